This is an optimization exercise on Yosys and OpenROAD, whose aim is small area, a short achievable clock period and few clock cycles, not a production implementation. RTL that was checked went through simulation tests only; none was proved equivalent to the original. Order is by start time. A run may have started before the one above it ended, and the first run may already hold edits. The series may have gaps, and a smaller design here may also do less where the tests do not look. Only the layout flow was run in run 1; the RTL was not checked for function there.

==> flow/design.v <==
package ram_skeleton_pkg;
  typedef enum logic [2:0] {
    S_IDLE,
    S_MAN_ACC,
    S_MAN_OUT,
    S_BIST_WR,
    S_BIST_RD,
    S_BIST_FLUSH,
    S_BIST_DONE
  } state_t;
  localparam logic [3:0] HEAD_TYPE_ID = 4'd5;
  localparam int         MAX_BANKS    = 4;
  localparam int         BANK_W       = 2;
  function automatic logic [30:0] bist_pattern(input logic [30:0] seed,
                                               input logic [30:0] index,
                                               input logic        pass);
    logic [30:0] p;
    p = seed ^ index;
    bist_pattern = pass ? ~p : p;
  endfunction
endpackage
module bram_single #(
  parameter int DW = 12,
  parameter int AW = 6
) (
  input  logic          clk,
  input  logic          en,
  input  logic          we,
  input  logic [AW-1:0] adr,
  input  logic [DW-1:0] din,
  output logic [DW-1:0] dout
);
  logic [DW-1:0] mem [2**AW];
  logic [DW-1:0] rd_q;
  always_ff @(posedge clk) begin
    if (en) begin
      if (we) mem[adr] <= din;
      else    rd_q     <= mem[adr];
    end
  end
  assign dout = rd_q;
endmodule
module skeleton_ram_bist
#(
  parameter int BITWIDTH_IN   = 12,
  parameter int BITWIDTH_SYS  = 16,
  parameter int BITWIDTH_HEAD = 26,
  parameter int BITWIDTH_ADR  = 6,
  parameter int NUM_BANKS     = 2
) (
  input  logic                     CLK_SYS,
  input  logic                     RSTN,
  input  logic                     EN,
  input  logic                     TRGG_START_CALC,
  input  logic                     MODE,
  input  logic                     RnW,
  input  logic [1:0]               BANK_SEL,
  input  logic [BITWIDTH_ADR-1:0]  ADR,
  input  logic [BITWIDTH_SYS-1:0]  DATA_IN,
  output logic [BITWIDTH_SYS-1:0]  DATA_OUT,
  output logic [BITWIDTH_HEAD-1:0] DATA_HEAD,
  output logic                     RDY,
  output logic                     ERR
);
  localparam int IN    = BITWIDTH_IN;
  localparam int SYS   = BITWIDTH_SYS;
  localparam int AW    = BITWIDTH_ADR;
  localparam int NB    = (NUM_BANKS > ram_skeleton_pkg::MAX_BANKS) ? ram_skeleton_pkg::MAX_BANKS : NUM_BANKS;
  localparam int IDX_W = AW + ram_skeleton_pkg::BANK_W;
  localparam int WORDS = NB * (2**AW);
  ram_skeleton_pkg::state_t state_q, state_d;
  logic [ram_skeleton_pkg::BANK_W-1:0] bank_q, bank_d_q;
  logic [AW-1:0]     adr_q;
  logic [IN-1:0]     din_q;
  logic              rnw_q;
  logic [IDX_W-1:0]  idx_q, cmp_idx_q;
  logic              pass_q, cmp_pend_q;
  logic [SYS-1:0]    cnt_q, data_out_q;
  logic              err_q;
  logic              accept, idx_last, rdy;
  logic              acc_en, acc_we;
  logic [ram_skeleton_pkg::BANK_W-1:0] acc_bank;
  logic [AW-1:0]     acc_adr;
  logic [IN-1:0]     acc_wdata;
  logic [IN-1:0]     rd_data, wr_pattern, exp_word;
  logic              mismatch;
  logic              unused_din;
  logic [NB-1:0]     bank_en;
  logic [IN-1:0]     bank_dout [NB];
  assign accept     = (state_q == ram_skeleton_pkg::S_IDLE) && EN && TRGG_START_CALC;
  assign idx_last   = (idx_q == IDX_W'(WORDS - 1));
  assign wr_pattern = IN'(ram_skeleton_pkg::bist_pattern(31'(din_q), 31'(idx_q), pass_q));
  assign exp_word   = IN'(ram_skeleton_pkg::bist_pattern(31'(din_q), 31'(cmp_idx_q), pass_q));
  assign mismatch   = cmp_pend_q && (rd_data != exp_word);
  assign unused_din = ^DATA_IN;
  always_ff @(posedge CLK_SYS or negedge RSTN) begin
    if (!RSTN) state_q <= ram_skeleton_pkg::S_IDLE;
    else       state_q <= state_d;
  end
  always_comb begin
    state_d = state_q;
    case (state_q)
      ram_skeleton_pkg::S_IDLE:       if (accept) state_d = MODE ? ram_skeleton_pkg::S_BIST_WR : ram_skeleton_pkg::S_MAN_ACC;
      ram_skeleton_pkg::S_MAN_ACC:    state_d = ram_skeleton_pkg::S_MAN_OUT;
      ram_skeleton_pkg::S_MAN_OUT:    state_d = ram_skeleton_pkg::S_IDLE;
      ram_skeleton_pkg::S_BIST_WR:    if (idx_last) state_d = ram_skeleton_pkg::S_BIST_RD;
      ram_skeleton_pkg::S_BIST_RD:    if (idx_last) state_d = ram_skeleton_pkg::S_BIST_FLUSH;
      ram_skeleton_pkg::S_BIST_FLUSH: state_d = pass_q ? ram_skeleton_pkg::S_BIST_DONE : ram_skeleton_pkg::S_BIST_WR;
      ram_skeleton_pkg::S_BIST_DONE:  state_d = ram_skeleton_pkg::S_IDLE;
      default:      state_d = ram_skeleton_pkg::S_IDLE;
    endcase
  end
  always_comb begin
    rdy       = 1'b0;
    acc_en    = 1'b0;
    acc_we    = 1'b0;
    acc_bank  = bank_q;
    acc_adr   = adr_q;
    acc_wdata = din_q;
    case (state_q)
      ram_skeleton_pkg::S_IDLE:    rdy = 1'b1;
      ram_skeleton_pkg::S_MAN_ACC: begin
        acc_en = (32'(bank_q) < NB);
        acc_we = rnw_q;
      end
      ram_skeleton_pkg::S_BIST_WR, ram_skeleton_pkg::S_BIST_RD: begin
        acc_en    = 1'b1;
        acc_we    = (state_q == ram_skeleton_pkg::S_BIST_WR);
        acc_bank  = idx_q[IDX_W-1 -: ram_skeleton_pkg::BANK_W];
        acc_adr   = idx_q[AW-1:0];
        acc_wdata = wr_pattern;
      end
      default: ;
    endcase
  end
  always_ff @(posedge CLK_SYS or negedge RSTN) begin
    if (!RSTN) begin
      bank_q     <= '0;
      adr_q      <= '0;
      din_q      <= '0;
      rnw_q      <= 1'b0;
      idx_q      <= '0;
      cmp_idx_q  <= '0;
      pass_q     <= 1'b0;
      cmp_pend_q <= 1'b0;
      bank_d_q   <= '0;
      cnt_q      <= '0;
      data_out_q <= '0;
      err_q      <= 1'b0;
    end else begin
      if (accept) begin
        bank_q <= BANK_SEL;
        adr_q  <= ADR;
        din_q  <= DATA_IN[SYS-1 -: IN];
        rnw_q  <= RnW;
      end
      if (state_q == ram_skeleton_pkg::S_BIST_WR || state_q == ram_skeleton_pkg::S_BIST_RD)
        idx_q <= idx_last ? '0 : idx_q + IDX_W'(1);
      else
        idx_q <= '0;
      if (accept)                       pass_q <= 1'b0;
      else if (state_q == ram_skeleton_pkg::S_BIST_FLUSH) pass_q <= 1'b1;
      cmp_pend_q <= (state_q == ram_skeleton_pkg::S_BIST_RD);
      cmp_idx_q  <= idx_q;
      bank_d_q   <= acc_bank;
      if (accept && MODE)             cnt_q <= '0;
      else if (mismatch && (cnt_q != '1)) cnt_q <= cnt_q + SYS'(1);
      if (state_q == ram_skeleton_pkg::S_MAN_OUT && !rnw_q)
        data_out_q <= SYS'(rd_data) << (SYS - IN);
      else if (state_q == ram_skeleton_pkg::S_BIST_DONE)
        data_out_q <= cnt_q;
      if (state_q == ram_skeleton_pkg::S_BIST_DONE) err_q <= (cnt_q != '0);
    end
  end
  for (genvar b = 0; b < NB; b++) begin : g_bank
    assign bank_en[b] = acc_en && (acc_bank == ram_skeleton_pkg::BANK_W'(b));
    bram_single #(.DW(IN), .AW(AW)) u_bram (
      .clk  (CLK_SYS),
      .en   (bank_en[b]),
      .we   (acc_we),
      .adr  (acc_adr),
      .din  (acc_wdata),
      .dout (bank_dout[b])
    );
  end
  always_comb begin
    rd_data = '0;
    for (int b = 0; b < NB; b++)
      if (bank_d_q == ram_skeleton_pkg::BANK_W'(b)) rd_data = bank_dout[b];
  end
  assign DATA_OUT  = data_out_q;
  assign RDY       = rdy;
  assign ERR       = err_q;
  assign DATA_HEAD = BITWIDTH_HEAD'({ram_skeleton_pkg::HEAD_TYPE_ID, 6'(BITWIDTH_ADR), 2'(NB - 1), 4'd0,
                                         5'(BITWIDTH_IN), 5'(BITWIDTH_IN)});
endmodule
==> flow/run.sh <==
#!/bin/bash
# synth_recipe.tcl (not shown) runs the flow's synth.tcl, then flattens the netlist and writes it again
# the make line also repeats each setting of config.mk as NAME=value (left out here)
make -C /OpenROAD-flow-scripts/flow DESIGN_CONFIG=/design/flow/config.mk WORK_HOME=/design/flow/orfs CLKGATE_MAP_FILE= SYNTH_SCRIPT=/design/flow/synth_recipe.tcl finish
==> flow/config.mk <==
export PLATFORM = sky130hd
export DESIGN_NAME = skeleton_ram_bist
export DESIGN_NICKNAME = skeleton_ram_bist
export VERILOG_FILES = /design/flow/design.v
export SDC_FILE = /design/flow/constraint.sdc
export NUM_CORES = 4
export LEC_CHECK = 0
export CAP_MARGIN = 20
export CORE_MARGIN = 2
export CORE_UTILIZATION = 40
export SLEW_MARGIN = 20
==> flow/constraint.sdc <==
create_clock -name core_clock -period 5.0 [get_ports {CLK_SYS}]
set_input_delay 1.0000 -clock core_clock [delete_from_list [all_inputs] [get_ports {CLK_SYS}]]
set_output_delay 1.0000 -clock core_clock [all_outputs]
set_load 0.01 [all_outputs]
==> summary.log, run 1 <==
qor: run_status.outcome no timing/DRC/antenna violations
qor: clock_tree.cts.root.buffer_cell clkbuf_16
qor: sta.timing.final.crit_period 4.669 ns
qor: sta.finalSetupViolCount 0
qor: floorplan.die_area 165,500 sq um
qor: finish.drive_gt1_share 16.02%
qor: worst_setup_path.critical_path.endpoint_type register
qor: sta.final_worst_path_cycle_share 93.38%
qor: sta.worst_margin_slew 1.248 ns
qor: worst_setup_path.worst-setup-path-type register to register
qor: route.vias_per_cell 6.078
qor: worst_setup_path.cp_data_arrival_time 5.22 ns
qor: clock_tree.clock-sinks 1,637
qor: finish.layout_common_cells 1,560 x edfxtp_1, 336 x nand2_1, 318 x buf_4
qor: worst_setup_path.crit_path_start state_q[1]$_DFFE_PN0P_
qor: clock_tree.holdBufCountCts 0
qor: worst_setup_path.worst-r2r-cell-count 10
qor: clock_tree.clk-insertion-delay-late 0.83 ns
qor: worst_setup_path.r2r_slack 0.33 ns
qor: logic_synthesis.synth-main-ff-cell edfxtp_1
qor: finish.multiInputGateArea 15,100 sq um
qor: worst_setup_path.critPathCapture g_bank[0].u_bram.rd_q[3]$_DFFE_PP_
qor: floorplan.top_level_ports 74
qor: finish.ff_latch_area 48,770 sq um
qor: floorplan.core_region_area 160,900 sq um
qor: worst_setup_path.crit_fanout 44
qor: sta.timing.clock.skew 0.06161 ns
qor: route.detailroute.via_count 40,830
qor: clock_tree.tritoncts done
qor: logic_synthesis.synth_cell_types 91
qor: worst_setup_path.cell_with_the_biggest_individual_delay_on_the_critical_path o31ai_1
qor: clock_tree.ctsHtreeMaxLevel 4
qor: place.dp_hpwl 129,700 um
qor: grt.grt_remaining_overflow 0
qor: route.post-route-drc-count 0
qor: place.place_ws 0.4153 ns
qor: finish.area_delta_synth_final 16.22%
qor: worst_setup_path.setup.worst_path.start_class register
qor: place.gpl.final_weighted_congestion 0.9380
qor: sta.hold_viol 0
qor: floorplan.die_y 406.8 um
qor: logic_synthesis.mappedNetlistArea 64,900 sq um
qor: route.first_iter_violations 5,988
qor: finish.fill_cells 13,860
qor: floorplan.starting_utilization_of_the_core_area 40.33%
qor: floorplan.num_rows 147
qor: sta.fin_setup_tns 0 ns
qor: sta.grt_setup_unrepaired false
qor: worst_setup_path.timing.rr.start state_q[1]$_DFFE_PN0P_
qor: sta.maxClockFrequency 214.2 MHz
qor: worst_setup_path.crit-reg2reg-capture g_bank[0].u_bram.rd_q[3]$_DFFE_PP_
qor: logic_synthesis.total_of_warnings_raised_by_yosys 3
qor: route.totalWireLength 211,600 um
qor: logic_synthesis.synthCells 4,130
qor: sta.layout_setup_ws 0.3311 ns
qor: logic_synthesis.avgSynthCellArea 15.72 sq um
qor: sta.timing_max_transition_violations_final 0
qor: worst_setup_path.critical_path_required 5.55 ns
qor: clock_tree.cts.repair_timing.setup_buffer_count 0
qor: logic_synthesis.synth_async_sr_flop_share 4.704%
qor: grt.grt_pass1_wl 294,900 um
qor: grt.grt_start_max_net_pins 129
qor: clock_tree.clock_path_buffers 3
qor: finish.finalNetCount 4,466
qor: logic_synthesis.flops_latches_synth 1,637
qor: clock_tree.cts_resized 0
qor: place.port-buffer-count 43
qor: grt.via_count_of_the_first_global_routing_pass 38,120
qor: grt.gr_usage_total 25.31%
qor: grt.grt_antenna_before_repair 9
qor: sta.maxSlewHeadroom 16.38%
qor: floorplan.die_x 406.8 um
qor: finish.final_common_cell edfxtp_1
qor: clock_tree.cts-buffers-inserted 164
qor: logic_synthesis.synth_enable_flop_cells 1,560
qor: clock_tree.clk_pin_slew 0.06 ns
qor: run.drv_cap 0
qor: logic_synthesis.yosysSeqAreaShare 75.14%
qor: worst_setup_path.critical_path.max_stage_delay 0.74 ns
qor: route.routed_wire_length_per_instance 31.50 um
qor: route.drt_pre_antenna_iters 8
qor: route.antenna_violating_nets_post_route 0
qor: hold_path.timing.hold.worst.class input port to asynchronous set/reset pin
qor: worst_setup_path.crit_path_cell_trace nand2b_1 -> a31o_1 -> nor2_8 -> buf_12 -> buf_4 -> mux2i_1 -> o22ai_1 -> o31ai_1 -> o211ai_1 -> or4_1
==> per-layer routing <==
layer  part of all wire, %  vias up  global-route usage (%)
li1                      -    16930                       -
met1                    39    20980                   34.78
met2                    45     2470                   38.42
met3                    11      447                   5.921
met4                   4.7        6                   11.09
met5                 0.017        -                 0.05947
==> critical path, delay by kind of cell (launching register included) <==
family	cells	cell delay, ns
compound gates	4	1.76
mux	1	0.21
simple gates	3	1.26
buf+inv	2	0.60
flops	1	0.55
==> Yosys cell counts, types with 35 or more instances <==
master,number,area share [%]
xnor2_1,44,0.59
nand2_1,338,2.0
o21ai_0,154,1.2
a31oi_1,49,0.47
o221ai_1,35,0.47
mux2_2,96,1.7
nor2_1,216,1.2
o22ai_1,44,0.42
buf_2,128,0.99
edfxtp_1,1560,72
a211oi_1,41,0.47
nand3_1,137,1.1
a22oi_1,157,1.8
buf_4,39,0.45
mux2i_1,269,4.1
dfrtp_1,77,3.0
a21oi_1,147,1.1
a221oi_1,50,0.67
clkbuf_1,88,0.51
==> flip-flops by register name, indices dropped and copies added, names as in the netlist, 2 cells and up <==
signal	cells
cmp_idx_q	8
bank_d_q	2
g_bank.u_bram.rd_q	24
state_q	3
g_bank.u_bram.mem	1536
cnt_q	16
idx_q	8
adr_q	6
din_q	12
data_out_q	16
bank_q	2
==> area by class of cell <==
| class | instances | area share, % |
|---|---|---|
| Multi-Input combinational cell | 2211 | 20.02 |
| Sequential cell | 1637 | 64.66 |
| Timing Repair Buffer | 408 | 5.006 |
| Inverter | 11 | 0.05474 |
| Clock inverter | 72 | 0.9256 |
| Clock buffer | 218 | 5.751 |
| Antenna cell | 1 | 0.003318 |
| Tap cell | 2160 | 3.583 |
==> per-stage QoR <==
stage / utilization [%] / cells / instance area (sq um) / hold slack [ns]
6_report: 46.87 / 6718 / 75430 / 0.2009
2_1_floorplan: - / 4154 / 65050 / 0.3519
5_1_grt: 46.87 / 6717 / 75430 / 0.2162
4_1_cts: 46.84 / 6715 / 75380 / 0.3861
3_3_place_gp: 43.71 / 6425 / 70340 / 0.4819
3_5_place_dp: 43.71 / 6425 / 70340 / 0.4868
==> kinds of logic after synthesis <==
| group | synth area share, % |
|---|---|
| DFF | 75.14 |
| AOI/OAI and AO/OA | 9.837 |
| and+or+nand+nor | 5.934 |
| muxes | 5.883 |
| buffers and inverters | 2.323 |
| xor gates and xnor gates | 0.8096 |
| adders and majority gates | 0.05784 |
| other | 0.01157 |
==> worst min path at each step <==
stage                     slack (ns)  depth (start not counted)                       from                         to
after floorplan                 0.35                          0         idx_q[2]$_DFF_PN0_     cmp_idx_q[2]$_DFF_PN0_
after global placement          0.48                          1  data_out_q[3]$_DFFE_PN0P_  data_out_q[3]$_DFFE_PN0P_
after detailed placement        0.49                          0         idx_q[6]$_DFF_PN0_     cmp_idx_q[6]$_DFF_PN0_
after CTS                       0.39                          1                       RSTN     cmp_idx_q[7]$_DFF_PN0_
after global routing            0.22                          1                       RSTN         idx_q[6]$_DFF_PN0_
final                           0.20                          1                       RSTN      bank_d_q[0]$_DFF_PN0_
Power of run 1 is not shown: the default activity estimate is doubtful for this run.
==> run 2, diff against run 1 <==
==> flow/design.v (replaced) <==
package ram_skeleton_pkg;
  localparam logic [3:0] HEAD_TYPE_ID = 4'd5;
  localparam int         MAX_BANKS    = 4;
  localparam int         BANK_W       = 2;
  function automatic logic [11:0] bist_pattern(input logic [11:0] seed,
                                               input logic [6:0]  index,
                                               input logic        pass);
    logic [11:0] p;
    p = seed ^ {5'd0, index};
    bist_pattern = pass ? ~p : p;
  endfunction
endpackage
module bram_single #(
  parameter int DW = 12,
  parameter int AW = 7
) (
  input  logic          clk,
  input  logic          we,
  input  logic [AW-1:0] wadr,
  input  logic [DW-1:0] din,
  input  logic [AW-1:0] radr,
  output logic [DW-1:0] dout
);
  logic [DW-1:0] mem [2**AW];
  always_ff @(posedge clk) begin
    if (we) mem[wadr] <= din;
  end
  assign dout = mem[radr];
endmodule
module skeleton_ram_bist
#(
  parameter int BITWIDTH_IN   = 12,
  parameter int BITWIDTH_SYS  = 16,
  parameter int BITWIDTH_HEAD = 26,
  parameter int BITWIDTH_ADR  = 6,
  parameter int NUM_BANKS     = 2
) (
  input  logic                     CLK_SYS,
  input  logic                     RSTN,
  input  logic                     EN,
  input  logic                     TRGG_START_CALC,
  input  logic                     MODE,
  input  logic                     RnW,
  input  logic [1:0]               BANK_SEL,
  input  logic [BITWIDTH_ADR-1:0]  ADR,
  input  logic [BITWIDTH_SYS-1:0]  DATA_IN,
  output logic [BITWIDTH_SYS-1:0]  DATA_OUT,
  output logic [BITWIDTH_HEAD-1:0] DATA_HEAD,
  output logic                     RDY,
  output logic                     ERR
);
  localparam int IN    = BITWIDTH_IN;
  localparam int SYS   = BITWIDTH_SYS;
  localparam int AW    = BITWIDTH_ADR;
  localparam int IDX_W = AW + 1;
  localparam int CNT_W = 9;    
  logic              busy_q;    
  logic              rdy_q;     
  logic              rd_q;      
  logic              pass_q;
  logic [IDX_W-1:0]  idx_q;
  logic [IN-1:0]     seed_q;
  logic [SYS-1:0]    data_out_q;
  logic              err_q;
  logic              accept, idx_last;
  logic              man_wr, man_rd;
  logic              mem_we;
  logic [IDX_W-1:0]  mem_wadr, mem_radr;
  logic [IN-1:0]     mem_din, mem_dout, pattern;
  logic              mismatch;
  assign accept   = rdy_q && EN && TRGG_START_CALC;
  assign man_wr   = accept && !MODE && RnW && !BANK_SEL[1];
  assign man_rd   = accept && !MODE && !RnW;
  assign idx_last = &idx_q;
  assign pattern  = ram_skeleton_pkg::bist_pattern(seed_q, idx_q, pass_q);
  assign mismatch = busy_q && rd_q && (mem_dout != pattern);
  assign mem_we   = busy_q ? !rd_q   : man_wr;
  assign mem_wadr = busy_q ? idx_q   : {BANK_SEL[0], ADR};
  assign mem_radr = busy_q ? idx_q   : {BANK_SEL[0], ADR};
  assign mem_din  = busy_q ? pattern : DATA_IN[SYS-1 -: IN];
  bram_single #(.DW(IN), .AW(IDX_W)) u_mem (
    .clk  (CLK_SYS),
    .we   (mem_we),
    .wadr (mem_wadr),
    .din  (mem_din),
    .radr (mem_radr),
    .dout (mem_dout)
  );
  always_ff @(posedge CLK_SYS or negedge RSTN) begin
    if (!RSTN) begin
      busy_q     <= 1'b0;
      rdy_q      <= 1'b0;
      rd_q       <= 1'b0;
      pass_q     <= 1'b0;
      idx_q      <= '0;
      seed_q     <= '0;
      data_out_q <= '0;
      err_q      <= 1'b0;
    end else if (!busy_q) begin
      rdy_q <= 1'b1;
      if (accept && MODE) begin
        busy_q     <= 1'b1;
        rdy_q      <= 1'b0;
        rd_q       <= 1'b0;
        pass_q     <= 1'b0;
        idx_q      <= '0;
        seed_q     <= DATA_IN[SYS-1 -: IN];
        data_out_q <= '0;    
        err_q      <= 1'b0;  
      end else if (man_rd) begin
        data_out_q <= BANK_SEL[1] ? '0 : {mem_dout, 4'b0000};
      end
    end else begin
      idx_q <= idx_q + IDX_W'(1);
      if (idx_last) begin
        rd_q <= !rd_q;
        if (rd_q) begin
          pass_q <= 1'b1;
          if (pass_q) begin
            busy_q <= 1'b0;
            rdy_q  <= 1'b1;
          end
        end
      end
      if (mismatch) begin
        data_out_q[CNT_W-1:0] <= data_out_q[CNT_W-1:0] + CNT_W'(1);
        err_q                 <= 1'b1;
      end
    end
  end
  assign DATA_OUT  = data_out_q;
  assign RDY       = rdy_q;
  assign ERR       = err_q;
  assign DATA_HEAD = BITWIDTH_HEAD'({ram_skeleton_pkg::HEAD_TYPE_ID, 6'(BITWIDTH_ADR), 2'(NUM_BANKS - 1),
                                     4'd0, 5'(BITWIDTH_IN), 5'(BITWIDTH_IN)});
endmodule
==> run 2 against run 1 <==
Flip-flop and latch count fell by 61. Worst hold slack improved by 0.16 ns. Critical endpoint is now data_out_q[7]$_DFFE_PN0P_. Synthesized cell count rose by 5.4%. Clock-buffer cell count fell by 14. Cell count rose by 6.3%. Utilization rose by 1.6 points. Still clean. First-iteration DRC count fell by 18%.
==> summary.log, run 2 <==
qor: logic_synthesis.synth.cells.most_frequent 1,536 x edfxtp_1, 859 x nand2_1, 284 x nand3_1, 194 x nor2_1, 141 x a31oi_1
qor: floorplan.die_x 399.2 um
qor: floorplan.top_level_ports 74
qor: run.drv_cap 0
qor: worst_setup_path.worst-setup-path-type input port to register
qor: sta.finalSetupViolCount 0
qor: logic_synthesis.synth_cell_types 85
qor: run_status.outcome no timing/DRC/antenna violations
qor: grt.grt_antenna_before_repair 4
qor: sta.final_worst_path_cycle_share 97.85%
qor: grt.grt_remaining_overflow 0
qor: clock_tree.clk_pin_slew 0.06 ns
qor: logic_synthesis.synth_enable_flop_cells 1,536
qor: logic_synthesis.avgSynthCellArea 14.35 sq um
qor: worst_setup_path.cp_data_arrival_time 5.59 ns
qor: logic_synthesis.flops_latches_synth 1,576
qor: route.post-route-drc-count 0
qor: worst_setup_path.setup.worst_path.start_class input port
qor: logic_synthesis.synth_most_common_cell edfxtp_1
qor: worst_setup_path.crit_path_start ADR[1]
qor: route.antenna_violating_nets_post_route 0
qor: logic_synthesis.synth-main-ff-cell edfxtp_1
qor: sta.fin_setup_tns 0 ns
qor: sta.maxSlewHeadroom 33.33%
qor: clock_tree.clk-insertion-delay-late 0.81 ns
qor: finish.drive_gt1_share 19.47%
qor: worst_setup_path.critical_path.endpoint_type register
qor: route.totalWireLength 183,900 um
qor: finish.layout_common_cells 1,536 x edfxtp_1, 855 x nand2_1, 612 x buf_4
qor: finish.finalNetCount 4,986
qor: worst_setup_path.crit_fanout 11
qor: clock_tree.cts.root.buffer_cell clkbuf_16
qor: hold_path.timing.hold.worst.class input port to asynchronous set/reset pin
qor: grt.grt_start_max_net_pins 88
qor: logic_synthesis.yosysSeqAreaShare 75.43%
qor: floorplan.num_rows 145
qor: clock_tree.cts.repair_timing.setup_buffer_count 0
qor: clock_tree.clock_path_buffers 3
qor: logic_synthesis.total_of_warnings_raised_by_yosys 2
qor: sta.holdWs 0.3563 ns
qor: floorplan.core_region_area 155,700 sq um
qor: route.routed_wire_length_per_instance 25.75 um
qor: sta.timing_max_transition_violations_final 0
qor: sta.timing.clock.skew 0.02908 ns
qor: grt.gr_usage_total 22.77%
qor: finish.area_delta_synth_final 20.77%
qor: route.vias_per_cell 5.727
qor: floorplan.die_y 399.2 um
qor: place.dp_hpwl 121,400 um
qor: route.drt_pre_antenna_iters 6
qor: finish.top_register u_mem.mem
qor: grt.via_count_of_the_first_global_routing_pass 39,050
qor: worst_setup_path.timing.rr.start busy_q$_DFF_PN0_
qor: clock_tree.cts-buffers-inserted 162
qor: clock_tree.tritoncts done
qor: clock_tree.holdBufCountCts 0
qor: place.gpl.final_weighted_congestion 0.9677
qor: place.port-buffer-count 43
qor: sta.worst_margin_slew 1.000 ns
qor: finish.largest_register_ffs 1,536
qor: logic_synthesis.synth_async_sr_flop_share 2.538%
qor: clock_tree.ctsHtreeMaxLevel 4
qor: logic_synthesis.synthCells 4,353
qor: sta.hold_viol 0
qor: floorplan.starting_utilization_of_the_core_area 40.13%
qor: route.detailroute.via_count 40,890
qor: sta.timing.final.crit_period 4.893 ns
qor: finish.final_common_cell edfxtp_1
qor: clock_tree.clock-sinks 1,576
qor: logic_synthesis.synthTopCellsByArea edfxtp_1 74%, nand2_1 5.2%, nand3_1 2.3%, mux2i_1 2.2%, a32oi_1 1.8%
qor: logic_synthesis.synth_area_leader_cell edfxtp_1
qor: grt.grt_pass1_wl 266,400 um
qor: floorplan.die_area 159,400 sq um
qor: route.first_iter_violations 4,905
qor: sta.maxClockFrequency 204.4 MHz
qor: finish.biggestRegsByFlops u_mem.mem x1536, data_out_q x16, seed_q x12
qor: worst_setup_path.critical_path_required 5.70 ns
qor: logic_synthesis.synth_largest_type_area_fraction 73.83%
qor: logic_synthesis.mappedNetlistArea 62,470 sq um
## run 2: cell type report
cell class              instances  area (sq um)
inverters                      15         56.30
fillers                     13300         80210
clock buffers                 204          4264
flip-flops and latches       1576         47130
multi-input cells            2474         14210
diodes                          1         2.502
clock inverters                86         823.3
well taps                    2058          2575
repair buffers                725          6390
## run 2: final timing paths
| kind | endpoint | slack (ns) | cells after the start |
|---|---|---|---|
| setup reg to reg | data_out_q[7]$_DFFE_PN0P_ | 0.14 | 18 |
| setup / recovery | data_out_q[7]$_DFFE_PN0P_ | 0.11 | 20 |
| min in group core_clock | data_out_q[14]$_DFFE_PN0P_ | 0.50 | 1 |
| max in group asynchronous | busy_q$_DFF_PN0_ | 3.93 | 1 |
| hold reg to reg | data_out_q[14]$_DFFE_PN0P_ | 0.50 | 1 |
| hold / removal | data_out_q[3]$_DFFE_PN0P_ | 0.36 | 1 |
## run 2: metal layers
metal  share of wire [%]  vias up  global-route usage (%)
met5                   0        -                       0
met3                 9.0      328                   4.036
met1                  42    20660                   32.27
met4                 4.1        0                   9.070
met2                  45     1993                   34.89
li1                    -    17910                       -
## run 2: repair_timing
item / 4_1_cts / 5_1_grt
setup endpoints to repair: 9 / 10
gates resized for setup: 2 / 24
cloned: 0 / 1
pin swaps: 0 / 1
## run 2: per-stage QoR
step	setup slack, ns	instance area, sq um	cells	utilization, %
2_1_floorplan	-0.06352	62590	4377	-
3_3_place_gp	-0.8099	70190	6847	45.09
3_5_place_dp	-0.8737	70190	6847	45.09
4_1_cts	0.05015	75290	7137	48.37
5_1_grt	-0.01994	75450	7138	48.47
6_report	0.1073	75450	7139	48.47
## run 2: cells by family (layout without fill, tap and decap cells)
kind of cell / Yosys count / in the layout / synth area share, %
DFF: 1576 / 1576 / 75.43
and+or+nand+nor: 1505 / 1505 / 10.31
AOI/OAI and AO/OA: 736 / 736 / 8.422
buffers and inverters: 327 / 1030 / 2.483
muxes: 168 / 168 / 2.782
xor gates and xnor gates: 37 / 37 / 0.5187
adders and majority gates: 2 / 2 / 0.04005
other: 2 / 27 / 0.01202
## run 2: critical path, cell delays in order
cell,delay (ns)
clkdlybuf4s50_1,0.40
buf_4,0.18
buf_4,0.16
buf_4,0.16
nor3b_2,0.18
nor2_4,0.11
buf_4,0.31
buf_12,0.15
o221ai_1,0.12
a2111oi_0,0.68
o22a_1,0.29
a21oi_1,0.13
a32oi_2,0.17
buf_4,0.18
xnor2_1,0.08
or4_4,0.44
a2111oi_4,0.30
buf_4,0.21
o21ai_2,0.08
o211a_1,0.24
Testbench counts for the RTL of run 2, summed over its fixed seeds: cycles 3,200.
Power of run 2 is not shown: the default activity estimate is doubtful for this run.
==> run 3, diff against run 2 <==
==> flow/design.v (replaced) <==
package ram_skeleton_pkg;
  localparam logic [3:0] HEAD_TYPE_ID = 4'd5;
  localparam int         MAX_BANKS    = 4;
  localparam int         BANK_W       = 2;
  function automatic logic [11:0] bist_pattern(input logic [11:0] seed,
                                               input logic [6:0]  index,
                                               input logic        pass);
    logic [11:0] p;
    p = seed ^ {5'd0, index};
    bist_pattern = pass ? ~p : p;
  endfunction
endpackage
module ram_aoi222 (input logic a0, s0, a1, s1, a2, s2, output logic y);
  assign y = !((a0 && s0) || (a1 && s1) || (a2 && s2));
endmodule
module ram_aoi22 (input logic a0, s0, a1, s1, output logic y);
  assign y = !((a0 && s0) || (a1 && s1));
endmodule
module ram_a22o (input logic a0, b0, a1, b1, output logic y);
  assign y = (a0 && b0) || (a1 && b1);
endmodule
module ram_nand4 (input logic a, b, c, d, output logic y);
  assign y = !(a && b && c && d);
endmodule
module ram_nand3 (input logic a, b, c, output logic y);
  assign y = !(a && b && c);
endmodule
module ram_nor4 (input logic a, b, c, d, output logic y);
  assign y = !(a || b || c || d);
endmodule
module ram_nor3 (input logic a, b, c, output logic y);
  assign y = !(a || b || c);
endmodule
module skeleton_ram_bist
#(
  parameter int BITWIDTH_IN   = 12,
  parameter int BITWIDTH_SYS  = 16,
  parameter int BITWIDTH_HEAD = 26,
  parameter int BITWIDTH_ADR  = 6,
  parameter int NUM_BANKS     = 2
) (
  input  logic                     CLK_SYS,
  input  logic                     RSTN,
  input  logic                     EN,
  input  logic                     TRGG_START_CALC,
  input  logic                     MODE,
  input  logic                     RnW,
  input  logic [1:0]               BANK_SEL,
  input  logic [BITWIDTH_ADR-1:0]  ADR,
  input  logic [BITWIDTH_SYS-1:0]  DATA_IN,
  output logic [BITWIDTH_SYS-1:0]  DATA_OUT,
  output logic [BITWIDTH_HEAD-1:0] DATA_HEAD,
  output logic                     RDY,
  output logic                     ERR
);
  localparam int IN    = BITWIDTH_IN;    
  localparam int SYS   = BITWIDTH_SYS;   
  localparam int NW    = 128;            
  localparam int NG    = 43;             
  localparam int NQ    = 11;             
  localparam int CNT_W = 9;              
  logic              rdy_q;       
  logic              busy_q;      
  logic              rd_q;        
  logic              pass_q;
  logic              done_q;      
  logic              fin_q;       
  logic [6:0]        idx_q;
  logic [IN-1:0]     seed_q;
  logic              cmp_q, cmp_pass_q;
  logic [6:0]        cmp_idx_q;
  logic [CNT_W-1:0]  cnt_q;
  logic [SYS-1:0]    data_out_q;
  logic              err_q;
  logic [IN-1:0]     mem [NW];
  logic              accept, man_wr, man_rd, idx_last;
  logic              we, out_en, mismatch;
  logic [IN-1:0]     mem_din, pattern, exp_word, word;
  logic [7:0]        lo_m, lo_b;
  logic [15:0]       hi_m, hi_b;
  logic [NW-1:0]     sel;
  assign accept   = rdy_q && EN && TRGG_START_CALC;
  assign man_wr   = accept && !MODE && RnW;
  assign man_rd   = accept && !MODE && !RnW;
  assign idx_last = &idx_q;
  assign pattern  = ram_skeleton_pkg::bist_pattern(seed_q, idx_q, pass_q);
  assign exp_word = ram_skeleton_pkg::bist_pattern(seed_q, cmp_idx_q, cmp_pass_q);
  assign mismatch = cmp_q && (data_out_q[SYS-1 -: IN] != exp_word);
  for (genvar a = 0; a < 8; a++) begin : g_lo
    assign lo_m[a] = rdy_q && (ADR[2:0] == 3'(a));
    assign lo_b[a] = busy_q && !fin_q && (idx_q[2:0] == 3'(a));
  end
  for (genvar b = 0; b < 16; b++) begin : g_hi
    assign hi_m[b] = !BANK_SEL[1] && ({BANK_SEL[0], ADR[5:3]} == 4'(b));
    assign hi_b[b] = (idx_q[6:3] == 4'(b));
  end
  assign we      = busy_q ? (!rd_q && !done_q && !fin_q) : (EN && TRGG_START_CALC && !MODE && RnW);
  assign mem_din = busy_q ? pattern : DATA_IN[SYS-1 -: IN];
  for (genvar i = 0; i < NW; i++) begin : g_word
    ram_a22o u_sel (.a0(lo_m[i % 8]), .b0(hi_m[i / 8]), .a1(lo_b[i % 8]), .b1(hi_b[i / 8]), .y(sel[i]));
    always_ff @(posedge CLK_SYS) begin
      if (we && sel[i]) mem[i] <= mem_din;
    end
  end
  for (genvar b = 0; b < IN; b++) begin : g_bit
    logic [NG-1:0] aoi_n;
    logic [NQ-1:0] q;
    logic [2:0]    r_n;
    for (genvar g = 0; g < NG - 1; g++) begin : g_grp
      ram_aoi222 u_aoi (.a0(mem[3*g][b]), .s0(sel[3*g]), .a1(mem[3*g+1][b]), .s1(sel[3*g+1]),
                        .a2(mem[3*g+2][b]), .s2(sel[3*g+2]), .y(aoi_n[g]));
    end
    if (b < CNT_W - 4) begin : g_last_cnt
      ram_aoi222 u_aoi (.a0(mem[NW-2][b]), .s0(sel[NW-2]), .a1(mem[NW-1][b]), .s1(sel[NW-1]),
                        .a2(cnt_q[b+4]), .s2(fin_q), .y(aoi_n[NG-1]));
    end else begin : g_last
      ram_aoi22 u_aoi (.a0(mem[NW-2][b]), .s0(sel[NW-2]), .a1(mem[NW-1][b]), .s1(sel[NW-1]),
                       .y(aoi_n[NG-1]));
    end
    for (genvar k = 0; k < NQ - 1; k++) begin : g_q
      ram_nand4 u_nand (.a(aoi_n[4*k]), .b(aoi_n[4*k+1]), .c(aoi_n[4*k+2]), .d(aoi_n[4*k+3]), .y(q[k]));
    end
    ram_nand3 u_nand_l (.a(aoi_n[40]), .b(aoi_n[41]), .c(aoi_n[42]), .y(q[NQ-1]));
    ram_nor4  u_nor0 (.a(q[0]), .b(q[1]), .c(q[2]), .d(q[3]), .y(r_n[0]));
    ram_nor4  u_nor1 (.a(q[4]), .b(q[5]), .c(q[6]), .d(q[7]), .y(r_n[1]));
    ram_nor3  u_nor2 (.a(q[8]), .b(q[9]), .c(q[10]),          .y(r_n[2]));
    ram_nand3 u_out  (.a(r_n[0]), .b(r_n[1]), .c(r_n[2]),     .y(word[b]));
  end
  assign out_en = man_rd || (busy_q && rd_q && !done_q) || fin_q || (!rdy_q && !busy_q);
  always_ff @(posedge CLK_SYS) begin
    if (out_en) data_out_q <= {word, fin_q ? cnt_q[3:0] : 4'b0000};
  end
  always_ff @(posedge CLK_SYS or negedge RSTN) begin
    if (!RSTN) begin
      rdy_q  <= 1'b0;
      busy_q <= 1'b0;
      fin_q  <= 1'b0;
      err_q  <= 1'b0;
    end else begin
      if (!busy_q) begin
        rdy_q <= 1'b1;
        if (accept && MODE) begin
          busy_q <= 1'b1;
          rdy_q  <= 1'b0;
          err_q  <= 1'b0;
        end
      end else begin
        if (done_q) fin_q <= 1'b1;
        if (fin_q) begin
          fin_q  <= 1'b0;
          busy_q <= 1'b0;
          rdy_q  <= 1'b1;
        end
        if (mismatch) err_q <= 1'b1;
      end
    end
  end
  always_ff @(posedge CLK_SYS) begin
    if (!busy_q) begin
      rd_q   <= 1'b0;
      pass_q <= 1'b0;
      done_q <= 1'b0;
      idx_q  <= '0;
      cnt_q  <= '0;
      seed_q <= DATA_IN[SYS-1 -: IN];
    end else begin
      if (!done_q && !fin_q) begin
        idx_q <= idx_q + 7'd1;
        if (idx_last) begin
          rd_q <= !rd_q;
          if (rd_q) begin
            pass_q <= 1'b1;
            if (pass_q) done_q <= 1'b1;
          end
        end
      end else begin
        done_q <= 1'b0;
      end
      if (mismatch) cnt_q <= cnt_q + CNT_W'(1);
    end
    cmp_q      <= busy_q && rd_q && !done_q && !fin_q;
    cmp_idx_q  <= idx_q;
    cmp_pass_q <= pass_q;
  end
  assign DATA_OUT  = data_out_q;
  assign RDY       = rdy_q;
  assign ERR       = err_q;
  assign DATA_HEAD = BITWIDTH_HEAD'({ram_skeleton_pkg::HEAD_TYPE_ID, 6'(BITWIDTH_ADR), 2'(NUM_BANKS - 1),
                                     4'd0, 5'(BITWIDTH_IN), 5'(BITWIDTH_IN)});
endmodule
--- a/flow/config.mk
+++ b/flow/config.mk
@@ -10,2 +10,3 @@
 export CORE_UTILIZATION = 40
 export SLEW_MARGIN = 20
+export SYNTH_HIERARCHICAL = 1
==> run 3 against run 2 <==
Worst hold slack better by 0.080 ns. Still clean. Setup slack improved by 0.64 ns. Clock skew grew 0.0021 ns. Global-route usage is 2.1 points lower. Register-to-register slack better by 0.60 ns. Synthesized cell count decreased by 34%. Die area decreased by 7.2%. Critical path depth down 12.
==> summary.log, run 3 <==
qor: logic_synthesis.yosysSeqAreaShare 82.22%
qor: sta.maxClockFrequency 235.0 MHz
qor: hold_path.timing.hold.worst.class input port to asynchronous set/reset pin
qor: logic_synthesis.synthTopCellsByArea edfxtp_1 81%, a222oi_1 8.8%, a22o_1 1.9%, and2_1 1.4%, nand4_1 1.4%
qor: finish.stdcell_count 5,204
qor: place.place_ws 0.1898 ns
qor: logic_synthesis.synth.cells.most_frequent 1,564 x edfxtp_1, 509 x a222oi_1, 132 x and2_1, 128 x a22o_1, 126 x nand4_1
qor: grt.grt_start_max_net_pins 129
qor: logic_synthesis.synth_area_leader_cell edfxtp_1
qor: finish.area_delta_synth_final 15.44%
qor: finish.finalNetCount 3,209
qor: clock_tree.clock-sinks 1,596
qor: sta.layout_setup_ws 0.7444 ns
qor: clock_tree.clk_pin_slew 0.06 ns
qor: floorplan.top_level_ports 74
qor: clock_tree.ctsHtreeMaxLevel 4
qor: clock_tree.clock_path_buffers 3
qor: floorplan.core_region_area 143,700 sq um
qor: worst_setup_path.worst-setup-path-type register to register
qor: finish.top_register mem
qor: finish.multiInputGateArea 10,190 sq um
qor: logic_synthesis.synth-main-ff-cell edfxtp_1
qor: finish.largest_register_ffs 1,536
qor: logic_synthesis.synth_most_common_cell edfxtp_1
qor: logic_synthesis.flops_latches_synth 1,596
qor: route.vias_per_cell 6.218
qor: logic_synthesis.synth_cell_types 45
qor: sta.finalSetupViolCount 0
qor: finish.ff_latch_area 47,630 sq um
qor: place.dp_hpwl 95,110 um
qor: grt.grt_pass1_wl 220,700 um
qor: run_status.outcome no timing/DRC/antenna violations
qor: clock_tree.holdBufCountCts 0
qor: clock_tree.cts_resized 0
qor: sta.fin_setup_tns 0 ns
qor: route.routed_wire_length_per_instance 29.87 um
qor: route.detailroute.via_count 32,360
qor: route.post-route-drc-count 0
qor: sta.grt_setup_unrepaired false
qor: grt.use_met2 32.03%
qor: grt.gr-usage-met1 29.34%
qor: sta.final_worst_path_cycle_share 85.11%
qor: route.antenna_violating_nets_post_route 0
qor: grt.grt_antenna_before_repair 5
qor: floorplan.die_area 147,900 sq um
qor: grt.grt_remaining_overflow 0
qor: logic_synthesis.synth_async_sr_flop_share 0.2506%
qor: clock_tree.tritoncts done
qor: finish.layout_common_cells 1,564 x edfxtp_1, 509 x a222oi_1, 162 x clkbuf_16
qor: logic_synthesis.avgSynthCellArea 20.30 sq um
qor: grt.gr_usage_total 20.66%
qor: floorplan.die_x 384.5 um
qor: place.port-buffer-count 43
qor: floorplan.starting_utilization_of_the_core_area 40.32%
qor: clock_tree.cts.repair_timing.setup_buffer_count 0
qor: logic_synthesis.synth_largest_type_area_fraction 81.08%
qor: finish.fill_cells 12,130
qor: logic_synthesis.synthCells 2,854
qor: sta.timing_max_transition_violations_final 0
qor: logic_synthesis.synth_enable_flop_cells 1,564
qor: finish.drive_gt1_share 12.98%
qor: place.post-place-cells 4,914
qor: sta.hold_viol 0
qor: floorplan.num_rows 139
qor: grt.via_count_of_the_first_global_routing_pass 31,430
qor: worst_setup_path.critical_path_required 5.50 ns
qor: clock_tree.clk-insertion-delay-late 0.79 ns
qor: worst_setup_path.critical_path.endpoint_type register
qor: finish.design_area 66,870 sq um
qor: finish.biggestRegsByFlops mem x1536, data_out_q x16, seed_q x12
qor: floorplan.die_y 384.5 um
qor: sta.timing.clock.skew 0.03118 ns
qor: place.dpl-instance-area 61,860 sq um
qor: route.first_iter_violations 5,584
qor: run.drv_cap 0
qor: sta.maxSlewHeadroom 20.38%
qor: worst_setup_path.crit_fanout 14
qor: sta.worst_margin_slew 1.190 ns
qor: route.totalWireLength 155,400 um
qor: route.drt_pre_antenna_iters 22
qor: clock_tree.cts.root.buffer_cell clkbuf_16
qor: finish.final_common_cell edfxtp_1
qor: worst_setup_path.cp_data_arrival_time 4.75 ns
qor: grt.met3_usage 4.130%
qor: clock_tree.cts-buffers-inserted 158
qor: logic_synthesis.mappedNetlistArea 57,920 sq um
qor: place.gpl.final_weighted_congestion 0.8289
qor: grt.grt_most_used_layer met2
qor: sta.timing.final.crit_period 4.256 ns
qor: worst_setup_path.setup.worst_path.start_class register
qor: logic_synthesis.total_of_warnings_raised_by_yosys 9
## run 3: final timing paths
check / from / endpoint / slack, ns / cells after the start
max in group asynchronous: RSTN / busy_q$_DFF_PN0_ / 4.36 / 1
min in group core_clock: idx_q[1]$_SDFFE_PN0P_ / cmp_idx_q[1]$_DFF_P_ / 0.45 / 0
max: fin_q$_DFFE_PN0P_ / data_out_q[14]$_DFFE_PP_ / 0.74 / 8
max reg2reg: fin_q$_DFFE_PN0P_ / data_out_q[14]$_DFFE_PP_ / 0.74 / 8
min: RSTN / err_q$_DFFE_PN0P_ / 0.44 / 1
min reg2reg: idx_q[1]$_SDFFE_PN0P_ / cmp_idx_q[1]$_DFF_P_ / 0.45 / 0
## run 3: Yosys stat by module, one instance, submodules excluded
module | area [sq um] | copies in the design
ram_a22o | 8.758 | 128
ram_nor3 | 10.01 | 12
ram_aoi22 | 12.51 | 7
ram_nand3 | 5.005 | 24
skeleton_ram_bist | 50330 | 1
ram_aoi222 | 10.01 | 509
ram_nor4 | 12.51 | 24
ram_nand4 | 6.256 | 120
## run 3: final cells by class
class | instances | share of cell area [%]
well taps | 1903 | 3.561
multi-input cells | 1222 | 15.23
inverters | 5 | 0.02807
repair buffers | 189 | 2.507
flip-flops and latches | 1596 | 71.22
clock inverters | 71 | 0.9730
diodes | 3 | 0.01123
clock buffers | 215 | 6.465
## run 3: stage by stage
stage                     util, %  hold WS (ns)
final                       46.55        0.4361
after global routing        46.54        0.4077
after CTS                   46.53        0.3863
after detailed placement    43.06        0.4337
after global placement      43.06        0.4368
after floorplan                 -        0.3290
## run 3: metal layers
layer / wire (um) / vias up
met5: 0 / -
met4: 4571 / 0
met3: 15820 / 221
met2: 72430 / 1758
met1: 62610 / 16700
li1: - / 13680
## run 3: logic make-up (layout without fill, tap and decap cells)
kind of cell             Yosys count  in the layout  synth area share [%]
XOR/XNOR                          45             45                0.6804
AND/OR/NAND/NOR                  456            456                 4.854
buffers and inverters             60            480                0.5595
multiplexers                      18             18                0.3262
AO/OA/AOI/OAI                    670            670                 11.20
other                              2             29               0.01297
adder cells (fa/ha/maj)            7              7                0.1512
flip-flops                      1596           1596                 82.22
## run 3: worst max-delay path, stage by stage, from the launching register on
cell and delay [ns]:
dfrtp_1 0.67, inv_1 0.24, and3_1 0.56, buf_4 0.34, a22o_1 0.44, a222oi_1 0.61
nand4_1 0.34, nor4_2 0.61, nand3_1 0.13
Testbench counts for the RTL of run 3, summed over its fixed seeds: cycles 3,200.
Power of run 3 is not shown: the default activity estimate is doubtful for this run.
==> run 4, diff against run 3 <==
--- a/flow/config.mk
+++ b/flow/config.mk
@@ -9,4 +9,5 @@
 export CORE_MARGIN = 2
 export CORE_UTILIZATION = 40
+export SETUP_SLACK_MARGIN = 2.4
 export SLEW_MARGIN = 20
 export SYNTH_HIERARCHICAL = 1
==> run 4 against run 3 <==
Setup slack gained 1.0 ns. Critical endpoint is now data_out_q[5]$_DFFE_PP_. Critical path depth grew 2. Non-clock buffer count grew 121. Via count grew 4.9%. Utilization grew 2.0 points. First-iteration DRC count grew 12%. Final area grew 4.3%. Still clean on timing, DRC and antenna. Highest routed layer is now met5. Global-route usage grew 1.5 points. Wire length grew 8.7%. Clock skew shrank 0.0083 ns. Cell count grew 2.8%. Sequential share of layout area shrank 2.9 points. Largest cell class unchanged.
==> summary.log, run 4 <==
qor: clock_tree.tritoncts done
qor: logic_synthesis.synthTopCellsByArea edfxtp_1 81%, a222oi_1 8.8%, a22o_1 1.9%, and2_1 1.4%, nand4_1 1.4%
qor: place.port-buffer-count 43
qor: grt.grt_pass1_wl 233,600 um
qor: worst_setup_path.cp_data_arrival_time 3.77 ns
qor: sta.hold_viol 0
qor: sta.fin_setup_tns 0 ns
qor: finish.final_common_cell edfxtp_1
qor: logic_synthesis.synthCells 2,854
qor: worst_setup_path.worst-setup-path-type register to register
qor: floorplan.num_rows 139
qor: finish.layout_common_cells 1,564 x edfxtp_1, 509 x a222oi_1, 207 x buf_4
qor: route.first_iter_violations 6,264
qor: sta.timing.clock.skew 0.02287 ns
qor: logic_synthesis.synth_enable_flop_cells 1,564
qor: clock_tree.clock_path_buffers 3
qor: worst_setup_path.critPathCapture data_out_q[5]$_DFFE_PP_
qor: hold_path.timing.hold.worst.class input port to asynchronous set/reset pin
qor: floorplan.die_area 147,900 sq um
qor: route.detailroute.via_count 33,960
qor: logic_synthesis.synth.cells.most_frequent 1,564 x edfxtp_1, 509 x a222oi_1, 132 x and2_1, 128 x a22o_1, 126 x nand4_1
qor: route.post-route-drc-count 0
qor: worst_setup_path.setup.worst_path.start_class register
qor: finish.area_delta_synth_final 20.38%
qor: sta.final_worst_path_cycle_share 64.85%
qor: worst_setup_path.timing.rr.start idx_q[1]$_SDFFE_PN0P_
qor: clock_tree.clock-sinks 1,596
qor: logic_synthesis.synth_largest_type_area_fraction 81.08%
qor: sta.worst_margin_slew 1.062 ns
qor: finish.fill_cells 11,840
qor: logic_synthesis.mappedNetlistArea 57,920 sq um
qor: place.dp_hpwl 97,130 um
qor: clock_tree.cts.root.buffer_cell clkbuf_16
qor: finish.biggestRegsByFlops mem x1536, data_out_q x16, seed_q x12
qor: clock_tree.clk-insertion-delay-late 0.79 ns
qor: floorplan.die_x 384.5 um
qor: run_status.outcome no timing/DRC/antenna violations
qor: finish.top_register mem
qor: run.drv_cap 0
qor: logic_synthesis.synth_area_leader_cell edfxtp_1
qor: worst_setup_path.r2r_slack 1.76 ns
qor: grt.grt_remaining_overflow 0
qor: worst_setup_path.critical_path.endpoint_type register
qor: route.antenna_violating_nets_post_route 0
qor: logic_synthesis.synth_cell_types 45
qor: logic_synthesis.synth_most_common_cell edfxtp_1
qor: floorplan.starting_utilization_of_the_core_area 40.32%
qor: finish.finalNetCount 3,346
qor: floorplan.core_region_area 143,700 sq um
qor: logic_synthesis.total_of_warnings_raised_by_yosys 9
qor: grt.grt_antenna_before_repair 4
qor: route.routed_wire_length_per_instance 31.59 um
qor: logic_synthesis.avgSynthCellArea 20.30 sq um
qor: finish.drive_gt1_share 26.20%
qor: logic_synthesis.synth_async_sr_flop_share 0.2506%
qor: place.gpl.final_weighted_congestion 0.8270
qor: worst_setup_path.worst-r2r-cell-count 10
qor: logic_synthesis.synth-main-ff-cell edfxtp_1
qor: clock_tree.cts-buffers-inserted 159
qor: worst_setup_path.crit-reg2reg-capture data_out_q[5]$_DFFE_PP_
qor: route.vias_per_cell 6.350
qor: sta.timing.final.crit_period 3.242 ns
qor: sta.grt_setup_unrepaired true
qor: worst_setup_path.crit_path_start idx_q[1]$_SDFFE_PN0P_
qor: sta.finalSetupViolCount 0
qor: grt.grt_start_max_net_pins 129
qor: route.drt_pre_antenna_iters 21
qor: finish.largest_register_ffs 1,536
qor: grt.gr_usage_total 22.15%
qor: clock_tree.clk_pin_slew 0.06 ns
qor: logic_synthesis.flops_latches_synth 1,596
qor: route.totalWireLength 168,900 um
qor: clock_tree.ctsHtreeMaxLevel 4
qor: sta.timing_max_transition_violations_final 0
qor: clock_tree.holdBufCountCts 0
qor: floorplan.top_level_ports 74
qor: worst_setup_path.crit_fanout 7
qor: floorplan.die_y 384.5 um
qor: grt.via_count_of_the_first_global_routing_pass 32,060
qor: worst_setup_path.critical_path_required 5.53 ns
qor: logic_synthesis.yosysSeqAreaShare 82.22%
qor: sta.maxClockFrequency 308.4 MHz
qor: sta.maxSlewHeadroom 29.18%
[run 4: cell counts after synthesis]
Identical to the previous run, type by type.
[run 4: area by class of cell]
type	count	area, sq um	share of cell area [%]
Timing Repair Buffer	310	2989	4.287
Multi-Input combinational cell	1237	11690	16.77
Antenna cell	2	5.005	0.007177
Tap cell	1903	2381	3.415
Inverter	5	18.77	0.02692
Clock buffer	201	4263	6.113
Clock inverter	94	726.9	1.043
Sequential cell	1596	47650	68.34
[run 4: per-layer routing]
metal | wire, um | up-vias | GRT usage, %
li1 | - | 14000 | -
met1 | 66810 | 17640 | 31.45
met2 | 78270 | 2035 | 34.10
met3 | 18670 | 282 | 4.675
met4 | 5165 | 2 | 7.321
met5 | 9 | - | 0
[run 4: what timing repair did]
action / 4_1_cts / 5_1_grt
pin swaps: 141 / 79
endpoints found under the setup margin: 1811 / 1115
gates resized for setup: 307 / 93
cloned: 13 / 7
setup buffers: 95 / 42
[run 4: cell families after synthesis]
group,after synthesis,share of synthesized area (%)
buffers and inverters,60,0.5595
flip-flops,1596,82.22
XOR/XNOR,45,0.6804
AND/OR/NAND/NOR,456,4.854
other,2,0.01297
AO/OA/AOI/OAI,670,11.20
adder cells (fa/ha/maj),7,0.1512
multiplexers,18,0.3262
[run 4: how the worst min path moves through the flow]
| stage | end | from | cells past startpoint | slack (ns) |
|---|---|---|---|---|
| after floorplan | cmp_idx_q[5]$_DFF_P_ | idx_q[5]$_SDFFE_PN0P_ | 0 | 0.33 |
| after global routing | err_q$_DFFE_PN0P_ | RSTN | 1 | 0.44 |
| after global placement | cnt_q[8]$_SDFFE_PN0P_ | cnt_q[8]$_SDFFE_PN0P_ | 2 | 0.46 |
| after CTS | err_q$_DFFE_PN0P_ | RSTN | 1 | 0.42 |
| final | busy_q$_DFF_PN0_ | RSTN | 1 | 0.46 |
| after detailed placement | cnt_q[8]$_SDFFE_PN0P_ | cnt_q[8]$_SDFFE_PN0P_ | 2 | 0.47 |
[run 4: worst max-delay path: stages (launching register included)]
cell,delay (ns)
dfxtp_4,0.37
ha_4,0.19
ha_4,0.18
and3_4,0.21
a22o_4,0.27
buf_12,0.14
a222oi_1,0.56
nand4_1,0.38
nor4_2,0.37
buf_4,0.23
nand3_2,0.07
[run 4: stage by stage]
stage / worst slack, ns / instance area (sq um) / hold WS (ns) / util [%] / instances
finish: 1.758 / 69730 / 0.4578 / 48.54 / 5348
global route: 1.779 / 69730 / 0.4353 / 48.54 / 5346
CTS: 1.887 / 68910 / 0.4157 / 47.97 / 5297
detailed placement: 0.4155 / 62120 / 0.4742 / 43.24 / 4894
global placement: 0.4661 / 62120 / 0.4596 / 43.24 / 4894
floorplan: 2.267 / 58460 / 0.3290 / - / 2878
[run 4: Yosys stat by module, one instance, submodules excluded]
| module | area, sq um | copies in the design | flops+latches | cells |
|---|---|---|---|---|
| ram_aoi22 | 12.51 | 7 | 0 | 1 |
| skeleton_ram_bist | 50330 | 1 | 1596 | 2030 |
| ram_aoi222 | 10.01 | 509 | 0 | 1 |
| ram_nor4 | 12.51 | 24 | 0 | 1 |
| ram_a22o | 8.758 | 128 | 0 | 1 |
| ram_nor3 | 10.01 | 12 | 0 | 1 |
| ram_nand3 | 5.005 | 24 | 0 | 1 |
| ram_nand4 | 6.256 | 120 | 0 | 1 |
Power of run 4 is not shown: the default activity estimate is doubtful for this run.
==> run 5, diff against run 4 <==
--- a/flow/design.v
+++ b/flow/design.v
@@ -89,9 +89,7 @@
   for (genvar a = 0; a < 8; a++) begin : g_lo
     assign lo_m[a] = rdy_q && (ADR[2:0] == 3'(a));
-    assign lo_b[a] = busy_q && !fin_q && (idx_q[2:0] == 3'(a));
   end
   for (genvar b = 0; b < 16; b++) begin : g_hi
     assign hi_m[b] = !BANK_SEL[1] && ({BANK_SEL[0], ADR[5:3]} == 4'(b));
-    assign hi_b[b] = (idx_q[6:3] == 4'(b));
   end
   assign we      = busy_q ? (!rd_q && !done_q && !fin_q) : (EN && TRGG_START_CALC && !MODE && RnW);
@@ -138,48 +136,70 @@
       err_q  <= 1'b0;
     end else begin
+      busy_q <= busy_d;
+      fin_q  <= fin_d;
+      rdy_q  <= !busy_d;
       if (!busy_q) begin
-        rdy_q <= 1'b1;
-        if (accept && MODE) begin
-          busy_q <= 1'b1;
-          rdy_q  <= 1'b0;
-          err_q  <= 1'b0;
+        if (accept && MODE) err_q <= 1'b0;
+      end else if (mismatch) begin
+        err_q <= 1'b1;
+      end
+    end
+  end
+  logic       busy_d, rd_d, pass_d, done_d, fin_d;
+  logic [6:0] idx_d;
+  always_comb begin
+    busy_d = busy_q;
+    fin_d  = fin_q;
+    rd_d   = rd_q;
+    pass_d = pass_q;
+    done_d = done_q;
+    idx_d  = idx_q;
+    if (!busy_q) begin
+      busy_d = accept && MODE;
+      fin_d  = 1'b0;
+      rd_d   = 1'b0;
+      pass_d = 1'b0;
+      done_d = 1'b0;
+      idx_d  = '0;
+    end else if (fin_q) begin
+      busy_d = 1'b0;
+      fin_d  = 1'b0;
+    end else if (done_q) begin
+      done_d = 1'b0;
+      fin_d  = 1'b1;
+    end else begin
+      idx_d = idx_q + 7'd1;
+      if (idx_last) begin
+        rd_d = !rd_q;
+        if (rd_q) begin
+          pass_d = 1'b1;
+          if (pass_q) done_d = 1'b1;
         end
-      end else begin
-        if (done_q) fin_q <= 1'b1;
-        if (fin_q) begin
-          fin_q  <= 1'b0;
-          busy_q <= 1'b0;
-          rdy_q  <= 1'b1;
-        end
-        if (mismatch) err_q <= 1'b1;
       end
     end
   end
   always_ff @(posedge CLK_SYS) begin
+    rd_q   <= rd_d;
+    pass_q <= pass_d;
+    done_q <= done_d;
+    idx_q  <= idx_d;
     if (!busy_q) begin
-      rd_q   <= 1'b0;
-      pass_q <= 1'b0;
-      done_q <= 1'b0;
-      idx_q  <= '0;
       cnt_q  <= '0;
       seed_q <= DATA_IN[SYS-1 -: IN];
-    end else begin
-      if (!done_q && !fin_q) begin
-        idx_q <= idx_q + 7'd1;
-        if (idx_last) begin
-          rd_q <= !rd_q;
-          if (rd_q) begin
-            pass_q <= 1'b1;
-            if (pass_q) done_q <= 1'b1;
-          end
-        end
-      end else begin
-        done_q <= 1'b0;
-      end
-      if (mismatch) cnt_q <= cnt_q + CNT_W'(1);
+    end else if (mismatch) begin
+      cnt_q <= cnt_q + CNT_W'(1);
     end
     cmp_q      <= busy_q && rd_q && !done_q && !fin_q;
     cmp_idx_q  <= idx_q;
     cmp_pass_q <= pass_q;
+  end
+  for (genvar a = 0; a < 8; a++) begin : g_lo_b
+    always_ff @(posedge CLK_SYS or negedge RSTN) begin
+      if (!RSTN) lo_b[a] <= 1'b0;
+      else       lo_b[a] <= busy_d && !fin_d && (idx_d[2:0] == 3'(a));
+    end
+  end
+  for (genvar b = 0; b < 16; b++) begin : g_hi_b
+    always_ff @(posedge CLK_SYS) hi_b[b] <= (idx_d[6:3] == 4'(b));
   end
   assign DATA_OUT  = data_out_q;
==> run 5 against run 4 <==
Flip-flop and latch count rose by 24. Synthesized cell count rose by 0.63%. Critical path depth rose by 1. Largest cell class unchanged. Non-clock buffer count fell by 114. Critical endpoint is now data_out_q[12]$_DFFE_PP_. Global-route usage fell by 0.64 points.
==> summary.log, run 5 <==
qor: finish.finish.utilization 47.69%
qor: worst_setup_path.r2r_slack 1.79 ns
qor: route.vias_per_cell 6.292
qor: sta.grt_setup_unrepaired true
qor: grt.via_count_of_the_first_global_routing_pass 31,500
qor: worst_setup_path.cp_data_arrival_time 3.74 ns
qor: clock_tree.tritoncts done
qor: floorplan.die_y 386.0 um
qor: route.totalWireLength 162,700 um
qor: clock_tree.clock-sinks 1,620
qor: clock_tree.clk_pin_slew 0.06 ns
qor: floorplan.top_level_ports 74
qor: sta.finalSetupViolCount 0
qor: grt.grt_start_max_net_pins 129
qor: worst_setup_path.critical_path_required 5.52 ns
qor: logic_synthesis.synth_async_sr_flop_share 0.7407%
qor: worst_setup_path.crit-reg2reg-capture data_out_q[12]$_DFFE_PP_
qor: logic_synthesis.synthTopCellsByArea edfxtp_1 80%, a222oi_1 8.7%, a22o_1 1.9%, dfxtp_1 1.5%, and2_1 1.4%
qor: finish.area_delta_synth_final 18.66%
qor: logic_synthesis.total_of_warnings_raised_by_yosys 9
qor: clock_tree.cts.root.buffer_cell clkbuf_16
qor: worst_setup_path.worst-r2r-cell-count 10
qor: sta.timing.clock.skew 0.03313 ns
qor: finish.top_register mem
qor: logic_synthesis.yosysSeqAreaShare 82.50%
qor: worst_setup_path.setup.worst_path.start_class input port
qor: hold_path.timing.hold.worst.class register to register
qor: clock_tree.cts-buffers-inserted 160
qor: route.routed_wire_length_per_instance 30.97 um
qor: logic_synthesis.synth.cells.most_frequent 1,564 x edfxtp_1, 509 x a222oi_1, 132 x and2_1, 130 x nand4_1, 128 x a22o_1
qor: grt.grt_pass1_wl 228,200 um
qor: logic_synthesis.synth_largest_type_area_fraction 80.48%
qor: route.post-route-drc-count 0
qor: logic_synthesis.synth_area_leader_cell edfxtp_1
qor: worst_setup_path.worst-setup-path-type input port to register
qor: finish.finalNetCount 3,239
qor: sta.hold_viol 0
qor: finish.layout_common_cells 1,564 x edfxtp_1, 509 x a222oi_1, 161 x clkbuf_16
qor: logic_synthesis.synth-main-ff-cell edfxtp_1
qor: logic_synthesis.avgSynthCellArea 20.32 sq um
qor: route.antenna_violating_nets_post_route 0
qor: logic_synthesis.flops_latches_synth 1,620
qor: place.gpl.final_weighted_congestion 0.8288
qor: floorplan.die_x 386.0 um
qor: floorplan.core_region_area 145,200 sq um
qor: place.port-buffer-count 43
qor: sta.maxSlewHeadroom 29.74%
qor: floorplan.starting_utilization_of_the_core_area 40.19%
qor: place.dp_hpwl 95,050 um
qor: finish.largest_register_ffs 1,536
qor: logic_synthesis.synth_enable_flop_cells 1,564
qor: sta.final_worst_path_cycle_share 64.42%
qor: logic_synthesis.synth_most_common_cell edfxtp_1
qor: floorplan.num_rows 140
qor: logic_synthesis.synth_cell_types 45
qor: route.first_iter_violations 5,601
qor: hold_path.min_from idx_q[3]$_DFF_P_
qor: clock_tree.clock_path_buffers 3
qor: sta.timing.final.crit_period 3.221 ns
qor: worst_setup_path.critical_path.endpoint_type register
qor: grt.grt_antenna_before_repair 8
qor: sta.timing_max_transition_violations_final 0
qor: finish.drive_gt1_share 22.95%
qor: sta.maxClockFrequency 310.5 MHz
qor: finish.final_common_cell edfxtp_1
qor: worst_setup_path.crit_fanout 7
qor: worst_setup_path.timing.rr.start rdy_q$_DFF_PN0_
qor: finish.fill_cells 11,840
qor: route.drt_pre_antenna_iters 13
qor: route.detailroute.via_count 33,050
qor: grt.gr_usage_total 21.51%
qor: sta.worst_margin_slew 1.049 ns
qor: run.drv_cap 0
qor: sta.fin_setup_tns 0 ns
qor: finish.biggestRegsByFlops mem x1536, data_out_q x16, hi_b x16
qor: grt.grt_remaining_overflow 0
qor: clock_tree.ctsHtreeMaxLevel 4
qor: logic_synthesis.synthCells 2,872
qor: clock_tree.clk-insertion-delay-late 0.80 ns
qor: worst_setup_path.crit_path_start ADR[0]
qor: floorplan.die_area 149,000 sq um
qor: logic_synthesis.mappedNetlistArea 58,360 sq um
qor: worst_setup_path.critPathCapture data_out_q[12]$_DFFE_PP_
qor: clock_tree.holdBufCountCts 0
qor: run_status.outcome no timing/DRC/antenna violations
## run 5: cell count changes in the layout (fill, tap and decap cells not counted), moves of 17 or more
cell,previous run,this run
and2_4,34,55
and2_1,24,7
dfxtp_1,20,43
nor2_1,14,38
buf_4,207,108
## run 5: final cells by class
type | instances | area [sq um] | area share (%)
Multi-Input combinational cell | 1223 | 11580 | 16.73
Inverter | 5 | 18.77 | 0.02710
Antenna cell | 2 | 5.005 | 0.007227
Clock buffer | 213 | 4293 | 6.199
Timing Repair Buffer | 196 | 1949 | 2.815
Sequential cell | 1620 | 48160 | 69.55
Clock inverter | 77 | 839.6 | 1.212
Tap cell | 1917 | 2399 | 3.464
## run 5: kinds of logic after synthesis
family          share of synthesized area, %
compound gates                         11.22
xor+xnor                              0.6453
fa+ha+maj                            0.06433
buf+inv                               0.5488
flops                                  82.50
mux                                   0.2766
other cells                          0.01287
simple gates                           4.728
## run 5: timing repair
action / 4_1_cts / 5_1_grt
resized for setup: 330 / 106
pin swaps: 112 / 40
setup endpoints to repair: 2211 / 1297
cloned: 5 / 1
setup buffers: 71 / 17
## run 5: worst min-delay path by stage
stage	cells past startpoint	slack, ns	endpoint
after floorplan	0	0.33	cmp_idx_q[3]$_DFF_P_
after global placement	0	0.44	cmp_idx_q[0]$_DFF_P_
final	0	0.47	cmp_idx_q[3]$_DFF_P_
after CTS	0	0.46	cmp_idx_q[0]$_DFF_P_
after detailed placement	0	0.44	cmp_idx_q[0]$_DFF_P_
after global routing	0	0.48	cmp_idx_q[3]$_DFF_P_
## run 5: Yosys stat by module, one instance, submodules excluded, a selection
module,copies in the design,cell area [sq um],cells inside,flops+latches
ram_nor3,12,10.01,1,0
ram_nand3,24,5.005,1,0
ram_aoi22,7,12.51,1,0
ram_a22o,128,8.758,1,0
ram_nand4,120,6.256,1,0
skeleton_ram_bist,1,50760,2048,1620
## run 5: worst max-delay path, stage by stage
cell	delay (ns)
clkdlybuf4s15_2	0.26
nand2b_4	0.22
buf_6	0.15
nor2_4	0.09
a22o_4	0.28
buf_12	0.14
buf_4	0.12
a222oi_1	0.39
nand4_1	0.48
nor4_4	0.46
nand3_1	0.14
## run 5: metrics by stage
step | cell area [sq um] | cells | hold slack, ns | setup slack (ns)
floorplan | 58810 | 2896 | 0.3290 | 2.281
global placement | 62010 | 4867 | 0.4373 | 0.3709
detailed placement | 62010 | 4867 | 0.4435 | 0.3376
CTS | 68730 | 5233 | 0.4603 | 1.884
global route | 69240 | 5251 | 0.4773 | 1.787
finish | 69250 | 5253 | 0.4688 | 1.779
## run 5: per-layer routing
layer	up-vias	global-route usage [%]	share of wire, %
met4	4	6.291	2.7
met2	1843	32.85	46
met1	17130	30.90	40
met5	-	0	0.014
met3	270	4.836	11
li1	13800	-	-
Testbench counts for the RTL of run 5, summed over its fixed seeds: cycles 3,200.
Power of run 5 is not shown: the default activity estimate is doubtful for this run.
==> run 6, diff against run 5 <==
--- a/flow/design.v
+++ b/flow/design.v
@@ -97,7 +97,12 @@
   for (genvar i = 0; i < NW; i++) begin : g_word
     ram_a22o u_sel (.a0(lo_m[i % 8]), .b0(hi_m[i / 8]), .a1(lo_b[i % 8]), .b1(hi_b[i / 8]), .y(sel[i]));
-    always_ff @(posedge CLK_SYS) begin
-      if (we && sel[i]) mem[i] <= mem_din;
-    end
+    logic          wsel, wsel_n;
+    logic [IN-1:0] nxt;
+    assign wsel   = we && sel[i];
+    assign wsel_n = !wsel;
+    for (genvar b = 0; b < IN; b++) begin : g_hold
+      ram_a22o u_hold (.a0(mem[i][b]), .b0(wsel_n), .a1(mem_din[b]), .b1(wsel), .y(nxt[b]));
+    end
+    always_ff @(posedge CLK_SYS) mem[i] <= nxt;
   end
   for (genvar b = 0; b < IN; b++) begin : g_bit
==> run 6 against run 5 <==
Final area about the same. Area after synthesis decreased by 3.1%. Register-to-register slack got worse by 0.06 ns. Sequential share of layout area decreased by 22 points. Die area decreased by 3.0%. Global-route usage increased by 5.9 points. Wire length increased by 30%. Flip-flop and latch count unchanged. Critical path depth decreased by 2. Clock skew decreased by 0.0046 ns. Utilization increased by 1.9 points. Largest cell class unchanged.
==> summary.log, run 6 <==
qor: worst_setup_path.crit-reg2reg-capture data_out_q[5]$_DFFE_PP_
qor: grt.grt_most_used_layer met2
qor: finish.layout_common_cells 1,579 x dfxtp_1, 1,553 x a22o_1, 509 x a222oi_1
qor: route.post-route-drc-count 0
qor: finish.design_area 69,300 sq um
qor: logic_synthesis.synth_area_leader_cell dfxtp_1
qor: floorplan.die_x 380.1 um
qor: route.first_iter_violations 7,078
qor: worst_setup_path.crit_path_start rdy_q$_DFF_PN0_
qor: route.routed_wire_length_per_instance 29.75 um
qor: worst_setup_path.cp_data_arrival_time 3.80 ns
qor: clock_tree.ctsHtreeMaxLevel 4
qor: clock_tree.clk-insertion-delay-late 0.80 ns
qor: sta.timing_max_transition_violations_final 0
qor: logic_synthesis.synth_largest_type_area_fraction 55.91%
qor: worst_setup_path.crit_fanout 7
qor: logic_synthesis.synth_cell_types 49
qor: sta.grt_setup_unrepaired true
qor: route.drt_pre_antenna_iters 14
qor: worst_setup_path.timing.rr.start rdy_q$_DFF_PN0_
qor: floorplan.starting_utilization_of_the_core_area 40.44%
qor: route.vias_per_cell 6.718
qor: clock_tree.cts.root.buffer_cell clkbuf_16
qor: worst_setup_path.setup.worst_path.start_class register
qor: sta.fin_setup_tns 0 ns
qor: worst_setup_path.critPathCapture data_out_q[5]$_DFFE_PP_
qor: clock_tree.cts-buffers-inserted 164
qor: clock_tree.holdBufCountCts 0
qor: route.antenna_violating_nets_post_route 0
qor: logic_synthesis.synth_most_common_cell a22o_1
qor: worst_setup_path.r2r_slack 1.73 ns
qor: grt.met3_usage 6.319%
qor: clock_tree.clk_pin_slew 0.06 ns
qor: logic_synthesis.synthCells 4,527
qor: logic_synthesis.synthTopCellsByArea dfxtp_1 56%, a22o_1 26%, a222oi_1 9.0%, edfxtp_1 1.5%, nand4_1 1.4%
qor: finish.finalNetCount 5,103
qor: logic_synthesis.synth-main-ff-cell dfxtp_1
qor: grt.use_met2 39.98%
qor: sta.hold_viol 0
qor: floorplan.top_level_ports 74
qor: sta.finalSetupViolCount 0
qor: sta.final_worst_path_cycle_share 65.37%
qor: grt.gr_usage_total 27.41%
qor: run.drv_cap 0
qor: route.detailroute.via_count 47,590
qor: logic_synthesis.flops_latches_synth 1,620
qor: worst_setup_path.worst-setup-path-type register to register
qor: finish.biggestRegsByFlops mem x1536, data_out_q x16, hi_b x16
qor: grt.gr-usage-met1 38.62%
qor: run_status.outcome no timing/DRC/antenna violations
qor: finish.area_delta_synth_final 22.51%
qor: place.dpl-instance-area 61,450 sq um
qor: place.gpl.final_weighted_congestion 0.8555
qor: worst_setup_path.worst-r2r-cell-count 9
qor: place.dp_hpwl 119,400 um
qor: worst_setup_path.critical_path.endpoint_type register
qor: grt.grt_antenna_before_repair 9
qor: logic_synthesis.avgSynthCellArea 12.50 sq um
qor: grt.grt_pass1_wl 303,400 um
qor: finish.top_register mem
qor: sta.timing.clock.skew 0.02858 ns
qor: route.totalWireLength 210,800 um
qor: logic_synthesis.yosysSeqAreaShare 57.93%
qor: sta.maxClockFrequency 305.9 MHz
qor: clock_tree.clock_path_buffers 3
qor: logic_synthesis.synth_async_sr_flop_share 0.7407%
qor: floorplan.die_area 144,400 sq um
qor: grt.grt_start_max_net_pins 129
qor: sta.timing.final.crit_period 3.269 ns
qor: floorplan.die_y 380.1 um
qor: worst_setup_path.critical_path_required 5.54 ns
qor: finish.largest_register_ffs 1,536
qor: place.port-buffer-count 43
qor: logic_synthesis.mappedNetlistArea 56,570 sq um
qor: clock_tree.tritoncts done
qor: floorplan.num_rows 137
qor: finish.drive_gt1_share 17.95%
qor: logic_synthesis.synth.cells.most_frequent 1,664 x a22o_1, 1,580 x dfxtp_1, 509 x a222oi_1, 146 x nand2_1, 132 x inv_1
qor: hold_path.timing.hold.worst.class register to register
qor: sta.maxSlewHeadroom 21.10%
qor: sta.worst_margin_slew 1.184 ns
qor: finish.final_common_cell dfxtp_1
qor: clock_tree.clock-sinks 1,620
qor: floorplan.core_region_area 139,900 sq um
qor: grt.via_count_of_the_first_global_routing_pass 44,730
qor: logic_synthesis.synth_enable_flop_cells 28
qor: grt.grt_remaining_overflow 0
qor: logic_synthesis.total_of_warnings_raised_by_yosys 9
## run 6: final cells by class
cell class / instances / area [sq um]
repair inverters: 4 / 30.03
fillers: 12470 / 70570
well taps: 1876 / 2347
multi-input cells: 2767 / 24630
clock buffers: 246 / 4940
repair buffers: 380 / 3353
flip-flops and latches: 1620 / 32790
clock inverters: 52 / 513.0
diodes: 6 / 15.01
inverters: 133 / 683.2
## run 6: repair_timing
item                                    in CTS  in global routing
setup buffers                               77                 15
endpoints found under the setup margin    1588               1189
pin swaps                                   86                 68
gates resized for setup                    275                115
cloned                                      18                  7
## run 6: worst min-delay path by stage
stage | from | end | slack [ns] | cells after the start
3_5_place_dp | idx_q[5]$_DFF_P_ | cmp_idx_q[5]$_DFF_P_ | 0.40 | 0
5_1_grt | idx_q[5]$_DFF_P_ | cmp_idx_q[5]$_DFF_P_ | 0.44 | 0
2_1_floorplan | pass_q$_SDFFE_PN0P_ | cmp_pass_q$_DFF_P_ | 0.33 | 0
3_3_place_gp | idx_q[1]$_DFF_P_ | cmp_idx_q[1]$_DFF_P_ | 0.41 | 0
6_report | idx_q[5]$_DFF_P_ | cmp_idx_q[5]$_DFF_P_ | 0.43 | 0
4_1_cts | idx_q[5]$_DFF_P_ | cmp_idx_q[5]$_DFF_P_ | 0.42 | 0
## run 6: metal layers
metal / part of all wire [%] / wire [um] / vias up
met5: 0.020 / 43 / -
met4: 4.2 / 8851 / 6
li1: - / - / 20680
met2: 43 / 89780 / 2529
met3: 11 / 22130 / 430
met1: 43 / 89950 / 23950
## run 6: worst max-delay path, cell delays in order (launching register included)
cell and delay [ns]:
dfrtp_2 0.48, nand2_4 0.11, nor3_4 0.05, buf_12 0.17, buf_8 0.14, a22o_4 0.30, a222oi_1 0.62, nand4_1 0.46
nor4_4 0.52, nand3_1 0.13
## run 6: cell families after synthesis
family / share of synthesized area (%)
mux: 0.2300
compound gates: 35.34
fa+ha+maj: 0.06636
other cells: 0.01328
simple gates: 4.337
xor+xnor: 0.6790
flops: 57.93
buf+inv: 1.404
## run 6: modules after synthesis (local to each module, per instance)
module             flops+latches  copies in the design  cells inside
ram_a22o                       0                  1664             1
ram_aoi22                      0                     7             1
ram_aoi222                     0                   509             1
ram_nand3                      0                    24             1
ram_nand4                      0                   120             1
ram_nor3                       0                    12             1
ram_nor4                       0                    24             1
skeleton_ram_bist           1620                     1          2167
## run 6: per-stage QoR
stage	hold slack [ns]	worst slack [ns]	instances	util (%)
2_1_floorplan	0.3290	2.061	4551	-
3_3_place_gp	0.4075	0.3228	6660	43.89
3_5_place_dp	0.4048	0.3053	6663	43.93
4_1_cts	0.4185	1.828	7056	49.05
5_1_grt	0.4445	1.710	7080	49.54
6_report	0.4292	1.731	7084	49.55
Testbench counts for the RTL of run 6, summed over its fixed seeds: cycles 3,200.
Power of run 6 is not shown: the default activity estimate is doubtful for this run.
==> run 7, diff against run 6 <==
--- a/flow/design.v
+++ b/flow/design.v
@@ -31,4 +31,7 @@
 module ram_nor3 (input logic a, b, c, output logic y);
   assign y = !(a || b || c);
+endmodule
+module ram_nand2 (input logic a, b, output logic y);
+  assign y = !(a && b);
 endmodule
 module skeleton_ram_bist
@@ -57,6 +60,5 @@
   localparam int SYS   = BITWIDTH_SYS;   
   localparam int NW    = 128;            
-  localparam int NG    = 43;             
-  localparam int NQ    = 11;             
+  localparam int NA    = 64;             
   localparam int CNT_W = 9;              
   logic              rdy_q;       
@@ -71,13 +73,18 @@
   logic [6:0]        cmp_idx_q;
   logic [CNT_W-1:0]  cnt_q;
-  logic [SYS-1:0]    data_out_q;
   logic              err_q;
+  logic [1:0][IN-1:0] cand_q;
+  logic [1:0]        show_q;
+  logic [3:0]        low_q;
+  logic [IN-1:0]     out_word;
   logic [IN-1:0]     mem [NW];
   logic              accept, man_wr, man_rd, idx_last;
   logic              we, out_en, mismatch;
-  logic [IN-1:0]     mem_din, pattern, exp_word, word;
+  logic [1:0]        we_bank;
+  logic [IN-1:0]     mem_din, pattern, exp_word;
+  logic [1:0][IN-1:0] word;
   logic [7:0]        lo_m, lo_b;
-  logic [15:0]       hi_m, hi_b;
-  logic [NW-1:0]     sel;
+  logic [7:0]        hi_m, hi_b;
+  logic [NA-1:0]     sel;
   assign accept   = rdy_q && EN && TRGG_START_CALC;
   assign man_wr   = accept && !MODE && RnW;
@@ -86,18 +93,23 @@
   assign pattern  = ram_skeleton_pkg::bist_pattern(seed_q, idx_q, pass_q);
   assign exp_word = ram_skeleton_pkg::bist_pattern(seed_q, cmp_idx_q, cmp_pass_q);
-  assign mismatch = cmp_q && (data_out_q[SYS-1 -: IN] != exp_word);
+  assign out_word = (cand_q[0] & {IN{show_q[0]}}) | (cand_q[1] & {IN{show_q[1]}});
+  assign mismatch = cmp_q && (out_word != exp_word);
   for (genvar a = 0; a < 8; a++) begin : g_lo
     assign lo_m[a] = rdy_q && (ADR[2:0] == 3'(a));
   end
-  for (genvar b = 0; b < 16; b++) begin : g_hi
-    assign hi_m[b] = !BANK_SEL[1] && ({BANK_SEL[0], ADR[5:3]} == 4'(b));
-  end
-  assign we      = busy_q ? (!rd_q && !done_q && !fin_q) : (EN && TRGG_START_CALC && !MODE && RnW);
-  assign mem_din = busy_q ? pattern : DATA_IN[SYS-1 -: IN];
+  for (genvar b = 0; b < 8; b++) begin : g_hi
+    assign hi_m[b] = (ADR[5:3] == 3'(b));
+  end
+  assign we         = busy_q ? (!rd_q && !done_q && !fin_q) : (EN && TRGG_START_CALC && !MODE && RnW);
+  assign we_bank[0] = we && (busy_q ? !idx_q[6] : (BANK_SEL == 2'd0));
+  assign we_bank[1] = we && (busy_q ?  idx_q[6] : (BANK_SEL == 2'd1));
+  assign mem_din    = busy_q ? pattern : DATA_IN[SYS-1 -: IN];
+  for (genvar j = 0; j < NA; j++) begin : g_sel
+    ram_a22o u_sel (.a0(lo_m[j % 8]), .b0(hi_m[j / 8]), .a1(lo_b[j % 8]), .b1(hi_b[j / 8]), .y(sel[j]));
+  end
   for (genvar i = 0; i < NW; i++) begin : g_word
-    ram_a22o u_sel (.a0(lo_m[i % 8]), .b0(hi_m[i / 8]), .a1(lo_b[i % 8]), .b1(hi_b[i / 8]), .y(sel[i]));
     logic          wsel, wsel_n;
     logic [IN-1:0] nxt;
-    assign wsel   = we && sel[i];
+    assign wsel   = we_bank[i / NA] && sel[i % NA];
     assign wsel_n = !wsel;
     for (genvar b = 0; b < IN; b++) begin : g_hold
@@ -106,31 +118,38 @@
     always_ff @(posedge CLK_SYS) mem[i] <= nxt;
   end
-  for (genvar b = 0; b < IN; b++) begin : g_bit
-    logic [NG-1:0] aoi_n;
-    logic [NQ-1:0] q;
-    logic [2:0]    r_n;
-    for (genvar g = 0; g < NG - 1; g++) begin : g_grp
-      ram_aoi222 u_aoi (.a0(mem[3*g][b]), .s0(sel[3*g]), .a1(mem[3*g+1][b]), .s1(sel[3*g+1]),
-                        .a2(mem[3*g+2][b]), .s2(sel[3*g+2]), .y(aoi_n[g]));
-    end
-    if (b < CNT_W - 4) begin : g_last_cnt
-      ram_aoi222 u_aoi (.a0(mem[NW-2][b]), .s0(sel[NW-2]), .a1(mem[NW-1][b]), .s1(sel[NW-1]),
-                        .a2(cnt_q[b+4]), .s2(fin_q), .y(aoi_n[NG-1]));
-    end else begin : g_last
-      ram_aoi22 u_aoi (.a0(mem[NW-2][b]), .s0(sel[NW-2]), .a1(mem[NW-1][b]), .s1(sel[NW-1]),
-                       .y(aoi_n[NG-1]));
-    end
-    for (genvar k = 0; k < NQ - 1; k++) begin : g_q
-      ram_nand4 u_nand (.a(aoi_n[4*k]), .b(aoi_n[4*k+1]), .c(aoi_n[4*k+2]), .d(aoi_n[4*k+3]), .y(q[k]));
-    end
-    ram_nand3 u_nand_l (.a(aoi_n[40]), .b(aoi_n[41]), .c(aoi_n[42]), .y(q[NQ-1]));
-    ram_nor4  u_nor0 (.a(q[0]), .b(q[1]), .c(q[2]), .d(q[3]), .y(r_n[0]));
-    ram_nor4  u_nor1 (.a(q[4]), .b(q[5]), .c(q[6]), .d(q[7]), .y(r_n[1]));
-    ram_nor3  u_nor2 (.a(q[8]), .b(q[9]), .c(q[10]),          .y(r_n[2]));
-    ram_nand3 u_out  (.a(r_n[0]), .b(r_n[1]), .c(r_n[2]),     .y(word[b]));
+  for (genvar k = 0; k < 2; k++) begin : g_bank
+    for (genvar b = 0; b < IN; b++) begin : g_bit
+      logic [21:0] aoi_n;
+      logic [5:0]  q;
+      logic [1:0]  r_n;
+      for (genvar g = 0; g < 21; g++) begin : g_grp
+        localparam int W = NA * k + 3 * g;
+        ram_aoi222 u_aoi (.a0(mem[W][b]), .s0(sel[3*g]), .a1(mem[W+1][b]), .s1(sel[3*g+1]),
+                          .a2(mem[W+2][b]), .s2(sel[3*g+2]), .y(aoi_n[g]));
+      end
+      if (k == 0 && b < CNT_W - 4) begin : g_last_cnt
+        ram_aoi22 u_aoi (.a0(mem[NA-1][b]), .s0(sel[NA-1]), .a1(cnt_q[b+4]), .s1(fin_q),
+                         .y(aoi_n[21]));
+      end else begin : g_last
+        ram_nand2 u_aoi (.a(mem[NA*k+NA-1][b]), .b(sel[NA-1]), .y(aoi_n[21]));
+      end
+      for (genvar m = 0; m < 5; m++) begin : g_q
+        ram_nand4 u_nand (.a(aoi_n[4*m]), .b(aoi_n[4*m+1]), .c(aoi_n[4*m+2]), .d(aoi_n[4*m+3]), .y(q[m]));
+      end
+      ram_nand2 u_nand_l (.a(aoi_n[20]), .b(aoi_n[21]), .y(q[5]));
+      ram_nor3  u_nor0 (.a(q[0]), .b(q[1]), .c(q[2]), .y(r_n[0]));
+      ram_nor3  u_nor1 (.a(q[3]), .b(q[4]), .c(q[5]), .y(r_n[1]));
+      ram_nand2 u_out  (.a(r_n[0]), .b(r_n[1]),       .y(word[k][b]));
+    end
   end
   assign out_en = man_rd || (busy_q && rd_q && !done_q) || fin_q || (!rdy_q && !busy_q);
   always_ff @(posedge CLK_SYS) begin
-    if (out_en) data_out_q <= {word, fin_q ? cnt_q[3:0] : 4'b0000};
+    if (out_en) begin
+      cand_q[0] <= word[0];
+      cand_q[1] <= word[1];
+      low_q     <= fin_q ? cnt_q[3:0] : 4'b0000;
+      if (busy_q) show_q <= fin_q ? 2'b01 : {idx_q[6], !idx_q[6]};
+      else        show_q <= rdy_q ? {BANK_SEL == 2'd1, BANK_SEL == 2'd0} : 2'b00;
+    end
   end
   always_ff @(posedge CLK_SYS or negedge RSTN) begin
@@ -205,8 +224,8 @@
     end
   end
-  for (genvar b = 0; b < 16; b++) begin : g_hi_b
-    always_ff @(posedge CLK_SYS) hi_b[b] <= (idx_d[6:3] == 4'(b));
-  end
-  assign DATA_OUT  = data_out_q;
+  for (genvar b = 0; b < 8; b++) begin : g_hi_b
+    always_ff @(posedge CLK_SYS) hi_b[b] <= (idx_d[5:3] == 3'(b));
+  end
+  assign DATA_OUT  = {out_word, low_q};
   assign RDY       = rdy_q;
   assign ERR       = err_q;
==> run 7 against run 6 <==
Still clean on timing, DRC and antenna. Flip-flop and latch count rose by 6. Worst hold slack lost 0.0075 ns. Via count grew 0.18%. Final area rose by 1.2%. Critical path type unchanged.
==> summary.log, run 7 <==
qor: run_status.outcome no timing/DRC/antenna violations
qor: grt.grt_antenna_before_repair 7
qor: worst_setup_path.cell_with_the_biggest_individual_delay_on_the_critical_path a222oi_1
qor: logic_synthesis.synth_area_leader_cell dfxtp_1
qor: grt.use_met2 40.78%
qor: finish.drive_gt1_share 17.64%
qor: worst_setup_path.crit-reg2reg-capture cand_q[2]$_DFFE_PP_
qor: grt.met3_usage 4.654%
qor: place.gpl.final_weighted_congestion 0.8442
qor: worst_setup_path.timing.rr.start rdy_q$_DFF_PN0_
qor: worst_setup_path.cp.depth 9
qor: finish.layout_common_cells 1,570 x dfxtp_1, 1,539 x a22o_1, 504 x a222oi_1
qor: sta.hold_viol 0
qor: worst_setup_path.critical_path_required 5.53 ns
qor: floorplan.die_y 380.0 um
qor: finish.fill_cells 12,400
qor: sta.timing.clock.skew 0.02512 ns
qor: worst_setup_path.r2r_slack 1.84 ns
qor: floorplan.top_level_ports 74
qor: logic_synthesis.synthCells 4,521
qor: sta.maxClockFrequency 316.7 MHz
qor: floorplan.die_x 380.0 um
qor: route.post-route-drc-count 0
qor: sta.timing.final.crit_period 3.158 ns
qor: sta.timing_max_transition_violations_final 0
qor: logic_synthesis.avgSynthCellArea 12.51 sq um
qor: route.antenna_violating_nets_post_route 0
qor: floorplan.starting_utilization_of_the_core_area 40.44%
qor: route.first_iter_violations 7,021
qor: route.detailroute.via_count 47,680
qor: grt.via_count_of_the_first_global_routing_pass 44,070
qor: hold_path.timing.hold.worst.class register to register
qor: sta.fin_setup_tns 0 ns
qor: worst_setup_path.crit_buf_inv 2
qor: route.totalWireLength 214,000 um
qor: logic_synthesis.synth_cell_types 52
qor: worst_setup_path.setup.worst_path.start_class register
qor: worst_setup_path.cp_data_arrival_time 3.69 ns
qor: route.drt_pre_antenna_iters 8
qor: grt.grt_remaining_overflow 0
qor: worst_setup_path.worst-r2r-cell-count 9
qor: route.routed_wire_length_per_instance 30.27 um
qor: grt.gr-usage-met1 39.20%
qor: sta.maxSlewHeadroom 26.16%
qor: clock_tree.clk-insertion-delay-late 0.80 ns
qor: grt.grt_start_max_net_pins 129
qor: finish.finalNetCount 5,098
qor: worst_setup_path.path_delay_family simple AND/OR/NAND/NOR gates
qor: worst_setup_path.critical_path.max_stage_delay 0.55 ns
qor: worst_setup_path.crit_path_start rdy_q$_DFF_PN0_
qor: logic_synthesis.synth-main-ff-cell dfxtp_1
qor: clock_tree.clock_path_buffers 3
qor: grt.grt_most_used_layer met2
qor: finish.diodes_inserted 0
qor: logic_synthesis.total_of_warnings_raised_by_yosys 9
qor: clock_tree.clk_pin_slew 0.07 ns
qor: worst_setup_path.crit_path_cell_trace nand2b_4 -> nor2_4 -> buf_12 -> a22o_4 -> buf_8 -> a222oi_1 -> nand4_1 -> nor3_4 -> nand2_1
qor: logic_synthesis.flops_latches_synth 1,626
qor: worst_setup_path.critical_path.endpoint_type register
qor: logic_synthesis.yosysSeqAreaShare 58.40%
qor: logic_synthesis.synth.cells.most_frequent 1,607 x a22o_1, 1,572 x dfxtp_1, 504 x a222oi_1, 214 x nand2_1, 140 x inv_1
qor: sta.grt_setup_unrepaired true
qor: floorplan.num_rows 137
qor: logic_synthesis.mappedNetlistArea 56,560 sq um
qor: finish.area_delta_synth_final 24.04%
qor: place.dp_hpwl 112,300 um
qor: route.vias_per_cell 6.745
qor: grt.grt_pass1_wl 300,500 um
qor: logic_synthesis.synth_largest_type_area_fraction 55.64%
qor: finish.largest_register_ffs 1,536
qor: finish.top_register mem
qor: clock_tree.tritoncts done
qor: floorplan.core_region_area 139,900 sq um
qor: worst_setup_path.worst-setup-path-type register to register
qor: sta.final_worst_path_cycle_share 63.16%
qor: logic_synthesis.synth_async_sr_flop_share 0.7380%
qor: floorplan.die_area 144,400 sq um
qor: clock_tree.cts.root.buffer_cell clkbuf_16
qor: sta.worst_margin_slew 1.108 ns
qor: worst_setup_path.critPathCapture cand_q[2]$_DFFE_PP_
qor: logic_synthesis.synthTopCellsByArea dfxtp_1 56%, a22o_1 25%, a222oi_1 8.9%, edfxtp_1 2.2%, nand2_1 1.4%
qor: worst_setup_path.crit_fanout 7
qor: logic_synthesis.synth_enable_flop_cells 42
qor: grt.gr_usage_total 27.20%
qor: sta.finalSetupViolCount 0
qor: clock_tree.clock-sinks 1,626
qor: logic_synthesis.synth_most_common_cell a22o_1
qor: finish.final_common_cell dfxtp_1
qor: finish.biggestRegsByFlops mem x1536, cand_q x24, seed_q x12
qor: run.drv_cap 0
qor: place.port-buffer-count 43
qor: clock_tree.cts-buffers-inserted 160
qor: clock_tree.ctsHtreeMaxLevel 4
[run 7: cell count changes in the layout (fill, tap and decap cells not counted), moves of 17 or more]
cell,change
nor3_4,+21
clkinvlp_4,+29
nand2_1,+55
a22o_2,-32
buf_4,-69
nand3_1,-17
a22o_4,+28
buf_6,+18
[run 7: area by class of cell]
type / count / area (sq um) / share of cell area [%]
flip-flops and latches: 1626 / 33060 / 47.11
repair inverters: 18 / 130.1 / 0.1855
multi-input cells: 2775 / 24830 / 35.38
clock buffers: 245 / 4822 / 6.873
inverters: 141 / 772.0 / 1.100
repair buffers: 343 / 3592 / 5.120
clock inverters: 45 / 616.8 / 0.8791
well taps: 1876 / 2347 / 3.345
[run 7: through the flow]
| stage | area, sq um | hold WS (ns) | utilization, % | std cells | setup WS [ns] |
|---|---|---|---|---|---|
| 2_1_floorplan | 56810 | 0.3290 | - | 4545 | 2.061 |
| 3_3_place_gp | 60630 | 0.4071 | 43.35 | 6565 | 0.5459 |
| 3_5_place_dp | 60630 | 0.4139 | 43.35 | 6565 | 0.5535 |
| 4_1_cts | 68760 | 0.4214 | 49.16 | 6995 | 1.931 |
| 5_1_grt | 70160 | 0.4356 | 50.16 | 7069 | 1.940 |
| 6_report | 70160 | 0.4217 | 50.16 | 7069 | 1.842 |
[run 7: what timing repair did]
action,CTS,global route
endpoints found under the setup margin,1588,973
hold buffers,0,0
gates cloned,54,27
setup buffers,86,46
resized for setup,345,160
pin swaps,165,110
[run 7: worst min path at each step]
| stage | cells past startpoint | slack [ns] | to | start |
|---|---|---|---|---|
| after global routing | 0 | 0.44 | cmp_idx_q[5]$_DFF_P_ | idx_q[5]$_DFF_P_ |
| after global placement | 0 | 0.41 | cmp_idx_q[5]$_DFF_P_ | idx_q[5]$_DFF_P_ |
| after detailed placement | 0 | 0.41 | cmp_idx_q[5]$_DFF_P_ | idx_q[5]$_DFF_P_ |
| after floorplan | 0 | 0.33 | cmp_pass_q$_DFF_P_ | pass_q$_SDFFE_PN0P_ |
| after CTS | 0 | 0.42 | cmp_idx_q[5]$_DFF_P_ | idx_q[5]$_DFF_P_ |
| final | 0 | 0.42 | cmp_idx_q[5]$_DFF_P_ | idx_q[5]$_DFF_P_ |
[run 7: cell families (layout without fill, tap and decap cells)]
kind of cell | after synthesis | in the layout | synth area share [%]
buffers and inverters | 192 | 792 | 1.493
flip-flops | 1626 | 1626 | 58.40
multiplexers | 12 | 15 | 0.2278
AND/OR/NAND/NOR | 482 | 483 | 4.510
other | 2 | 26 | 0.01328
AO/OA/AOI/OAI | 2153 | 2197 | 34.42
adder cells (fa/ha/maj) | 3 | 3 | 0.06637
XOR/XNOR | 51 | 51 | 0.8760
[run 7: routing by layer]
metal	vias up	share of wire (%)
li1	20580	-
met1	24070	43
met2	2646	44
met3	373	9.5
met4	10	3.8
met5	-	0.061
[run 7: worst register-to-register path: cells and delay by family (launching register included)]
kind	cells	cell delay (ns)
buffers and inverters	2	0.33
AO/OA/AOI/OAI	2	0.88
flip-flops	1	0.49
AND/OR/NAND/NOR	5	1.21
[run 7: per-module statistics from Yosys, one instance, submodules excluded]
module,area (sq um),cells inside
ram_a22o,8.758,1
ram_aoi22,12.51,1
ram_aoi222,10.01,1
ram_nand2,3.754,1
ram_nand4,6.256,1
ram_nor3,10.01,1
skeleton_ram_bist,35960,2177
Testbench counts for the RTL of run 7, summed over its fixed seeds: cycles 3,200.
Power of run 7 is not shown: the default activity estimate is doubtful for this run.
==> run 8, diff against run 7 <==
--- a/flow/design.v
+++ b/flow/design.v
@@ -109,12 +109,7 @@
   end
   for (genvar i = 0; i < NW; i++) begin : g_word
-    logic          wsel, wsel_n;
-    logic [IN-1:0] nxt;
-    assign wsel   = we_bank[i / NA] && sel[i % NA];
-    assign wsel_n = !wsel;
-    for (genvar b = 0; b < IN; b++) begin : g_hold
-      ram_a22o u_hold (.a0(mem[i][b]), .b0(wsel_n), .a1(mem_din[b]), .b1(wsel), .y(nxt[b]));
-    end
-    always_ff @(posedge CLK_SYS) mem[i] <= nxt;
+    always_ff @(posedge CLK_SYS) begin
+      if (we_bank[i / NA] && sel[i % NA]) mem[i] <= mem_din;
+    end
   end
   for (genvar k = 0; k < 2; k++) begin : g_bank
--- a/flow/config.mk
+++ b/flow/config.mk
@@ -8,5 +8,8 @@
 export CAP_MARGIN = 20
 export CORE_MARGIN = 2
-export CORE_UTILIZATION = 40
+export CORE_UTILIZATION = 55
+export CTS_CLUSTER_DIAMETER = 60
+export CTS_CLUSTER_SIZE = 30
+export PLACE_DENSITY = 0.7
 export SETUP_SLACK_MARGIN = 2.4
 export SLEW_MARGIN = 20
==> run 8 against run 7 <==
Critical path type is now input port to register. Final area down 4.3%. Die area down 25%. Area after synthesis up 2.9%. Worst hold slack better by 0.034 ns. Wire length down 25%.
==> summary.log, run 8 <==
qor: run_status.outcome no timing/DRC/antenna violations
qor: sta.final_worst_path_cycle_share 60.63%
qor: logic_synthesis.total_of_warnings_raised_by_yosys 9
qor: finish.fill_cells 6,889
qor: clock_tree.clk-insertion-delay-late 0.69 ns
qor: sta.maxClockFrequency 329.9 MHz
qor: floorplan.starting_utilization_of_the_core_area 55.36%
qor: clock_tree.ctsHtreeMaxLevel 3
qor: hold_path.min_delay_worst_endpoint cmp_idx_q[5]$_DFF_P_
qor: grt.grt_antenna_before_repair 1
qor: route.detailroute.via_count 33,730
qor: hold_path.worst_hold_path.num_cells 0
qor: floorplan.num_rows 119
qor: grt.grt_remaining_overflow 0
qor: logic_synthesis.synth_async_sr_flop_share 0.7380%
qor: place.dp_hpwl 85,590 um
qor: route.drt_pre_antenna_iters 11
qor: finish.biggestRegsByFlops mem x1536, cand_q x24, seed_q x12
qor: route.antenna_violating_nets_post_route 0
qor: worst_setup_path.critical_path_required 5.42 ns
qor: finish.multiInputGateArea 11,710 sq um
qor: route.vias_per_cell 7.283
qor: finish.largest_register_ffs 1,536
qor: grt.via_count_of_the_first_global_routing_pass 31,040
qor: worst_setup_path.timing.rr.start lo_b[3]$_DFF_PN0_
qor: finish.ff_latch_area 48,420 sq um
qor: finish.final_common_cell edfxtp_1
qor: route.totalWireLength 160,400 um
qor: floorplan.die_x 329.3 um
qor: place.gpl.final_weighted_congestion 0.8943
qor: sta.grt_setup_unrepaired true
qor: route.post-route-drc-count 0
qor: finish.diodes_inserted 0
qor: floorplan.core_region_area 105,100 sq um
qor: route.first_iter_violations 7,502
qor: place.port-buffer-count 43
qor: sta.timing_max_transition_violations_final 0
qor: logic_synthesis.synthCells 2,853
qor: sta.timing.clock.skew 0.02542 ns
qor: worst_setup_path.critical_path.endpoint_type register
qor: logic_synthesis.flops_latches_synth 1,626
qor: logic_synthesis.synth_cell_types 46
qor: floorplan.die_y 329.3 um
qor: logic_synthesis.avgSynthCellArea 20.40 sq um
qor: sta.fin_setup_tns 0 ns
qor: place.dpl-instance-area 60,840 sq um
qor: floorplan.top_level_ports 74
qor: run.drv_cap 0
qor: logic_synthesis.mappedNetlistArea 58,200 sq um
qor: worst_setup_path.cp_data_arrival_time 3.45 ns
qor: sta.timing.final.crit_period 3.031 ns
qor: clock_tree.cts.root.buffer_cell clkbuf_16
qor: worst_setup_path.worst-setup-path-type input port to register
qor: finish.layout_common_cells 1,578 x edfxtp_1, 504 x a222oi_1, 136 x and2_4
qor: logic_synthesis.synth_enable_flop_cells 1,578
qor: clock_tree.clock-sinks 1,626
qor: worst_setup_path.crit_fanout 7
qor: logic_synthesis.synth-main-ff-cell edfxtp_1
qor: logic_synthesis.synth_largest_type_area_fraction 81.42%
qor: hold_path.timing.hold.worst.class register to register
qor: sta.hold_viol 0
qor: clock_tree.tritoncts done
qor: sta.finalSetupViolCount 0
qor: grt.grt_pass1_wl 218,400 um
qor: floorplan.die_area 108,400 sq um
qor: finish.drive_gt1_share 21.64%
qor: logic_synthesis.synthTopCellsByArea edfxtp_1 81%, a222oi_1 8.7%, and2_1 1.4%, nand4_1 1.4%, dfxtp_1 1.2%
qor: finish.finalNetCount 3,205
qor: logic_synthesis.synth_area_leader_cell edfxtp_1
qor: route.routed_wire_length_per_instance 34.64 um
qor: worst_setup_path.worst-r2r-cell-count 5
qor: logic_synthesis.synth.cells.most_frequent 1,578 x edfxtp_1, 504 x a222oi_1, 132 x and2_1, 129 x nand4_1, 85 x nand2_1
qor: sta.worst_margin_slew 1.145 ns
qor: clock_tree.cts-buffers-inserted 85
qor: clock_tree.clk_pin_slew 0.09 ns
qor: logic_synthesis.synth_most_common_cell edfxtp_1
qor: finish.area_delta_synth_final 15.33%
qor: worst_setup_path.crit-reg2reg-capture cand_q[20]$_DFFE_PP_
qor: grt.gr_usage_total 28.13%
qor: finish.top_register mem
qor: sta.maxSlewHeadroom 23.55%
qor: finish.design_area 67,120 sq um
qor: hold_path.min_from idx_q[5]$_DFF_P_
qor: grt.grt_start_max_net_pins 129
qor: clock_tree.clock_path_buffers 3
qor: worst_setup_path.setup.worst_path.start_class input port
qor: worst_setup_path.crit_path_start ADR[1]
qor: logic_synthesis.yosysSeqAreaShare 83.18%
qor: worst_setup_path.r2r_slack 1.97 ns
[run 8: cell count changes after synthesis, sizes merged, moves of 3 or more]
cell / delta
edfxtp: +1536
a21oi: +4
xnor3: -3
inv: -132
and2: +128
o21ai: +6
a22o: -1534
nand2: -129
or3: +4
nor2: -5
dfxtp: -1536
xor2: -4
[run 8: area by class of cell]
type,count,area share (%)
Tap cell,1391,2.593
Clock buffer,90,3.292
Sequential cell,1626,72.15
Timing Repair Buffer,194,3.046
Clock inverter,65,1.437
Multi-Input combinational cell,1257,17.44
Inverter,8,0.04474
[run 8: what timing repair did]
action	in CTS	in global routing
pin swaps	157	88
cloned	49	20
gates resized for setup	471	71
hold buffers	0	0
setup buffers	68	36
endpoints found under the setup margin	2215	1707
[run 8: logic make-up after synthesis]
group	count (synthesis)	synth area share, %
flops	1626	83.18
compound gates	627	10.37
simple gates	483	4.934
buf+inv	58	0.5805
xor+xnor	43	0.6600
mux	11	0.2043
fa+ha+maj	3	0.06451
other cells	2	0.01290
[run 8: critical path: stages]
cell and delay, ns:
buf_12 0.13, nand2b_4 0.16, buf_6 0.11, nor2_4 0.08, buf_12 0.17, buf_4 0.17, a22o_4 0.33, a222oi_1 0.46
nand4_1 0.44, nor3_2 0.29, nand2_1 0.10
[run 8: worst max-delay path by stage]
stage / end / cells after the start
5_1_grt: cand_q[16]$_DFFE_PP_ / 9
2_1_floorplan: mem[22][0]$_DFFE_PP_ / 4
6_report: cand_q[22]$_DFFE_PP_ / 11
3_3_place_gp: cand_q[21]$_DFFE_PP_ / 8
4_1_cts: DATA_OUT[10] / 4
3_5_place_dp: cand_q[20]$_DFFE_PP_ / 8
[run 8: routing by layer]
layer	share of wire, %	GRT usage, %
met5	0.0081	0
met3	13	5.474
met1	36	40.69
met2	47	43.82
met4	3.3	8.864
[run 8: modules after synthesis, one instance, submodules excluded]
module,cell area (sq um),copies in the design,cells,flops+latches
ram_a22o,8.758,64,1,0
ram_nand4,6.256,120,1,0
ram_aoi222,10.01,504,1,0
ram_aoi22,12.51,5,1,0
ram_nor3,10.01,48,1,0
ram_nand2,3.754,67,1,0
skeleton_ram_bist,51050,1,2045,1626
[run 8: stage by stage]
step / cells / utilization (%) / hold WS (ns) / worst slack, ns
3_5_place_dp: 4303 / 57.88 / 0.4331 / 0.4933
6_report: 4631 / 63.85 / 0.4555 / 1.969
4_1_cts: 4575 / 63.07 / 0.4454 / 2.058
5_1_grt: 4631 / 63.85 / 0.4653 / 1.985
3_3_place_gp: 4303 / 57.88 / 0.4209 / 0.5439
2_1_floorplan: 2877 / - / 0.3290 / 2.300
Testbench counts for the RTL of run 8, summed over its fixed seeds: cycles 3,200.
Power of run 8 is not shown: the default activity estimate is doubtful for this run.
==> run 9, diff against run 8 <==
--- a/flow/design.v
+++ b/flow/design.v
@@ -34,4 +34,7 @@
 module ram_nand2 (input logic a, b, output logic y);
   assign y = !(a && b);
+endmodule
+module ram_a21oi (input logic a0, a1, b, output logic y);
+  assign y = !((a0 && a1) || b);
 endmodule
 module skeleton_ram_bist
@@ -75,6 +78,6 @@
   logic              err_q;
   logic [1:0][IN-1:0] cand_q;
-  logic [1:0]        show_q;
   logic [3:0]        low_q;
+  logic [1:0]        bsel;
   logic [IN-1:0]     out_word;
   logic [IN-1:0]     mem [NW];
@@ -93,5 +96,5 @@
   assign pattern  = ram_skeleton_pkg::bist_pattern(seed_q, idx_q, pass_q);
   assign exp_word = ram_skeleton_pkg::bist_pattern(seed_q, cmp_idx_q, cmp_pass_q);
-  assign out_word = (cand_q[0] & {IN{show_q[0]}}) | (cand_q[1] & {IN{show_q[1]}});
+  assign out_word = cand_q[0] | cand_q[1];
   assign mismatch = cmp_q && (out_word != exp_word);
   for (genvar a = 0; a < 8; a++) begin : g_lo
@@ -113,4 +116,6 @@
     end
   end
+  assign bsel[0] = busy_q ? (fin_q || !idx_q[6]) : (BANK_SEL == 2'd0);
+  assign bsel[1] = busy_q ? (!fin_q && idx_q[6]) : (BANK_SEL == 2'd1);
   for (genvar k = 0; k < 2; k++) begin : g_bank
     for (genvar b = 0; b < IN; b++) begin : g_bit
@@ -135,5 +140,5 @@
       ram_nor3  u_nor0 (.a(q[0]), .b(q[1]), .c(q[2]), .y(r_n[0]));
       ram_nor3  u_nor1 (.a(q[3]), .b(q[4]), .c(q[5]), .y(r_n[1]));
-      ram_nand2 u_out  (.a(r_n[0]), .b(r_n[1]),       .y(word[k][b]));
+      ram_a21oi u_out  (.a0(r_n[0]), .a1(r_n[1]), .b(!bsel[k]), .y(word[k][b]));
     end
   end
@@ -144,6 +149,4 @@
       cand_q[1] <= word[1];
       low_q     <= fin_q ? cnt_q[3:0] : 4'b0000;
-      if (busy_q) show_q <= fin_q ? 2'b01 : {idx_q[6], !idx_q[6]};
-      else        show_q <= rdy_q ? {BANK_SEL == 2'd1, BANK_SEL == 2'd0} : 2'b00;
     end
   end
==> run 9 against run 8 <==
Still clean. Worst hold slack better by 0.0083 ns. Via count increased by 3.0%. Wire length rose by 4.2%. Flip-flop and latch count fell by 2. First-iteration DRC count rose by 10%. Largest cell class unchanged. Highest routed layer unchanged.
==> summary.log, run 9 <==
qor: route.met3RoutedLength 25,280 um
qor: floorplan.num_rows 119
qor: logic_synthesis.synth-compound-area-share 10.36%
qor: logic_synthesis.synthTopCellsByArea edfxtp_1 81%, a222oi_1 8.7%, and2_1 1.4%, nand4_1 1.4%, dfxtp_1 1.2%
qor: logic_synthesis.synth_async_sr_flop_share 0.7389%
qor: logic_synthesis.total_of_warnings_raised_by_yosys 9
qor: sta.maxClockFrequency 332.8 MHz
qor: logic_synthesis.flops_latches_synth 1,624
qor: finish.biggestRegsByFlops mem x1536, cand_q x24, seed_q x12
qor: logic_synthesis.synth_area_leader_cell edfxtp_1
qor: route.met2_wl 76,900 um
qor: logic_synthesis.combinational_family_with_the_most_area_after_synthesis compound AO/OA/AOI/OAI gates
qor: sta.grt_setup_unrepaired true
qor: floorplan.die_y 329.5 um
qor: route.antenna_violating_nets_post_route 0
qor: sta.final_worst_path_cycle_share 60.10%
qor: logic_synthesis.yosys-mux-area-fraction 0.3092%
qor: sta.timing_max_transition_violations_final 0
qor: clock_tree.cts.root.buffer_cell clkbuf_16
qor: sta.worst_margin_slew 1.162 ns
qor: finish.final_common_cell edfxtp_1
qor: logic_synthesis.synth-main-ff-cell edfxtp_1
qor: finish.stdcell_count 4,692
qor: finish.largest_register_ffs 1,536
qor: route.first_iter_violations 8,251
qor: worst_setup_path.crit_path_cell_trace nand2b_4 -> nor2_4 -> buf_8 -> a22o_4 -> a222oi_1 -> nand4_1 -> nor3_2 -> a21oi_2
qor: logic_synthesis.synth_simple_gate_area_share 5.074%
qor: floorplan.die_area 108,600 sq um
qor: hold_path.timing.hold.worst.class register to register
qor: clock_tree.clock-sinks 1,624
qor: grt.via_count_of_the_first_global_routing_pass 31,460
qor: route.drt_pre_antenna_iters 13
qor: logic_synthesis.avgSynthCellArea 20.37 sq um
qor: worst_setup_path.critical_path_required 5.39 ns
qor: run_status.outcome no timing/DRC/antenna violations
qor: finish.ff_latch_area 48,370 sq um
qor: grt.grt_antenna_before_repair 3
qor: finish.fill_cells 6,837
qor: floorplan.starting_utilization_of_the_core_area 55.43%
qor: clock_tree.ctsHtreeMaxLevel 3
qor: sta.hold_viol 0
qor: sta.fin_setup_tns 0 ns
qor: worst_setup_path.cell_with_the_biggest_individual_delay_on_the_critical_path a222oi_1
qor: sta.timing.final.crit_period 3.005 ns
qor: finish.drive_gt1_share 23.64%
qor: worst_setup_path.critical_path.endpoint_type register
qor: logic_synthesis.synth_enable_flop_cells 1,576
qor: finish.multiInputGateArea 12,250 sq um
qor: clock_tree.clock_path_buffers 3
qor: route.topRoutingLayerUsed met5
qor: sta.timing.clock.skew 0.02564 ns
qor: route.vias_per_cell 7.402
qor: finish.area_delta_synth_final 15.67%
qor: place.dp_hpwl 85,760 um
qor: grt.grt_start_max_net_pins 129
qor: route.drt-met1-wl 58,530 um
qor: route.detailroute.via_count 34,730
qor: clock_tree.clk-insertion-delay-late 0.70 ns
qor: floorplan.die_x 329.5 um
qor: worst_setup_path.path_delay_family compound AO/OA/AOI/OAI gates
qor: worst_setup_path.critical_path.max_stage_delay 0.69 ns
qor: place.place_ws 0.5277 ns
qor: logic_synthesis.synth.cells.most_frequent 1,576 x edfxtp_1, 505 x a222oi_1, 133 x and2_1, 128 x nand4_1, 67 x nand2_1
qor: logic_synthesis.synth_most_common_cell edfxtp_1
qor: grt.grt_remaining_overflow 0
qor: worst_setup_path.worst-setup-path-type register to register
qor: place.gpl.final_weighted_congestion 0.8885
qor: clock_tree.tritoncts done
qor: grt.grt_pass1_wl 222,200 um
qor: clock_tree.cts-buffers-inserted 86
qor: finish.layout_common_cells 1,576 x edfxtp_1, 505 x a222oi_1, 161 x and2_4
qor: worst_setup_path.cp_data_arrival_time 3.40 ns
qor: route.post-route-drc-count 0
qor: clock_tree.holdBufCountCts 0
qor: route.routed_wire_length_per_instance 35.61 um
qor: sta.finalSetupViolCount 0
qor: worst_setup_path.crit_fanout 7
qor: logic_synthesis.yosys.area_share.xor_xnor 0.6463%
qor: floorplan.core_region_area 105,100 sq um
qor: logic_synthesis.synth_largest_type_area_fraction 81.22%
qor: logic_synthesis.synthAdderAreaFrac 0.06442%
qor: worst_setup_path.setup.worst_path.start_class register
qor: place.port-buffer-count 43
qor: logic_synthesis.yosysSeqAreaShare 82.97%
qor: finish.finalNetCount 3,266
qor: sta.maxSlewHeadroom 22.56%
qor: sta.holdWs 0.4638 ns
qor: grt.gr_usage_total 28.61%
qor: worst_setup_path.crit_buf_inv 1
qor: floorplan.top_level_ports 74
qor: logic_synthesis.mappedNetlistArea 58,270 sq um
qor: clock_tree.clk_pin_slew 0.10 ns
qor: logic_synthesis.synthCells 2,860
qor: logic_synthesis.synth_cell_types 43
qor: run.drv_cap 0
qor: sta.layout_setup_ws 1.995 ns
qor: finish.top_register mem
qor: route.totalWireLength 167,100 um
qor: place.post-place-cells 4,306
## run 9: changes by cell type after synthesis, sizes merged, moves of 5 or more
cell    before  now
a21oi       16   40
a22o        74   64
mux2i        4    9
nand2       85   67
nand2b       8   13
o21ai       14    9
or2          0   11
## run 9: what timing repair did
item | 4_1_cts | 5_1_grt
setup buffers | 67 | 42
cloned | 37 | 84
pin swaps | 116 | 103
resized for setup | 338 | 158
setup endpoints to repair | 1922 | 1678
## run 9: cell type report
type,instances,area share [%]
Sequential cell,1624,71.76
Multi-Input combinational cell,1318,18.18
Clock buffer,90,3.278
Timing Repair Buffer,194,2.848
Tap cell,1391,2.582
Clock inverter,65,1.305
Inverter,9,0.05012
Antenna cell,1,0.003713
## run 9: cells by family (layout without fill, tap and decap cells)
| family | Yosys count | count (layout) |
|---|---|---|
| buffers and inverters | 58 | 358 |
| AND/OR/NAND/NOR | 487 | 557 |
| multiplexers | 17 | 17 |
| XOR/XNOR | 43 | 43 |
| flip-flops | 1624 | 1624 |
| other | 2 | 27 |
| AO/OA/AOI/OAI | 626 | 672 |
| adder cells (fa/ha/maj) | 3 | 3 |
## run 9: final timing paths
path                             startpoint                    to  slack [ns]  cells after the start
max                         rdy_q$_DFF_PN0_  cand_q[13]$_DFFE_PP_        1.99                      8
min                        idx_q[2]$_DFF_P_  cmp_idx_q[2]$_DFF_P_        0.46                      0
max reg2reg                 rdy_q$_DFF_PN0_  cand_q[13]$_DFFE_PP_        1.99                      8
min reg2reg                idx_q[2]$_DFF_P_  cmp_idx_q[2]$_DFF_P_        0.46                      0
max in group asynchronous              RSTN      busy_q$_DFF_PN0_        3.77                      1
min in group asynchronous              RSTN     lo_b[1]$_DFF_PN0_        0.72                      1
## run 9: Yosys stat by module (local to each module, per instance)
module,cells inside,area (sq um),flip-flops and latches,copies in the design
ram_aoi22,1,12.51,0,5
ram_a22o,1,8.758,0,64
ram_aoi222,1,10.01,0,504
ram_nand2,1,3.754,0,43
ram_a21oi,1,8.758,0,24
ram_nor3,1,10.01,0,48
skeleton_ram_bist,2052,51000,1624,1
ram_nand4,1,6.256,0,120
## run 9: layer usage
metal  vias to the layer above  track usage (%)
li1                      13820                -
met1                     17590            41.36
met2                      3017            44.37
met3                       311            5.643
met4                         2            9.358
met5                         -                0
## run 9: per-stage QoR
| step | util [%] | instance area [sq um] |
|---|---|---|
| floorplan | - | 58740 |
| global placement | 58.08 | 61050 |
| detailed placement | 58.08 | 61050 |
| CTS | 62.69 | 65900 |
| global route | 64.12 | 67400 |
| finish | 64.12 | 67400 |
Testbench counts for the RTL of run 9, summed over its fixed seeds: cycles 3,200.
Power of run 9 is not shown: the default activity estimate is doubtful for this run.
==> run 10, diff against run 9 <==
--- a/flow/config.mk
+++ b/flow/config.mk
@@ -8,8 +8,8 @@
 export CAP_MARGIN = 20
 export CORE_MARGIN = 2
-export CORE_UTILIZATION = 55
-export CTS_CLUSTER_DIAMETER = 60
+export CORE_UTILIZATION = 65
+export CTS_CLUSTER_DIAMETER = 50
 export CTS_CLUSTER_SIZE = 30
-export PLACE_DENSITY = 0.7
+export PLACE_DENSITY = 0.8
 export SETUP_SLACK_MARGIN = 2.4
 export SLEW_MARGIN = 20
==> run 10 against run 9 <==
Critical path depth shrank 3. Worst hold slack worse by 0.0071 ns. Clock-buffer cell count up 35. Non-clock buffer count rose by 6.
==> summary.log, run 10 <==
qor: run_status.outcome no timing/DRC/antenna violations
qor: sta.finalSetupViolCount 0
qor: sta.worst_margin_slew 1.170 ns
qor: worst_setup_path.crit_path_cell_trace a22o_4 -> a222oi_1 -> nand4_1 -> nor3_4 -> a21oi_2
qor: sta.timing.final.crit_period 3.150 ns
qor: grt.grt_antenna_before_repair 6
qor: finish.drive_gt1_share 24.22%
qor: logic_synthesis.synth_area_leader_cell edfxtp_1
qor: route.antenna_violating_nets_post_route 0
qor: route.post-route-drc-count 0
qor: route.first_iter_violations 9,257
qor: route.vias_per_cell 8.080
qor: floorplan.top_level_ports 74
qor: worst_setup_path.crit_fanout 12
qor: sta.final_worst_path_cycle_share 63.00%
qor: worst_setup_path.setup.worst_path.start_class register
qor: route.totalWireLength 176,900 um
qor: grt.gr_usage_total 36.09%
qor: worst_setup_path.critical_path_required 5.42 ns
qor: logic_synthesis.avgSynthCellArea 20.37 sq um
qor: sta.maxSlewHeadroom 22.00%
qor: logic_synthesis.synth_async_sr_flop_share 0.7389%
qor: finish.area_delta_synth_final 16.51%
qor: logic_synthesis.synth-main-ff-cell edfxtp_1
qor: clock_tree.clk-insertion-delay-late 0.72 ns
qor: logic_synthesis.synth_most_common_cell edfxtp_1
qor: clock_tree.ctsHtreeMaxLevel 3
qor: finish.final_common_cell edfxtp_1
qor: sta.timing.clock.skew 0.03225 ns
qor: logic_synthesis.synth_largest_type_area_fraction 81.22%
qor: place.port-buffer-count 43
qor: worst_setup_path.worst-setup-path-type register to register
qor: logic_synthesis.yosys.area_share.xor_xnor 0.6463%
qor: logic_synthesis.synth-compound-area-share 10.36%
qor: sta.fin_setup_tns 0 ns
qor: floorplan.core_region_area 88,650 sq um
qor: finish.layout_common_cells 1,576 x edfxtp_1, 505 x a222oi_1, 140 x and2_4
qor: logic_synthesis.mappedNetlistArea 58,270 sq um
qor: worst_setup_path.cp_data_arrival_time 3.57 ns
qor: logic_synthesis.total_of_warnings_raised_by_yosys 9
qor: logic_synthesis.synthCells 2,860
qor: floorplan.num_rows 109
qor: place.gpl.final_weighted_congestion 0.8948
qor: clock_tree.clk_pin_slew 0.08 ns
qor: grt.grt_remaining_overflow 0
qor: logic_synthesis.synth_simple_gate_area_share 5.074%
qor: logic_synthesis.synth_cell_types 43
qor: logic_synthesis.synth_enable_flop_cells 1,576
qor: logic_synthesis.flops_latches_synth 1,624
qor: finish.top_register mem
qor: clock_tree.cts-buffers-inserted 119
qor: worst_setup_path.cell_with_the_biggest_individual_delay_on_the_critical_path dfrtp_2
qor: logic_synthesis.yosys-mux-area-fraction 0.3092%
qor: clock_tree.clock_path_buffers 3
qor: route.drt_pre_antenna_iters 14
qor: floorplan.die_x 303.4 um
qor: worst_setup_path.path_delay_family simple AND/OR/NAND/NOR gates
qor: floorplan.die_y 303.4 um
qor: logic_synthesis.synth.cells.most_frequent 1,576 x edfxtp_1, 505 x a222oi_1, 133 x and2_1, 128 x nand4_1, 67 x nand2_1
qor: clock_tree.tritoncts done
qor: grt.grt_start_max_net_pins 101
qor: sta.maxClockFrequency 317.5 MHz
qor: worst_setup_path.critical_path.endpoint_type register
qor: logic_synthesis.synthTopCellsByArea edfxtp_1 81%, a222oi_1 8.7%, and2_1 1.4%, nand4_1 1.4%, dfxtp_1 1.2%
qor: clock_tree.clock-sinks 1,624
qor: sta.timing_max_transition_violations_final 0
qor: place.dp_hpwl 86,160 um
qor: logic_synthesis.combinational_family_with_the_most_area_after_synthesis compound AO/OA/AOI/OAI gates
qor: grt.via_count_of_the_first_global_routing_pass 33,140
qor: floorplan.starting_utilization_of_the_core_area 65.73%
qor: logic_synthesis.yosysSeqAreaShare 82.97%
qor: grt.grt_pass1_wl 234,400 um
qor: sta.hold_viol 0
qor: worst_setup_path.critical_path.max_stage_delay 0.70 ns
qor: finish.biggestRegsByFlops mem x1536, cand_q x24, seed_q x12
qor: clock_tree.cts.root.buffer_cell clkbuf_16
qor: logic_synthesis.synthAdderAreaFrac 0.06442%
qor: worst_setup_path.crit_buf_inv 0
qor: finish.finalNetCount 3,259
qor: finish.largest_register_ffs 1,536
qor: clock_tree.holdBufCountCts 0
qor: floorplan.die_area 92,050 sq um
qor: sta.grt_setup_unrepaired true
qor: hold_path.timing.hold.worst.class register to register
qor: route.routed_wire_length_per_instance 39.35 um
qor: run.drv_cap 0
qor: route.detailroute.via_count 36,320
[run 10: cell counts after synthesis]
No cell type changed its count.
[run 10: through the flow]
stage | setup slack (ns) | instances | hold slack [ns] | instance area [sq um] | util, %
3_3_place_gp | 0.6899 | 4074 | 0.4092 | 60670 | 68.44
4_1_cts | 2.082 | 4417 | 0.4354 | 67040 | 75.63
6_report | 1.850 | 4495 | 0.4567 | 67890 | 76.58
2_1_floorplan | 2.297 | 2884 | 0.3290 | 58740 | -
5_1_grt | 1.884 | 4493 | 0.4427 | 67880 | 76.57
3_5_place_dp | 0.6139 | 4074 | 0.4259 | 60670 | 68.44
[run 10: cell families after synthesis]
family | after synthesis
flops | 1624
xor+xnor | 43
simple gates | 487
mux | 17
other cells | 2
compound gates | 626
fa+ha+maj | 3
buf+inv | 58
[run 10: final timing paths]
kind / endpoint / slack, ns / start / cells past startpoint
min in group asynchronous: err_q$_DFFE_PN0P_ / 0.71 / RSTN / 1
min reg2reg: cmp_idx_q[5]$_DFF_P_ / 0.46 / idx_q[5]$_DFF_P_ / 0
max: cand_q[20]$_DFFE_PP_ / 1.85 / lo_b[1]$_DFF_PN0_ / 5
min: cmp_idx_q[5]$_DFF_P_ / 0.46 / idx_q[5]$_DFF_P_ / 0
max reg2reg: cand_q[20]$_DFFE_PP_ / 1.85 / lo_b[1]$_DFF_PN0_ / 5
max in group asynchronous: lo_b[0]$_DFF_PN0_ / 3.77 / RSTN / 1
[run 10: area by class of cell]
class	instances	area [sq um]
multi-input combinational	1272	11830
timing repair buffer	200	1908
fill	4177	20760
antenna	2	5.005
inverter	9	33.78
clock buffer	125	3074
tap	1165	1458
clock inverter	98	1214
sequential	1624	48370
[run 10: timing repair]
action	in CTS	in global routing
endpoints found under the setup margin	1913	1541
gates cloned	40	32
setup buffers	80	44
gates resized for setup	419	60
pin swaps	167	85
[run 10: per-module statistics from Yosys, one instance, submodules excluded]
module             flops+latches  area (sq um)  copies in the design
ram_a21oi                      0         8.758                    24
ram_a22o                       0         8.758                    64
ram_aoi22                      0         12.51                     5
ram_aoi222                     0         10.01                   504
ram_nand2                      0         3.754                    43
ram_nand4                      0         6.256                   120
ram_nor3                       0         10.01                    48
skeleton_ram_bist           1624         51000                     1
[run 10: metal layers]
layer / global-route usage [%] / vias to the layer above / routed length [um]
met5: 0 / - / 47
met4: 16.65 / 8 / 11600
met3: 10.39 / 715 / 32960
met2: 54.82 / 4124 / 78840
met1: 49.30 / 17680 / 53430
li1: - / 13790 / -
Power of run 10 is not shown: the default activity estimate is doubtful for this run.
==> run 11, diff against run 10 <==
--- a/flow/design.v
+++ b/flow/design.v
@@ -87,7 +87,8 @@
   logic [IN-1:0]     mem_din, pattern, exp_word;
   logic [1:0][IN-1:0] word;
-  logic [7:0]        lo_m, lo_b;
+  logic [7:0]        lo_m;
+  logic [1:0][7:0]   lo_b;       
   logic [7:0]        hi_m, hi_b;
-  logic [NA-1:0]     sel;
+  logic [1:0][NA-1:0] sel;       
   assign accept   = rdy_q && EN && TRGG_START_CALC;
   assign man_wr   = accept && !MODE && RnW;
@@ -108,10 +109,13 @@
   assign we_bank[1] = we && (busy_q ?  idx_q[6] : (BANK_SEL == 2'd1));
   assign mem_din    = busy_q ? pattern : DATA_IN[SYS-1 -: IN];
-  for (genvar j = 0; j < NA; j++) begin : g_sel
-    ram_a22o u_sel (.a0(lo_m[j % 8]), .b0(hi_m[j / 8]), .a1(lo_b[j % 8]), .b1(hi_b[j / 8]), .y(sel[j]));
+  for (genvar k = 0; k < 2; k++) begin : g_sel_bank
+    for (genvar j = 0; j < NA; j++) begin : g_sel
+      ram_a22o u_sel (.a0(lo_m[j % 8]), .b0(hi_m[j / 8]), .a1(lo_b[k][j % 8]), .b1(hi_b[j / 8]),
+                      .y(sel[k][j]));
+    end
   end
   for (genvar i = 0; i < NW; i++) begin : g_word
     always_ff @(posedge CLK_SYS) begin
-      if (we_bank[i / NA] && sel[i % NA]) mem[i] <= mem_din;
+      if (we_bank[i / NA] && sel[i / NA][i % NA]) mem[i] <= mem_din;
     end
   end
@@ -125,12 +129,12 @@
       for (genvar g = 0; g < 21; g++) begin : g_grp
         localparam int W = NA * k + 3 * g;
-        ram_aoi222 u_aoi (.a0(mem[W][b]), .s0(sel[3*g]), .a1(mem[W+1][b]), .s1(sel[3*g+1]),
-                          .a2(mem[W+2][b]), .s2(sel[3*g+2]), .y(aoi_n[g]));
+        ram_aoi222 u_aoi (.a0(mem[W][b]), .s0(sel[k][3*g]), .a1(mem[W+1][b]), .s1(sel[k][3*g+1]),
+                          .a2(mem[W+2][b]), .s2(sel[k][3*g+2]), .y(aoi_n[g]));
       end
       if (k == 0 && b < CNT_W - 4) begin : g_last_cnt
-        ram_aoi22 u_aoi (.a0(mem[NA-1][b]), .s0(sel[NA-1]), .a1(cnt_q[b+4]), .s1(fin_q),
+        ram_aoi22 u_aoi (.a0(mem[NA-1][b]), .s0(sel[0][NA-1]), .a1(cnt_q[b+4]), .s1(fin_q),
                          .y(aoi_n[21]));
       end else begin : g_last
-        ram_nand2 u_aoi (.a(mem[NA*k+NA-1][b]), .b(sel[NA-1]), .y(aoi_n[21]));
+        ram_nand2 u_aoi (.a(mem[NA*k+NA-1][b]), .b(sel[k][NA-1]), .y(aoi_n[21]));
       end
       for (genvar m = 0; m < 5; m++) begin : g_q
@@ -216,8 +220,10 @@
     cmp_pass_q <= pass_q;
   end
-  for (genvar a = 0; a < 8; a++) begin : g_lo_b
-    always_ff @(posedge CLK_SYS or negedge RSTN) begin
-      if (!RSTN) lo_b[a] <= 1'b0;
-      else       lo_b[a] <= busy_d && !fin_d && (idx_d[2:0] == 3'(a));
+  for (genvar k = 0; k < 2; k++) begin : g_lo_b_bank
+    for (genvar a = 0; a < 8; a++) begin : g_lo_b
+      always_ff @(posedge CLK_SYS or negedge RSTN) begin
+        if (!RSTN) lo_b[k][a] <= 1'b0;
+        else       lo_b[k][a] <= busy_d && !fin_d && (idx_d[6] == 1'(k)) && (idx_d[2:0] == 3'(a));
+      end
     end
   end
--- a/flow/config.mk
+++ b/flow/config.mk
@@ -8,8 +8,8 @@
 export CAP_MARGIN = 20
 export CORE_MARGIN = 2
-export CORE_UTILIZATION = 65
-export CTS_CLUSTER_DIAMETER = 50
+export CORE_UTILIZATION = 55
+export CTS_CLUSTER_DIAMETER = 60
 export CTS_CLUSTER_SIZE = 30
-export PLACE_DENSITY = 0.8
+export PLACE_DENSITY = 0.7
 export SETUP_SLACK_MARGIN = 2.4
 export SLEW_MARGIN = 20
==> run 11 against run 10 <==
Clock-buffer cell count fell by 33. Maximum frequency rose by 1.5%. Utilization fell by 13 points. Final area rose by 0.78%. Critical endpoint is now cand_q[17]$_DFFE_PP_. Setup slack improved by 0.045 ns. Synthesized cell count rose by 2.9%. First-iteration DRC count fell by 21%. Worst hold slack got worse by 0.015 ns. Clock skew rose by 0.013 ns. Cell count rose by 6.5%. Area after synthesis rose by 1.5%. Global-route usage fell by 8.5 points.
==> summary.log, run 11 <==
qor: worst_setup_path.r2r_slack 1.90 ns
qor: grt.via_count_of_the_first_global_routing_pass 32,090
qor: route.vias_per_cell 7.231
qor: worst_setup_path.setup.worst_path.start_class register
qor: sta.timing.final.crit_period 3.104 ns
qor: worst_setup_path.crit-reg2reg-capture cand_q[17]$_DFFE_PP_
qor: hold_path.min_from idx_q[1]$_DFF_P_
qor: grt.grt_start_max_net_pins 129
qor: sta.finalSetupViolCount 0
qor: clock_tree.ctsHtreeMaxLevel 3
qor: clock_tree.clk_pin_slew 0.10 ns
qor: place.port-buffer-count 43
qor: worst_setup_path.worst-setup-path-type register to register
qor: floorplan.starting_utilization_of_the_core_area 55.31%
qor: worst_setup_path.cp_data_arrival_time 3.57 ns
qor: logic_synthesis.synth_enable_flop_cells 1,576
qor: sta.grt_setup_unrepaired true
qor: logic_synthesis.synth.cells.most_frequent 1,576 x edfxtp_1, 504 x a222oi_1, 132 x and2_1, 128 x a22o_1, 127 x nand4_1
qor: worst_setup_path.worst-r2r-cell-count 8
qor: logic_synthesis.total_of_warnings_raised_by_yosys 9
qor: run.drv_cap 0
qor: place.gpl.final_weighted_congestion 0.9082
qor: logic_synthesis.synth_most_common_cell edfxtp_1
qor: worst_setup_path.timing.rr.start rdy_q$_DFF_PN0_
qor: run_status.outcome no timing/DRC/antenna violations
qor: hold_path.worst_hold_path.num_cells 0
qor: logic_synthesis.synthCells 2,943
qor: clock_tree.clk-insertion-delay-late 0.73 ns
qor: finish.largest_register_ffs 1,536
qor: worst_setup_path.crit_fanout 7
qor: floorplan.die_area 110,100 sq um
qor: hold_path.min_delay_worst_endpoint cmp_idx_q[1]$_DFF_P_
qor: logic_synthesis.synth-main-ff-cell edfxtp_1
qor: finish.final_common_cell edfxtp_1
qor: logic_synthesis.flops_latches_synth 1,632
qor: clock_tree.tritoncts done
qor: grt.grt_pass1_wl 220,700 um
qor: sta.final_worst_path_cycle_share 62.09%
qor: route.detailroute.via_count 34,610
qor: worst_setup_path.critical_path.endpoint_type register
qor: logic_synthesis.mappedNetlistArea 59,130 sq um
qor: floorplan.core_region_area 106,900 sq um
qor: finish.area_delta_synth_final 15.71%
qor: route.totalWireLength 162,200 um
qor: sta.timing_max_transition_violations_final 0
qor: clock_tree.cts-buffers-inserted 90
qor: sta.timing.clock.skew 0.04565 ns
qor: floorplan.die_y 331.9 um
qor: sta.hold_viol 0
qor: sta.worst_margin_slew 1.284 ns
qor: logic_synthesis.synth_async_sr_flop_share 1.225%
qor: logic_synthesis.yosysSeqAreaShare 82.11%
qor: logic_synthesis.synth_area_leader_cell edfxtp_1
qor: logic_synthesis.synthTopCellsByArea edfxtp_1 80%, a222oi_1 8.5%, a22o_1 1.9%, and2_1 1.4%, nand4_1 1.3%
qor: finish.drive_gt1_share 23.82%
qor: place.dp_hpwl 90,260 um
qor: finish.fill_cells 6,879
qor: floorplan.top_level_ports 74
qor: sta.fin_setup_tns 0 ns
qor: route.post-route-drc-count 0
qor: route.antenna_violating_nets_post_route 0
qor: logic_synthesis.avgSynthCellArea 20.09 sq um
qor: clock_tree.cts.root.buffer_cell clkbuf_16
qor: grt.gr_usage_total 27.56%
qor: floorplan.die_x 331.9 um
qor: finish.layout_common_cells 1,576 x edfxtp_1, 504 x a222oi_1, 155 x and2_4
qor: sta.maxClockFrequency 322.1 MHz
qor: route.first_iter_violations 7,279
qor: grt.grt_remaining_overflow 0
qor: finish.finalNetCount 3,337
qor: finish.biggestRegsByFlops mem x1536, cand_q x24, lo_b x16
qor: sta.maxSlewHeadroom 14.31%
qor: grt.grt_antenna_before_repair 9
qor: logic_synthesis.synth_largest_type_area_fraction 80.04%
qor: clock_tree.clock-sinks 1,632
qor: route.routed_wire_length_per_instance 33.88 um
qor: hold_path.timing.hold.worst.class register to register
qor: floorplan.num_rows 120
qor: route.drt_pre_antenna_iters 14
qor: finish.top_register mem
qor: worst_setup_path.critical_path_required 5.46 ns
qor: clock_tree.clock_path_buffers 3
qor: logic_synthesis.synth_cell_types 49
## run 11: cell types whose count changed in the layout (fill, tap and decap cells not counted), sizes merged, moves of 4 or more
cell	previous run	this run
dfrtp	12	20
clkbuf	126	99
o21ai	9	1
a21oi	42	33
clkinvlp	8	4
clkinv	37	26
and2	151	190
a22o	112	146
nor3	58	65
nor2	49	58
inv	51	60
bufinv	11	1
xnor2	36	42
or3	6	1
## run 11: cell type report
class                      count  area [sq um]  area share, %
antenna                        5         12.51        0.01829
inverter                      16         60.06        0.08779
clock inverter                75          1050          1.534
tap                         1403          1755          2.566
timing repair buffer         210          2281          3.334
clock buffer                  92          2260          3.303
sequential                  1632         48560          70.98
multi-input combinational   1354         12430          18.18
## run 11: worst max-delay path, cell delays in order (launching register included)
cell and delay (ns):
dfrtp_4 0.59, nand2b_4 0.19, nor2_4 0.11, buf_12 0.16, a22o_4 0.27, a222oi_1 0.53
nand4_1 0.47, nor3_4 0.41, a21oi_2 0.12
## run 11: cell families (layout without fill, tap and decap cells)
logic type / after synthesis / in the layout / synth area share (%)
flops: 1632 / 1632 / 82.11
compound gates: 678 / 696 / 11.10
simple gates: 494 / 560 / 4.998
buf+inv: 65 / 393 / 0.6285
xor+xnor: 52 / 52 / 0.7830
mux: 17 / 17 / 0.3047
fa+ha+maj: 3 / 3 / 0.06349
other cells: 2 / 31 / 0.01270
## run 11: modules after synthesis, one instance, submodules excluded, excerpt
module | copies in the design | cell area (sq um) | flops+latches
ram_a22o | 128 | 8.758 | 0
ram_nand4 | 120 | 6.256 | 0
ram_aoi222 | 504 | 10.01 | 0
ram_nor3 | 48 | 10.01 | 0
ram_nand2 | 43 | 3.754 | 0
skeleton_ram_bist | 1 | 51290 | 1632
ram_aoi22 | 5 | 12.51 | 0
## run 11: repair_timing
item | 4_1_cts | 5_1_grt
setup buffers | 66 | 49
hold endpoints to repair | 0 | 0
setup endpoints to repair | 2254 | 1352
hold buffers | 0 | 0
gates cloned | 24 | 70
pin swaps | 182 | 127
resized for setup | 502 | 96
## run 11: stage by stage
step	hold WS (ns)	worst slack [ns]	area, sq um	instances	util (%)
finish	0.4420	1.896	68410	4787	64.00
global route	0.4447	1.972	68410	4784	63.99
CTS	0.4342	2.078	67050	4663	62.72
detailed placement	0.4235	0.5700	61800	4406	57.81
global placement	0.4227	0.6314	61800	4406	57.81
floorplan	0.3290	2.279	59510	2967	-
## run 11: worst max-delay path by stage
stage,cells past startpoint,startpoint,end
4_1_cts,8,rdy_q$_DFF_PN0_,cand_q[8]$_DFFE_PP_
3_5_place_dp,9,ADR[0],cand_q[17]$_DFFE_PP_
6_report,8,rdy_q$_DFF_PN0_,cand_q[17]$_DFFE_PP_
5_1_grt,8,rdy_q$_DFF_PN0_,cand_q[23]$_DFFE_PP_
3_3_place_gp,7,ADR[3],cand_q[20]$_DFFE_PP_
2_1_floorplan,7,ADR[0],cand_q[0]$_DFFE_PP_
## run 11: routing by layer
metal	share of wire (%)	up-vias	track usage (%)	wire length [um]
li1	-	14080	-	-
met1	35	17480	37.30	56980
met2	47	2688	44.19	76930
met3	13	355	6.206	21720
met4	4.0	10	10.43	6474
met5	0.036	-	0	59
Testbench counts for the RTL of run 11, summed over its fixed seeds: cycles 3,200.
Power of run 11 is not shown: the default activity estimate is doubtful for this run.
==> run 12, diff against run 11 <==
--- a/flow/design.v
+++ b/flow/design.v
@@ -37,4 +37,7 @@
 module ram_a21oi (input logic a0, a1, b, output logic y);
   assign y = !((a0 && a1) || b);
+endmodule
+module ram_nor2 (input logic a, b, output logic y);
+  assign y = !(a || b);
 endmodule
 module skeleton_ram_bist
@@ -64,4 +67,5 @@
   localparam int NW    = 128;            
   localparam int NA    = 64;             
+  localparam int NQ    = 32;             
   localparam int CNT_W = 9;              
   logic              rdy_q;       
@@ -77,18 +81,19 @@
   logic [CNT_W-1:0]  cnt_q;
   logic              err_q;
-  logic [1:0][IN-1:0] cand_q;
+  logic [3:0][IN-1:0] cand_q;
   logic [3:0]        low_q;
-  logic [1:0]        bsel;
+  logic [3:0]        qsel;
   logic [IN-1:0]     out_word;
   logic [IN-1:0]     mem [NW];
   logic              accept, man_wr, man_rd, idx_last;
   logic              we, out_en, mismatch;
-  logic [1:0]        we_bank;
+  logic [3:0]        we_q;
   logic [IN-1:0]     mem_din, pattern, exp_word;
-  logic [1:0][IN-1:0] word;
+  logic [3:0][IN-1:0] word;
   logic [7:0]        lo_m;
   logic [1:0][7:0]   lo_b;       
-  logic [7:0]        hi_m, hi_b;
-  logic [1:0][NA-1:0] sel;       
+  logic [3:0]        hi_m;
+  logic [1:0][3:0]   hi_b;       
+  logic [3:0][NQ-1:0] sel;       
   assign accept   = rdy_q && EN && TRGG_START_CALC;
   assign man_wr   = accept && !MODE && RnW;
@@ -97,52 +102,54 @@
   assign pattern  = ram_skeleton_pkg::bist_pattern(seed_q, idx_q, pass_q);
   assign exp_word = ram_skeleton_pkg::bist_pattern(seed_q, cmp_idx_q, cmp_pass_q);
-  assign out_word = cand_q[0] | cand_q[1];
+  assign out_word = cand_q[0] | cand_q[1] | cand_q[2] | cand_q[3];
   assign mismatch = cmp_q && (out_word != exp_word);
   for (genvar a = 0; a < 8; a++) begin : g_lo
     assign lo_m[a] = rdy_q && (ADR[2:0] == 3'(a));
   end
-  for (genvar b = 0; b < 8; b++) begin : g_hi
-    assign hi_m[b] = (ADR[5:3] == 3'(b));
+  for (genvar b = 0; b < 4; b++) begin : g_hi
+    assign hi_m[b] = (ADR[4:3] == 2'(b));
   end
   assign we         = busy_q ? (!rd_q && !done_q && !fin_q) : (EN && TRGG_START_CALC && !MODE && RnW);
-  assign we_bank[0] = we && (busy_q ? !idx_q[6] : (BANK_SEL == 2'd0));
-  assign we_bank[1] = we && (busy_q ?  idx_q[6] : (BANK_SEL == 2'd1));
+  for (genvar h = 0; h < 4; h++) begin : g_we_q
+    assign we_q[h] = we && (busy_q ? (idx_q[6:5] == 2'(h)) : ({BANK_SEL, ADR[5]} == 3'(h)));
+  end
   assign mem_din    = busy_q ? pattern : DATA_IN[SYS-1 -: IN];
-  for (genvar k = 0; k < 2; k++) begin : g_sel_bank
-    for (genvar j = 0; j < NA; j++) begin : g_sel
-      ram_a22o u_sel (.a0(lo_m[j % 8]), .b0(hi_m[j / 8]), .a1(lo_b[k][j % 8]), .b1(hi_b[j / 8]),
-                      .y(sel[k][j]));
+  for (genvar h = 0; h < 4; h++) begin : g_sel_q
+    for (genvar j = 0; j < NQ; j++) begin : g_sel
+      ram_a22o u_sel (.a0(lo_m[j % 8]), .b0(hi_m[j / 8]), .a1(lo_b[h / 2][j % 8]), .b1(hi_b[h % 2][j / 8]),
+                      .y(sel[h][j]));
     end
   end
   for (genvar i = 0; i < NW; i++) begin : g_word
     always_ff @(posedge CLK_SYS) begin
-      if (we_bank[i / NA] && sel[i / NA][i % NA]) mem[i] <= mem_din;
-    end
-  end
-  assign bsel[0] = busy_q ? (fin_q || !idx_q[6]) : (BANK_SEL == 2'd0);
-  assign bsel[1] = busy_q ? (!fin_q && idx_q[6]) : (BANK_SEL == 2'd1);
-  for (genvar k = 0; k < 2; k++) begin : g_bank
+      if (we_q[i / NQ] && sel[i / NQ][i % NQ]) mem[i] <= mem_din;
+    end
+  end
+  for (genvar h = 0; h < 4; h++) begin : g_qsel
+    assign qsel[h] = busy_q ? (fin_q ? (h == 0) : (idx_q[6:5] == 2'(h)))
+                            : ({BANK_SEL, ADR[5]} == 3'(h));
+  end
+  for (genvar h = 0; h < 4; h++) begin : g_quarter
     for (genvar b = 0; b < IN; b++) begin : g_bit
-      logic [21:0] aoi_n;
-      logic [5:0]  q;
-      logic [1:0]  r_n;
-      for (genvar g = 0; g < 21; g++) begin : g_grp
-        localparam int W = NA * k + 3 * g;
-        ram_aoi222 u_aoi (.a0(mem[W][b]), .s0(sel[k][3*g]), .a1(mem[W+1][b]), .s1(sel[k][3*g+1]),
-                          .a2(mem[W+2][b]), .s2(sel[k][3*g+2]), .y(aoi_n[g]));
-      end
-      if (k == 0 && b < CNT_W - 4) begin : g_last_cnt
-        ram_aoi22 u_aoi (.a0(mem[NA-1][b]), .s0(sel[0][NA-1]), .a1(cnt_q[b+4]), .s1(fin_q),
-                         .y(aoi_n[21]));
+      logic [10:0] aoi_n;
+      logic [2:0]  q;
+      logic        r_n;
+      for (genvar g = 0; g < 10; g++) begin : g_grp
+        localparam int W = NQ * h + 3 * g;
+        ram_aoi222 u_aoi (.a0(mem[W][b]), .s0(sel[h][3*g]), .a1(mem[W+1][b]), .s1(sel[h][3*g+1]),
+                          .a2(mem[W+2][b]), .s2(sel[h][3*g+2]), .y(aoi_n[g]));
+      end
+      if (h == 0 && b < CNT_W - 4) begin : g_last_cnt
+        ram_aoi222 u_aoi (.a0(mem[NQ-2][b]), .s0(sel[0][NQ-2]), .a1(mem[NQ-1][b]), .s1(sel[0][NQ-1]),
+                          .a2(cnt_q[b+4]), .s2(fin_q), .y(aoi_n[10]));
       end else begin : g_last
-        ram_nand2 u_aoi (.a(mem[NA*k+NA-1][b]), .b(sel[k][NA-1]), .y(aoi_n[21]));
-      end
-      for (genvar m = 0; m < 5; m++) begin : g_q
-        ram_nand4 u_nand (.a(aoi_n[4*m]), .b(aoi_n[4*m+1]), .c(aoi_n[4*m+2]), .d(aoi_n[4*m+3]), .y(q[m]));
-      end
-      ram_nand2 u_nand_l (.a(aoi_n[20]), .b(aoi_n[21]), .y(q[5]));
-      ram_nor3  u_nor0 (.a(q[0]), .b(q[1]), .c(q[2]), .y(r_n[0]));
-      ram_nor3  u_nor1 (.a(q[3]), .b(q[4]), .c(q[5]), .y(r_n[1]));
-      ram_a21oi u_out  (.a0(r_n[0]), .a1(r_n[1]), .b(!bsel[k]), .y(word[k][b]));
+        ram_aoi22 u_aoi (.a0(mem[NQ*h+NQ-2][b]), .s0(sel[h][NQ-2]), .a1(mem[NQ*h+NQ-1][b]),
+                         .s1(sel[h][NQ-1]), .y(aoi_n[10]));
+      end
+      ram_nand4 u_nand0 (.a(aoi_n[0]), .b(aoi_n[1]), .c(aoi_n[2]),  .d(aoi_n[3]), .y(q[0]));
+      ram_nand4 u_nand1 (.a(aoi_n[4]), .b(aoi_n[5]), .c(aoi_n[6]),  .d(aoi_n[7]), .y(q[1]));
+      ram_nand3 u_nand2 (.a(aoi_n[8]), .b(aoi_n[9]), .c(aoi_n[10]),               .y(q[2]));
+      ram_nor3  u_nor   (.a(q[0]), .b(q[1]), .c(q[2]), .y(r_n));
+      ram_nor2  u_out   (.a(r_n), .b(!qsel[h]), .y(word[h][b]));
     end
   end
@@ -150,6 +157,5 @@
   always_ff @(posedge CLK_SYS) begin
     if (out_en) begin
-      cand_q[0] <= word[0];
-      cand_q[1] <= word[1];
+      cand_q    <= word;
       low_q     <= fin_q ? cnt_q[3:0] : 4'b0000;
     end
@@ -228,6 +234,8 @@
     end
   end
-  for (genvar b = 0; b < 8; b++) begin : g_hi_b
-    always_ff @(posedge CLK_SYS) hi_b[b] <= (idx_d[5:3] == 3'(b));
+  for (genvar h = 0; h < 2; h++) begin : g_hi_b_half
+    for (genvar b = 0; b < 4; b++) begin : g_hi_b
+      always_ff @(posedge CLK_SYS) hi_b[h][b] <= (idx_d[5] == 1'(h)) && (idx_d[4:3] == 2'(b));
+    end
   end
   assign DATA_OUT  = {out_word, low_q};
==> run 12 against run 11 <==
Clock-buffer cell count up 14. Still clean. Flip-flop and latch count up 24. Synthesized cell count up 1.7%. Setup slack better by 0.15 ns. First-iteration DRC count down 1.2%.
==> summary.log, run 12 <==
qor: grt.grt_most_used_layer met2
qor: logic_synthesis.synth-main-ff-cell edfxtp_1
qor: finish.layout_common_cells 1,600 x edfxtp_1, 485 x a222oi_1, 133 x and2_4
qor: worst_setup_path.critical_path_required 4.00 ns
qor: grt.grt_start_max_net_pins 129
qor: logic_synthesis.flops_latches_synth 1,656
qor: worst_setup_path.critical_path.endpoint_type output port
qor: worst_setup_path.cp_data_arrival_time 1.96 ns
qor: worst_setup_path.crit_fanout 2
qor: logic_synthesis.synth_enable_flop_cells 1,600
qor: sta.timing_max_transition_violations_final 0
qor: clock_tree.ctsHtreeMaxLevel 3
qor: clock_tree.cts.root.buffer_cell clkbuf_16
qor: grt.grt_pass1_wl 226,200 um
qor: route.routed_wire_length_per_instance 33.34 um
qor: floorplan.top_level_ports 74
qor: grt.grt_antenna_before_repair 4
qor: route.first_iter_violations 7,189
qor: logic_synthesis.synth_most_common_cell edfxtp_1
qor: logic_synthesis.mappedNetlistArea 60,000 sq um
qor: worst_setup_path.setup.worst_path.start_class register
qor: place.dp_hpwl 91,150 um
qor: logic_synthesis.yosysSeqAreaShare 82.12%
qor: worst_setup_path.r2r_slack 2.06 ns
qor: grt.use_met2 42.90%
qor: route.antenna_violating_nets_post_route 0
qor: grt.gr-usage-met1 39.97%
qor: finish.biggestRegsByFlops mem x1536, cand_q x48, lo_b x16
qor: place.port-buffer-count 43
qor: clock_tree.cts-buffers-inserted 99
qor: floorplan.die_y 334.3 um
qor: sta.maxSlewHeadroom 18.40%
qor: route.totalWireLength 162,900 um
qor: sta.timing.clock.skew 0.05319 ns
qor: route.vias_per_cell 7.193
qor: sta.grt_setup_unrepaired true
qor: grt.gr_usage_total 27.89%
qor: route.drt_pre_antenna_iters 13
qor: logic_synthesis.synthTopCellsByArea edfxtp_1 80%, a222oi_1 8.1%, a22o_1 1.9%, and2_1 1.4%, dfxtp_1 1.2%
qor: sta.fin_setup_tns 0 ns
qor: sta.final_worst_path_cycle_share 59.18%
qor: logic_synthesis.total_of_warnings_raised_by_yosys 9
qor: finish.multiInputGateArea 12,800 sq um
qor: run_status.outcome no timing/DRC/antenna violations
qor: finish.top_register mem
qor: route.detailroute.via_count 35,140
qor: sta.worst_margin_slew 1.221 ns
qor: clock_tree.clock_path_buffers 3
qor: sta.finalSetupViolCount 0
qor: finish.ff_latch_area 49,280 sq um
qor: worst_setup_path.worst-r2r-cell-count 10
qor: clock_tree.tritoncts done
qor: logic_synthesis.synthCells 2,994
qor: place.gpl.final_weighted_congestion 0.8999
qor: finish.area_delta_synth_final 17.40%
qor: worst_setup_path.worst-setup-path-type register to output port
qor: floorplan.core_region_area 108,600 sq um
qor: logic_synthesis.avgSynthCellArea 20.04 sq um
qor: clock_tree.clock-sinks 1,656
qor: finish.largest_register_ffs 1,536
qor: grt.via_count_of_the_first_global_routing_pass 33,020
qor: clock_tree.clk_pin_slew 0.09 ns
qor: grt.met3_usage 6.123%
qor: worst_setup_path.critPathCapture DATA_OUT[9]
qor: floorplan.die_x 334.3 um
qor: logic_synthesis.synth.cells.most_frequent 1,600 x edfxtp_1, 485 x a222oi_1, 133 x and2_1, 128 x a22o_1, 107 x nor2_1
qor: logic_synthesis.synth_area_leader_cell edfxtp_1
qor: hold_path.timing.hold.worst.class register to register
qor: sta.holdWs 0.5241 ns
qor: finish.fill_cells 6,882
qor: worst_setup_path.crit_path_start cand_q[29]$_DFFE_PP_
qor: grt.grt_remaining_overflow 0
qor: logic_synthesis.synth_largest_type_area_fraction 80.08%
qor: clock_tree.clk-insertion-delay-late 0.74 ns
qor: sta.timing.final.crit_period 2.959 ns
qor: logic_synthesis.synth_async_sr_flop_share 1.208%
qor: finish.final_common_cell edfxtp_1
qor: route.post-route-drc-count 0
qor: finish.finish.utilization 64.89%
qor: floorplan.die_area 111,700 sq um
qor: finish.finalNetCount 3,415
qor: run.drv_cap 0
qor: clock_tree.holdBufCountCts 0
qor: sta.hold_viol 0
qor: sta.maxClockFrequency 338.0 MHz
qor: logic_synthesis.synth_cell_types 50
qor: worst_setup_path.crit-reg2reg-capture cand_q[43]$_DFFE_PP_
qor: floorplan.num_rows 121
qor: finish.drive_gt1_share 25.86%
qor: floorplan.starting_utilization_of_the_core_area 55.27%
qor: worst_setup_path.timing.rr.start rdy_q$_DFF_PN0_
run 12: cell types whose count changed after synthesis, moves of 19 or more:
cell	change
a22oi_2	+38
a21oi_2	-24
nand3_1	+49
a222oi_1	-19
nand2_1	-48
nand4_1	-25
nor2_1	+53
edfxtp_1	+24
run 12: worst min-delay path by stage:
stage,start,to,cells past startpoint
final,cnt_q[8]$_SDFFE_PN0P_,cnt_q[8]$_SDFFE_PN0P_,2
after floorplan,idx_q[2]$_DFF_P_,cmp_idx_q[2]$_DFF_P_,0
after CTS,cnt_q[8]$_SDFFE_PN0P_,cnt_q[8]$_SDFFE_PN0P_,2
after global routing,idx_q[1]$_DFF_P_,cmp_idx_q[1]$_DFF_P_,0
after detailed placement,cnt_q[8]$_SDFFE_PN0P_,cnt_q[8]$_SDFFE_PN0P_,2
after global placement,cnt_q[8]$_SDFFE_PN0P_,cnt_q[8]$_SDFFE_PN0P_,2
run 12: metrics by stage:
step | cell area (sq um) | cells | worst slack [ns]
final | 70440 | 4885 | 2.041
after global routing | 70440 | 4884 | 2.044
after CTS | 69340 | 4809 | 2.006
after detailed placement | 62780 | 4465 | 0.5061
after global placement | 62740 | 4464 | 0.6267
after floorplan | 60400 | 3018 | 2.285
run 12: modules after synthesis, one instance, submodules excluded:
module	area (sq um)	flip-flops and latches
skeleton_ram_bist	51980	1656
ram_aoi22	12.51	0
ram_aoi222	10.01	0
ram_nor3	10.01	0
ram_a22o	8.758	0
ram_nand4	6.256	0
ram_nand3	5.005	0
ram_nor2	3.754	0
run 12: kinds of logic after synthesis:
logic type | synth area share [%]
AO/OA/AOI/OAI | 11.24
XOR/XNOR | 0.6715
adder cells (fa/ha/maj) | 0.06257
buffers and inverters | 0.6194
flip-flops | 82.12
multiplexers | 0.2231
other | 0.01252
AND/OR/NAND/NOR | 5.051
run 12: cell type report:
cell class              count  share of cell area (%)
clock buffers             106                   3.629
clock inverters            82                   1.632
inverters                  20                  0.1066
well taps                1414                   2.512
flip-flops and latches   1656                   69.97
repair buffers            258                   3.974
diodes                      2                0.007105
multi-input cells        1347                   18.17
run 12: metal layers:
layer	wire length [um]	vias up	share of wire, %
met3	22040	313	14
met4	5770	6	3.5
met1	59500	17910	37
met2	75540	2579	46
met5	32	-	0.020
li1	-	14330	-
run 12: repair_timing:
action,CTS,global route
gates cloned,35,29
gates resized for setup,563,96
setup buffers,121,44
pin swaps,261,170
endpoints found under the setup margin,2336,1651
hold endpoints to repair,0,0
run 12: critical path, stage by stage (launching register included):
cell,delay (ns)
edfxtp_1,0.52
or4_4,0.57
buf_6,0.15
Testbench counts for the RTL of run 12, summed over its fixed seeds: cycles 3,200.
Power of run 12 is not shown: the default activity estimate is doubtful for this run.
==> run 13, diff against run 12 <==
==> flow/design.v: back to that of run 9 <==
--- a/flow/config.mk
+++ b/flow/config.mk
@@ -12,5 +12,5 @@
 export CTS_CLUSTER_SIZE = 30
 export PLACE_DENSITY = 0.7
-export SETUP_SLACK_MARGIN = 2.4
+export SETUP_SLACK_MARGIN = 3.0
 export SLEW_MARGIN = 20
 export SYNTH_HIERARCHICAL = 1
==> run 13 against run 12 <==
Maximum frequency is 5.8% lower. Highest routed layer unchanged. Cell count fell by 0.90%. Largest cell class unchanged. Die area down 2.8%. Critical path type is now register to register. First-iteration DRC count grew 19%. Register-to-register slack lost 0.20 ns.
==> summary.log, run 13 <==
qor: finish.top_register mem
qor: logic_synthesis.synthTopCellsByArea edfxtp_1 81%, a222oi_1 8.7%, and2_1 1.4%, nand4_1 1.4%, dfxtp_1 1.2%
qor: run_status.outcome no timing/DRC/antenna violations
qor: sta.timing.final.crit_period 3.142 ns
qor: grt.grt_start_max_net_pins 87
qor: floorplan.die_area 108,600 sq um
qor: worst_setup_path.path_delay_family simple AND/OR/NAND/NOR gates
qor: sta.timing_max_transition_violations_final 0
qor: worst_setup_path.crit_path_start rdy_q$_DFF_PN0_
qor: sta.fin_setup_tns 0 ns
qor: clock_tree.clock_path_buffers 3
qor: hold_path.timing.hold.worst.class register to register
qor: floorplan.core_region_area 105,100 sq um
qor: route.drt_pre_antenna_iters 14
qor: worst_setup_path.timing.rr.start rdy_q$_DFF_PN0_
qor: place.post-place-cells 4,294
qor: finish.drive_gt1_share 27.66%
qor: logic_synthesis.mappedNetlistArea 58,270 sq um
qor: grt.via_count_of_the_first_global_routing_pass 32,660
qor: logic_synthesis.synth_largest_type_area_fraction 81.22%
qor: sta.maxSlewHeadroom 22.12%
qor: logic_synthesis.synth-main-ff-cell edfxtp_1
qor: worst_setup_path.cell_with_the_biggest_individual_delay_on_the_critical_path nand4_1
qor: grt.gr_usage_total 31.35%
qor: sta.grt_setup_unrepaired true
qor: worst_setup_path.critical_path_required 5.39 ns
qor: floorplan.die_y 329.5 um
qor: logic_synthesis.synth.cells.most_frequent 1,576 x edfxtp_1, 505 x a222oi_1, 133 x and2_1, 128 x nand4_1, 67 x nand2_1
qor: clock_tree.clock-sinks 1,624
qor: place.gpl.final_weighted_congestion 0.8699
qor: finish.stdcell_count 4,841
qor: grt.grt_pass1_wl 238,700 um
qor: place.port-buffer-count 43
qor: route.first_iter_violations 8,526
qor: worst_setup_path.setup.worst_path.start_class register
qor: sta.final_worst_path_cycle_share 62.84%
qor: place.dp_hpwl 87,880 um
qor: clock_tree.tritoncts done
qor: sta.timing.clock.skew 0.04524 ns
qor: route.totalWireLength 183,900 um
qor: worst_setup_path.worst-setup-path-type register to register
qor: finish.biggestRegsByFlops mem x1536, cand_q x24, seed_q x12
qor: logic_synthesis.synth_async_sr_flop_share 0.7389%
qor: clock_tree.cts.root.buffer_cell clkbuf_16
qor: finish.layout_common_cells 1,576 x edfxtp_1, 505 x a222oi_1, 239 x and2_4
qor: clock_tree.ctsHtreeMaxLevel 3
qor: floorplan.die_x 329.5 um
qor: logic_synthesis.flops_latches_synth 1,624
qor: grt.grt_antenna_before_repair 15
qor: logic_synthesis.synthCells 2,860
qor: worst_setup_path.critical_path.max_stage_delay 0.62 ns
qor: worst_setup_path.crit_fanout 8
qor: sta.maxClockFrequency 318.3 MHz
qor: floorplan.num_rows 119
qor: logic_synthesis.total_of_warnings_raised_by_yosys 9
qor: clock_tree.cts-buffers-inserted 89
qor: sta.hold_viol 0
qor: hold_path.min_from idx_q[2]$_DFF_P_
qor: route.detailroute.via_count 36,310
qor: finish.largest_register_ffs 1,536
qor: sta.worst_margin_slew 1.168 ns
qor: finish.area_delta_synth_final 20.24%
qor: logic_synthesis.synth_enable_flop_cells 1,576
qor: route.antenna_violating_nets_post_route 0
qor: worst_setup_path.cp_data_arrival_time 3.53 ns
qor: clock_tree.clk_pin_slew 0.10 ns
qor: run.drv_cap 0
qor: logic_synthesis.avgSynthCellArea 20.37 sq um
qor: finish.final_common_cell edfxtp_1
qor: route.post-route-drc-count 0
qor: route.routed_wire_length_per_instance 37.99 um
qor: floorplan.starting_utilization_of_the_core_area 55.43%
qor: logic_synthesis.synth_most_common_cell edfxtp_1
qor: worst_setup_path.crit_buf_inv 1
qor: floorplan.top_level_ports 74
qor: worst_setup_path.cell_seen_most_often_among_critical_path_stages nor3_4
qor: clock_tree.clk-insertion-delay-late 0.70 ns
qor: logic_synthesis.yosysSeqAreaShare 82.97%
qor: logic_synthesis.synth_cell_types 43
qor: grt.grt_remaining_overflow 0
qor: worst_setup_path.critical_path.endpoint_type register
qor: logic_synthesis.synth_area_leader_cell edfxtp_1
qor: finish.finish.utilization 66.65%
qor: route.vias_per_cell 7.501
qor: worst_setup_path.crit_path_cell_trace nand2b_4 -> nor3_4 -> buf_12 -> a22o_4 -> a222oi_1 -> nand4_1 -> nor3_4 -> a21oi_2
qor: sta.finalSetupViolCount 0
qor: finish.finalNetCount 3,404
-- run 13: cell count changes in the layout (fill, tap and decap cells not counted), moves of 38 or more --
cell | before | now
nand3_1 | 54 | 3
nand2_1 | 18 | 63
a22o_2 | 55 | 16
a22oi_2 | 43 | 5
nor2_1 | 89 | 29
and2_4 | 133 | 239
-- run 13: path summary, 6_finish.rpt --
path	end	slack [ns]	depth (start not counted)
min	cmp_idx_q[2]$_DFF_P_	0.44	0
min in group asynchronous	rdy_q$_DFF_PN0_	0.72	1
max in group asynchronous	busy_q$_DFF_PN0_	3.74	1
min reg2reg	cmp_idx_q[2]$_DFF_P_	0.44	0
max	cand_q[21]$_DFFE_PP_	1.86	8
max reg2reg	cand_q[21]$_DFFE_PP_	1.86	8
-- run 13: cell type report --
class | instances | area (sq um)
tap | 1391 | 1740
antenna | 8 | 20.02
timing repair inverter | 1 | 5.005
fill | 6510 | 35050
inverter | 9 | 37.54
multi-input combinational | 1369 | 13050
sequential | 1624 | 48370
timing repair buffer | 277 | 3612
clock buffer | 95 | 2313
clock inverter | 67 | 917.1
-- run 13: per-layer routing --
metal	GRT usage [%]	share of wire [%]	wire (um)	vias to the layer above
met2	47.51	45	82470	3471
met4	14.60	5.7	10430	8
li1	-	-	-	14150
met5	0	0.023	43	-
met1	42.55	33	59900	18140
met3	8.882	17	31080	543
-- run 13: kinds of logic (layout without fill, tap and decap cells) --
logic type	count (synthesis)	count (layout)	share of synthesized area, %
AOI/OAI and AO/OA	626	658	10.36
xor gates and xnor gates	43	43	0.6463
buffers and inverters	58	449	0.5583
and+or+nand+nor	487	606	5.074
other	2	34	0.01289
adders and majority gates	3	3	0.06443
muxes	17	33	0.3092
DFF	1624	1624	82.97
-- run 13: per-module statistics from Yosys (local to each module, per instance) --
module             cells inside  copies in the design
ram_a21oi                     1                    24
ram_a22o                      1                    64
ram_aoi22                     1                     5
ram_aoi222                    1                   504
ram_nand2                     1                    43
ram_nand4                     1                   120
ram_nor3                      1                    48
skeleton_ram_bist          2052                     1
-- run 13: through the flow --
step                      instance area [sq um]  hold slack [ns]  setup WS (ns)
final                                     70060           0.4376          1.858
after global routing                      70050           0.4578          1.939
after CTS                                 67950           0.4350          2.061
after detailed placement                  61310           0.4264         0.6192
after global placement                    61310           0.4186         0.7473
after floorplan                           59130           0.3290          2.357
-- run 13: repair_timing --
action / in CTS / in global routing
gates cloned: 117 / 80
setup buffers: 104 / 76
hold buffers: 0 / 0
pin swaps: 112 / 103
resized for setup: 441 / 205
setup endpoints to repair: 3150 / 2091
Testbench counts for the RTL of run 13, summed over its fixed seeds: cycles 3,200.
Power of run 13 is not shown: the default activity estimate is doubtful for this run.
==> run 14, diff against run 13 <==
--- a/flow/design.v
+++ b/flow/design.v
@@ -37,4 +37,10 @@
 module ram_a21oi (input logic a0, a1, b, output logic y);
   assign y = !((a0 && a1) || b);
+endmodule
+module ram_or8 (input logic [7:0] m, input logic [7:0] s, output logic y);
+  assign y = |(m & s);
+endmodule
+module ram_or8c (input logic [7:0] m, input logic [7:0] s, input logic c, f, output logic y);
+  assign y = (|(m & s)) || (c && f);
 endmodule
 module skeleton_ram_bist
@@ -120,24 +126,24 @@
   for (genvar k = 0; k < 2; k++) begin : g_bank
     for (genvar b = 0; b < IN; b++) begin : g_bit
-      logic [21:0] aoi_n;
-      logic [5:0]  q;
-      logic [1:0]  r_n;
-      for (genvar g = 0; g < 21; g++) begin : g_grp
-        localparam int W = NA * k + 3 * g;
-        ram_aoi222 u_aoi (.a0(mem[W][b]), .s0(sel[3*g]), .a1(mem[W+1][b]), .s1(sel[3*g+1]),
-                          .a2(mem[W+2][b]), .s2(sel[3*g+2]), .y(aoi_n[g]));
+      logic [7:0] q;
+      logic [1:0] r_n;
+      for (genvar g = 0; g < 7; g++) begin : g_grp
+        localparam int W = NA * k + 8 * g;
+        ram_or8 u_or (.m({mem[W+7][b], mem[W+6][b], mem[W+5][b], mem[W+4][b],
+                          mem[W+3][b], mem[W+2][b], mem[W+1][b], mem[W][b]}),
+                      .s(sel[8*g +: 8]), .y(q[g]));
       end
       if (k == 0 && b < CNT_W - 4) begin : g_last_cnt
-        ram_aoi22 u_aoi (.a0(mem[NA-1][b]), .s0(sel[NA-1]), .a1(cnt_q[b+4]), .s1(fin_q),
-                         .y(aoi_n[21]));
+        ram_or8c u_or (.m({mem[63][b], mem[62][b], mem[61][b], mem[60][b],
+                           mem[59][b], mem[58][b], mem[57][b], mem[56][b]}),
+                       .s(sel[56 +: 8]), .c(cnt_q[b+4]), .f(fin_q), .y(q[7]));
       end else begin : g_last
-        ram_nand2 u_aoi (.a(mem[NA*k+NA-1][b]), .b(sel[NA-1]), .y(aoi_n[21]));
-      end
-      for (genvar m = 0; m < 5; m++) begin : g_q
-        ram_nand4 u_nand (.a(aoi_n[4*m]), .b(aoi_n[4*m+1]), .c(aoi_n[4*m+2]), .d(aoi_n[4*m+3]), .y(q[m]));
-      end
-      ram_nand2 u_nand_l (.a(aoi_n[20]), .b(aoi_n[21]), .y(q[5]));
-      ram_nor3  u_nor0 (.a(q[0]), .b(q[1]), .c(q[2]), .y(r_n[0]));
-      ram_nor3  u_nor1 (.a(q[3]), .b(q[4]), .c(q[5]), .y(r_n[1]));
+        localparam int W = NA * k + 56;
+        ram_or8 u_or (.m({mem[W+7][b], mem[W+6][b], mem[W+5][b], mem[W+4][b],
+                          mem[W+3][b], mem[W+2][b], mem[W+1][b], mem[W][b]}),
+                      .s(sel[56 +: 8]), .y(q[7]));
+      end
+      ram_nor4  u_nor0 (.a(q[0]), .b(q[1]), .c(q[2]), .d(q[3]), .y(r_n[0]));
+      ram_nor4  u_nor1 (.a(q[4]), .b(q[5]), .c(q[6]), .d(q[7]), .y(r_n[1]));
       ram_a21oi u_out  (.a0(r_n[0]), .a1(r_n[1]), .b(!bsel[k]), .y(word[k][b]));
     end
--- a/flow/config.mk
+++ b/flow/config.mk
@@ -12,5 +12,5 @@
 export CTS_CLUSTER_SIZE = 30
 export PLACE_DENSITY = 0.7
-export SETUP_SLACK_MARGIN = 3.0
+export SETUP_SLACK_MARGIN = 2.4
 export SLEW_MARGIN = 20
 export SYNTH_HIERARCHICAL = 1
==> run 14 against run 13 <==
Still clean on timing, DRC and antenna. Utilization fell by 0.63 points. Synthesized cell count rose by 10%. Global-route usage increased by 1.4 points. Setup slack improved by 0.24 ns. Cell count rose by 4.6%.
==> summary.log, run 14 <==
qor: grt.via_count_of_the_first_global_routing_pass 34,490
qor: logic_synthesis.yosysSeqAreaShare 81.42%
qor: clock_tree.cts-buffers-inserted 87
qor: clock_tree.clock-sinks 1,624
qor: logic_synthesis.synthCells 3,146
qor: route.first_iter_violations 6,460
qor: worst_setup_path.worst-r2r-cell-count 9
qor: place.port-buffer-count 43
qor: run_status.outcome no timing/DRC/antenna violations
qor: place.dp_hpwl 90,970 um
qor: clock_tree.ctsHtreeMaxLevel 3
qor: route.antenna_violating_nets_post_route 0
qor: sta.worst_margin_slew 1.039 ns
qor: place.post-place-cells 4,627
qor: clock_tree.holdBufCountCts 0
qor: worst_setup_path.worst-setup-path-type register to register
qor: worst_setup_path.r2r_slack 2.10 ns
qor: logic_synthesis.synth_most_common_cell edfxtp_1
qor: clock_tree.clk-insertion-delay-late 0.72 ns
qor: logic_synthesis.mappedNetlistArea 59,380 sq um
qor: clock_tree.clock_path_buffers 3
qor: logic_synthesis.synth_cell_types 44
qor: sta.finalSetupViolCount 0
qor: finish.final_common_cell edfxtp_1
qor: grt.grt_remaining_overflow 0
qor: finish.top_register mem
qor: sta.layout_setup_ws 2.096 ns
qor: grt.grt_pass1_wl 256,500 um
qor: floorplan.num_rows 120
qor: sta.timing.clock.skew 0.04350 ns
qor: hold_path.min_from idx_q[5]$_DFF_P_
qor: logic_synthesis.synth_area_leader_cell edfxtp_1
qor: worst_setup_path.critical_path_required 5.43 ns
qor: logic_synthesis.synth_largest_type_area_fraction 79.70%
qor: grt.gr_usage_total 32.77%
qor: floorplan.die_area 110,600 sq um
qor: floorplan.die_x 332.6 um
qor: sta.fin_setup_tns 0 ns
qor: worst_setup_path.cp_data_arrival_time 3.33 ns
qor: finish.stdcell_count 5,066
qor: place.place_ws 0.5328 ns
qor: worst_setup_path.crit_path_cell_trace nand2b_4 -> buf_4 -> buf_12 -> nor2_4 -> a22o_4 -> a22oi_1 -> nand4_1 -> nor4_4 -> a21oi_2
qor: worst_setup_path.critical_path.endpoint_type register
qor: hold_path.min_delay_worst_endpoint cmp_idx_q[5]$_DFF_P_
qor: logic_synthesis.synth.cells.most_frequent 1,576 x edfxtp_1, 754 x a22oi_1, 195 x nand4_1, 133 x and2_1, 69 x a22o_1
qor: logic_synthesis.flops_latches_synth 1,624
qor: clock_tree.clk_pin_slew 0.11 ns
qor: finish.drive_gt1_share 25.93%
qor: finish.fill_cells 6,650
qor: clock_tree.cts.root.buffer_cell clkbuf_16
qor: logic_synthesis.total_of_warnings_raised_by_yosys 8
qor: sta.timing.final.crit_period 2.904 ns
qor: floorplan.top_level_ports 74
qor: finish.layout_common_cells 1,576 x edfxtp_1, 659 x a22oi_1, 195 x nand4_1
qor: sta.hold_viol 0
qor: route.routed_wire_length_per_instance 36.99 um
qor: route.drt_pre_antenna_iters 6
qor: worst_setup_path.cell_with_the_biggest_individual_delay_on_the_critical_path nor4_4
qor: finish.area_delta_synth_final 19.04%
qor: clock_tree.tritoncts done
qor: finish.finalNetCount 3,618
qor: sta.grt_setup_unrepaired true
qor: logic_synthesis.avgSynthCellArea 18.87 sq um
qor: route.detailroute.via_count 37,280
qor: worst_setup_path.crit_buf_inv 2
qor: grt.grt_start_max_net_pins 98
qor: route.vias_per_cell 7.359
qor: logic_synthesis.synthTopCellsByArea edfxtp_1 80%, a22oi_1 9.5%, nand4_1 2.1%, and2_1 1.4%, dfxtp_1 1.2%
qor: route.post-route-drc-count 0
qor: floorplan.core_region_area 107,100 sq um
qor: finish.largest_register_ffs 1,536
qor: run.drv_cap 0
qor: hold_path.timing.hold.worst.class register to register
qor: finish.biggestRegsByFlops mem x1536, cand_q x24, seed_q x12
qor: sta.holdWs 0.4335 ns
qor: place.gpl.final_weighted_congestion 0.9136
qor: sta.maxSlewHeadroom 30.76%
qor: logic_synthesis.synth_enable_flop_cells 1,576
qor: worst_setup_path.critical_path.max_stage_delay 0.59 ns
qor: grt.grt_antenna_before_repair 8
qor: floorplan.die_y 332.6 um
qor: worst_setup_path.setup.worst_path.start_class register
qor: route.totalWireLength 187,400 um
qor: worst_setup_path.timing.rr.start rdy_q$_DFF_PN0_
qor: sta.final_worst_path_cycle_share 58.08%
qor: logic_synthesis.synth_async_sr_flop_share 0.7389%
qor: hold_path.worst_hold_path.num_cells 0
qor: sta.timing_max_transition_violations_final 0
qor: worst_setup_path.crit_fanout 7
qor: worst_setup_path.path_delay_family simple AND/OR/NAND/NOR gates
qor: worst_setup_path.crit-reg2reg-capture cand_q[12]$_DFFE_PP_
qor: floorplan.starting_utilization_of_the_core_area 55.47%
qor: logic_synthesis.synth-main-ff-cell edfxtp_1
qor: sta.maxClockFrequency 344.3 MHz
[run 14: changes by cell type after synthesis, moves of 47 or more]
cell | previous run | this run
nand4_1 | 128 | 195
nor4_2 | 0 | 48
nor3_2 | 48 | 0
a222oi_1 | 505 | 6
nand2_1 | 67 | 20
a22oi_1 | 1 | 754
[run 14: how the worst max path moves through the flow]
stage | startpoint | end | slack [ns] | cells after the start
final | rdy_q$_DFF_PN0_ | cand_q[12]$_DFFE_PP_ | 2.10 | 9
after global routing | rdy_q$_DFF_PN0_ | cand_q[8]$_DFFE_PP_ | 2.12 | 10
after CTS | rdy_q$_DFF_PN0_ | cand_q[14]$_DFFE_PP_ | 2.19 | 10
after detailed placement | ADR[0] | cand_q[18]$_DFFE_PP_ | 0.53 | 8
after global placement | ADR[0] | cand_q[18]$_DFFE_PP_ | 0.58 | 8
after floorplan | ADR[0] | mem[62][0]$_DFFE_PP_ | 2.28 | 4
[run 14: worst reg2reg max path, stage by stage (launching register included)]
cell and delay [ns]:
dfrtp_2 0.46, nand2b_4 0.11, buf_4 0.13, buf_12 0.12, nor2_4 0.10, a22o_4 0.35
a22oi_1 0.21, nand4_1 0.44, nor4_4 0.59, a21oi_2 0.10
[run 14: stage by stage]
| stage | util (%) | area [sq um] |
|---|---|---|
| after CTS | 65.30 | 69900 |
| after global placement | 58.12 | 62220 |
| after floorplan | - | 59850 |
| after detailed placement | 58.17 | 62270 |
| final | 66.03 | 70680 |
| after global routing | 66.01 | 70670 |
[run 14: layer usage]
layer	vias up	wire length, um	track usage [%]
li1	14670	-	-
met1	18530	63930	44.55
met2	3363	82450	48.99
met3	714	28500	8.979
met4	4	12500	16.79
met5	-	27	0
[run 14: cells by family after synthesis]
kind of cell	after synthesis	share of synthesized area [%]
fa+ha+maj	3	0.06322
xor+xnor	43	0.6343
other cells	2	0.01265
flops	1624	81.42
compound gates	888	11.40
simple gates	513	5.635
mux	17	0.3013
buf+inv	56	0.5331
[run 14: modules after synthesis (local to each module, per instance)]
| module | flops+latches | cells inside |
|---|---|---|
| skeleton_ram_bist | 1624 | 2050 |
| ram_or8 | 0 | 5 |
| ram_nor4 | 0 | 1 |
| ram_or8c | 0 | 5 |
| ram_a21oi | 0 | 1 |
| ram_a22o | 0 | 1 |
[run 14: what timing repair did]
item / in CTS / in global routing
cloned: 106 / 33
setup endpoints to repair: 2069 / 951
pin swaps: 216 / 94
gates resized for setup: 611 / 69
setup buffers: 100 / 33
[run 14: final cells by class]
cell class / count / area (sq um) / area share [%]
clock buffer: 92 / 2217 / 3.137
sequential: 1624 / 48380 / 68.45
antenna: 7 / 17.52 / 0.02478
clock inverter: 68 / 945.9 / 1.338
tap: 1403 / 1755 / 2.484
multi-input combinational: 1621 / 14640 / 20.71
inverter: 7 / 28.78 / 0.04071
timing repair buffer: 244 / 2694 / 3.811
Testbench counts for the RTL of run 14, summed over its fixed seeds: cycles 3,200.
Power of run 14 is not shown: the default activity estimate is doubtful for this run.
==> run 15, diff against run 14 <==
--- a/flow/design.v
+++ b/flow/design.v
@@ -43,4 +43,7 @@
 module ram_or8c (input logic [7:0] m, input logic [7:0] s, input logic c, f, output logic y);
   assign y = (|(m & s)) || (c && f);
+endmodule
+module ram_nor2 (input logic a, b, output logic y);
+  assign y = !(a || b);
 endmodule
 module skeleton_ram_bist
@@ -70,4 +73,5 @@
   localparam int NW    = 128;            
   localparam int NA    = 64;             
+  localparam int NQ    = 32;             
   localparam int CNT_W = 9;              
   logic              rdy_q;       
@@ -83,17 +87,19 @@
   logic [CNT_W-1:0]  cnt_q;
   logic              err_q;
-  logic [1:0][IN-1:0] cand_q;
+  logic [3:0][IN-1:0] cand_q;
   logic [3:0]        low_q;
-  logic [1:0]        bsel;
+  logic [3:0]        qsel;
   logic [IN-1:0]     out_word;
   logic [IN-1:0]     mem [NW];
   logic              accept, man_wr, man_rd, idx_last;
   logic              we, out_en, mismatch;
-  logic [1:0]        we_bank;
+  logic [3:0]        we_q;
   logic [IN-1:0]     mem_din, pattern, exp_word;
-  logic [1:0][IN-1:0] word;
-  logic [7:0]        lo_m, lo_b;
-  logic [7:0]        hi_m, hi_b;
-  logic [NA-1:0]     sel;
+  logic [3:0][IN-1:0] word;
+  logic [7:0]        lo_m;
+  logic [1:0][7:0]   lo_b;       
+  logic [3:0]        hi_m;
+  logic [1:0][3:0]   hi_b;       
+  logic [3:0][NQ-1:0] sel;       
   assign accept   = rdy_q && EN && TRGG_START_CALC;
   assign man_wr   = accept && !MODE && RnW;
@@ -102,49 +108,54 @@
   assign pattern  = ram_skeleton_pkg::bist_pattern(seed_q, idx_q, pass_q);
   assign exp_word = ram_skeleton_pkg::bist_pattern(seed_q, cmp_idx_q, cmp_pass_q);
-  assign out_word = cand_q[0] | cand_q[1];
+  assign out_word = cand_q[0] | cand_q[1] | cand_q[2] | cand_q[3];
   assign mismatch = cmp_q && (out_word != exp_word);
   for (genvar a = 0; a < 8; a++) begin : g_lo
     assign lo_m[a] = rdy_q && (ADR[2:0] == 3'(a));
   end
-  for (genvar b = 0; b < 8; b++) begin : g_hi
-    assign hi_m[b] = (ADR[5:3] == 3'(b));
+  for (genvar b = 0; b < 4; b++) begin : g_hi
+    assign hi_m[b] = (ADR[4:3] == 2'(b));
   end
   assign we         = busy_q ? (!rd_q && !done_q && !fin_q) : (EN && TRGG_START_CALC && !MODE && RnW);
-  assign we_bank[0] = we && (busy_q ? !idx_q[6] : (BANK_SEL == 2'd0));
-  assign we_bank[1] = we && (busy_q ?  idx_q[6] : (BANK_SEL == 2'd1));
+  for (genvar h = 0; h < 4; h++) begin : g_we_q
+    assign we_q[h] = we && (busy_q ? (idx_q[6:5] == 2'(h)) : ({BANK_SEL, ADR[5]} == 3'(h)));
+  end
   assign mem_din    = busy_q ? pattern : DATA_IN[SYS-1 -: IN];
-  for (genvar j = 0; j < NA; j++) begin : g_sel
-    ram_a22o u_sel (.a0(lo_m[j % 8]), .b0(hi_m[j / 8]), .a1(lo_b[j % 8]), .b1(hi_b[j / 8]), .y(sel[j]));
+  for (genvar h = 0; h < 4; h++) begin : g_sel_q
+    for (genvar j = 0; j < NQ; j++) begin : g_sel
+      ram_a22o u_sel (.a0(lo_m[j % 8]), .b0(hi_m[j / 8]), .a1(lo_b[h / 2][j % 8]), .b1(hi_b[h % 2][j / 8]),
+                      .y(sel[h][j]));
+    end
   end
   for (genvar i = 0; i < NW; i++) begin : g_word
     always_ff @(posedge CLK_SYS) begin
-      if (we_bank[i / NA] && sel[i % NA]) mem[i] <= mem_din;
-    end
-  end
-  assign bsel[0] = busy_q ? (fin_q || !idx_q[6]) : (BANK_SEL == 2'd0);
-  assign bsel[1] = busy_q ? (!fin_q && idx_q[6]) : (BANK_SEL == 2'd1);
-  for (genvar k = 0; k < 2; k++) begin : g_bank
+      if (we_q[i / NQ] && sel[i / NQ][i % NQ]) mem[i] <= mem_din;
+    end
+  end
+  for (genvar h = 0; h < 4; h++) begin : g_qsel
+    assign qsel[h] = busy_q ? (fin_q ? (h == 0) : (idx_q[6:5] == 2'(h)))
+                            : ({BANK_SEL, ADR[5]} == 3'(h));
+  end
+  for (genvar h = 0; h < 4; h++) begin : g_quarter
     for (genvar b = 0; b < IN; b++) begin : g_bit
-      logic [7:0] q;
-      logic [1:0] r_n;
-      for (genvar g = 0; g < 7; g++) begin : g_grp
-        localparam int W = NA * k + 8 * g;
+      logic [3:0] q;
+      logic       r_n;
+      for (genvar g = 0; g < 3; g++) begin : g_grp
+        localparam int W = NQ * h + 8 * g;
         ram_or8 u_or (.m({mem[W+7][b], mem[W+6][b], mem[W+5][b], mem[W+4][b],
                           mem[W+3][b], mem[W+2][b], mem[W+1][b], mem[W][b]}),
-                      .s(sel[8*g +: 8]), .y(q[g]));
-      end
-      if (k == 0 && b < CNT_W - 4) begin : g_last_cnt
-        ram_or8c u_or (.m({mem[63][b], mem[62][b], mem[61][b], mem[60][b],
-                           mem[59][b], mem[58][b], mem[57][b], mem[56][b]}),
-                       .s(sel[56 +: 8]), .c(cnt_q[b+4]), .f(fin_q), .y(q[7]));
+                      .s(sel[h][8*g +: 8]), .y(q[g]));
+      end
+      if (h == 0 && b < CNT_W - 4) begin : g_last_cnt
+        ram_or8c u_or (.m({mem[31][b], mem[30][b], mem[29][b], mem[28][b],
+                           mem[27][b], mem[26][b], mem[25][b], mem[24][b]}),
+                       .s(sel[0][24 +: 8]), .c(cnt_q[b+4]), .f(fin_q), .y(q[3]));
       end else begin : g_last
-        localparam int W = NA * k + 56;
+        localparam int W = NQ * h + 24;
         ram_or8 u_or (.m({mem[W+7][b], mem[W+6][b], mem[W+5][b], mem[W+4][b],
                           mem[W+3][b], mem[W+2][b], mem[W+1][b], mem[W][b]}),
-                      .s(sel[56 +: 8]), .y(q[7]));
-      end
-      ram_nor4  u_nor0 (.a(q[0]), .b(q[1]), .c(q[2]), .d(q[3]), .y(r_n[0]));
-      ram_nor4  u_nor1 (.a(q[4]), .b(q[5]), .c(q[6]), .d(q[7]), .y(r_n[1]));
-      ram_a21oi u_out  (.a0(r_n[0]), .a1(r_n[1]), .b(!bsel[k]), .y(word[k][b]));
+                      .s(sel[h][24 +: 8]), .y(q[3]));
+      end
+      ram_nor4 u_nor (.a(q[0]), .b(q[1]), .c(q[2]), .d(q[3]), .y(r_n));
+      ram_nor2 u_out (.a(r_n), .b(!qsel[h]), .y(word[h][b]));
     end
   end
@@ -152,6 +163,5 @@
   always_ff @(posedge CLK_SYS) begin
     if (out_en) begin
-      cand_q[0] <= word[0];
-      cand_q[1] <= word[1];
+      cand_q    <= word;
       low_q     <= fin_q ? cnt_q[3:0] : 4'b0000;
     end
@@ -222,12 +232,16 @@
     cmp_pass_q <= pass_q;
   end
-  for (genvar a = 0; a < 8; a++) begin : g_lo_b
-    always_ff @(posedge CLK_SYS or negedge RSTN) begin
-      if (!RSTN) lo_b[a] <= 1'b0;
-      else       lo_b[a] <= busy_d && !fin_d && (idx_d[2:0] == 3'(a));
-    end
-  end
-  for (genvar b = 0; b < 8; b++) begin : g_hi_b
-    always_ff @(posedge CLK_SYS) hi_b[b] <= (idx_d[5:3] == 3'(b));
+  for (genvar k = 0; k < 2; k++) begin : g_lo_b_bank
+    for (genvar a = 0; a < 8; a++) begin : g_lo_b
+      always_ff @(posedge CLK_SYS or negedge RSTN) begin
+        if (!RSTN) lo_b[k][a] <= 1'b0;
+        else       lo_b[k][a] <= busy_d && !fin_d && (idx_d[6] == 1'(k)) && (idx_d[2:0] == 3'(a));
+      end
+    end
+  end
+  for (genvar h = 0; h < 2; h++) begin : g_hi_b_half
+    for (genvar b = 0; b < 4; b++) begin : g_hi_b
+      always_ff @(posedge CLK_SYS) hi_b[h][b] <= (idx_d[5] == 1'(h)) && (idx_d[4:3] == 2'(b));
+    end
   end
   assign DATA_OUT  = {out_word, low_q};
==> run 15 against run 14 <==
Utilization decreased by 0.64 points. Setup slack worse by 0.052 ns. Register-to-register slack better by 0.07 ns. Global-route usage shrank 4.2 points. Via count decreased by 5.3%. Worst hold slack improved by 0.053 ns. Cell count up 2.3%. Sequential share of layout area fell by 0.068 points. Critical path type is now register to output port. Largest cell class unchanged.
==> summary.log, run 15 <==
qor: run_status.outcome no timing/DRC/antenna violations
qor: grt.gr_usage_total 28.53%
qor: grt.grt_pass1_wl 231,900 um
qor: place.port-buffer-count 43
qor: finish.largest_register_ffs 1,536
qor: worst_setup_path.timing.rr.start rdy_q$_DFF_PN0_
qor: route.post-route-drc-count 0
qor: hold_path.timing.hold.worst.class register to register
qor: place.dp_hpwl 91,880 um
qor: sta.worst_margin_slew 1.254 ns
qor: grt.via_count_of_the_first_global_routing_pass 33,470
qor: grt.grt_most_used_layer met2
qor: worst_setup_path.cell_with_the_biggest_individual_delay_on_the_critical_path or4_4
qor: worst_setup_path.crit_fanout 2
qor: finish.biggestRegsByFlops mem x1536, cand_q x48, lo_b x16
qor: route.routed_wire_length_per_instance 31.51 um
qor: sta.finalSetupViolCount 0
qor: worst_setup_path.worst-setup-path-type register to output port
qor: grt.gr-usage-met1 40.93%
qor: logic_synthesis.synth_async_sr_flop_share 1.208%
qor: grt.grt_remaining_overflow 0
qor: clock_tree.clk-insertion-delay-late 0.73 ns
qor: worst_setup_path.crit_buf_inv 1
qor: worst_setup_path.path_delay_family simple AND/OR/NAND/NOR gates
qor: grt.met3_usage 5.947%
qor: grt.grt_start_max_net_pins 129
qor: route.first_iter_violations 5,021
qor: clock_tree.tritoncts done
qor: route.antenna_violating_nets_post_route 0
qor: sta.grt_setup_unrepaired true
qor: finish.drive_gt1_share 25.85%
qor: place.post-place-cells 4,848
qor: worst_setup_path.cp_data_arrival_time 1.96 ns
qor: finish.final_common_cell edfxtp_1
qor: grt.grt_antenna_before_repair 5
qor: clock_tree.holdBufCountCts 0
qor: finish.layout_common_cells 1,600 x edfxtp_1, 589 x a22oi_1, 193 x nand4_1
qor: worst_setup_path.crit_path_start cand_q[33]$_DFFE_PP_
qor: clock_tree.ctsHtreeMaxLevel 3
qor: worst_setup_path.r2r_slack 2.17 ns
qor: sta.final_worst_path_cycle_share 59.13%
qor: logic_synthesis.total_of_warnings_raised_by_yosys 8
qor: logic_synthesis.synth_largest_type_area_fraction 78.89%
qor: logic_synthesis.flops_latches_synth 1,656
qor: sta.fin_setup_tns 0 ns
qor: worst_setup_path.critical_path_required 4.00 ns
qor: grt.use_met2 44.11%
qor: floorplan.top_level_ports 74
qor: finish.finalNetCount 3,639
qor: worst_setup_path.critical_path.endpoint_type output port
qor: floorplan.die_area 113,400 sq um
qor: clock_tree.cts-buffers-inserted 101
qor: finish.top_register mem
qor: finish.fill_cells 7,150
qor: sta.timing.final.crit_period 2.956 ns
qor: worst_setup_path.crit_path_cell_trace or4_4 -> buf_6
qor: route.totalWireLength 163,300 um
qor: route.detailroute.via_count 35,290
qor: logic_synthesis.synth_most_common_cell edfxtp_1
qor: logic_synthesis.yosysSeqAreaShare 80.90%
qor: sta.layout_setup_ws 2.044 ns
qor: logic_synthesis.synthCells 3,282
qor: sta.timing_max_transition_violations_final 0
qor: sta.maxSlewHeadroom 16.42%
qor: worst_setup_path.crit-reg2reg-capture cand_q[33]$_DFFE_PP_
qor: place.place_ws 0.8114 ns
qor: floorplan.starting_utilization_of_the_core_area 55.26%
qor: logic_synthesis.synth.cells.most_frequent 1,600 x edfxtp_1, 754 x a22oi_1, 193 x nand4_1, 133 x a22o_1, 133 x and2_1
qor: worst_setup_path.setup.worst_path.start_class register
qor: clock_tree.clk_pin_slew 0.11 ns
qor: logic_synthesis.avgSynthCellArea 18.56 sq um
qor: clock_tree.clock-sinks 1,656
qor: floorplan.num_rows 122
qor: worst_setup_path.worst-r2r-cell-count 12
qor: place.gpl.final_weighted_congestion 0.8928
qor: worst_setup_path.critPathCapture DATA_OUT[13]
qor: logic_synthesis.synth-main-ff-cell edfxtp_1
qor: floorplan.core_region_area 110,200 sq um
qor: sta.maxClockFrequency 338.3 MHz
qor: worst_setup_path.cp.depth 2
qor: floorplan.die_x 336.8 um
qor: run.drv_cap 0
qor: clock_tree.cts.root.buffer_cell clkbuf_16
qor: logic_synthesis.mappedNetlistArea 60,900 sq um
qor: route.drt_pre_antenna_iters 6
qor: logic_synthesis.synth_cell_types 49
qor: finish.finish.utilization 65.39%
qor: finish.area_delta_synth_final 18.33%
qor: logic_synthesis.synthTopCellsByArea edfxtp_1 79%, a22oi_1 9.3%, nand4_1 2.0%, a22o_1 1.9%, and2_1 1.4%
qor: worst_setup_path.critical_path.max_stage_delay 0.57 ns
qor: sta.hold_viol 0
qor: logic_synthesis.synth_enable_flop_cells 1,600
qor: route.vias_per_cell 6.808
qor: finish.stdcell_count 5,183
qor: logic_synthesis.synth_area_leader_cell edfxtp_1
qor: floorplan.die_y 336.8 um
qor: clock_tree.clock_path_buffers 3
qor: finish.diodes_inserted 0
qor: sta.timing.clock.skew 0.03786 ns
-- run 15: changes by cell type in the layout (fill, tap and decap cells not counted), moves of 17 or more --
cell | previous run | this run
a22o_1 | 5 | 23
buf_4 | 134 | 95
a22oi_2 | 95 | 165
a21oi_2 | 26 | 5
a22o_4 | 121 | 101
buf_12 | 39 | 22
a22oi_1 | 659 | 589
clkbuf_16 | 89 | 106
nor2_1 | 34 | 91
and2_2 | 41 | 23
edfxtp_1 | 1576 | 1600
-- run 15: how the worst min path moves through the flow --
stage	start	end	slack, ns	cells after the start
after CTS	idx_q[2]$_DFF_P_	cmp_idx_q[2]$_DFF_P_	0.48	0
final	idx_q[2]$_DFF_P_	cmp_idx_q[2]$_DFF_P_	0.49	0
after global routing	idx_q[2]$_DFF_P_	cmp_idx_q[2]$_DFF_P_	0.50	0
after floorplan	idx_q[2]$_DFF_P_	cmp_idx_q[2]$_DFF_P_	0.33	0
after detailed placement	idx_q[2]$_DFF_P_	cmp_idx_q[2]$_DFF_P_	0.46	0
after global placement	idx_q[2]$_DFF_P_	cmp_idx_q[2]$_DFF_P_	0.46	0
-- run 15: logic make-up (layout without fill, tap and decap cells) --
logic type | count (synthesis) | count (layout) | share of synthesized area, %
simple gates | 561 | 575 | 5.755
flops | 1656 | 1656 | 80.90
fa+ha+maj | 3 | 3 | 0.06164
buf+inv | 71 | 414 | 0.6102
xor+xnor | 46 | 46 | 0.6616
mux | 12 | 12 | 0.2198
other cells | 2 | 26 | 0.01233
compound gates | 931 | 963 | 11.78
-- run 15: Yosys stat by module, one instance, submodules excluded --
module | area, sq um | cells | times used | flops+latches
skeleton_ram_bist | 51980 | 2098 | 1 | 1656
ram_or8c | 46.29 | 5 | 5 | 0
ram_or8 | 36.28 | 5 | 187 | 0
ram_nor4 | 12.51 | 1 | 48 | 0
ram_a22o | 8.758 | 1 | 128 | 0
ram_nor2 | 3.754 | 1 | 48 | 0
-- run 15: repair_timing --
item / CTS / global route
pin swaps: 226 / 91
setup endpoints to repair: 2221 / 1280
setup buffers: 70 / 18
gates cloned: 50 / 4
resized for setup: 691 / 128
-- run 15: metal layers --
layer  vias up  wire [um]
met5         -         41
met4         6       5990
met3       350      18670
met2      2172      75820
met1     17980      62790
li1      14780          -
-- run 15: final cells by class --
class | instances | area [sq um] | area share, %
Multi-Input combinational cell | 1625 | 14750 | 20.47
Clock buffer | 107 | 2614 | 3.627
Timing Repair Buffer | 202 | 2152 | 2.986
Sequential cell | 1656 | 49280 | 68.38
Tap cell | 1488 | 1862 | 2.583
Clock inverter | 85 | 1329 | 1.844
Inverter | 20 | 75.07 | 0.1042
-- run 15: through the flow --
stage	hold slack, ns	instance area [sq um]
finish	0.4869	72070
global route	0.5041	72070
CTS	0.4777	71360
detailed placement	0.4621	63830
global placement	0.4561	63830
floorplan	0.3290	61260
-- run 15: worst reg2reg max path, delay by kind of cell, from the launching register on --
kind	cells	cell delay, ns
compound gates	2	0.44
buf+inv	5	0.73
simple gates	5	0.89
flops	1	0.51
Testbench counts for the RTL of run 15, summed over its fixed seeds: cycles 3,200.
Power of run 15 is not shown: the default activity estimate is doubtful for this run.
==> run 16, diff against run 15 <==
==> flow/design.v: back to that of run 9 <==
--- a/flow/config.mk
+++ b/flow/config.mk
@@ -12,5 +12,5 @@
 export CTS_CLUSTER_SIZE = 30
 export PLACE_DENSITY = 0.7
-export SETUP_SLACK_MARGIN = 2.4
+export SETUP_SLACK_MARGIN = 2.0
 export SLEW_MARGIN = 20
 export SYNTH_HIERARCHICAL = 1
==> run 16 against run 15 <==
Still clean. Sequential share of layout area is 6.0 points higher. Register-to-register slack worse by 0.26 ns. Maximum frequency is 5.5% lower.
==> summary.log, run 16 <==
qor: run_status.outcome no timing/DRC/antenna violations
qor: clock_tree.clk_pin_slew 0.08 ns
qor: sta.hold_viol 0
qor: clock_tree.cts.root.buffer_cell clkbuf_16
qor: finish.layout_common_cells 1,576 x edfxtp_1, 505 x a222oi_1, 128 x nand4_1
qor: floorplan.num_rows 119
qor: sta.finalSetupViolCount 0
qor: worst_setup_path.crit_fanout 26
qor: grt.grt_remaining_overflow 0
qor: hold_path.timing.hold.worst.class register to register
qor: logic_synthesis.synth.cells.most_frequent 1,576 x edfxtp_1, 505 x a222oi_1, 133 x and2_1, 128 x nand4_1, 67 x nand2_1
qor: route.drt_pre_antenna_iters 14
qor: worst_setup_path.critical_path_required 5.40 ns
qor: finish.drive_gt1_share 16.29%
qor: floorplan.core_region_area 105,100 sq um
qor: finish.biggestRegsByFlops mem x1536, cand_q x24, seed_q x12
qor: worst_setup_path.setup.worst_path.start_class input port
qor: finish.top_register mem
qor: route.post-route-drc-count 0
qor: sta.maxClockFrequency 319.7 MHz
qor: sta.maxSlewHeadroom 29.24%
qor: route.first_iter_violations 7,271
qor: route.vias_per_cell 7.076
qor: grt.grt_antenna_before_repair 3
qor: logic_synthesis.mappedNetlistArea 58,270 sq um
qor: logic_synthesis.flops_latches_synth 1,624
qor: logic_synthesis.synth-main-ff-cell edfxtp_1
qor: logic_synthesis.synth_largest_type_area_fraction 81.22%
qor: logic_synthesis.synthCells 2,860
qor: grt.gr_usage_total 26.23%
qor: sta.final_worst_path_cycle_share 62.56%
qor: logic_synthesis.total_of_warnings_raised_by_yosys 9
qor: route.totalWireLength 145,200 um
qor: sta.timing.clock.skew 0.04695 ns
qor: logic_synthesis.synth_enable_flop_cells 1,576
qor: logic_synthesis.synth_most_common_cell edfxtp_1
qor: clock_tree.clk-insertion-delay-late 0.71 ns
qor: finish.diodes_inserted 0
qor: logic_synthesis.synth_area_leader_cell edfxtp_1
qor: sta.worst_margin_slew 1.061 ns
qor: worst_setup_path.critical_path.endpoint_type register
qor: clock_tree.ctsHtreeMaxLevel 3
qor: logic_synthesis.synth_async_sr_flop_share 0.7389%
qor: sta.timing.final.crit_period 3.128 ns
qor: logic_synthesis.synth_cell_types 43
qor: clock_tree.holdBufCountCts 0
qor: grt.via_count_of_the_first_global_routing_pass 30,440
qor: sta.fin_setup_tns 0 ns
qor: worst_setup_path.worst-setup-path-type input port to register
qor: sta.timing_max_transition_violations_final 0
qor: finish.area_delta_synth_final 11.52%
qor: place.dp_hpwl 88,460 um
qor: finish.fill_cells 7,144
qor: logic_synthesis.synthTopCellsByArea edfxtp_1 81%, a222oi_1 8.7%, and2_1 1.4%, nand4_1 1.4%, dfxtp_1 1.2%
qor: run.drv_cap 0
qor: route.routed_wire_length_per_instance 32.02 um
qor: place.gpl.final_weighted_congestion 0.8854
qor: finish.final_common_cell edfxtp_1
qor: floorplan.die_x 329.5 um
qor: finish.finalNetCount 3,107
qor: route.antenna_violating_nets_post_route 0
qor: floorplan.die_y 329.5 um
qor: worst_setup_path.cp_data_arrival_time 3.52 ns
qor: finish.largest_register_ffs 1,536
qor: route.detailroute.via_count 32,080
qor: grt.grt_start_max_net_pins 129
qor: floorplan.top_level_ports 74
qor: floorplan.die_area 108,600 sq um
qor: grt.grt_pass1_wl 206,000 um
qor: floorplan.starting_utilization_of_the_core_area 55.43%
qor: logic_synthesis.yosysSeqAreaShare 82.97%
qor: logic_synthesis.avgSynthCellArea 20.37 sq um
qor: place.port-buffer-count 43
qor: sta.grt_setup_unrepaired true
qor: clock_tree.tritoncts done
qor: clock_tree.clock-sinks 1,624
qor: clock_tree.cts-buffers-inserted 89
qor: clock_tree.clock_path_buffers 3
==> run 16: kinds of logic after synthesis <==
group	count (synthesis)	synth area share [%]
other	2	0.01289
flip-flops	1624	82.97
XOR/XNOR	43	0.6463
AO/OA/AOI/OAI	626	10.36
multiplexers	17	0.3092
AND/OR/NAND/NOR	487	5.074
adder cells (fa/ha/maj)	3	0.06443
buffers and inverters	58	0.5583
==> run 16: metal layers <==
metal  track usage [%]  routed length, um  vias up
met5                 0                  0        -
met4             7.223               3922        0
met3             4.715              18550      201
met2             41.75              69070     2287
met1             37.80              53640    16320
li1                  -                  -    13270
==> run 16: area by class of cell <==
class / count / area (sq um) / area share (%)
repair inverters: 1 / 5.005 / 0.007702
clock buffers: 91 / 2235 / 3.439
flip-flops and latches: 1624 / 48350 / 74.41
multi-input cells: 1207 / 10400 / 16.00
inverters: 9 / 37.54 / 0.05777
well taps: 1391 / 1740 / 2.678
repair buffers: 142 / 1311 / 2.018
clock inverters: 69 / 899.6 / 1.384
==> run 16: metrics by stage <==
stage	instance area [sq um]	setup WS [ns]	util (%)	hold WS, ns	std cells
floorplan	58410	1.255	-	0.3290	2884
global route	64980	1.894	61.81	0.4534	4534
CTS	64780	1.962	61.63	0.4531	4526
finish	64980	1.872	61.81	0.4548	4534
global placement	61080	0.4169	58.11	0.4402	4353
detailed placement	61080	0.2714	58.11	0.4381	4353
==> run 16: path summary, 6_finish.rpt <==
path	from	end	slack (ns)	cells after the start
min reg2reg	idx_q[4]$_DFF_P_	cmp_idx_q[4]$_DFF_P_	0.45	0
max	ADR[1]	cand_q[13]$_DFFE_PP_	1.87	9
min in group asynchronous	RSTN	lo_b[2]$_DFF_PN0_	0.71	1
max in group asynchronous	RSTN	rdy_q$_DFF_PN0_	3.84	1
max reg2reg	rdy_q$_DFF_PN0_	cand_q[13]$_DFFE_PP_	1.91	8
min	idx_q[4]$_DFF_P_	cmp_idx_q[4]$_DFF_P_	0.45	0
==> run 16: repair_timing <==
item                       in CTS  in global routing
setup endpoints to repair    1572                338
setup buffers                   8                  6
resized for setup             194                 48
pin swaps                      59                 45
gates cloned                    5                  2
==> run 16: worst max-delay path: stages <==
cell,delay [ns]
clkbuf_4,0.16
nand2_1,0.16
nor2_2,0.15
a22o_1,0.26
buf_4,0.23
a222oi_1,0.52
nand4_1,0.46
nor3_4,0.46
a21oi_2,0.09
==> run 16: per-module statistics from Yosys, one instance, submodules excluded <==
module             flops+latches  times used  cell area [sq um]
ram_a22o                       0          64              8.758
skeleton_ram_bist           1624           1              51000
ram_nor3                       0          48              10.01
ram_a21oi                      0          24              8.758
ram_aoi22                      0           5              12.51
ram_nand2                      0          43              3.754
ram_aoi222                     0         504              10.01
ram_nand4                      0         120              6.256
Testbench counts for the RTL of run 16, summed over its fixed seeds: cycles 3,200.
Power of run 16 is not shown: the default activity estimate is doubtful for this run.
==> run 17, diff against run 16 <==
==> flow/design.v: back to that of run 14 <==
==> run 17 against run 16 <==
Still clean on timing, DRC and antenna. Sequential share of layout area is 2.1 points lower. Die area grew 1.9%. Clock skew decreased by 0.022 ns. Clock-buffer cell count rose by 6. Setup slack better by 0.091 ns. Area after synthesis up 1.9%. Final area rose by 2.9%. Register-to-register slack better by 0.07 ns. Utilization rose by 0.65 points. Critical endpoint unchanged. Largest cell class unchanged. Highest routed layer is now met5.
==> summary.log, run 17 <==
qor: clock_tree.clk_pin_slew 0.10 ns
qor: worst_setup_path.worst-setup-path-type input port to register
qor: finish.finalNetCount 3,448
qor: route.routed_wire_length_per_instance 30.54 um
qor: logic_synthesis.total_of_warnings_raised_by_yosys 8
qor: logic_synthesis.synth_async_sr_flop_share 0.7389%
qor: floorplan.core_region_area 107,100 sq um
qor: sta.fin_setup_tns 0 ns
qor: finish.ff_latch_area 48,350 sq um
qor: sta.worst_margin_slew 1.024 ns
qor: grt.grt_remaining_overflow 0
qor: sta.hold_viol 0
qor: finish.final_common_cell edfxtp_1
qor: logic_synthesis.synth-main-ff-cell edfxtp_1
qor: route.vias_per_cell 6.738
qor: logic_synthesis.synth_largest_type_area_fraction 79.70%
qor: place.dp_hpwl 91,670 um
qor: floorplan.starting_utilization_of_the_core_area 55.47%
qor: route.detailroute.via_count 32,990
qor: finish.top_register mem
qor: place.port-buffer-count 43
qor: floorplan.die_y 332.6 um
qor: sta.timing_max_transition_violations_final 0
qor: sta.finalSetupViolCount 0
qor: grt.gr_usage_total 26.69%
qor: clock_tree.ctsHtreeMaxLevel 3
qor: logic_synthesis.synthCells 3,146
qor: run_status.outcome no timing/DRC/antenna violations
qor: clock_tree.clk-insertion-delay-late 0.69 ns
qor: worst_setup_path.critical_path_required 5.43 ns
qor: floorplan.die_area 110,600 sq um
qor: grt.grt_start_max_net_pins 103
qor: place.gpl.final_weighted_congestion 0.8402
qor: worst_setup_path.setup.worst_path.start_class input port
qor: sta.maxSlewHeadroom 31.71%
qor: logic_synthesis.flops_latches_synth 1,624
qor: finish.fill_cells 7,184
qor: sta.timing.final.crit_period 3.037 ns
qor: sta.final_worst_path_cycle_share 60.74%
qor: finish.biggestRegsByFlops mem x1536, cand_q x24, seed_q x12
qor: clock_tree.cts-buffers-inserted 92
qor: finish.multiInputGateArea 11,620 sq um
qor: grt.grt_pass1_wl 215,600 um
qor: finish.area_delta_synth_final 12.62%
qor: route.first_iter_violations 4,754
qor: worst_setup_path.path_delay_family simple AND/OR/NAND/NOR gates
qor: logic_synthesis.mappedNetlistArea 59,380 sq um
qor: grt.grt_antenna_before_repair 5
qor: logic_synthesis.synth.cells.most_frequent 1,576 x edfxtp_1, 754 x a22oi_1, 195 x nand4_1, 133 x and2_1, 69 x a22o_1
qor: sta.grt_setup_unrepaired true
qor: floorplan.num_rows 120
qor: worst_setup_path.crit_buf_inv 2
qor: logic_synthesis.synth_enable_flop_cells 1,576
qor: run.drv_cap 0
qor: hold_path.timing.hold.worst.class register to register
qor: logic_synthesis.synth_area_leader_cell edfxtp_1
qor: finish.layout_common_cells 1,576 x edfxtp_1, 753 x a22oi_1, 195 x nand4_1
qor: floorplan.top_level_ports 74
qor: logic_synthesis.yosysSeqAreaShare 81.42%
qor: finish.drive_gt1_share 16.10%
qor: route.totalWireLength 149,500 um
qor: worst_setup_path.critical_path.endpoint_type register
qor: logic_synthesis.synth_most_common_cell edfxtp_1
qor: clock_tree.tritoncts done
qor: clock_tree.clock-sinks 1,624
qor: sta.maxClockFrequency 329.3 MHz
qor: logic_synthesis.avgSynthCellArea 18.87 sq um
qor: worst_setup_path.crit_path_cell_trace buf_2 -> nand2b_4 -> nor3_1 -> bufbuf_16 -> a22o_4 -> a22oi_1 -> nand4_1 -> nor4_4 -> a21oi_2
qor: clock_tree.cts.root.buffer_cell clkbuf_16
qor: grt.via_count_of_the_first_global_routing_pass 31,750
qor: clock_tree.clock_path_buffers 3
qor: route.drt_pre_antenna_iters 5
qor: worst_setup_path.crit_fanout 13
qor: route.antenna_violating_nets_post_route 0
qor: worst_setup_path.critical_path.max_stage_delay 0.63 ns
qor: finish.largest_register_ffs 1,536
qor: logic_synthesis.synthTopCellsByArea edfxtp_1 80%, a22oi_1 9.5%, nand4_1 2.1%, and2_1 1.4%, dfxtp_1 1.2%
qor: worst_setup_path.cp_data_arrival_time 3.46 ns
qor: worst_setup_path.cell_with_the_biggest_individual_delay_on_the_critical_path nor4_4
qor: floorplan.die_x 332.6 um
qor: sta.timing.clock.skew 0.02457 ns
qor: logic_synthesis.synth_cell_types 44
qor: route.post-route-drc-count 0
## run 17: layout make-up
| class | count | area share (%) |
|---|---|---|
| diodes | 2 | 0.007484 |
| clock buffers | 97 | 3.534 |
| clock inverters | 73 | 1.615 |
| inverters | 7 | 0.03929 |
| multi-input cells | 1496 | 17.38 |
| flip-flops and latches | 1624 | 72.30 |
| well taps | 1403 | 2.625 |
| repair buffers | 194 | 2.492 |
## run 17: path summary, 6_finish.rpt
check / startpoint / endpoint / slack [ns] / cells past startpoint
setup / recovery: ADR[0] / cand_q[13]$_DFFE_PP_ / 1.96 / 9
hold / removal: idx_q[5]$_DFF_P_ / cmp_idx_q[5]$_DFF_P_ / 0.46 / 0
setup reg to reg: rdy_q$_DFF_PN0_ / cand_q[13]$_DFFE_PP_ / 1.98 / 8
hold reg to reg: idx_q[5]$_DFF_P_ / cmp_idx_q[5]$_DFF_P_ / 0.46 / 0
max in group asynchronous: RSTN / busy_q$_DFF_PN0_ / 3.77 / 1
min in group asynchronous: RSTN / err_q$_DFFE_PN0P_ / 0.72 / 1
## run 17: repair_timing
action	in CTS	in global routing
hold buffers	0	0
setup buffers	4	4
setup endpoints to repair	1631	973
resized for setup	180	43
gates cloned	4	2
pin swaps	31	6
## run 17: kinds of logic after synthesis
group / synth area share [%]
compound gates: 11.40
xor+xnor: 0.6343
flops: 81.42
mux: 0.3013
other cells: 0.01265
buf+inv: 0.5331
fa+ha+maj: 0.06322
simple gates: 5.635
## run 17: through the flow
step	cells	instance area (sq um)	utilization (%)	hold slack (ns)	worst slack, ns
after CTS	4885	66620	62.23	0.4412	2.000
after global routing	4895	66870	62.46	0.4565	1.961
final	4896	66870	62.47	0.4597	1.963
after floorplan	3170	59550	-	0.3290	2.016
after global placement	4707	62550	58.42	0.4407	0.7097
after detailed placement	4707	62550	58.42	0.4333	0.5919
## run 17: metal layers
metal / GRT usage [%] / wire (um)
met1: 38.66 / 58880
met2: 41.28 / 69530
met5: 0 / 40
met4: 8.907 / 4862
met3: 5.043 / 16200
## run 17: per-module statistics from Yosys, one instance, submodules excluded
| module | copies in the design | area [sq um] | flip-flops and latches |
|---|---|---|---|
| ram_or8 | 187 | 36.28 | 0 |
| ram_or8c | 5 | 46.29 | 0 |
| ram_nor4 | 48 | 12.51 | 0 |
| ram_a22o | 64 | 8.758 | 0 |
| ram_a21oi | 24 | 8.758 | 0 |
| skeleton_ram_bist | 1 | 50990 | 1624 |
## run 17: worst reg2reg max path, cell delays in order, from the launching register on
cell and delay (ns):
dfrtp_2 0.53, nand2b_4 0.16, nor3_1 0.06, bufbuf_16 0.32, a22o_4 0.36, a22oi_1 0.20
nand4_1 0.39, nor4_4 0.64, a21oi_2 0.11
Testbench counts for the RTL of run 17, summed over its fixed seeds: cycles 3,200.
Power of run 17 is not shown: the default activity estimate is doubtful for this run.
==> run 18, diff against run 17 <==
--- a/flow/config.mk
+++ b/flow/config.mk
@@ -12,5 +12,5 @@
 export CTS_CLUSTER_SIZE = 30
 export PLACE_DENSITY = 0.7
-export SETUP_SLACK_MARGIN = 2.0
+export SETUP_SLACK_MARGIN = 2.2
 export SLEW_MARGIN = 20
 export SYNTH_HIERARCHICAL = 1
==> run 18 against run 17 <==
Sequential share of layout area fell by 0.91 points. Die area did not move. Clock-buffer cell count fell by 5. Critical endpoint is now cand_q[15]$_DFFE_PP_. Setup slack improved by 0.17 ns.
==> summary.log, run 18 <==
qor: floorplan.die_area 110,600 sq um
qor: worst_setup_path.critical_path.max_stage_delay 0.66 ns
qor: finish.area_delta_synth_final 14.06%
qor: route.drt_pre_antenna_iters 7
qor: logic_synthesis.synth_cell_types 44
qor: worst_setup_path.cp.depth 8
qor: logic_synthesis.synth_async_sr_flop_share 0.7389%
qor: route.vias_per_cell 6.839
qor: worst_setup_path.critPathCapture cand_q[15]$_DFFE_PP_
qor: run.drv_cap 0
qor: worst_setup_path.cp_data_arrival_time 3.28 ns
qor: logic_synthesis.synth_most_common_cell edfxtp_1
qor: worst_setup_path.timing.rr.start rdy_q$_DFF_PN0_
qor: logic_synthesis.flops_latches_synth 1,624
qor: place.port-buffer-count 43
qor: clock_tree.ctsHtreeMaxLevel 3
qor: worst_setup_path.cell_with_the_biggest_individual_delay_on_the_critical_path nor4_4
qor: floorplan.starting_utilization_of_the_core_area 55.47%
qor: worst_setup_path.crit_path_cell_trace buf_4 -> and3b_4 -> a22o_1 -> buf_6 -> a22oi_1 -> nand4_1 -> nor4_4 -> a21oi_2
qor: finish.fill_cells 7,101
qor: hold_path.timing.hold.worst.class register to register
qor: grt.via_count_of_the_first_global_routing_pass 31,590
qor: finish.finalNetCount 3,495
qor: finish.largest_register_ffs 1,536
qor: clock_tree.clock_path_buffers 3
qor: route.totalWireLength 157,800 um
qor: route.detailroute.via_count 33,720
qor: logic_synthesis.yosysSeqAreaShare 81.42%
qor: sta.final_worst_path_cycle_share 57.42%
qor: sta.maxSlewHeadroom 25.05%
qor: sta.timing.clock.skew 0.03153 ns
qor: worst_setup_path.r2r_slack 2.15 ns
qor: floorplan.die_x 332.6 um
qor: logic_synthesis.synth-main-ff-cell edfxtp_1
qor: logic_synthesis.synth.cells.most_frequent 1,576 x edfxtp_1, 754 x a22oi_1, 195 x nand4_1, 133 x and2_1, 69 x a22o_1
qor: sta.maxClockFrequency 348.3 MHz
qor: worst_setup_path.setup.worst_path.start_class input port
qor: worst_setup_path.path_delay_family simple AND/OR/NAND/NOR gates
qor: clock_tree.holdBufCountCts 0
qor: worst_setup_path.critical_path.endpoint_type register
qor: finish.drive_gt1_share 18.27%
qor: place.gpl.final_weighted_congestion 0.8971
qor: logic_synthesis.synthTopCellsByArea edfxtp_1 80%, a22oi_1 9.5%, nand4_1 2.1%, and2_1 1.4%, dfxtp_1 1.2%
qor: route.post-route-drc-count 0
qor: floorplan.core_region_area 107,100 sq um
qor: logic_synthesis.avgSynthCellArea 18.87 sq um
qor: logic_synthesis.synth_enable_flop_cells 1,576
qor: logic_synthesis.total_of_warnings_raised_by_yosys 8
qor: place.dp_hpwl 92,410 um
qor: floorplan.die_y 332.6 um
qor: worst_setup_path.critical_path_required 5.41 ns
qor: run_status.outcome no timing/DRC/antenna violations
qor: route.routed_wire_length_per_instance 32.01 um
qor: logic_synthesis.synthCells 3,146
qor: finish.top_register mem
qor: grt.gr_usage_total 27.45%
qor: route.first_iter_violations 5,568
qor: finish.final_common_cell edfxtp_1
qor: floorplan.top_level_ports 74
qor: worst_setup_path.crit-reg2reg-capture cand_q[15]$_DFFE_PP_
qor: logic_synthesis.synth_largest_type_area_fraction 79.70%
qor: clock_tree.clk-insertion-delay-late 0.69 ns
qor: sta.worst_margin_slew 1.124 ns
qor: finish.biggestRegsByFlops mem x1536, cand_q x24, seed_q x12
qor: sta.finalSetupViolCount 0
qor: logic_synthesis.mappedNetlistArea 59,380 sq um
qor: sta.timing.final.crit_period 2.871 ns
qor: grt.grt_pass1_wl 220,300 um
qor: worst_setup_path.crit_fanout 26
qor: finish.layout_common_cells 1,576 x edfxtp_1, 722 x a22oi_1, 195 x nand4_1
qor: route.antenna_violating_nets_post_route 0
qor: logic_synthesis.synth_area_leader_cell edfxtp_1
qor: sta.hold_viol 0
qor: worst_setup_path.worst-setup-path-type input port to register
qor: grt.grt_start_max_net_pins 129
qor: clock_tree.clock-sinks 1,624
qor: clock_tree.cts.root.buffer_cell clkbuf_16
qor: grt.grt_antenna_before_repair 4
qor: floorplan.num_rows 120
qor: worst_setup_path.crit_buf_inv 2
qor: grt.grt_remaining_overflow 0
qor: sta.fin_setup_tns 0 ns
qor: worst_setup_path.worst-r2r-cell-count 8
qor: clock_tree.tritoncts done
qor: clock_tree.clk_pin_slew 0.10 ns
qor: sta.grt_setup_unrepaired true
qor: clock_tree.cts-buffers-inserted 80
qor: sta.timing_max_transition_violations_final 0
qor: worst_setup_path.crit_path_start ADR[4]
[run 18: logic make-up (layout without fill, tap and decap cells)]
family	count (synthesis)	in the layout	share of synthesized area, %
DFF	1624	1624	81.42
AOI/OAI and AO/OA	888	900	11.40
and+or+nand+nor	513	514	5.635
buffers and inverters	56	398	0.5331
xor gates and xnor gates	43	43	0.6343
muxes	17	17	0.3013
adders and majority gates	3	3	0.06322
other	2	28	0.01265
[run 18: cell type report]
cell class / count / area (sq um) / share of cell area [%]
antenna: 2 / 5.005 / 0.007390
sequential: 1624 / 48350 / 71.40
inverter: 7 / 26.28 / 0.03880
tap: 1403 / 1755 / 2.592
clock inverter: 53 / 643.1 / 0.9496
multi-input combinational: 1503 / 12210 / 18.02
timing repair buffer: 246 / 2572 / 3.798
clock buffer: 92 / 2163 / 3.194
[run 18: Yosys stat by module, one instance, submodules excluded]
module / cells / flip-flops and latches / cell area, sq um
ram_or8c: 5 / 0 / 46.29
ram_a21oi: 1 / 0 / 8.758
ram_nor4: 1 / 0 / 12.51
ram_or8: 5 / 0 / 36.28
skeleton_ram_bist: 2050 / 1624 / 50990
ram_a22o: 1 / 0 / 8.758
[run 18: layer usage]
layer / vias to the layer above / track usage, % / routed length, um
li1: 14070 / - / -
met4: 4 / 8.491 / 5671
met5: - / 0 / 24
met3: 260 / 5.929 / 19850
met1: 17260 / 40.14 / 60130
met2: 2119 / 41.79 / 72140
[run 18: worst min path at each step]
stage | from | endpoint | slack [ns] | cells after the start
floorplan | pass_q$_SDFFE_PN0P_ | cmp_pass_q$_DFF_P_ | 0.33 | 0
global placement | idx_q[4]$_DFF_P_ | cmp_idx_q[4]$_DFF_P_ | 0.41 | 0
detailed placement | idx_q[4]$_DFF_P_ | cmp_idx_q[4]$_DFF_P_ | 0.41 | 0
CTS | idx_q[4]$_DFF_P_ | cmp_idx_q[4]$_DFF_P_ | 0.43 | 0
global route | idx_q[4]$_DFF_P_ | cmp_idx_q[4]$_DFF_P_ | 0.43 | 0
finish | idx_q[4]$_DFF_P_ | cmp_idx_q[4]$_DFF_P_ | 0.42 | 0
[run 18: repair_timing]
item                                     CTS  global route
gates resized for setup                  241           130
cloned                                    11             9
setup buffers                             23            19
endpoints found under the setup margin  1753          1107
pin swaps                                 60            66
[run 18: stage by stage]
stage	cells	hold slack [ns]	utilization (%)	setup slack [ns]	instance area, sq um
global placement	4719	0.4099	58.66	0.6812	62800
finish	4930	0.4236	63.26	2.129	67720
global route	4928	0.4338	63.26	2.112	67720
detailed placement	4721	0.4109	58.70	0.5950	62840
floorplan	3170	0.3290	-	2.028	59580
CTS	4900	0.4251	62.34	2.190	66740
Power of run 18 is not shown: the default activity estimate is doubtful for this run.

## port drivers added, routing unchanged
How much do the figures lean on ideal ports? The routed layouts below were timed once more, with nothing changed but the port constraints. Step 1 sets driving cells, clkbuf_16 on the clock port and buf_2 on the other inputs (assumed; they add their load-dependent delay and slew). Step 2 adds t to the input delays and takes it off the output delays; t is the mean of the earliest and latest rising clock arrival at the registers after step 1. Input paths then give back, and output paths get back, about the clock's delay inside the block. Slacks: no drivers / after step 1 / after step 2; pairs: no drivers / after step 1.
run	shift t [ns]	setup slack, ns	worst setup path after step 2	clock arrival spread, ns	cell pins on the clock port's net
run 1	0.881	0.331 / 0.331 / 0.331	register to register	0.064 / 0.065	1
run 2	0.875	0.107 / 0.139 / -0.715	input to register	0.030 / 0.030	1
run 3	0.857	0.744 / 0.744 / 0.135	input to register	0.040 / 0.039	1
run 4	0.853	1.758 / 1.758 / 0.961	input to register	0.027 / 0.027	1
run 5	0.867	1.779 / 1.777 / 0.910	input to register	0.038 / 0.038	1
run 6	0.866	1.731 / 1.658 / 0.792	input to register	0.033 / 0.032	1
run 7	0.867	1.842 / 1.842 / 1.024	input to register	0.030 / 0.029	1
run 8	0.757	1.969 / 1.946 / 1.208	input to register	0.030 / 0.030	1
run 9	0.760	1.995 / 1.953 / 1.193	input to register	0.028 / 0.028	1
run 10	0.774	1.850 / 1.850 / 1.083	input to register	0.035 / 0.036	1
run 11	0.780	1.896 / 1.876 / 1.096	input to register	0.047 / 0.047	1
run 12	0.790	2.041 / 1.967 / 1.310	input to register	0.061 / 0.060	1
run 13	0.744	1.858 / 1.845 / 1.101	input to register	0.046 / 0.046	1
run 14	0.772	2.096 / 2.094 / 1.322	input to register	0.050 / 0.050	1
run 15	0.790	2.044 / 1.969 / 1.437	input to register	0.047 / 0.047	1
run 16	0.756	1.872 / 1.902 / 1.146	input to register	0.047 / 0.047	1
run 17	0.754	1.963 / 1.970 / 1.264	input to register	0.029 / 0.028	1
run 18	0.747	2.129 / 2.093 / 1.346	input to register	0.038 / 0.038	1
Met with ideal ports but missed after step 2: setup timing in run 2. The setup slack of run 6, which loses most, moves by -0.073 ns with the drivers and by -0.939 ns with both steps.
